Context: an optimization exercise on an open-source flow, tuned for small area, a short achievable clock period and few clock cycles. The choices shown serve that exercise and are no tape-out recipe. In this exercise RTL edits were held to simulation tests only and were not proved equivalent to the original. Runs are listed by start time; runs that overlapped did not see each other's results, and the first one shown may already differ from the original design. Not every run is shown, and edits may drop behaviour that the tests do not exercise. Power and IR drop assume default switching activity.

[flow/config.mk]
export PLATFORM = sky130hd
export DESIGN_NAME = rv_muldiv
export DESIGN_NICKNAME = rv_muldiv
export VERILOG_FILES = /design/flow/design.v
export SDC_FILE = /design/flow/constraint.sdc
export NUM_CORES = 4
export LEC_CHECK = 0
export CAP_MARGIN = 20
export CORE_MARGIN = 2
export CORE_UTILIZATION = 40
export SLEW_MARGIN = 20
[flow/constraint.sdc]
create_clock -name core_clock -period 10.0 [get_ports {clk_i}]
set_input_delay 2.0000 -clock core_clock [delete_from_list [all_inputs] [get_ports {clk_i}]]
set_output_delay 2.0000 -clock core_clock [all_outputs]
set_load 0.01 [all_outputs]
[flow/design.v]
package rv_defs;
  typedef enum logic [2:0] {
    MD_MUL    = 3'b000,
    MD_MULH   = 3'b001,
    MD_MULHSU = 3'b010,
    MD_MULHU  = 3'b011,
    MD_DIV    = 3'b100,
    MD_DIVU   = 3'b101,
    MD_REM    = 3'b110,
    MD_REMU   = 3'b111
  } md_fun_e;
  localparam logic [2:0] ST_IDLE = 3'd0;
  localparam logic [2:0] ST_MUL  = 3'd1;   
  localparam logic [2:0] ST_MULC = 3'd2;   
  localparam logic [2:0] ST_DIV0 = 3'd3;   
  localparam logic [2:0] ST_DIV  = 3'd4;   
  localparam logic [2:0] ST_DONE = 3'd5;
  function automatic logic fun_is_div(logic [2:0] f);
    fun_is_div = f[2];
  endfunction
  function automatic logic fun_div_signed(logic [2:0] f);
    fun_div_signed = !f[0];
  endfunction
endpackage
module rv_divider (
  input  logic [31:0] x_i,
  output logic [5:0]  len_o
);
  logic [3:0] nz;
  logic [7:0] byte_sel;
  logic [1:0] bidx;
  logic [2:0] bit_idx;
  always_comb begin
    for (int i = 0; i < 4; i++) nz[i] = |x_i[8*i +: 8];
    bidx = 2'd0;
    for (int i = 1; i < 4; i++) if (nz[i]) bidx = 2'(i);
    byte_sel = x_i[8*bidx +: 8];
    bit_idx = 3'd0;
    for (int i = 1; i < 8; i++) if (byte_sel[i]) bit_idx = 3'(i);
    len_o = (|nz) ? {1'b0, bidx, bit_idx} + 6'd1 : 6'd0;
  end
endmodule
module rv_muldiv #(
  parameter int g_width = 32
) (
  input  logic               clk_i,
  input  logic               rst_n_i,
  input  logic               x_stall_i,
  input  logic               x_kill_i,
  input  logic               d_valid_i,
  input  logic               d_is_muldiv_i,
  input  logic [2:0]         d_fun_i,
  input  logic [g_width-1:0] d_rs1_i,
  input  logic [g_width-1:0] d_rs2_i,
  output logic               x_stall_req_o,
  output logic [g_width-1:0] x_rd_o,
  output logic               x_done_o
);
  logic [2:0]  state_q, state_d;
  logic [32:0] a_q, a_d;       
  logic [31:0] l_q, l_d;       
  logic [41:0] h_q, h_d;       
  logic [11:0] bsel_q, bsel_d;  
  logic [4:0]  cnt_q, cnt_d;
  logic        hi_q, hi_d, neg_q, neg_d, corr_q, corr_d, mhi_q, mhi_d;
  logic        start;
  assign start = rst_n_i & d_valid_i & d_is_muldiv_i & ~x_kill_i &
                 (state_q == rv_defs::ST_IDLE);
  logic        is_div, sa, sb, bz;
  logic [31:0] abs_a, abs_b;
  logic [5:0]  len_a_raw, len_b_raw;
  logic [4:0]  len_b_m1;
  assign is_div = rv_defs::fun_is_div(d_fun_i);
  assign sa     = rv_defs::fun_div_signed(d_fun_i) & d_rs1_i[31];
  assign sb     = rv_defs::fun_div_signed(d_fun_i) & d_rs2_i[31];
  assign abs_a  = sa ? -d_rs1_i : d_rs1_i;
  assign abs_b  = sb ? -d_rs2_i : d_rs2_i;
  assign bz     = (d_rs2_i == '0);
  rv_divider u_len_a (.x_i(d_rs1_i ^ {32{sa}}), .len_o(len_a_raw));
  rv_divider u_len_b (.x_i(d_rs2_i ^ {32{sb}}), .len_o(len_b_raw));
  assign len_b_m1 = (len_b_raw == 6'd0) ? 5'd0 : 5'(len_b_raw - 6'd1);
  function automatic logic [11:0] booth_dec(logic [8:0] x);
    logic [3:0] one, two, neg;
    for (int j = 0; j < 4; j++) begin
      one[j] = x[2*j] ^ x[2*j+1];
      two[j] = (x[2*j+2] & ~x[2*j+1] & ~x[2*j]) | (~x[2*j+2] & x[2*j+1] & x[2*j]);
      neg[j] = x[2*j+2];
    end
    booth_dec = {neg, two, one};
  endfunction
  localparam logic [11:0] BoothPlusOne = 12'b0000_0000_0001;
  logic [3:0]  b_one, b_two, b_neg;
  logic [33:0] pp [4];
  logic [41:0] h_in, msum;
  assign {b_neg, b_two, b_one} = bsel_q;
  always_comb begin
    for (int j = 0; j < 4; j++)
      pp[j] = (({34{b_one[j]}} & {a_q[32], a_q}) | ({34{b_two[j]}} & {a_q, 1'b0})) ^ {34{b_neg[j]}};
  end
  assign h_in = {{8{h_q[41]}}, h_q[41:8]};
  assign msum = h_in
              + {{8{pp[0][33]}}, pp[0]}
              + {{6{pp[1][33]}}, pp[1], 2'b0}
              + {{4{pp[2][33]}}, pp[2], 4'b0}
              + {{2{pp[3][33]}}, pp[3], 6'b0}
              + {35'd0, b_neg[3], 1'b0, b_neg[2], 1'b0, b_neg[1], 1'b0, b_neg[0]};
  logic [6:0]  dd;
  logic [33:0] diff;
  logic        ge;
  assign dd   = {1'b0, h_q[41:36]} + ~{2'b00, cnt_q} + {6'd0, h_q[35]};
  assign diff = {2'b00, h_q[31:0]} - {1'b0, a_q};
  assign ge   = ~diff[33];
  always_comb begin
    state_d       = state_q;
    a_d           = a_q;
    l_d           = l_q;
    h_d           = h_q;
    bsel_d        = bsel_q;
    cnt_d         = cnt_q;
    hi_d          = hi_q;
    neg_d         = neg_q;
    corr_d        = corr_q;
    mhi_d         = mhi_q;
    x_stall_req_o = 1'b0;
    x_done_o      = 1'b0;
    case (state_q)
      rv_defs::ST_IDLE: begin
        if (start) begin
          x_stall_req_o = 1'b1;
          if (is_div) begin
            a_d     = {1'b0, abs_b};
            h_d     = {len_a_raw, sa, 3'd0, abs_a};
            l_d     = bz ? '1 : '0;
            cnt_d   = len_b_m1;
            hi_d    = d_fun_i[1];
            mhi_d   = 1'b0;
            neg_d   = d_fun_i[1] ? sa : (sa ^ sb) & ~bz;
            state_d = bz ? rv_defs::ST_DONE : rv_defs::ST_DIV0;
          end else begin
            a_d     = {(d_fun_i[0] ^ d_fun_i[1]) & d_rs1_i[31], d_rs1_i};
            h_d     = '0;
            l_d     = d_rs2_i;
            bsel_d  = booth_dec({d_rs2_i[7:0], 1'b0});
            cnt_d   = 5'd3;
            hi_d    = 1'b0;
            mhi_d   = (d_fun_i[1:0] != 2'b00);
            neg_d   = 1'b0;
            corr_d  = d_fun_i[1] & d_rs2_i[31];
            state_d = rv_defs::ST_MUL;
          end
        end
      end
      rv_defs::ST_MUL: begin
        x_stall_req_o = 1'b1;
        h_d     = msum;
        l_d     = {msum[7:0], l_q[31:8]};
        bsel_d  = (cnt_q == 5'd0) ? BoothPlusOne : booth_dec(l_q[15:7]);
        cnt_d   = cnt_q - 5'd1;
        if (cnt_q == 5'd0) state_d = corr_q ? rv_defs::ST_MULC : rv_defs::ST_DONE;
      end
      rv_defs::ST_MULC: begin
        x_stall_req_o = 1'b1;
        h_d     = msum;
        hi_d    = 1'b1;
        mhi_d   = 1'b0;
        state_d = rv_defs::ST_DONE;
      end
      rv_defs::ST_DIV0: begin
        x_stall_req_o = 1'b1;
        a_d     = {1'b0, a_q[31:0]} << dd[4:0];
        cnt_d   = dd[4:0];
        state_d = dd[6] ? rv_defs::ST_DONE : rv_defs::ST_DIV;
      end
      rv_defs::ST_DIV: begin
        x_stall_req_o = 1'b1;
        a_d     = {1'b0, a_q[32:1]};
        h_d     = {10'd0, ge ? diff[31:0] : h_q[31:0]};
        l_d     = {l_q[30:0], ge};
        cnt_d   = cnt_q - 5'd1;
        state_d = (cnt_q == 5'd0) ? rv_defs::ST_DONE : rv_defs::ST_DIV;
      end
      rv_defs::ST_DONE: begin
        x_done_o = 1'b1;
        if (!x_stall_i) state_d = rv_defs::ST_IDLE;
      end
      default: state_d = rv_defs::ST_IDLE;
    endcase
    if (x_kill_i) begin
      state_d       = rv_defs::ST_IDLE;
      x_stall_req_o = 1'b0;
      x_done_o      = 1'b0;
    end
  end
  always_ff @(posedge clk_i or negedge rst_n_i) begin
    if (!rst_n_i) state_q <= rv_defs::ST_IDLE;
    else          state_q <= state_d;
  end
  always_ff @(posedge clk_i) begin
    a_q     <= a_d;
    l_q     <= l_d;
    h_q     <= h_d;
    bsel_q  <= bsel_d;
    cnt_q   <= cnt_d;
    hi_q    <= hi_d;
    neg_q   <= neg_d;
    corr_q  <= corr_d;
    mhi_q   <= mhi_d;
  end
  logic [31:0] res;
  assign res    = mhi_q ? h_q[39:8] : hi_q ? h_q[31:0] : l_q;
  assign x_rd_o = neg_q ? -res : res;
endmodule
[flow/run.sh]
#!/bin/bash
# synth_recipe.tcl (not shown) runs the flow's synth.tcl, then flattens the netlist and writes it again
# the make line also repeats each setting of config.mk as NAME=value (left out here)
make -C /OpenROAD-flow-scripts/flow DESIGN_CONFIG=/design/flow/config.mk WORK_HOME=/design/flow/orfs CLKGATE_MAP_FILE= SYNTH_SCRIPT=/design/flow/synth_recipe.tcl finish
==> impl_metrics.yaml, run 1 <==
cells_and_area:
  fin_nets: 2952
  area_growth_pct: 8.99
  final_cell_mix: "276 x inv_1, 228 x xnor2_1, 185 x nand2_1"
  nFillCells: 5407
  final_util_pct: 44.3
  layout-drive-gt1-share_pct: 5.35
  final_common_cell: "inv_1"
timing:
  relSlewSlack_pct: 26.9
  final.min_clock_period_ns: 6.67
  fmaxAchievable_mhz: 150
  finalSetupViolCount: 0
  slew_viol_final: 0
  finalCritPeriodShare_pct: 66.7
  fin_skew_ns: 0.0156
  finalHoldViolCount: 0
  setup_tns_ns: 0
  grt_setup_unrepaired: "false"
  tightest_slew_ns: 1.09
routing:
  drc: 0
  drt-pass1-iter-count: 6
  vias: 21200
  drtIter0Drc: 2394
  ant_nets: 0
  drt_wl_total_um: 86500
  wl_per_cell_um: 25.8
  routed_via_density: 6.32
setup_path:
  crit_path_top_delay_cell: "clkdlybuf4s50_1"
  critical_path_class: "reg2out"
  cpMostUsedCell: "nand2b_1"
  crit_chain: "buf_4 -> mux2_2 -> mux2i_1 -> and4_1 -> and3_1 -> nand2_1 -> or3_1 -> nand2b_1 -> nand2b_1 -> or2_1 -> o21ai_0 -> xor2_1 -> clkdlybuf4s50_1"
  worstPathRequired_ns: 8.00
  crit_arrival_ns: 4.67
  cp-end-kind: "output port"
  cp_max_fo: 32
  crit_path_max_incr_delay_ns: 0.57
  startpoint_type: "flop"
floorplanning:
  dieArea_mm2: 0.0568
  die_h_um: 238
  design.core.area_mm2: 0.0540
  fp.dieW_um: 238
  rows: 85
  start_util_pct: 40.7
  io_pins: 107
power_and_ir_drop:
  leakage_nw: 9.73
  power-per-cell-area_mw_per_mm2: 263
  comb_power_share_pct: 77.1
  clkPwrFrac_pct: 10.1
  internal-power_w: 0.00296
  power.switching_w: 0.00335
  pwr-share-seq_pct: 12.9
  ir_drop_uv: 214
  switching_share_pct: 53.1
synthesis:
  synth_fa_ha_area_share_pct: 17.4
  synth.area.top_cells: "edfxtp_1 17%, fa_1 10%, xnor2_1 9.1%"
  syn_area_per_cell_um2: 8.13
  synth_ff_type: "edfxtp_1"
  syn_inst: 2702
  synth_mux_area_share_pct: 5.51
  syn_nets: 3014
  ys_seq_area_share_pct: 17.8
  synth_top_cell_by_area: "edfxtp_1"
  synth_simple_gate_area_share_pct: 12.7
  synth_top_area_share_pct: 17.5
  ys_ff_latch: 131
  yosys.cell_types.count: 87
  synth_comb_area_leader: "compound AO/OA/AOI/OAI gates"
  synthArstFlopShare_pct: 2.29
  synthXorXnorAreaFrac_pct: 12.1
  synthesis.area_mm2: 0.0220
  synth_compound_area_share_pct: 25.7
  yosysWarningCount: 3
  synth_edf_count: 128
clocking:
  cts_resized: 0
  cts_root_buf: "clkbuf_16"
  cts.sink_count: 131
  cts_htree_levels: 4
  cts_tree: "built"
  cts_buffers: 17
  hold_buffers: 0
  clock_latency_ns: 0.47
  path_clk_slew_ns: 0.07
  cts_setup_buffers: 0
  clockBufferDepth: 2
place:
  io_buffers: 106
  gp_congestion: 0.975
  dp_hpwl_um: 66800
global_route:
  grt_pass1_vias: 20600
  grt_max_degree: 92
  grtUsageTotal_pct: 30.2
  grt_overflow: 0
  grt_first_pass_wirelength_um: 129000
  grt_antenna_before_repair: 2
worst_hold_path:
  worstHoldPathType: "reg2reg"
status:
  outcome: "no timing/DRC/antenna violations"
flow_run:
  cap_violations: 0
## Yosys cell counts, types with 17 or more instances
| master | instances |
|---|---|
| o21ai_0 | 172 |
| xnor2_1 | 229 |
| edfxtp_1 | 128 |
| nor2_1 | 148 |
| clkbuf_1 | 203 |
| nand4_1 | 18 |
| fa_1 | 111 |
| a211oi_1 | 29 |
| and3_1 | 18 |
| xor2_1 | 74 |
| nand3_1 | 36 |
| nand2_1 | 186 |
| mux2i_1 | 77 |
| ha_1 | 128 |
| o211ai_1 | 31 |
| nand2b_1 | 46 |
| nor3_1 | 31 |
| inv_1 | 276 |
| a221o_1 | 28 |
| o221ai_1 | 34 |
| or3_1 | 17 |
| a21oi_1 | 177 |
| a22oi_1 | 158 |
| a21o_1 | 46 |
| o22ai_1 | 18 |
## sequential cells by signal (all words and copies together), names as in the netlist
register,cells
state_q,3
neg_q,1
a_q,33
hi_q,1
corr_q,1
cnt_q,5
mhi_q,1
bsel_q,12
h_q,42
l_q,32
## metrics by stage
stage                     power (W)  hold slack (ns)  std cells  area, um2  setup WS (ns)
final                       0.00630            0.595       3350      23900           3.33
after global routing        0.00683            0.611       3349      23900           3.07
after CTS                   0.00624            0.587       3349      23900           3.29
after detailed placement    0.00556            0.572       3317      23400           3.41
after global placement      0.00553            0.570       3317      23400           3.48
after floorplan             0.00424            0.544       2702      22000           4.44
## metal layers
metal / global-route usage, % / vias up / part of all wire (%)
li1: - / 9499 / -
met1: 38.4 / 10300 / 40
met2: 50.1 / 1161 / 47
met3: 5.71 / 214 / 9.1
met4: 12.8 / 0 / 4.6
met5: 0 / - / 0
## cell families (layout without fill, tap and decap cells)
logic type / after synthesis / count (layout)
flops: 131 / 131
compound gates: 840 / 840
simple gates: 581 / 581
fa+ha+maj: 239 / 239
buf+inv: 506 / 457
mux: 102 / 102
other cells: 0 / 1
xor+xnor: 303 / 303
## worst paths after layout
kind,from,to,slack (ns),cells after the start
max,hi_q,x_rd_o[28],3.33,13
min,l_q[1],l_q[2],0.60,2
max reg2reg,bsel_q[0],h_q[40],3.55,20
min reg2reg,l_q[1],l_q[2],0.60,2
max in group asynchronous,rst_n_i,state_q[1],8.14,1
min in group asynchronous,rst_n_i,state_q[0],1.71,1
## worst max-delay path, delay by kind of cell (launching register included)
family / cells / cell delay (ns)
flip-flops: 1 / 0.34
buffers and inverters: 2 / 1.01
XOR/XNOR: 1 / 0.21
AND/OR/NAND/NOR: 7 / 1.68
AO/OA/AOI/OAI: 1 / 0.20
multiplexers: 2 / 0.70
## final cells by class
| cell class | instances | area (um2) | area share [%] |
|---|---|---|---|
| diodes | 1 | 2.50 | 0.0104 |
| clock buffers | 18 | 429 | 1.79 |
| clock inverters | 14 | 130 | 0.543 |
| inverters | 276 | 1040 | 4.33 |
| multi-input cells | 2065 | 16200 | 67.6 |
| flip-flops and latches | 131 | 3920 | 16.4 |
| well taps | 696 | 871 | 3.64 |
| repair buffers | 149 | 1380 | 5.76 |
## power groups by stage
| stage | Clock (W) | Combinational [W] | Sequential [W] |
|---|---|---|---|
| 6_report | 0.000634 | 0.00486 | 0.000811 |
| 5_1_grt | 0.000653 | 0.00536 | 0.000812 |
| 4_1_cts | 0.000634 | 0.00480 | 0.000804 |
| 3_5_place_dp | 0 | 0.00474 | 0.000816 |
| 3_3_place_gp | 0 | 0.00472 | 0.000815 |
| 2_1_floorplan | 0 | 0.00351 | 0.000727 |
Testbench counts, summed over its fixed seeds: cycles 21,290.
==> inputs of run 2 (changes only) <==
--- a/flow/config.mk
+++ b/flow/config.mk
@@ -7,5 +7,7 @@
 export LEC_CHECK = 0
+export ABC_CLOCK_PERIOD_IN_PS = 5000
 export CAP_MARGIN = 20
 export CORE_MARGIN = 2
-export CORE_UTILIZATION = 40
+export CORE_UTILIZATION = 55
+export SETUP_SLACK_MARGIN = 4.5
 export SLEW_MARGIN = 20
==> run 2 against run 1 <==
Total power grew 23%. Sequential power shrank 1%. Core utilization grew 22 points. Clock-buffer cell count shrank 1. Wire length grew 4.1%. Via count grew 5.4%. Die area shrank 27%. Worst setup slack gained 1.1 ns. Sequential share of layout area shrank 1.5 points. First-iteration DRC count grew 25%. Highest routed layer is now met5.
==> impl_metrics.yaml, run 2 <==
synthesis:
  syn_area_per_cell_um2: 8.13
  yosysWarningCount: 3
  ys_seq_area_share_pct: 17.8
  synth_ff_type: "edfxtp_1"
  synthArstFlopShare_pct: 2.29
  synth_most_common_cell: "inv_1"
  yosys-top-cells-count: "276 x inv_1, 229 x xnor2_1, 203 x clkbuf_1"
  ys_ff_latch: 131
  syn_inst: 2702
  yosys.cell_types.count: 87
  synth_top_area_share_pct: 17.5
  synthesis.area_mm2: 0.0220
  syn_nets: 3014
  synth_top_cell_by_area: "edfxtp_1"
  synth_edf_count: 128
  synth.area.top_cells: "edfxtp_1 17%, fa_1 10%, xnor2_1 9.1%"
setup_path:
  critical_path_class: "reg2reg"
  crit_end: "h_q[41]"
  cp_max_fo: 4
  crit_arrival_ns: 5.79
  r2r_start: "bsel_q[0]"
  worstPathRequired_ns: 10.19
  r2r_setup_slack_ns: 4.41
  worstSetupStartpoint: "bsel_q[0]"
  startpoint_type: "flop"
  r2r_end: "h_q[41]"
  ff2ff_path_depth: 23
  cp-end-kind: "flop"
timing:
  finalCritPeriodShare_pct: 55.9
  slew_viol_final: 0
  final.min_clock_period_ns: 5.59
  grt_setup_unrepaired: "true"
  setup_tns_ns: 0
  relSlewSlack_pct: 21.6
  finalHoldViolCount: 0
  fmaxAchievable_mhz: 179
  fin_skew_ns: 0.0169
  finalSetupViolCount: 0
  tightest_slew_ns: 1.17
  final.setup.worst_slack_ns: 4.41
  whs_ns: 0.582
place:
  io_buffers: 106
  place_ws_ns: 3.17
  dp_hpwl_um: 64100
  post_dp_cell_area_mm2: 0.0232
  gp_congestion: 1.03
  placed_cells: 3143
clocking:
  cts.sink_count: 131
  cts_root_buf: "clkbuf_16"
  clockBufferDepth: 2
  path_clk_slew_ns: 0.07
  cts_htree_levels: 4
  cts_tree: "built"
  hold_buffers: 0
  clock_latency_ns: 0.46
  cts_buffers: 17
power_and_ir_drop:
  power-per-cell-area_mw_per_mm2: 296
  leakage_nw: 10.9
  ir_drop_uv: 246
floorplanning:
  start_util_pct: 55.6
  io_pins: 107
  rows: 73
  fp.dieW_um: 204
  design.core.area_mm2: 0.0395
  dieArea_mm2: 0.0416
  die_h_um: 204
routing:
  vias: 22300
  drt-pass1-iter-count: 6
  drc: 0
  wl_per_cell_um: 27.3
  ant_nets: 0
  drtIter0Drc: 2991
  drt_wl_total_um: 90000
  routed_via_density: 6.76
cells_and_area:
  layout-drive-gt1-share_pct: 16.5
  fin_cells: 3301
  reg_top3: "h_q (42), a_q (33), l_q (32)"
  final_cell_area_mm2: 0.0263
  area_growth_pct: 19.6
  final_cell_mix: "266 x inv_1, 217 x xnor2_1, 182 x nand2_1"
  final_common_cell: "inv_1"
  regMostFlops: "h_q"
  largest_reg_flops: 42
  fin_nets: 3074
  nFillCells: 3252
global_route:
  grt_first_pass_wirelength_um: 132000
  grtUsageTotal_pct: 42.4
  grt_max_degree: 90
  grt_overflow: 0
  grt_antenna_before_repair: 5
  grt_pass1_vias: 21300
worst_hold_path:
  worstHoldPathType: "reg2reg"
status:
  outcome: "no timing/DRC/antenna violations"
flow_run:
  cap_violations: 0
run 2: cell counts after synthesis:
Identical to the previous run, type by type.
run 2: report_power, final:
group	total (W)	internal (W)	switching, W
clock	0.000699	0.000400	0.000298
sequential	0.000803	0.000687	0.000116
combinational	0.00627	0.00269	0.00358
run 2: worst min path at each step:
| stage | startpoint | end | slack, ns | cells past startpoint |
|---|---|---|---|---|
| final | l_q[31] | l_q[23] | 0.58 | 1 |
| after detailed placement | l_q[31] | l_q[23] | 0.57 | 1 |
| after global placement | l_q[31] | l_q[23] | 0.56 | 1 |
| after CTS | l_q[31] | l_q[23] | 0.58 | 1 |
| after floorplan | l_q[2] | l_q[3] | 0.54 | 2 |
| after global routing | l_q[31] | l_q[23] | 0.59 | 1 |
run 2: kinds of logic (layout without fill, tap and decap cells):
| family | count (synthesis) | count (layout) | synth area share (%) |
|---|---|---|---|
| compound gates | 840 | 840 | 25.7 |
| xor+xnor | 303 | 303 | 12.1 |
| fa+ha+maj | 239 | 239 | 17.4 |
| buf+inv | 506 | 578 | 8.76 |
| flops | 131 | 131 | 17.8 |
| mux | 102 | 102 | 5.51 |
| other cells | 0 | 1 | 0 |
| simple gates | 581 | 582 | 12.7 |
run 2: through the flow:
stage / total power, W / util, %
floorplan: 0.00424 / -
global placement: 0.00555 / 58.6
detailed placement: 0.00562 / 58.6
CTS: 0.00706 / 64.5
global route: 0.00825 / 66.4
finish: 0.00777 / 66.4
run 2: final cells by class:
type                    count  area, um2  share of cell area [%]
inverters                 276       1040                    3.95
repair buffers            270       2620                    9.96
clock buffers              17        425                    1.62
flip-flops and latches    131       3920                    14.9
diodes                      1       2.50                 0.00952
well taps                 525        657                    2.50
clock inverters            15        194                   0.738
multi-input cells        2066      17400                    66.3
run 2: timing repair:
item / 4_1_cts / 5_1_grt
pin swaps: 81 / 91
gates resized for setup: 239 / 143
setup endpoints to repair: 49 / 31
setup buffers: 90 / 26
gates cloned: 8 / 1
run 2: layer usage:
| layer | up-vias | routed length (um) | global-route usage [%] |
|---|---|---|---|
| met5 | - | 52 | 0 |
| met1 | 10900 | 33900 | 52.9 |
| met3 | 317 | 10800 | 12.6 |
| met2 | 1363 | 39900 | 66.1 |
| li1 | 9745 | - | - |
| met4 | 8 | 5370 | 22.9 |
run 2: critical path, cell delays in order (launching register included):
cell	delay, ns
edfxtp_1	0.38
buf_6	0.15
buf_12	0.13
buf_16	0.13
a22oi_2	0.23
xnor2_2	0.16
fa_1	0.47
fa_1	0.57
inv_2	0.04
fa_1	0.49
inv_2	0.05
ha_4	0.28
and3_4	0.20
nand3_2	0.06
a2111o_1	0.46
buf_6	0.16
a211oi_4	0.28
o21ai_4	0.13
o31ai_4	0.32
a21oi_2	0.10
nor2b_2	0.14
o21a_1	0.18
nand3b_1	0.13
nand4_1	0.10
==> inputs of run 3 (changes only) <==
--- a/flow/design.v
+++ b/flow/design.v
@@ -59,3 +59,3 @@
   logic [2:0]  state_q, state_d;
-  logic [32:0] a_q, a_d;       
+  logic [33:0] a_q, a_d;       
   logic [31:0] l_q, l_d;       
@@ -97,3 +97,3 @@
     for (int j = 0; j < 4; j++)
-      pp[j] = (({34{b_one[j]}} & {a_q[32], a_q}) | ({34{b_two[j]}} & {a_q, 1'b0})) ^ {34{b_neg[j]}};
+      pp[j] = (({34{b_one[j]}} & {a_q[32], a_q[32:0]}) | ({34{b_two[j]}} & {a_q[32:0], 1'b0})) ^ {34{b_neg[j]}};
   end
@@ -107,7 +107,11 @@
   logic [6:0]  dd;
-  logic [33:0] diff;
-  logic        ge;
-  assign dd   = {1'b0, h_q[41:36]} + ~{2'b00, cnt_q} + {6'd0, h_q[35]};
-  assign diff = {2'b00, h_q[31:0]} - {1'b0, a_q};
-  assign ge   = ~diff[33];
+  logic [34:0] diff1, diff2;
+  logic [31:0] rem1;
+  logic        ge1, ge2;
+  assign dd    = {1'b0, h_q[41:36]} + ~{2'b00, cnt_q} + {6'd0, h_q[35]};
+  assign diff1 = {3'b000, h_q[31:0]} - {1'b0, a_q};
+  assign ge1   = ~diff1[34];
+  assign rem1  = ge1 ? diff1[31:0] : h_q[31:0];
+  assign diff2 = {3'b000, rem1} - {2'b00, a_q[33:1]};
+  assign ge2   = ~diff2[34];
   always_comb begin
@@ -130,3 +134,3 @@
           if (is_div) begin
-            a_d     = {1'b0, abs_b};
+            a_d     = {2'b00, abs_b};
             h_d     = {len_a_raw, sa, 3'd0, abs_a};
@@ -139,3 +143,3 @@
           end else begin
-            a_d     = {(d_fun_i[0] ^ d_fun_i[1]) & d_rs1_i[31], d_rs1_i};
+            a_d     = {1'b0, (d_fun_i[0] ^ d_fun_i[1]) & d_rs1_i[31], d_rs1_i};
             h_d     = '0;
@@ -169,4 +173,4 @@
         x_stall_req_o = 1'b1;
-        a_d     = {1'b0, a_q[31:0]} << dd[4:0];
-        cnt_d   = dd[4:0];
+        a_d     = {2'b00, a_q[31:0]} << {dd[4:1], 1'b1};
+        cnt_d   = {1'b0, dd[4:1]};
         state_d = dd[6] ? rv_defs::ST_DONE : rv_defs::ST_DIV;
@@ -175,5 +179,5 @@
         x_stall_req_o = 1'b1;
-        a_d     = {1'b0, a_q[32:1]};
-        h_d     = {10'd0, ge ? diff[31:0] : h_q[31:0]};
-        l_d     = {l_q[30:0], ge};
+        a_d     = {2'b00, a_q[33:2]};
+        h_d     = {10'd0, ge2 ? diff2[31:0] : rem1};
+        l_d     = {l_q[29:0], ge1, ge2};
         cnt_d   = cnt_q - 5'd1;
==> run 3 against run 2 <==
Still clean on timing, DRC and antenna. Total power grew 0.41%. Sequential share of layout area shrank 1.1 points. Clock-buffer cell count grew 1. Die area grew 7.5%. Core utilization increased by 1.3 points. First-iteration DRC count increased by 32%. Maximum frequency shrank 2.1%. Largest cell class unchanged. Largest power group unchanged.
==> impl_metrics.yaml, run 3 <==
status:
  outcome: "no timing/DRC/antenna violations"
global_route:
  grtUsageTotal_pct: 44.4
  grt_pass1_vias: 23500
  grt_max_degree: 74
  grt_overflow: 0
  grt_first_pass_wirelength_um: 147000
  grt_antenna_before_repair: 3
clocking:
  cts_tree: "built"
  clock_latency_ns: 0.46
  cts_root_buf: "clkbuf_16"
  cts_buffers: 17
  clockBufferDepth: 2
  cts_htree_levels: 4
  path_clk_slew_ns: 0.07
  cts.sink_count: 132
cells_and_area:
  area_growth_pct: 21.0
  fin_cells: 3650
  seq_area_mm2: 0.00395
  layout-drive-gt1-share_pct: 18.6
  fin_nets: 3442
  largest_reg_flops: 42
  multi_input_area_mm2: 0.0194
  reg_top3: "h_q (42), a_q (34), l_q (32)"
  nFillCells: 3508
  final_common_cell: "inv_1"
  final_cell_mix: "258 x inv_1, 240 x nand2_1, 215 x xnor2_1"
  regMostFlops: "h_q"
timing:
  final.setup.worst_slack_ns: 4.29
  grt_setup_unrepaired: "true"
  fmaxAchievable_mhz: 175
  final.min_clock_period_ns: 5.71
  setup_tns_ns: 0
  fin_skew_ns: 0.0143
  finalCritPeriodShare_pct: 57.1
  slew_viol_final: 0
  finalHoldViolCount: 0
  tightest_slew_ns: 1.24
  relSlewSlack_pct: 17.4
  finalSetupViolCount: 0
synthesis:
  synth_edf_count: 129
  synthArstFlopShare_pct: 2.27
  syn_area_per_cell_um2: 7.94
  synth_top_cell_by_area: "edfxtp_1"
  ys_seq_area_share_pct: 16.7
  yosys.cell_types.count: 104
  synth.area.top_cells: "edfxtp_1 16%, fa_1 9.4%, ha_1 8.5%"
  syn_inst: 2979
  synth_ff_type: "edfxtp_1"
  synth_most_common_cell: "inv_1"
  yosysWarningCount: 3
  synth_top_area_share_pct: 16.4
  syn_nets: 3324
  synthesis.area_mm2: 0.0236
  ys_ff_latch: 132
  yosys-top-cells-count: "267 x inv_1, 253 x nand2_1, 231 x a21oi_1"
floorplanning:
  rows: 75
  fp.dieW_um: 211
  design.core.area_mm2: 0.0422
  die_h_um: 211
  io_pins: 107
  dieArea_mm2: 0.0447
  start_util_pct: 56.0
place:
  io_buffers: 106
  gp_congestion: 1.08
  dp_hpwl_um: 72800
  place_ws_ns: 2.30
  placed_cells: 3429
setup_path:
  crit_path_max_incr_delay_ns: 0.71
  crit_chain: "inv_1 -> ha_1 -> and2_1 -> a21oi_1 -> a21o_1 -> o32a_4 -> bufbuf_16 -> buf_4 -> o21ai_1 -> ha_1 -> nand2_2 -> nor2_4 -> and3_1 -> and2_1 -> a221oi_4 -> o31ai_2 -> a311oi_2 -> buf_4 -> nor2_4 -> buf_6 -> nand2_4 -> o22ai_1 -> a221o_1"
  cp_max_fo: 11
  critical_path_class: "reg2reg"
  startpoint_type: "flop"
  crit_arrival_ns: 5.92
  worstPathRequired_ns: 10.21
  cp-end-kind: "flop"
  crit_path_top_delay_cell: "edfxtp_1"
power_and_ir_drop:
  ir_drop_uv: 416
  leakage_nw: 11.8
  power-per-cell-area_mw_per_mm2: 273
routing:
  wl_per_cell_um: 27.8
  drc: 0
  ant_nets: 0
  routed_via_density: 6.94
  vias: 25300
  drt-pass1-iter-count: 7
  drt_wl_total_um: 102000
  drtIter0Drc: 3939
flow_run:
  cap_violations: 0
worst_hold_path:
  worstHoldPathType: "reg2reg"
## run 3: changes by cell type in the layout (fill, tap and decap cells not counted), sizes merged, moves of 14 or more
| cell | previous run | this run |
|---|---|---|
| a22oi | 158 | 144 |
| o22ai | 18 | 35 |
| nor2 | 149 | 194 |
| nand2b | 46 | 24 |
| nor3 | 32 | 48 |
| dlymetal6s2s | 24 | 7 |
| buf | 168 | 234 |
| xor2 | 74 | 102 |
| a221o | 28 | 54 |
| o21ai | 176 | 198 |
| ha | 128 | 161 |
| a21oi | 177 | 232 |
| nand2 | 186 | 253 |
## run 3: logic make-up after synthesis
kind of cell / count (synthesis) / share of synthesized area (%)
buf+inv: 505 / 8.52
flops: 132 / 16.7
mux: 91 / 4.03
xor+xnor: 322 / 11.9
simple gates: 699 / 13.8
compound gates: 958 / 27.1
fa+ha+maj: 272 / 17.9
## run 3: repair_timing
action / 4_1_cts / 5_1_grt
gates resized for setup: 312 / 170
endpoints found under the setup margin: 76 / 65
setup buffers: 128 / 46
cloned: 12 / 2
pin swaps: 116 / 71
hold buffers: 0 / 0
## run 3: worst paths after layout
| kind | from | slack [ns] | cells after the start | to |
|---|---|---|---|---|
| hold / removal | l_q[31] | 0.59 | 1 | l_q[23] |
| max in group asynchronous | rst_n_i | 8.46 | 1 | state_q[0] |
| setup reg to reg | a_q[25] | 4.29 | 23 | h_q[29] |
| setup / recovery | a_q[25] | 4.29 | 23 | h_q[29] |
| min in group asynchronous | rst_n_i | 1.36 | 1 | state_q[2] |
| hold reg to reg | l_q[31] | 0.59 | 1 | l_q[23] |
## run 3: critical path, delay by kind of cell (launching register included)
family | cells | cell delay (ns)
AO/OA/AOI/OAI | 9 | 1.87
flip-flops | 1 | 0.71
buffers and inverters | 5 | 1.12
adder cells (fa/ha/maj) | 2 | 0.79
AND/OR/NAND/NOR | 7 | 0.97
## run 3: layer usage
| layer | part of all wire (%) | global-route usage (%) | wire, um |
|---|---|---|---|
| met4 | 7.3 | 27.2 | 7390 |
| met2 | 41 | 64.8 | 41700 |
| met3 | 14 | 11.1 | 13900 |
| met1 | 38 | 58.8 | 38500 |
| met5 | 0.027 | 0 | 27 |
## run 3: area by class of cell
cell class | instances | share of cell area (%)
clock buffer | 18 | 1.50
multi-input combinational | 2347 | 67.7
timing repair buffer | 331 | 10.5
tap | 539 | 2.36
clock inverter | 13 | 0.595
antenna | 2 | 0.0175
sequential | 132 | 13.8
inverter | 268 | 3.52
## run 3: power by group
group | switching, W | internal, W
registers | 0.0000910 | 0.000690
clock network | 0.000293 | 0.000395
logic | 0.00368 | 0.00265
total | 0.00407 | 0.00373
## run 3: metrics by stage
| step | hold slack, ns | util [%] | area, um2 | power (W) |
|---|---|---|---|---|
| 2_1_floorplan | 0.547 | - | 23900 | 0.00430 |
| 3_3_place_gp | 0.566 | 58.9 | 24900 | 0.00567 |
| 3_5_place_dp | 0.572 | 59.0 | 24900 | 0.00577 |
| 4_1_cts | 0.588 | 65.6 | 27700 | 0.00727 |
| 5_1_grt | 0.602 | 67.7 | 28600 | 0.00825 |
| 6_report | 0.594 | 67.8 | 28600 | 0.00780 |
Testbench counts for the RTL of run 3, summed over its fixed seeds: cycles 19,097.
==> inputs of run 4 (changes only) <==
--- a/flow/config.mk
+++ b/flow/config.mk
@@ -7,3 +7,3 @@
 export LEC_CHECK = 0
-export ABC_CLOCK_PERIOD_IN_PS = 5000
+export ABC_CLOCK_PERIOD_IN_PS = 4500
 export CAP_MARGIN = 20
@@ -11,3 +11,3 @@
 export CORE_UTILIZATION = 55
-export SETUP_SLACK_MARGIN = 4.5
+export SETUP_SLACK_MARGIN = 5.0
 export SLEW_MARGIN = 20
==> run 4 against run 3 <==
Clock-buffer cell count shrank 1. Final cell count increased by 2.6%. Global-route usage rose by 0.61 points. Combinational power up 5.2%. Synthesized area did not move. Critical path type unchanged. Die area stayed put. Register-to-register slack worse by 0.12 ns. Maximum frequency decreased by 2.1%. Still clean on timing, DRC and antenna.
==> impl_metrics.yaml, run 4 <==
routing:
  drt_wl_total_um: 105000
  drc: 0
  wl_per_cell_um: 28.1
  vias: 26200
  ant_nets: 0
  routed_via_density: 7.00
  drtIter0Drc: 4120
  drt-pass1-iter-count: 13
power_and_ir_drop:
  leakage_nw: 12.6
  clkPwrFrac_pct: 8.2
  switching_share_pct: 52.7
  power-per-cell-area_mw_per_mm2: 268
  ir_drop_uv: 308
  power.switching_w: 0.00427
  internal-power_w: 0.00383
  comb_power_share_pct: 82.2
  pwr-share-seq_pct: 9.6
cells_and_area:
  nFillCells: 3299
  seq_area_mm2: 0.00395
  final_cell_area_mm2: 0.0303
  n_antenna_cell: 0
  final_cell_mix: "252 x inv_1, 237 x nand2_1, 233 x buf_4"
  area_growth_pct: 28.0
  final_common_cell: "inv_1"
  multi_input_area_mm2: 0.0200
  regMostFlops: "h_q"
  fin_nets: 3537
  layout-drive-gt1-share_pct: 24.5
  largest_reg_flops: 42
  reg_top3: "h_q (42), a_q (34), l_q (32)"
floorplanning:
  start_util_pct: 56.0
  dieArea_mm2: 0.0447
  fp.dieW_um: 211
  io_pins: 107
  rows: 75
  die_h_um: 211
  design.core.area_mm2: 0.0422
clocking:
  hold_buffers: 0
  cts_buffers: 17
  cts.sink_count: 132
  cts_root_buf: "clkbuf_16"
  cts_tree: "built"
  path_clk_slew_ns: 0.08
  clockBufferDepth: 2
  cts_htree_levels: 4
  clock_latency_ns: 0.46
setup_path:
  r2r_start: "h_q[0]"
  cp-end-kind: "flop"
  ff2ff_path_depth: 26
  crit_arrival_ns: 6.05
  r2r_end: "h_q[26]"
  startpoint_type: "flop"
  crit_path_max_incr_delay_ns: 0.49
  critical_path_class: "reg2reg"
  crit_path_top_delay_cell: "or4_4"
  worstPathRequired_ns: 10.21
  r2r_setup_slack_ns: 4.16
  cp_max_fo: 6
synthesis:
  yosys-top-cells-count: "267 x inv_1, 253 x nand2_1, 231 x a21oi_1"
  ys_seq_area_share_pct: 16.7
  syn_nets: 3324
  yosysWarningCount: 3
  synthXorXnorAreaFrac_pct: 11.9
  synth_most_common_cell: "inv_1"
  synth_ff_type: "edfxtp_1"
  synth_fa_ha_area_share_pct: 17.9
  syn_area_per_cell_um2: 7.94
  synth_top_cell_by_area: "edfxtp_1"
  ys_ff_latch: 132
  synth_comb_area_leader: "compound AO/OA/AOI/OAI gates"
  yosys.cell_types.count: 104
  synth_simple_gate_area_share_pct: 13.8
  syn_inst: 2979
  synth_edf_count: 129
  synth_top_area_share_pct: 16.4
  synth.area.top_cells: "edfxtp_1 16%, fa_1 9.4%, ha_1 8.5%"
  synth_compound_area_share_pct: 27.1
  synth_mux_area_share_pct: 4.03
  synthesis.area_mm2: 0.0236
  synthArstFlopShare_pct: 2.27
timing:
  tightest_slew_ns: 1.24
  fin_skew_ns: 0.0171
  relSlewSlack_pct: 16.8
  slew_viol_final: 0
  finalSetupViolCount: 0
  finalHoldViolCount: 0
  finalCritPeriodShare_pct: 58.4
  final.min_clock_period_ns: 5.84
  grt_setup_unrepaired: "true"
  fmaxAchievable_mhz: 171
  setup_tns_ns: 0
global_route:
  grt_overflow: 0
  grt_pass1_vias: 24200
  grt_max_degree: 74
  grt_first_pass_wirelength_um: 150000
  grtUsageTotal_pct: 45.0
  grt_antenna_before_repair: 3
worst_hold_path:
  worstHoldPathCells: 1
  hold_path_end: "l_q[23]"
  worstHoldPathType: "reg2reg"
  min_from: "l_q[31]"
place:
  io_buffers: 106
  dp_hpwl_um: 72100
  post_dp_cell_area_mm2: 0.0251
  gp_congestion: 1.00
status:
  outcome: "no timing/DRC/antenna violations"
flow_run:
  cap_violations: 0
run 4: cells by family (layout without fill, tap and decap cells):
logic type / after synthesis / after routing
compound gates: 958 / 959
simple gates: 699 / 703
buf+inv: 505 / 726
xor+xnor: 322 / 322
fa+ha+maj: 272 / 272
flops: 132 / 132
mux: 91 / 91
run 4: stage by stage:
stage / hold slack (ns) / setup slack (ns) / utilization (%) / cells / total power (W)
after global routing: 0.617 / 4.03 / 71.7 / 3744 / 0.00854
after detailed placement: 0.573 / 1.97 / 59.4 / 3424 / 0.00592
after floorplan: 0.547 / 4.41 / - / 2979 / 0.00443
final: 0.587 / 4.16 / 71.7 / 3744 / 0.00811
after global placement: 0.562 / 2.17 / 59.3 / 3422 / 0.00582
after CTS: 0.588 / 4.12 / 67.8 / 3657 / 0.00748
run 4: repair_timing:
item                                    in CTS  in global routing
setup buffers                              188                 81
endpoints found under the setup margin     114                108
gates cloned                                13                  5
resized for setup                          501                232
pin swaps                                  158                116
run 4: how the worst max path moves through the flow:
stage | start | end | slack, ns | cells past startpoint
floorplan | d_rs2_i[19] | cnt_q[3] | 4.41 | 17
global placement | a_q[0] | h_q[26] | 2.17 | 22
detailed placement | a_q[0] | h_q[26] | 1.97 | 22
CTS | h_q[0] | h_q[26] | 4.12 | 25
global route | bsel_q[4] | h_q[19] | 4.03 | 22
finish | h_q[0] | h_q[26] | 4.16 | 26
run 4: power by group through the flow:
| stage | Combinational (W) | Sequential, W | Clock [W] |
|---|---|---|---|
| after floorplan | 0.00370 | 0.000730 | 0 |
| after global placement | 0.00499 | 0.000824 | 0 |
| after detailed placement | 0.00510 | 0.000824 | 0 |
| after CTS | 0.00604 | 0.000781 | 0.000656 |
| after global routing | 0.00708 | 0.000779 | 0.000680 |
| final | 0.00666 | 0.000782 | 0.000664 |
run 4: critical path: cells and delay by family, from the launching register on:
family | cells | cell delay [ns]
AO/OA/AOI/OAI | 13 | 2.55
adder cells (fa/ha/maj) | 3 | 0.83
buffers and inverters | 6 | 0.71
flip-flops | 1 | 0.43
multiplexers | 1 | 0.32
AND/OR/NAND/NOR | 3 | 0.74
run 4: layer usage:
layer	vias to the layer above	GRT usage [%]	share of wire, %
met4	6	23.9	7.4
met2	2139	67.8	42
li1	11100	-	-
met1	12500	60.0	37
met5	-	0	0.087
met3	468	10.4	14
run 4: final cells by class:
type	instances	share of cell area [%]
inverters	268	3.33
multi-input cells	2347	66.2
clock inverters	15	0.521
flip-flops and latches	132	13.1
repair buffers	426	13.3
well taps	539	2.23
clock buffers	17	1.41
==> inputs of run 5 (changes only) <==
==> flow/design.v (replaced) <==
package rv_defs;
  typedef enum logic [2:0] {
    MD_MUL    = 3'b000,
    MD_MULH   = 3'b001,
    MD_MULHSU = 3'b010,
    MD_MULHU  = 3'b011,
    MD_DIV    = 3'b100,
    MD_DIVU   = 3'b101,
    MD_REM    = 3'b110,
    MD_REMU   = 3'b111
  } md_fun_e;
  localparam int S_IDLE = 0;
  localparam int S_MUL  = 1;   
  localparam int S_MULC = 2;   
  localparam int S_DIV0 = 3;   
  localparam int S_DIV  = 4;   
  localparam int S_DONE = 5;
  localparam int NumStates = 6;
  function automatic logic fun_is_div(logic [2:0] f);
    fun_is_div = f[2];
  endfunction
  function automatic logic fun_div_signed(logic [2:0] f);
    fun_div_signed = !f[0];
  endfunction
endpackage
module rv_divider (
  input  logic [31:0] x_i,
  output logic [5:0]  lz_o
);
  logic [15:0] z1;  logic [15:0][0:0] c1;
  logic [7:0]  z2;  logic [7:0][1:0]  c2;
  logic [3:0]  z3;  logic [3:0][2:0]  c3;
  logic [1:0]  z4;  logic [1:0][3:0]  c4;
  logic        z5;  logic [4:0]       c5;
  always_comb begin
    for (int i = 0; i < 16; i++) begin
      z1[i] = ~x_i[2*i+1] & ~x_i[2*i];
      c1[i] = ~x_i[2*i+1];
    end
    for (int i = 0; i < 8; i++) begin
      z2[i] = z1[2*i+1] & z1[2*i];
      c2[i] = z1[2*i+1] ? {1'b1, c1[2*i]} : {1'b0, c1[2*i+1]};
    end
    for (int i = 0; i < 4; i++) begin
      z3[i] = z2[2*i+1] & z2[2*i];
      c3[i] = z2[2*i+1] ? {1'b1, c2[2*i]} : {1'b0, c2[2*i+1]};
    end
    for (int i = 0; i < 2; i++) begin
      z4[i] = z3[2*i+1] & z3[2*i];
      c4[i] = z3[2*i+1] ? {1'b1, c3[2*i]} : {1'b0, c3[2*i+1]};
    end
    z5 = z4[1] & z4[0];
    c5 = z4[1] ? {1'b1, c4[0]} : {1'b0, c4[1]};
    lz_o = z5 ? 6'd32 : {1'b0, c5};
  end
endmodule
module rv_muldiv #(
  parameter int g_width = 32
) (
  input  logic               clk_i,
  input  logic               rst_n_i,
  input  logic               x_stall_i,
  input  logic               x_kill_i,
  input  logic               d_valid_i,
  input  logic               d_is_muldiv_i,
  input  logic [2:0]         d_fun_i,
  input  logic [g_width-1:0] d_rs1_i,
  input  logic [g_width-1:0] d_rs2_i,
  output logic               x_stall_req_o,
  output logic [g_width-1:0] x_rd_o,
  output logic               x_done_o
);
  localparam int NS = rv_defs::NumStates;
  logic [NS-1:0] st_q, st_d;   
  logic [32:0]   a_q, a_d;     
  logic [31:0]   l_q, l_d;     
  logic [39:0]   h_q, h_d;     
  logic [11:0]   bsel_q, bsel_d;   
  logic [4:0]    cnt_q, cnt_d;
  logic [2:0]    osel_q, osel_d;   
  logic          neg_q, neg_d, corr_q, corr_d;
  logic          start;
  assign start = rst_n_i & d_valid_i & d_is_muldiv_i & ~x_kill_i & st_q[rv_defs::S_IDLE];
  logic        is_div, sa, sb, bz;
  logic [31:0] abs_a;
  logic [5:0]  lz_a, lz_b;
  logic [4:0]  lz_b_c;
  assign is_div = rv_defs::fun_is_div(d_fun_i);
  assign sa     = rv_defs::fun_div_signed(d_fun_i) & d_rs1_i[31];
  assign sb     = rv_defs::fun_div_signed(d_fun_i) & d_rs2_i[31];
  assign abs_a  = sa ? -d_rs1_i : d_rs1_i;
  assign bz     = (d_rs2_i == '0);
  rv_divider u_lz_a (.x_i(d_rs1_i ^ {32{sa}}), .lz_o(lz_a));
  rv_divider u_lz_b (.x_i(d_rs2_i ^ {32{sb}}), .lz_o(lz_b));
  assign lz_b_c = lz_b[5] ? 5'd31 : lz_b[4:0];
  function automatic logic [11:0] booth_dec(logic [8:0] x);
    logic [3:0] one, two, neg;
    for (int j = 0; j < 4; j++) begin
      one[j] = x[2*j] ^ x[2*j+1];
      two[j] = (x[2*j+2] & ~x[2*j+1] & ~x[2*j]) | (~x[2*j+2] & x[2*j+1] & x[2*j]);
      neg[j] = x[2*j+2];
    end
    booth_dec = {neg, two, one};
  endfunction
  localparam logic [11:0] BoothPlusOne = 12'b0000_0000_0001;
  logic [3:0]  b_one, b_two, b_neg;
  logic [33:0] pp [4];
  logic [39:0] h_in, msum;
  assign {b_neg, b_two, b_one} = bsel_q;
  always_comb begin
    for (int j = 0; j < 4; j++)
      pp[j] = (({34{b_one[j]}} & {a_q[32], a_q}) |
               ({34{b_two[j]}} & {a_q, 1'b0})) ^ {34{b_neg[j]}};
  end
  assign h_in = {{8{h_q[39]}}, h_q[39:8]};
  logic [39:0] r0, r1, r2, r3, r4, r5;
  logic [39:0] s1, c1, s2, c2, s3, c3, s4, c4;
  function automatic logic [79:0] csa(logic [39:0] x, logic [39:0] y, logic [39:0] z);
    csa = {((x & y) | (x & z) | (y & z)) << 1, x ^ y ^ z};
  endfunction
  assign r0 = h_in;
  assign r1 = {{6{pp[0][33]}}, pp[0]};
  assign r2 = {{4{pp[1][33]}}, pp[1], 2'b0};
  assign r3 = {{2{pp[2][33]}}, pp[2], 4'b0};
  assign r4 = {pp[3], 6'b0};
  assign r5 = {33'd0, b_neg[3], 1'b0, b_neg[2], 1'b0, b_neg[1], 1'b0, b_neg[0]};
  assign {c1, s1} = csa(r0, r1, r2);
  assign {c2, s2} = csa(r3, r4, r5);
  assign {c3, s3} = csa(s1, c1, s2);
  assign {c4, s4} = csa(s3, c3, c2);
  assign msum = s4 + c4;
  logic [6:0]  dd;
  logic [33:0] diff;
  logic        ge;
  assign dd   = {2'b00, cnt_q} + {6'd0, h_q[33]} - {1'b0, h_q[39:34]};
  assign diff = {2'b00, h_q[31:0]} - {1'b0, a_q};
  assign ge   = ~diff[33];
  logic [31:0] res, neg_in, neg_out;
  logic        neg_en;
  assign res     = ({32{osel_q[2]}} & h_q[39:8]) |
                   ({32{osel_q[1]}} & h_q[31:0]) |
                   ({32{osel_q[0]}} & l_q);
  assign neg_in  = st_q[rv_defs::S_DIV0] ? a_q[31:0] : res;
  assign neg_en  = st_q[rv_defs::S_DIV0] ? a_q[32]   : neg_q;
  assign neg_out = (neg_in ^ {32{neg_en}}) + {31'd0, neg_en};
  always_comb begin
    st_d    = st_q;
    a_d     = a_q;
    l_d     = l_q;
    h_d     = h_q;
    bsel_d  = bsel_q;
    cnt_d   = cnt_q;
    osel_d  = osel_q;
    neg_d   = neg_q;
    corr_d  = corr_q;
    case (1'b1)
      st_q[rv_defs::S_IDLE]: begin
        if (start) begin
          st_d = '0;
          if (is_div) begin
            a_d    = {sb, d_rs2_i};
            h_d    = {lz_a, sa, 1'b0, abs_a};
            l_d    = bz ? '1 : '0;
            cnt_d  = lz_b_c;
            osel_d = d_fun_i[1] ? 3'b010 : 3'b001;
            neg_d  = d_fun_i[1] ? sa : (sa ^ sb) & ~bz;
            st_d[bz ? rv_defs::S_DONE : rv_defs::S_DIV0] = 1'b1;
          end else begin
            a_d    = {(d_fun_i[0] ^ d_fun_i[1]) & d_rs1_i[31], d_rs1_i};
            h_d    = '0;
            l_d    = d_rs2_i;
            bsel_d = booth_dec({d_rs2_i[7:0], 1'b0});
            cnt_d  = 5'd3;
            osel_d = (d_fun_i[1:0] != 2'b00) ? 3'b100 : 3'b001;
            neg_d  = 1'b0;
            corr_d = d_fun_i[1] & d_rs2_i[31];
            st_d[rv_defs::S_MUL] = 1'b1;
          end
        end
      end
      st_q[rv_defs::S_MUL]: begin
        h_d    = msum;
        l_d    = {msum[7:0], l_q[31:8]};
        bsel_d = (cnt_q == 5'd0) ? BoothPlusOne : booth_dec(l_q[15:7]);
        cnt_d  = cnt_q - 5'd1;
        if (cnt_q == 5'd0) begin
          st_d = '0;
          st_d[corr_q ? rv_defs::S_MULC : rv_defs::S_DONE] = 1'b1;
        end
      end
      st_q[rv_defs::S_MULC]: begin
        h_d    = msum;
        osel_d = 3'b010;
        st_d   = '0;
        st_d[rv_defs::S_DONE] = 1'b1;
      end
      st_q[rv_defs::S_DIV0]: begin
        a_d   = {1'b0, neg_out} << dd[4:0];
        cnt_d = dd[4:0];
        st_d  = '0;
        st_d[dd[6] ? rv_defs::S_DONE : rv_defs::S_DIV] = 1'b1;
      end
      st_q[rv_defs::S_DIV]: begin
        a_d   = {1'b0, a_q[32:1]};
        h_d   = {8'd0, ge ? diff[31:0] : h_q[31:0]};
        l_d   = {l_q[30:0], ge};
        cnt_d = cnt_q - 5'd1;
        if (cnt_q == 5'd0) begin
          st_d = '0;
          st_d[rv_defs::S_DONE] = 1'b1;
        end
      end
      st_q[rv_defs::S_DONE]: begin
        if (!x_stall_i) begin
          st_d = '0;
          st_d[rv_defs::S_IDLE] = 1'b1;
        end
      end
      default: begin
        st_d = '0;
        st_d[rv_defs::S_IDLE] = 1'b1;
      end
    endcase
    if (x_kill_i) begin
      st_d = '0;
      st_d[rv_defs::S_IDLE] = 1'b1;
    end
  end
  assign x_stall_req_o = ~x_kill_i & (start | ~(st_q[rv_defs::S_IDLE] | st_q[rv_defs::S_DONE]));
  assign x_done_o      = ~x_kill_i & st_q[rv_defs::S_DONE];
  always_ff @(posedge clk_i or negedge rst_n_i) begin
    if (!rst_n_i) st_q <= NS'(1) << rv_defs::S_IDLE;
    else          st_q <= st_d;
  end
  always_ff @(posedge clk_i) begin
    a_q    <= a_d;
    l_q    <= l_d;
    h_q    <= h_d;
    bsel_q <= bsel_d;
    cnt_q  <= cnt_d;
    osel_q <= osel_d;
    neg_q  <= neg_d;
    corr_q <= corr_d;
  end
  assign x_rd_o = neg_out;
endmodule
--- a/flow/config.mk
+++ b/flow/config.mk
@@ -7,3 +7,3 @@
 export LEC_CHECK = 0
-export ABC_CLOCK_PERIOD_IN_PS = 4500
+export ABC_AREA = 1
 export CAP_MARGIN = 20
@@ -11,3 +11,3 @@
 export CORE_UTILIZATION = 55
-export SETUP_SLACK_MARGIN = 5.0
+export SETUP_SLACK_MARGIN = 4.2
 export SLEW_MARGIN = 20
==> run 5 against run 4 <==
Register-to-register slack improved by 0.12 ns. Design area decreased by 14%. Sequential power decreased by 12%. Critical endpoint is now h_q[31]. Largest cell class unchanged.
==> impl_metrics.yaml, run 5 <==
status:
  outcome: "no timing/DRC/antenna violations"
synthesis:
  syn_area_per_cell_um2: 6.57
  synth_edf_count: 127
  synth_ff_type: "edfxtp_1"
  yosys.cell_types.count: 61
  synth_top_cell_by_area: "edfxtp_1"
  syn_nets: 3858
  yosysWarningCount: 3
  ys_seq_area_share_pct: 17.0
  syn_inst: 3550
  synth_top_area_share_pct: 16.3
  synth.area.top_cells: "edfxtp_1 16%, nand2_1 13%, fa_1 9.1%"
  synth_most_common_cell: "nand2_1"
  synthArstFlopShare_pct: 4.51
  yosys-top-cells-count: "813 x nand2_1, 489 x inv_1, 382 x nand3_1"
  synthesis.area_mm2: 0.0233
  ys_ff_latch: 133
cells_and_area:
  largest_reg_flops: 40
  seq_area_mm2: 0.00397
  fin_nets: 3903
  nFillCells: 3908
  fin_cells: 4150
  area_growth_pct: 11.0
  reg_top3: "h_q (40), a_q (33), l_q (32)"
  layout-drive-gt1-share_pct: 7.10
  final_cell_mix: "806 x nand2_1, 483 x inv_1, 382 x nand3_1"
  multi_input_area_mm2: 0.0168
  regMostFlops: "h_q"
  final_common_cell: "nand2_1"
timing:
  grt_setup_unrepaired: "false"
  finalHoldViolCount: 0
  fin_skew_ns: 0.0134
  fmaxAchievable_mhz: 175
  setup_tns_ns: 0
  relSlewSlack_pct: 27.9
  finalSetupViolCount: 0
  final.min_clock_period_ns: 5.72
  slew_viol_final: 0
  finalCritPeriodShare_pct: 57.2
  tightest_slew_ns: 1.08
routing:
  wl_per_cell_um: 25.8
  vias: 27800
  drtIter0Drc: 4563
  drt-pass1-iter-count: 10
  routed_via_density: 6.69
  drt_wl_total_um: 107000
  drc: 0
  ant_nets: 0
setup_path:
  worstPathRequired_ns: 10.18
  r2r_setup_slack_ns: 4.28
  cp_max_fo: 11
  critical_path_class: "reg2reg"
  cp-end-kind: "flop"
  startpoint_type: "flop"
  crit_arrival_ns: 5.90
place:
  io_buffers: 106
  placed_cells: 4071
  dp_hpwl_um: 81800
  gp_congestion: 1.09
global_route:
  grt_pass1_vias: 25600
  grt_max_degree: 53
  grt_overflow: 0
  grt_first_pass_wirelength_um: 156000
  grtUsageTotal_pct: 47.3
  grt_antenna_before_repair: 8
power_and_ir_drop:
  clkPwrFrac_pct: 18.0
  switching_share_pct: 52.3
  power.switching_w: 0.00206
  pwr-share-seq_pct: 17.5
  leakage_nw: 12.1
  power-per-cell-area_mw_per_mm2: 152
  ir_drop_uv: 126
  internal-power_w: 0.00188
  comb_power_share_pct: 64.5
clocking:
  clock_latency_ns: 0.46
  cts_htree_levels: 4
  clockBufferDepth: 2
  cts_root_buf: "clkbuf_16"
  cts.sink_count: 133
  cts_buffers: 17
  cts_tree: "built"
  path_clk_slew_ns: 0.07
  hold_buffers: 0
floorplanning:
  io_pins: 107
  rows: 75
  dieArea_mm2: 0.0441
  die_h_um: 210
  start_util_pct: 55.6
  design.core.area_mm2: 0.0419
  fp.dieW_um: 210
worst_hold_path:
  worstHoldPathType: "reg2reg"
flow_run:
  cap_violations: 0
run 5: repair_timing:
action,CTS,global route
setup buffers,5,28
endpoints found under the hold margin,0,0
gates cloned,7,3
resized for setup,12,38
pin swaps,1,2
endpoints found under the setup margin,38,40
run 5: area by class of cell:
class	instances	share of cell area (%)
Timing Repair inverter	2	0.0580
Clock buffer	20	1.80
Tap cell	539	2.60
Antenna cell	3	0.0290
Sequential cell	133	15.3
Inverter	525	7.77
Clock inverter	12	0.647
Multi-Input combinational cell	2740	65.0
Timing Repair Buffer	176	6.75
run 5: power groups by stage:
stage / registers (W) / logic, W / clock network [W]
2_1_floorplan: 0.000669 / 0.00162 / 0
3_3_place_gp: 0.000695 / 0.00235 / 0
3_5_place_dp: 0.000695 / 0.00238 / 0
4_1_cts: 0.000684 / 0.00241 / 0.000694
5_1_grt: 0.000687 / 0.00273 / 0.000711
6_report: 0.000690 / 0.00254 / 0.000708
run 5: worst max-delay path: stages (launching register included):
cell and delay [ns]:
edfxtp_1 0.43, clkinvlp_4 0.46, o22ai_1 0.36, xor2_1 0.12, fa_1 0.52, inv_1 0.08
fa_1 0.53, fa_1 0.58, inv_1 0.07, ha_1 0.35, a21oi_1 0.17, inv_1 0.06
a31oi_1 0.21, o221ai_1 0.18, a21oi_1 0.30, o21ai_0 0.25, nand2_1 0.11, nand2_1 0.07
or2_2 0.27, nand3_1 0.18, o211ai_1 0.12
run 5: kinds of logic (layout without fill, tap and decap cells):
group | count (synthesis) | after routing | synth area share [%]
AND/OR/NAND/NOR | 1623 | 1623 | 30.6
buffers and inverters | 682 | 735 | 11.5
AO/OA/AOI/OAI | 681 | 686 | 17.6
adder cells (fa/ha/maj) | 235 | 235 | 16.0
XOR/XNOR | 196 | 196 | 7.35
flip-flops | 133 | 133 | 17.0
other | 0 | 3 | 0
run 5: per-layer routing:
metal  routed length, um  vias up  global-route usage [%]
met3               17100      600                    19.5
met2               42400     2361                    66.8
met4                9030       10                    31.5
met5                 231        -                    3.45
met1               38400    12800                    58.8
li1                    -    12000                       -
run 5: metrics by stage:
| step | instance area [um2] | power (W) | hold slack [ns] | setup WS [ns] | utilization, % |
|---|---|---|---|---|---|
| after global routing | 25900 | 0.00413 | 0.578 | 4.20 | 61.7 |
| after global placement | 24700 | 0.00305 | 0.500 | 3.90 | 58.8 |
| after floorplan | 23300 | 0.00229 | 0.483 | 4.85 | - |
| after detailed placement | 24700 | 0.00308 | 0.538 | 3.82 | 58.8 |
| after CTS | 25500 | 0.00379 | 0.554 | 4.20 | 60.7 |
| final | 25900 | 0.00394 | 0.555 | 4.28 | 61.7 |
run 5: worst paths after layout:
kind | endpoint | cells past startpoint | start
worst max-delay path | h_q[31] | 20 | a_q[14]
max in group asynchronous | st_q[0] | 1 | rst_n_i
worst min register to register | st_q[5] | 2 | st_q[5]
worst max register to register | h_q[31] | 20 | a_q[14]
worst min-delay path | st_q[5] | 2 | st_q[5]
min in group asynchronous | st_q[5] | 1 | rst_n_i
Testbench counts for the RTL of run 5, summed over its fixed seeds: cycles 21,290.
==> inputs of run 6 (changes only) <==
--- a/flow/design.v
+++ b/flow/design.v
@@ -73,6 +73,6 @@
   localparam int NS = rv_defs::NumStates;
-  logic [NS-1:0] st_q, st_d;   
-  logic [32:0]   a_q, a_d;     
-  logic [31:0]   l_q, l_d;     
-  logic [39:0]   h_q, h_d;     
+  logic [NS-1:0] st_q, st_d;       
+  logic [32:0]   a_q, a_d;         
+  logic [31:0]   l_q, l_d;         
+  logic [39:0]   h_q, h_d;         
   logic [11:0]   bsel_q, bsel_d;   
@@ -81,16 +81,6 @@
   logic          neg_q, neg_d, corr_q, corr_d;
-  logic          start;
-  assign start = rst_n_i & d_valid_i & d_is_muldiv_i & ~x_kill_i & st_q[rv_defs::S_IDLE];
-  logic        is_div, sa, sb, bz;
-  logic [31:0] abs_a;
-  logic [5:0]  lz_a, lz_b;
-  logic [4:0]  lz_b_c;
-  assign is_div = rv_defs::fun_is_div(d_fun_i);
-  assign sa     = rv_defs::fun_div_signed(d_fun_i) & d_rs1_i[31];
-  assign sb     = rv_defs::fun_div_signed(d_fun_i) & d_rs2_i[31];
-  assign abs_a  = sa ? -d_rs1_i : d_rs1_i;
-  assign bz     = (d_rs2_i == '0);
-  rv_divider u_lz_a (.x_i(d_rs1_i ^ {32{sa}}), .lz_o(lz_a));
-  rv_divider u_lz_b (.x_i(d_rs2_i ^ {32{sb}}), .lz_o(lz_b));
-  assign lz_b_c = lz_b[5] ? 5'd31 : lz_b[4:0];
+  logic          busy_q;           
+  logic          load, start;
+  assign load  = d_valid_i & d_is_muldiv_i & st_q[rv_defs::S_IDLE];
+  assign start = load & rst_n_i & ~x_kill_i;
   function automatic logic [11:0] booth_dec(logic [8:0] x);
@@ -107,3 +97,3 @@
   logic [33:0] pp [4];
-  logic [39:0] h_in, msum;
+  logic [39:0] msum;
   assign {b_neg, b_two, b_one} = bsel_q;
@@ -114,3 +104,3 @@
   end
-  assign h_in = {{8{h_q[39]}}, h_q[39:8]};
+  localparam logic [39:0] SignFix = 40'h55_8000_0000;
   logic [39:0] r0, r1, r2, r3, r4, r5;
@@ -120,8 +110,8 @@
   endfunction
-  assign r0 = h_in;
-  assign r1 = {{6{pp[0][33]}}, pp[0]};
-  assign r2 = {{4{pp[1][33]}}, pp[1], 2'b0};
-  assign r3 = {{2{pp[2][33]}}, pp[2], 4'b0};
-  assign r4 = {pp[3], 6'b0};
-  assign r5 = {33'd0, b_neg[3], 1'b0, b_neg[2], 1'b0, b_neg[1], 1'b0, b_neg[0]};
+  assign r0 = {8'd0, ~h_q[39], h_q[38:8]};
+  assign r1 = {6'd0, ~pp[0][33], pp[0][32:0]};
+  assign r2 = {4'd0, ~pp[1][33], pp[1][32:0], 2'b0};
+  assign r3 = {2'd0, ~pp[2][33], pp[2][32:0], 4'b0};
+  assign r4 = {~pp[3][33], pp[3][32:0], 6'b0};
+  assign r5 = SignFix | {33'd0, b_neg[3], 1'b0, b_neg[2], 1'b0, b_neg[1], 1'b0, b_neg[0]};
   assign {c1, s1} = csa(r0, r1, r2);
@@ -131,10 +121,20 @@
   assign msum = s4 + c4;
+  logic        sa, sb, bz;
+  logic [5:0]  lz_a, lz_b;
+  logic [4:0]  lz_b_c;
   logic [6:0]  dd;
+  logic [31:0] abs_b;
   logic [33:0] diff;
   logic        ge;
-  assign dd   = {2'b00, cnt_q} + {6'd0, h_q[33]} - {1'b0, h_q[39:34]};
+  assign sa     = h_q[32];
+  assign sb     = h_q[33];
+  assign bz     = (l_q == '0);
+  rv_divider u_lz_a (.x_i(h_q[31:0] ^ {32{sa}}), .lz_o(lz_a));
+  rv_divider u_lz_b (.x_i(l_q ^ {32{sb}}), .lz_o(lz_b));
+  assign lz_b_c = lz_b[5] ? 5'd31 : lz_b[4:0];
+  assign dd     = {2'b00, lz_b_c} + {6'd0, sa} - {1'b0, lz_a};
+  assign abs_b  = (l_q ^ {32{sb}}) + {31'd0, sb};
   assign diff = {2'b00, h_q[31:0]} - {1'b0, a_q};
   assign ge   = ~diff[33];
-  logic [31:0] res, neg_in, neg_out;
-  logic        neg_en;
+  logic [31:0] res, neg_out;
   assign res     = ({32{osel_q[2]}} & h_q[39:8]) |
@@ -142,5 +142,7 @@
                    ({32{osel_q[0]}} & l_q);
-  assign neg_in  = st_q[rv_defs::S_DIV0] ? a_q[31:0] : res;
-  assign neg_en  = st_q[rv_defs::S_DIV0] ? a_q[32]   : neg_q;
-  assign neg_out = (neg_in ^ {32{neg_en}}) + {31'd0, neg_en};
+  assign neg_out = (res ^ {32{neg_q}}) + {31'd0, neg_q};
+  logic is_div, fsa, fsb;
+  assign is_div = rv_defs::fun_is_div(d_fun_i);
+  assign fsa    = rv_defs::fun_div_signed(d_fun_i) & d_rs1_i[31];
+  assign fsb    = rv_defs::fun_div_signed(d_fun_i) & d_rs2_i[31];
   always_comb begin
@@ -157,23 +159,19 @@
       st_q[rv_defs::S_IDLE]: begin
-        if (start) begin
-          st_d = '0;
-          if (is_div) begin
-            a_d    = {sb, d_rs2_i};
-            h_d    = {lz_a, sa, 1'b0, abs_a};
-            l_d    = bz ? '1 : '0;
-            cnt_d  = lz_b_c;
-            osel_d = d_fun_i[1] ? 3'b010 : 3'b001;
-            neg_d  = d_fun_i[1] ? sa : (sa ^ sb) & ~bz;
-            st_d[bz ? rv_defs::S_DONE : rv_defs::S_DIV0] = 1'b1;
-          end else begin
-            a_d    = {(d_fun_i[0] ^ d_fun_i[1]) & d_rs1_i[31], d_rs1_i};
-            h_d    = '0;
-            l_d    = d_rs2_i;
-            bsel_d = booth_dec({d_rs2_i[7:0], 1'b0});
-            cnt_d  = 5'd3;
-            osel_d = (d_fun_i[1:0] != 2'b00) ? 3'b100 : 3'b001;
-            neg_d  = 1'b0;
-            corr_d = d_fun_i[1] & d_rs2_i[31];
-            st_d[rv_defs::S_MUL] = 1'b1;
-          end
+        a_d    = {(d_fun_i[0] ^ d_fun_i[1]) & d_rs1_i[31], d_rs1_i};
+        l_d    = d_rs2_i;
+        bsel_d = booth_dec({d_rs2_i[7:0], 1'b0});
+        cnt_d  = 5'd3;
+        corr_d = d_fun_i[1] & d_rs2_i[31];
+        if (is_div) begin
+          h_d    = {5'd0, d_fun_i[1], fsb, fsa, d_rs1_i};
+          osel_d = 3'b010;
+          neg_d  = fsa;
+        end else begin
+          h_d    = '0;
+          osel_d = (d_fun_i[1:0] != 2'b00) ? 3'b100 : 3'b001;
+          neg_d  = 1'b0;
+        end
+        if (load) begin
+          st_d = '0;
+          st_d[is_div ? rv_defs::S_DIV0 : rv_defs::S_MUL] = 1'b1;
         end
@@ -197,6 +195,10 @@
       st_q[rv_defs::S_DIV0]: begin
-        a_d   = {1'b0, neg_out} << dd[4:0];
-        cnt_d = dd[4:0];
-        st_d  = '0;
-        st_d[dd[6] ? rv_defs::S_DONE : rv_defs::S_DIV] = 1'b1;
+        a_d    = {1'b0, abs_b} << dd[4:0];
+        h_d    = {8'd0, neg_out};
+        l_d    = bz ? '1 : '0;
+        cnt_d  = dd[4:0];
+        osel_d = h_q[34] ? 3'b010 : 3'b001;
+        neg_d  = h_q[34] ? sa : (sa ^ sb) & ~bz;
+        st_d   = '0;
+        st_d[(bz | dd[6]) ? rv_defs::S_DONE : rv_defs::S_DIV] = 1'b1;
       end
@@ -228,7 +230,12 @@
   end
-  assign x_stall_req_o = ~x_kill_i & (start | ~(st_q[rv_defs::S_IDLE] | st_q[rv_defs::S_DONE]));
+  assign x_stall_req_o = ~x_kill_i & (start | busy_q);
   assign x_done_o      = ~x_kill_i & st_q[rv_defs::S_DONE];
   always_ff @(posedge clk_i or negedge rst_n_i) begin
-    if (!rst_n_i) st_q <= NS'(1) << rv_defs::S_IDLE;
-    else          st_q <= st_d;
+    if (!rst_n_i) begin
+      st_q   <= NS'(1) << rv_defs::S_IDLE;
+      busy_q <= 1'b0;
+    end else begin
+      st_q   <= st_d;
+      busy_q <= ~(st_d[rv_defs::S_IDLE] | st_d[rv_defs::S_DONE]);
+    end
   end
--- a/flow/config.mk
+++ b/flow/config.mk
@@ -10,4 +10,4 @@
 export CORE_MARGIN = 2
-export CORE_UTILIZATION = 55
-export SETUP_SLACK_MARGIN = 4.2
+export CORE_UTILIZATION = 45
+export SETUP_SLACK_MARGIN = 4.4
 export SLEW_MARGIN = 20
==> run 6 against run 5 <==
Still clean on timing, DRC and antenna. Synthesized cell count decreased by 1.8%. Global-route usage decreased by 6.7 points. Maximum frequency increased by 3.7%. Hold slack got worse by 0.064 ns. Non-clock buffer count increased by 7. Worst setup slack improved by 0.21 ns. Via count decreased by 6.5%. Sequential share of layout area increased by 0.056 points. Final cell count increased by 2.1%. Critical endpoint is now x_done_o. Highest routed layer unchanged.
==> impl_metrics.yaml, run 6 <==
floorplanning:
  start_util_pct: 45.7
  fp.dieW_um: 230
  rows: 82
  io_pins: 107
  dieArea_mm2: 0.0529
  design.core.area_mm2: 0.0503
  die_h_um: 230
cells_and_area:
  multi_input_area_mm2: 0.0165
  area_growth_pct: 11.7
  n_antenna_cell: 0
  fin_nets: 3855
  regMostFlops: "h_q"
  nFillCells: 5141
  seq_area_mm2: 0.00394
  reg_top3: "h_q (40), a_q (33), l_q (32)"
  final_common_cell: "nand2_1"
  largest_reg_flops: 40
  final_cell_mix: "900 x nand2_1, 452 x inv_1, 317 x nand3_1"
  layout-drive-gt1-share_pct: 6.70
  final_cell_area_mm2: 0.0257
clocking:
  cts_htree_levels: 4
  cts_tree: "built"
  hold_buffers: 0
  clock_latency_ns: 0.48
  clockBufferDepth: 2
  path_clk_slew_ns: 0.06
  cts.sink_count: 134
  cts_root_buf: "clkbuf_16"
  cts_buffers: 17
synthesis:
  synthXorXnorAreaFrac_pct: 9.10
  yosys-top-cells-count: "902 x nand2_1, 455 x inv_1, 317 x nand3_1"
  yosysWarningCount: 3
  synth_edf_count: 122
  syn_area_per_cell_um2: 6.59
  syn_inst: 3485
  synth_most_common_cell: "nand2_1"
  ys_ff_latch: 134
  synth_simple_gate_area_share_pct: 29.9
  synth_fa_ha_area_share_pct: 15.6
  yosys.cell_types.count: 66
  synth_compound_area_share_pct: 16.9
  synthesis.area_mm2: 0.0230
  synth_comb_area_leader: "simple AND/OR/NAND/NOR gates"
  synth_ff_type: "edfxtp_1"
  ys_seq_area_share_pct: 17.2
  synth_mux_area_share_pct: 0
  synth_top_area_share_pct: 15.9
  synthArstFlopShare_pct: 5.22
  syn_nets: 3787
  synth_top_cell_by_area: "edfxtp_1"
  synth.area.top_cells: "edfxtp_1 16%, nand2_1 15%, fa_1 8.4%"
setup_path:
  r2r_end: "h_q[21]"
  critical_path_class: "in2out"
  worstSetupStartpoint: "x_kill_i"
  worstPathRequired_ns: 8.00
  startpoint_type: "primary input"
  crit_end: "x_done_o"
  cp_max_fo: 7
  cp-end-kind: "output port"
  r2r_setup_slack_ns: 4.50
  r2r_start: "a_q[10]"
  ff2ff_path_depth: 18
  crit_arrival_ns: 3.51
timing:
  finalCritPeriodShare_pct: 55.1
  setup_tns_ns: 0
  fmaxAchievable_mhz: 181
  finalSetupViolCount: 0
  slew_viol_final: 0
  final.min_clock_period_ns: 5.51
  finalHoldViolCount: 0
  relSlewSlack_pct: 37.1
  grt_setup_unrepaired: "false"
  tightest_slew_ns: 0.933
  fin_skew_ns: 0.00999
  whs_ns: 0.491
routing:
  drt_wl_total_um: 109000
  drt-pass1-iter-count: 6
  drc: 0
  ant_nets: 0
  routed_via_density: 6.12
  wl_per_cell_um: 25.7
  drtIter0Drc: 3193
  vias: 25900
global_route:
  grt_antenna_before_repair: 2
  grt_max_degree: 55
  grtUsageTotal_pct: 40.6
  grt_overflow: 0
  grt_pass1_vias: 25100
  grt_first_pass_wirelength_um: 159000
place:
  gp_congestion: 1.06
  post_dp_cell_area_mm2: 0.0245
  dp_hpwl_um: 85500
  io_buffers: 106
worst_hold_path:
  worstHoldPathType: "reg2reg"
flow_run:
  cap_violations: 0
status:
  outcome: "no timing/DRC/antenna violations"
run 6: cell count changes after synthesis, moves of 11 or more:
| cell | delta |
|---|---|
| nand2_2 | -19 |
| clkinv_1 | +17 |
| nand3_1 | -65 |
| nand3_2 | -18 |
| nand2_1 | +89 |
| inv_1 | -34 |
| xor2_2 | +16 |
| buf_2 | -14 |
| nor3_1 | -11 |
| o22ai_1 | -28 |
| clkbuf_1 | -19 |
| o221ai_1 | +24 |
run 6: layer usage:
layer / track usage, % / up-vias / wire length, um
li1: - / 11700 / -
met1: 49.2 / 12300 / 41300
met2: 64.8 / 1556 / 48700
met3: 7.70 / 402 / 9670
met4: 28.9 / 4 / 9100
met5: 0 / - / 20
run 6: cells by family after synthesis:
family | count (synthesis)
buf+inv | 640
simple gates | 1613
fa+ha+maj | 229
compound gates | 647
xor+xnor | 222
flops | 134
run 6: worst min path at each step:
stage | from | to | slack, ns | cells after the start
after floorplan | cnt_q[4] | cnt_q[4] | 0.46 | 2
after global placement | cnt_q[4] | cnt_q[4] | 0.48 | 2
after detailed placement | cnt_q[4] | cnt_q[4] | 0.49 | 2
after CTS | cnt_q[4] | cnt_q[4] | 0.50 | 2
after global routing | cnt_q[4] | cnt_q[4] | 0.53 | 2
final | cnt_q[4] | cnt_q[4] | 0.49 | 2
run 6: stage by stage:
step	cells	utilization, %	setup WS, ns
2_1_floorplan	3485	-	5.33
3_3_place_gp	4163	48.7	3.16
3_5_place_dp	4163	48.7	2.86
4_1_cts	4213	50.3	4.41
5_1_grt	4238	51.0	4.40
6_report	4238	51.0	4.49
run 6: critical path, stage by stage:
cell             delay, ns
clkdlybuf4s50_1       0.58
nor2_1                0.32
clkdlybuf4s50_1       0.61
run 6: layout make-up:
cell class	instances	area share, %
multi-input cells	2711	64.3
flip-flops and latches	134	15.4
inverters	504	7.59
repair buffers	183	7.01
well taps	672	3.28
clock buffers	17	1.66
clock inverters	15	0.688
repair inverters	2	0.0585
run 6: what timing repair did:
| item | 4_1_cts | 5_1_grt |
|---|---|---|
| endpoints found under the setup margin | 61 | 62 |
| resized for setup | 13 | 42 |
| cloned | 1 | 2 |
| hold endpoints to repair | 0 | 0 |
| pin swaps | 0 | 2 |
| setup buffers | 17 | 23 |
Testbench counts for the RTL of run 6, summed over its fixed seeds: cycles 21,290.
Power of run 6 is not shown: default switching activity piles up to over one toggle a cycle in this logic, so the estimate is an artifact.
==> inputs of run 7 (changes only) <==
==> flow/flow/run.sh (new file) <==
#!/bin/bash
set -euo pipefail
export BUFFER_PORTS_ARGS="-buffer_cell sky130_fd_sc_hd__buf_2"
bash standard.sh finish > standard_run.log 2>&1
==> flow/standard.sh (new file) <==
#!/bin/bash
# synth_recipe.tcl (not shown) runs the flow's synth.tcl, then flattens the netlist and writes it again
# the make line also repeats each setting of config.mk as NAME=value (left out here)
make -C /OpenROAD-flow-scripts/flow DESIGN_CONFIG=/design/flow/config.mk WORK_HOME=/design/flow/orfs CLKGATE_MAP_FILE= SYNTH_SCRIPT=/design/flow/synth_recipe.tcl "${@:-finish}"
removed: flow/run.sh
==> run 7 against run 6 <==
Still clean on timing, DRC and antenna. Design area is 2.8% lower. Register-to-register slack lost 0.03 ns. Core utilization decreased by 1.4 points. Non-clock buffer count is 14 lower. Hold slack improved by 0.017 ns. Synthesized area unchanged. Critical path depth up 16. Final cell count shrank 0.31%. Sequential share of layout area up 0.44 points. Global-route usage is 0.16 points lower. Largest cell class unchanged.
==> impl_metrics.yaml, run 7 <==
status:
  outcome: "no timing/DRC/antenna violations"
setup_path:
  crit_arrival_ns: 5.76
  crit_buf_inv: 3
  crit_path_top_delay_cell: "fa_1"
  crit_path_max_incr_delay_ns: 0.56
  worstPathRequired_ns: 10.23
  r2r_start: "a_q[13]"
  critical_path_class: "reg2reg"
  path_delay_family: "adder cells"
  cp-end-kind: "flop"
  worstSetupStartpoint: "a_q[13]"
  crit_chain: "clkinvlp_4 -> o22ai_1 -> xor2_1 -> fa_1 -> inv_1 -> fa_1 -> fa_1 -> inv_1 -> ha_1 -> a21oi_1 -> o21ai_0 -> nand2_1 -> nand2_1 -> nor2_1 -> nand2_1 -> or2_2 -> nand3_1 -> o21ai_0 -> o21bai_1"
  startpoint_type: "flop"
  cp_max_fo: 9
global_route:
  grt_first_pass_wirelength_um: 158000
  grt.busiest_layer: "met2"
  use_met2_pct: 64.4
  grt_overflow: 0
  grt_use_met3_pct: 7.08
  gr-usage-met1_pct: 49.0
  grtUsageTotal_pct: 40.5
  grt_pass1_vias: 24900
  grt_max_degree: 48
  grt_antenna_before_repair: 3
cells_and_area:
  final_cell_area_mm2: 0.0249
  final_common_cell: "nand2_1"
  reg_top3: "h_q (40), a_q (33), l_q (32)"
  regMostFlops: "h_q"
  largest_reg_flops: 40
  nFillCells: 5250
  area_growth_pct: 8.62
  seq_area_mm2: 0.00394
  final_cell_mix: "900 x nand2_1, 451 x inv_1, 317 x nand3_1"
  layout-drive-gt1-share_pct: 9.35
  multi_input_area_mm2: 0.0165
  fin_nets: 3841
synthesis:
  synth_top_cell_by_area: "edfxtp_1"
  syn_inst: 3485
  synth_ff_type: "edfxtp_1"
  synth_most_common_cell: "nand2_1"
  ys_ff_latch: 134
  synth_compound_area_share_pct: 16.9
  synth.area.top_cells: "edfxtp_1 16%, nand2_1 15%, fa_1 8.4%"
  synthXorXnorAreaFrac_pct: 9.10
  synth_simple_gate_area_share_pct: 29.9
  synth_edf_count: 122
  yosysWarningCount: 3
  synthesis.area_mm2: 0.0230
  synth_mux_area_share_pct: 0
  synth_top_area_share_pct: 15.9
  synth_comb_area_leader: "simple AND/OR/NAND/NOR gates"
  synthArstFlopShare_pct: 5.22
  yosys-top-cells-count: "902 x nand2_1, 455 x inv_1, 317 x nand3_1"
  yosys.cell_types.count: 66
  synth_fa_ha_area_share_pct: 15.6
  ys_seq_area_share_pct: 17.2
  syn_nets: 3787
  syn_area_per_cell_um2: 6.59
timing:
  fin_skew_ns: 0.0127
  fmaxAchievable_mhz: 181
  setup_tns_ns: 0
  tightest_slew_ns: 1.08
  final.min_clock_period_ns: 5.53
  finalSetupViolCount: 0
  slew_viol_final: 0
  finalHoldViolCount: 0
  relSlewSlack_pct: 27.5
  finalCritPeriodShare_pct: 55.3
  final.setup.worst_slack_ns: 4.47
  grt_setup_unrepaired: "true"
floorplanning:
  dieArea_mm2: 0.0529
  fp.dieW_um: 230
  io_pins: 107
  design.core.area_mm2: 0.0503
  start_util_pct: 45.7
  rows: 82
  die_h_um: 230
routing:
  drtIter0Drc: 3172
  drt_wl_total_um: 109000
  routed_via_density: 6.13
  wl_per_cell_um: 25.7
  ant_nets: 0
  vias: 25900
  drc: 0
  drt-pass1-iter-count: 8
clocking:
  cts.sink_count: 134
  clock_latency_ns: 0.49
  cts_root_buf: "clkbuf_16"
  cts_buffers: 17
  cts_tree: "built"
  cts_htree_levels: 4
  clockBufferDepth: 2
  path_clk_slew_ns: 0.07
flow_run:
  cap_violations: 0
place:
  place_ws_ns: 3.84
  gp_congestion: 1.05
  io_buffers: 106
  dp_hpwl_um: 86300
  post_dp_cell_area_mm2: 0.0240
worst_hold_path:
  min_from: "cnt_q[4]"
  worstHoldPathType: "reg2reg"
==> run 7: cell count changes in the layout (fill, tap and decap cells not counted), moves of 3 or more <==
cell | previous run | this run
buf_12 | 7 | 0
buf_2 | 0 | 107
buf_4 | 58 | 47
bufinv_16 | 3 | 0
clkdlybuf4s50_1 | 104 | 0
clkinv_4 | 3 | 0
clkinv_8 | 0 | 6
inv_6 | 4 | 7
o21ai_0 | 147 | 144
==> run 7: metal layers <==
layer  wire length, um  vias up
met5                37        -
met4              9580        6
met3             10100      433
met2             48200     1588
met1             40700    12200
li1                  -    11700
==> run 7: cell families after synthesis <==
logic type	Yosys count
and+or+nand+nor	1613
AOI/OAI and AO/OA	647
buffers and inverters	640
adders and majority gates	229
xor gates and xnor gates	222
DFF	134
==> run 7: worst paths after layout <==
kind	end	slack, ns	depth (start not counted)
worst max register to register	h_q[21]	4.47	19
worst min register to register	cnt_q[4]	0.51	2
worst max-delay path	h_q[21]	4.47	19
worst min-delay path	cnt_q[4]	0.51	2
max in group asynchronous	st_q[0]	8.37	1
min in group asynchronous	busy_q	1.37	1
==> run 7: layout make-up <==
class | count | share of cell area [%]
repair inverters | 2 | 0.0602
repair buffers | 169 | 4.37
multi-input cells | 2711 | 66.1
clock buffers | 17 | 1.71
diodes | 1 | 0.0100
clock inverters | 15 | 0.727
flip-flops and latches | 134 | 15.8
inverters | 504 | 7.81
well taps | 672 | 3.37
==> run 7: timing repair <==
item | in CTS | in global routing
cloned | 2 | 0
resized for setup | 16 | 37
setup buffers | 8 | 17
pin swaps | 0 | 1
hold buffers | 0 | 0
endpoints found under the setup margin | 38 | 65
==> run 7: stage by stage <==
| stage | utilization (%) | hold WS [ns] | std cells |
|---|---|---|---|
| floorplan | - | 0.459 | 3485 |
| global placement | 47.6 | 0.473 | 4163 |
| detailed placement | 47.7 | 0.489 | 4165 |
| CTS | 49.1 | 0.499 | 4207 |
| global route | 49.6 | 0.565 | 4224 |
| finish | 49.6 | 0.508 | 4225 |
==> run 7: worst min-delay path, stage by stage, from the launching register on <==
cell and delay [ns]:
dfxtp_1 0.32, inv_1 0.06, o32ai_1 0.08
Power of run 7 is left out for the same reason.
==> inputs of run 8 (changes only) <==
--- a/flow/design.v
+++ b/flow/design.v
@@ -120,3 +120,19 @@
   assign {c4, s4} = csa(s3, c3, c2);
-  assign msum = s4 + c4;
+  function automatic logic [39:0] ks_add(logic [39:0] x, logic [39:0] y);
+    logic [39:0] g, p, gn, pn;
+    g = x & y;
+    p = x ^ y;
+    for (int d = 1; d < 40; d = d * 2) begin
+      gn = g;
+      pn = p;
+      for (int i = d; i < 40; i++) begin
+        gn[i] = g[i] | (p[i] & g[i-d]);
+        pn[i] = p[i] & p[i-d];
+      end
+      g = gn;
+      p = pn;
+    end
+    ks_add = (x ^ y) ^ {g[38:0], 1'b0};
+  endfunction
+  assign msum = ks_add(s4, c4);
   logic        sa, sb, bz;
==> run 8 against run 7 <==
Final cell count is 2.6% lower. Critical path depth is 6 lower. Sequential share of layout area is 0.23 points higher.
==> impl_metrics.yaml, run 8 <==
timing:
  finalCritPeriodShare_pct: 54.2
  fmaxAchievable_mhz: 185
  grt_setup_unrepaired: "false"
  slew_viol_final: 0
  setup_tns_ns: 0
  relSlewSlack_pct: 29.2
  finalHoldViolCount: 0
  tightest_slew_ns: 1.06
  finalSetupViolCount: 0
  final.min_clock_period_ns: 5.42
  fin_skew_ns: 0.0209
global_route:
  grt_overflow: 0
  grt_pass1_vias: 24700
  grt_max_degree: 57
  grt_first_pass_wirelength_um: 157000
  grtUsageTotal_pct: 42.2
  grt_antenna_before_repair: 4
routing:
  drt-pass1-iter-count: 8
  vias: 25600
  drtIter0Drc: 3313
  drt_wl_total_um: 109000
  drc: 0
  routed_via_density: 6.23
  ant_nets: 0
  wl_per_cell_um: 26.4
synthesis:
  yosys-top-cells-count: "911 x nand2_1, 341 x inv_1, 330 x nand3_1"
  syn_nets: 3677
  yosysWarningCount: 3
  synthesis.area_mm2: 0.0224
  synth_top_area_share_pct: 16.4
  synthArstFlopShare_pct: 5.22
  yosys.cell_types.count: 63
  ys_ff_latch: 134
  synth_most_common_cell: "nand2_1"
  ys_seq_area_share_pct: 17.6
  synth_edf_count: 122
  synth_ff_type: "edfxtp_1"
  synth_top_cell_by_area: "edfxtp_1"
  syn_area_per_cell_um2: 6.63
  synth.area.top_cells: "edfxtp_1 16%, nand2_1 15%, fa_1 8.6%"
  syn_inst: 3375
setup_path:
  crit_chain: "buf_6 -> a21oi_1 -> ha_1 -> ha_1 -> nand3_1 -> nor2_2 -> nand2_2 -> nor2_4 -> nand2_1 -> nor2_2 -> nand2_1 -> xor2_1 -> buf_2"
  r2r_end: "a_q[25]"
  crit_path_max_incr_delay_ns: 0.69
  startpoint_type: "flop"
  cp-end-kind: "output port"
  r2r_setup_slack_ns: 4.59
  r2r_start: "h_q[29]"
  crit_arrival_ns: 3.42
  critical_path_class: "reg2out"
  worstSetupStartpoint: "osel_q[0]"
  crit_path_top_delay_cell: "edfxtp_1"
  cp_max_fo: 17
  ff2ff_path_depth: 27
  worstPathRequired_ns: 8.00
clocking:
  cts_root_buf: "clkbuf_16"
  cts_tree: "built"
  cts.sink_count: 134
  cts_htree_levels: 4
  hold_buffers: 0
  cts_buffers: 17
  clock_latency_ns: 0.49
  path_clk_slew_ns: 0.08
  clockBufferDepth: 2
flow_run:
  cap_violations: 0
cells_and_area:
  final_cell_mix: "910 x nand2_1, 335 x inv_1, 329 x nand3_1"
  fin_nets: 3739
  nFillCells: 5173
  regMostFlops: "h_q"
  area_growth_pct: 9.84
  layout-drive-gt1-share_pct: 9.57
  largest_reg_flops: 40
  final_common_cell: "nand2_1"
  reg_top3: "h_q (40), a_q (33), l_q (32)"
worst_hold_path:
  worstHoldPathCells: 2
  hold_path_end: "cnt_q[2]"
  worstHoldPathType: "reg2reg"
  min_from: "cnt_q[2]"
floorplanning:
  io_pins: 107
  fp.dieW_um: 227
  dieArea_mm2: 0.0515
  rows: 81
  design.core.area_mm2: 0.0491
  die_h_um: 227
  start_util_pct: 45.6
status:
  outcome: "no timing/DRC/antenna violations"
place:
  gp_congestion: 1.03
  io_buffers: 106
  dp_hpwl_um: 85800
run 8: cells by family (layout without fill, tap and decap cells):
family | count (synthesis) | in the layout | share of synthesized area (%)
and+or+nand+nor | 1625 | 1625 | 30.7
AOI/OAI and AO/OA | 652 | 652 | 17.5
buffers and inverters | 517 | 592 | 9.29
adders and majority gates | 229 | 229 | 16.0
xor gates and xnor gates | 218 | 218 | 8.90
DFF | 134 | 134 | 17.6
other | 0 | 3 | 0
run 8: timing repair:
action                     CTS  global route
pin swaps                    0             1
setup buffers                9            29
setup endpoints to repair   44            70
cloned                       2             0
gates resized for setup     20            41
run 8: cell type report:
type                            instances  area, um2  area share (%)
Clock buffer                           18        450            1.83
Tap cell                              664        831            3.38
Antenna cell                            3       7.51          0.0305
Clock inverter                         14        176           0.718
Timing Repair inverter                  2       15.0          0.0611
Inverter                              380       1490            6.04
Timing Repair Buffer                  178       1180            4.81
Sequential cell                       134       3940            16.0
Multi-Input combinational cell       2724      16500            67.1
run 8: worst max path at each step:
| stage | end | slack (ns) |
|---|---|---|
| 3_5_place_dp | a_q[28] | 3.36 |
| 5_1_grt | a_q[25] | 4.39 |
| 3_3_place_gp | a_q[28] | 3.51 |
| 4_1_cts | h_q[27] | 4.40 |
| 2_1_floorplan | h_q[27] | 5.29 |
| 6_report | x_rd_o[20] | 4.58 |
run 8: per-stage QoR:
step                setup WS [ns]  utilization [%]  hold slack (ns)  std cells  cell area (um2)
floorplan                    5.29                -            0.464       3375            22400
global placement             3.51             47.7            0.485       4040            23400
detailed placement           3.36             47.7            0.484       4040            23400
CTS                          4.40             49.2            0.496       4083            24200
global route                 4.39             50.1            0.543       4114            24600
finish                       4.58             50.1            0.502       4117            24600
run 8: metal layers:
layer,track usage (%),vias to the layer above,share of wire (%)
li1,-,11500,-
met2,66.4,1698,44
met5,0,-,0
met3,10.3,438,11
met4,35.1,0,9.7
met1,48.8,12000,35
run 8: worst max-delay path, delay by kind of cell, from the launching register on:
family	cells	cell delay, ns
AO/OA/AOI/OAI	1	0.22
AND/OR/NAND/NOR	7	0.89
XOR/XNOR	1	0.23
adder cells (fa/ha/maj)	2	0.41
flip-flops	1	0.69
buffers and inverters	2	0.48
Testbench counts for the RTL of run 8, summed over its fixed seeds: cycles 21,290.
Power of run 8 is left out for the same reason.
==> inputs of run 9 (changes only) <==
--- a/flow/config.mk
+++ b/flow/config.mk
@@ -11,3 +11,3 @@
 export CORE_UTILIZATION = 45
-export SETUP_SLACK_MARGIN = 4.4
+export SETUP_SLACK_MARGIN = 4.8
 export SLEW_MARGIN = 20
==> run 9 against run 8 <==
Still clean. Register-to-register slack better by 0.34 ns. Sequential share of layout area is 0.41 points lower. Wire length is 1.7% higher. Worst setup slack improved by 0.28 ns. Sequential cell count unchanged. Final cell count grew 0.29%. First-iteration DRC count is 3.0% lower. Global-route usage is 0.31 points higher. Core utilization is 1.3 points higher. Non-clock buffer count up 13. Design area is 2.6% higher. Critical path depth decreased by 4. Critical endpoint is now x_rd_o[17]. Largest cell class unchanged. Highest routed layer is now met5.
==> impl_metrics.yaml, run 9 <==
status:
  outcome: "no timing/DRC/antenna violations"
place:
  io_buffers: 106
  place_ws_ns: 3.36
  dp_hpwl_um: 85800
  gp_congestion: 1.03
synthesis:
  synth.area.top_cells: "edfxtp_1 16%, nand2_1 15%, fa_1 8.6%"
  syn_nets: 3677
  synthesis.area_mm2: 0.0224
  synth_top_area_share_pct: 16.4
  synth_most_common_cell: "nand2_1"
  yosysWarningCount: 3
  yosys-top-cells-count: "911 x nand2_1, 341 x inv_1, 330 x nand3_1"
  ys_ff_latch: 134
  syn_inst: 3375
  ys_seq_area_share_pct: 17.6
  synth_top_cell_by_area: "edfxtp_1"
  synthArstFlopShare_pct: 5.22
  synth_ff_type: "edfxtp_1"
  yosys.cell_types.count: 63
  synth_edf_count: 122
  syn_area_per_cell_um2: 6.63
floorplanning:
  start_util_pct: 45.6
  io_pins: 107
  fp.dieW_um: 227
  die_h_um: 227
  rows: 81
  design.core.area_mm2: 0.0491
  dieArea_mm2: 0.0515
global_route:
  grt_overflow: 0
  grt_pass1_vias: 24900
  grt_first_pass_wirelength_um: 158000
  grt_max_degree: 57
  grtUsageTotal_pct: 42.5
  grt_antenna_before_repair: 5
routing:
  drtIter0Drc: 3213
  drt-pass1-iter-count: 9
  ant_nets: 0
  vias: 25800
  drt_wl_total_um: 111000
  drc: 0
  wl_per_cell_um: 26.8
  routed_via_density: 6.26
timing:
  fin_skew_ns: 0.0231
  finalSetupViolCount: 0
  grt_setup_unrepaired: "true"
  setup_tns_ns: 0
  finalHoldViolCount: 0
  tightest_slew_ns: 1.10
  relSlewSlack_pct: 26.8
  final.min_clock_period_ns: 5.13
  slew_viol_final: 0
  final.setup.worst_slack_ns: 4.87
  fmaxAchievable_mhz: 195
  finalCritPeriodShare_pct: 51.3
setup_path:
  worstPathRequired_ns: 8.00
  ff2ff_path_depth: 24
  crit_chain: "nand2_1 -> nand3_1 -> xor2_1 -> nand2_1 -> nor2_2 -> nand2_2 -> nor3_1 -> xor2_1 -> buf_2"
  r2r_setup_slack_ns: 4.93
  cp_max_fo: 6
  startpoint_type: "flop"
  r2r_start: "h_q[27]"
  path_delay_family: "simple AND/OR/NAND/NOR gates"
  cp.depth: 9
  crit_path_top_delay_cell: "edfxtp_1"
  crit_arrival_ns: 3.13
  critical_path_class: "reg2out"
  crit_buf_inv: 1
  crit_path_max_incr_delay_ns: 0.71
  cp-end-kind: "output port"
  r2r_end: "a_q[20]"
cells_and_area:
  layout-drive-gt1-share_pct: 11.7
  nFillCells: 5092
  final_common_cell: "nand2_1"
  regMostFlops: "h_q"
  reg_top3: "h_q (40), a_q (33), l_q (32)"
  final_cell_mix: "907 x nand2_1, 331 x inv_1, 327 x nand3_1"
  area_growth_pct: 12.8
  fin_nets: 3753
  largest_reg_flops: 40
clocking:
  cts_buffers: 17
  cts_tree: "built"
  cts_htree_levels: 4
  cts.sink_count: 134
  clockBufferDepth: 2
  path_clk_slew_ns: 0.08
  clock_latency_ns: 0.49
  cts_root_buf: "clkbuf_16"
worst_hold_path:
  worstHoldPathCells: 2
  min_from: "cnt_q[4]"
  worstHoldPathType: "reg2reg"
  hold_path_end: "cnt_q[4]"
flow_run:
  cap_violations: 0
## run 9: cell counts after synthesis
No cell type changed its count.
## run 9: how the worst max path moves through the flow
stage	endpoint	startpoint	slack [ns]
6_report	x_rd_o[17]	h_q[12]	4.87
5_1_grt	h_q[33]	bsel_q[0]	4.75
4_1_cts	a_q[20]	h_q[13]	4.81
3_5_place_dp	a_q[28]	h_q[32]	3.36
3_3_place_gp	a_q[28]	h_q[32]	3.51
2_1_floorplan	h_q[27]	bsel_q[8]	5.29
## run 9: per-layer routing
layer / share of wire [%] / up-vias / track usage, %
li1: - / 11500 / -
met1: 36 / 12200 / 49.6
met2: 44 / 1636 / 66.9
met3: 9.9 / 477 / 9.73
met4: 10 / 2 / 35.3
met5: 0.0099 / - / 0
## run 9: layout make-up
type                    instances  area [um2]  share of cell area, %
inverters                     380        1510                   5.98
diodes                          1        2.50                0.00992
multi-input cells            2725       16900                   66.9
clock inverters                14         176                  0.699
clock buffers                  18         450                   1.78
repair inverters                2        15.0                 0.0595
repair buffers                191        1430                   5.65
flip-flops and latches        134        3940                   15.6
well taps                     664         831                   3.29
## run 9: logic make-up (layout without fill, tap and decap cells)
group / after synthesis / in the layout / share of synthesized area (%)
xor gates and xnor gates: 218 / 218 / 8.90
DFF: 134 / 134 / 17.6
and+or+nand+nor: 1625 / 1626 / 30.7
other: 0 / 1 / 0
AOI/OAI and AO/OA: 652 / 652 / 17.5
buffers and inverters: 517 / 605 / 9.29
adders and majority gates: 229 / 229 / 16.0
## run 9: worst min-delay path, stage by stage, from the launching register on
cell     delay, ns
dfxtp_1       0.31
inv_1         0.06
o32ai_1       0.08
## run 9: metrics by stage
step	hold slack, ns	utilization [%]	cell area, um2	cells
2_1_floorplan	0.464	-	22400	3375
3_3_place_gp	0.485	47.7	23400	4040
3_5_place_dp	0.484	47.7	23400	4040
4_1_cts	0.496	49.9	24500	4105
5_1_grt	0.543	51.4	25200	4128
6_report	0.509	51.4	25200	4129
## run 9: what timing repair did
item                       in CTS  in global routing
cloned                          2                  4
setup endpoints to repair      78                 64
setup buffers                  31                 17
hold buffers                    0                  0
resized for setup              55                114
pin swaps                       0                 25
Power of run 9 is left out for the same reason.
==> inputs of run 10 (changes only) <==
--- a/flow/config.mk
+++ b/flow/config.mk
@@ -11,3 +11,3 @@
 export CORE_UTILIZATION = 45
-export SETUP_SLACK_MARGIN = 4.8
+export SETUP_SLACK_MARGIN = 5.0
 export SLEW_MARGIN = 20
==> run 10 against run 9 <==
Critical path depth grew 25. Register-to-register slack gained 0.03 ns. Synthesized area unchanged.
==> impl_metrics.yaml, run 10 <==
routing:
  drtIter0Drc: 3424
  vias: 26300
  wl_per_cell_um: 26.9
  routed_via_density: 6.27
  ant_nets: 0
  drt-pass1-iter-count: 9
  drt_wl_total_um: 113000
  drc: 0
setup_path:
  cp-end-kind: "flop"
  worstSetupStartpoint: "h_q[9]"
  crit_path_max_incr_delay_ns: 0.60
  cpMostUsedCell: "buf_4"
  startpoint_type: "flop"
  crit_arrival_ns: 5.27
  worstPathRequired_ns: 10.23
  crit_path_top_delay_cell: "edfxtp_1"
  r2r_start: "h_q[9]"
  critical_path_class: "reg2reg"
  crit_buf_inv: 19
  cp_max_fo: 6
  path_delay_family: "buffers and inverters"
cells_and_area:
  area_growth_pct: 17.6
  fin_nets: 3821
  final_cell_mix: "882 x nand2_1, 329 x inv_1, 323 x nand3_1"
  final_cell_area_mm2: 0.0263
  largest_reg_flops: 40
  final_common_cell: "nand2_1"
  layout-drive-gt1-share_pct: 15.6
  nFillCells: 4966
  fin_cells: 4199
  reg_top3: "h_q (40), a_q (33), l_q (32)"
  regMostFlops: "h_q"
timing:
  final.setup.worst_slack_ns: 4.96
  fmaxAchievable_mhz: 199
  finalCritPeriodShare_pct: 50.4
  final.min_clock_period_ns: 5.04
  grt_setup_unrepaired: "true"
  slew_viol_final: 0
  relSlewSlack_pct: 23.5
  finalHoldViolCount: 0
  finalSetupViolCount: 0
  setup_tns_ns: 0
  tightest_slew_ns: 1.14
  fin_skew_ns: 0.0209
clocking:
  cts.sink_count: 134
  cts_root_buf: "clkbuf_16"
  path_clk_slew_ns: 0.08
  cts_buffers: 17
  cts_tree: "built"
  clockBufferDepth: 2
  cts_htree_levels: 4
  clock_latency_ns: 0.48
synthesis:
  synth.area.top_cells: "edfxtp_1 16%, nand2_1 15%, fa_1 8.6%"
  ys_ff_latch: 134
  yosys.cell_types.count: 63
  syn_inst: 3375
  yosysWarningCount: 3
  synth_most_common_cell: "nand2_1"
  yosys-top-cells-count: "911 x nand2_1, 341 x inv_1, 330 x nand3_1"
  synth_edf_count: 122
  synth_ff_type: "edfxtp_1"
  syn_area_per_cell_um2: 6.63
  synth_top_area_share_pct: 16.4
  synthArstFlopShare_pct: 5.22
  synthesis.area_mm2: 0.0224
  ys_seq_area_share_pct: 17.6
  syn_nets: 3677
  synth_top_cell_by_area: "edfxtp_1"
global_route:
  grtUsageTotal_pct: 43.0
  grt_pass1_vias: 25100
  grt_overflow: 0
  grt_first_pass_wirelength_um: 160000
  grt_max_degree: 57
  grt_antenna_before_repair: 4
worst_hold_path:
  min_from: "cnt_q[2]"
  worstHoldPathType: "reg2reg"
floorplanning:
  rows: 81
  design.core.area_mm2: 0.0491
  fp.dieW_um: 227
  start_util_pct: 45.6
  io_pins: 107
  die_h_um: 227
  dieArea_mm2: 0.0515
flow_run:
  cap_violations: 0
status:
  outcome: "no timing/DRC/antenna violations"
place:
  io_buffers: 106
  gp_congestion: 1.03
  dp_hpwl_um: 85800
  post_dp_cell_area_mm2: 0.0234
  place_ws_ns: 3.36
  placed_cells: 4040
==> run 10: cell counts after synthesis <==
No cell type changed its count.
==> run 10: final cells by class <==
| type | count | area (um2) | area share, % |
|---|---|---|---|
| Antenna cell | 3 | 7.51 | 0.0285 |
| Clock buffer | 18 | 450 | 1.71 |
| Clock inverter | 14 | 176 | 0.670 |
| Inverter | 380 | 1550 | 5.87 |
| Multi-Input combinational cell | 2725 | 17300 | 65.8 |
| Sequential cell | 134 | 3940 | 15.0 |
| Tap cell | 664 | 831 | 3.16 |
| Timing Repair Buffer | 258 | 2020 | 7.67 |
| Timing Repair inverter | 3 | 22.5 | 0.0855 |
==> run 10: stage by stage <==
stage	util, %	hold WS (ns)
after floorplan	-	0.464
after global placement	47.7	0.485
after detailed placement	47.7	0.484
after CTS	51.0	0.496
after global routing	53.7	0.543
final	53.7	0.502
==> run 10: cells by family (layout without fill, tap and decap cells) <==
kind of cell    after synthesis  count (layout)  synth area share [%]
fa+ha+maj                   229             229                  16.0
buf+inv                     517             673                  9.29
xor+xnor                    218             218                  8.90
other cells                   0               3                     0
flops                       134             134                  17.6
compound gates              652             652                  17.5
simple gates               1625            1626                  30.7
==> run 10: path summary, 6_finish.rpt <==
kind,end,slack [ns],depth (start not counted)
worst max-delay path,h_q[24],4.96,34
worst min-delay path,cnt_q[2],0.50,2
worst max register to register,h_q[24],4.96,34
worst min register to register,cnt_q[2],0.50,2
max in group asynchronous,st_q[0],8.41,1
min in group asynchronous,busy_q,1.35,1
==> run 10: routing by layer <==
layer | routed length [um] | track usage (%) | share of wire (%)
met5 | 0 | 0 | 0
met1 | 39200 | 49.9 | 35
met3 | 12500 | 10.2 | 11
met4 | 11300 | 35.8 | 10
met2 | 50100 | 67.4 | 44
==> run 10: worst min-delay path, stage by stage, from the launching register on <==
cell and delay [ns]:
dfxtp_1 0.32, o21ai_0 0.07, a21oi_1 0.06
==> run 10: repair_timing <==
action	4_1_cts	5_1_grt
pin swaps	17	51
hold buffers	0	0
resized for setup	105	188
setup buffers	69	44
endpoints found under the setup margin	93	73
cloned	2	7
Power of run 10 is left out for the same reason.
==> inputs of run 11 (changes only) <==
--- a/flow/config.mk
+++ b/flow/config.mk
@@ -11,3 +11,4 @@
 export CORE_UTILIZATION = 45
-export SETUP_SLACK_MARGIN = 5.0
+export CTS_BUF_LIST = sky130_fd_sc_hd__clkbuf_4 sky130_fd_sc_hd__clkbuf_8
+export SETUP_SLACK_MARGIN = 4.8
 export SLEW_MARGIN = 20
==> run 11 against run 10 <==
Design area is 4.1% lower. Non-clock buffer count is 58 lower. Clock skew is 0.0096 ns higher. Maximum frequency is 2.6% lower. Largest cell class unchanged.
==> impl_metrics.yaml, run 11 <==
clocking:
  cts_root_buf: "clkbuf_8"
  cts_htree_levels: 4
  path_clk_slew_ns: 0.11
  cts_tree: "built"
  cts_buffers: 17
  cts.sink_count: 134
  clock_latency_ns: 0.56
  clockBufferDepth: 2
synthesis:
  synth_most_common_cell: "nand2_1"
  syn_nets: 3677
  synth.area.top_cells: "edfxtp_1 16%, nand2_1 15%, fa_1 8.6%"
  synth_ff_type: "edfxtp_1"
  synth_top_area_share_pct: 16.4
  synth_edf_count: 122
  ys_ff_latch: 134
  yosys-top-cells-count: "911 x nand2_1, 341 x inv_1, 330 x nand3_1"
  synthArstFlopShare_pct: 5.22
  ys_seq_area_share_pct: 17.6
  yosys.cell_types.count: 63
  syn_inst: 3375
  yosysWarningCount: 3
  syn_area_per_cell_um2: 6.63
  synthesis.area_mm2: 0.0224
  synth_top_cell_by_area: "edfxtp_1"
place:
  io_buffers: 106
  dp_hpwl_um: 85800
  gp_congestion: 1.03
  place_ws_ns: 3.36
timing:
  grt_setup_unrepaired: "true"
  finalCritPeriodShare_pct: 51.7
  relSlewSlack_pct: 30.0
  slew_viol_final: 0
  setup_tns_ns: 0
  finalSetupViolCount: 0
  final.setup.worst_slack_ns: 4.83
  finalHoldViolCount: 0
  whs_ns: 0.506
  tightest_slew_ns: 1.05
  fin_skew_ns: 0.0305
  final.min_clock_period_ns: 5.17
  fmaxAchievable_mhz: 193
global_route:
  grt_first_pass_wirelength_um: 158000
  grtUsageTotal_pct: 42.6
  grt_pass1_vias: 24800
  grt_antenna_before_repair: 4
  grt_max_degree: 57
  grt_overflow: 0
routing:
  drc: 0
  wl_per_cell_um: 26.8
  drt-pass1-iter-count: 6
  routed_via_density: 6.26
  vias: 25900
  drtIter0Drc: 3177
  ant_nets: 0
  drt_wl_total_um: 111000
cells_and_area:
  layout-drive-gt1-share_pct: 12.2
  area_growth_pct: 12.8
  reg_top3: "h_q (40), a_q (33), l_q (32)"
  regMostFlops: "h_q"
  final_cell_mix: "903 x nand2_1, 330 x inv_1, 325 x nand3_1"
  final_common_cell: "nand2_1"
  largest_reg_flops: 40
  fin_nets: 3763
worst_hold_path:
  worstHoldPathType: "reg2reg"
  worstHoldPathCells: 2
  hold_path_end: "cnt_q[2]"
  min_from: "cnt_q[2]"
setup_path:
  crit_arrival_ns: 3.17
  cp-end-kind: "output port"
  r2r_end: "a_q[20]"
  cp_max_fo: 6
  ff2ff_path_depth: 24
  startpoint_type: "flop"
  critical_path_class: "reg2out"
  r2r_setup_slack_ns: 4.88
  r2r_start: "h_q[27]"
  worstPathRequired_ns: 8.00
floorplanning:
  io_pins: 107
  fp.dieW_um: 227
  dieArea_mm2: 0.0515
  design.core.area_mm2: 0.0491
  die_h_um: 227
  rows: 81
  start_util_pct: 45.6
status:
  outcome: "no timing/DRC/antenna violations"
flow_run:
  cap_violations: 0
==> run 11: changes by cell type in the layout (fill, tap and decap cells not counted), sizes merged <==
cell and delta:
clkinv -2, buf -59, inv +5, diode -1
bufinv +1, clkinvlp -3
==> run 11: stage by stage <==
stage	util (%)	instance area, um2	std cells
2_1_floorplan	-	22400	3375
3_3_place_gp	47.7	23400	4040
3_5_place_dp	47.7	23400	4040
4_1_cts	49.5	24300	4105
5_1_grt	51.5	25200	4139
6_report	51.5	25200	4140
==> run 11: logic make-up (layout without fill, tap and decap cells) <==
kind of cell / count (synthesis) / after routing / share of synthesized area (%)
adder cells (fa/ha/maj): 229 / 229 / 16.0
other: 0 / 2 / 0
XOR/XNOR: 218 / 218 / 8.90
AND/OR/NAND/NOR: 1625 / 1626 / 30.7
AO/OA/AOI/OAI: 652 / 652 / 17.5
buffers and inverters: 517 / 615 / 9.29
flip-flops: 134 / 134 / 17.6
==> run 11: routing by layer <==
layer	share of wire, %	vias to the layer above	global-route usage (%)
li1	-	11600	-
met1	35	12200	49.5
met2	44	1714	66.9
met3	10	467	10.4
met4	9.8	2	34.7
met5	0.014	-	0
==> run 11: timing repair <==
action,in CTS,in global routing
resized for setup,56,133
setup buffers,31,25
pin swaps,0,33
gates cloned,2,6
endpoints found under the setup margin,80,70
hold endpoints to repair,0,0
hold buffers,0,0
==> run 11: worst max-delay path by stage <==
| stage | slack [ns] | start | to |
|---|---|---|---|
| final | 4.83 | h_q[11] | x_rd_o[17] |
| after global routing | 4.73 | h_q[33] | a_q[17] |
| after CTS | 4.81 | neg_q | x_rd_o[31] |
| after detailed placement | 3.36 | h_q[32] | a_q[28] |
| after global placement | 3.51 | h_q[32] | a_q[28] |
| after floorplan | 5.29 | bsel_q[8] | h_q[27] |
==> run 11: final cells by class <==
| cell class | count | area [um2] |
|---|---|---|
| Fill cell | 5081 | 23800 |
| Multi-Input combinational cell | 2725 | 16900 |
| Sequential cell | 134 | 3940 |
| Timing Repair Buffer | 200 | 1540 |
| Inverter | 380 | 1520 |
| Tap cell | 664 | 831 |
| Clock buffer | 17 | 234 |
| Clock inverter | 15 | 206 |
| Timing Repair inverter | 3 | 22.5 |
| Antenna cell | 2 | 5.00 |
==> run 11: worst max-delay path, cell delays in order, from the launching register on <==
cell and delay [ns]:
edfxtp_1 0.66, nand2_1 0.10, nand3_1 0.13, xor2_1 0.39, nand2_1 0.12, nor2_2 0.17
nand2_2 0.12, nor3_1 0.31, xor2_1 0.41, buf_2 0.22
Power of run 11 is left out for the same reason.
==> inputs of run 12 (changes only) <==
--- a/flow/design.v
+++ b/flow/design.v
@@ -137,5 +137,4 @@
   assign msum = ks_add(s4, c4);
-  logic        sa, sb, bz;
+  logic        sa, sb, bz, fsa, fsb;
   logic [5:0]  lz_a, lz_b;
-  logic [4:0]  lz_b_c;
   logic [6:0]  dd;
@@ -144,2 +143,6 @@
   logic        ge;
+  assign fsa    = rv_defs::fun_div_signed(d_fun_i) & d_rs1_i[31];
+  assign fsb    = rv_defs::fun_div_signed(d_fun_i) & d_rs2_i[31];
+  rv_divider u_lz_a (.x_i(d_rs1_i ^ {32{fsa}}), .lz_o(lz_a));
+  rv_divider u_lz_b (.x_i(d_rs2_i ^ {32{fsb}}), .lz_o(lz_b));
   assign sa     = h_q[32];
@@ -147,6 +150,3 @@
   assign bz     = (l_q == '0);
-  rv_divider u_lz_a (.x_i(h_q[31:0] ^ {32{sa}}), .lz_o(lz_a));
-  rv_divider u_lz_b (.x_i(l_q ^ {32{sb}}), .lz_o(lz_b));
-  assign lz_b_c = lz_b[5] ? 5'd31 : lz_b[4:0];
-  assign dd     = {2'b00, lz_b_c} + {6'd0, sa} - {1'b0, lz_a};
+  assign dd     = {2'b00, cnt_q} - {1'b0, a_q[5:0]};
   assign abs_b  = (l_q ^ {32{sb}}) + {31'd0, sb};
@@ -159,6 +159,4 @@
   assign neg_out = (res ^ {32{neg_q}}) + {31'd0, neg_q};
-  logic is_div, fsa, fsb;
+  logic is_div;
   assign is_div = rv_defs::fun_is_div(d_fun_i);
-  assign fsa    = rv_defs::fun_div_signed(d_fun_i) & d_rs1_i[31];
-  assign fsb    = rv_defs::fun_div_signed(d_fun_i) & d_rs2_i[31];
   always_comb begin
@@ -178,6 +176,7 @@
         bsel_d = booth_dec({d_rs2_i[7:0], 1'b0});
-        cnt_d  = 5'd3;
         corr_d = d_fun_i[1] & d_rs2_i[31];
         if (is_div) begin
+          a_d[5:0] = lz_a - {5'd0, fsa};   
           h_d    = {5'd0, d_fun_i[1], fsb, fsa, d_rs1_i};
+          cnt_d  = lz_b[5] ? 5'd31 : lz_b[4:0];
           osel_d = 3'b010;
@@ -185,2 +184,3 @@
         end else begin
+          cnt_d  = 5'd3;
           h_d    = '0;
--- a/flow/config.mk
+++ b/flow/config.mk
@@ -11,3 +11,2 @@
 export CORE_UTILIZATION = 45
-export CTS_BUF_LIST = sky130_fd_sc_hd__clkbuf_4 sky130_fd_sc_hd__clkbuf_8
 export SETUP_SLACK_MARGIN = 4.8
==> run 12 against run 11 <==
First-iteration DRC count decreased by 3.7%. Register-to-register slack worse by 0.06 ns. Clock skew is 0.011 ns lower. Maximum frequency about the same. Via count down 0.65%. Design area is 0.12% higher. Sequential share of layout area rose by 0.17 points. Critical path type is now reg2reg. Hold slack improved by 0.11 ns. Die area increased by 1.8%. Final cell count increased by 1.2%.
==> impl_metrics.yaml, run 12 <==
status:
  outcome: "no timing/DRC/antenna violations"
clocking:
  cts_htree_levels: 4
  hold_buffers: 0
  cts_buffers: 17
  clock_latency_ns: 0.49
  path_clk_slew_ns: 0.07
  cts_root_buf: "clkbuf_16"
  cts.sink_count: 134
  clockBufferDepth: 2
  cts_tree: "built"
setup_path:
  critical_path_class: "reg2reg"
  r2r_start: "bsel_q[9]"
  startpoint_type: "flop"
  worstPathRequired_ns: 10.17
  worstSetupStartpoint: "bsel_q[9]"
  cp_max_fo: 32
  cp-end-kind: "flop"
  crit_arrival_ns: 5.35
routing:
  wl_per_cell_um: 26.3
  vias: 25700
  drt_wl_total_um: 110000
  drtIter0Drc: 3058
  ant_nets: 0
  drc: 0
  drt-pass1-iter-count: 8
  routed_via_density: 6.14
cells_and_area:
  final_util_pct: 50.5
  nFillCells: 5201
  largest_reg_flops: 40
  final_common_cell: "nand2_1"
  final_cell_mix: "915 x nand2_1, 353 x nand3_1, 316 x inv_1"
  area_growth_pct: 10.9
  layout-drive-gt1-share_pct: 11.3
  regMostFlops: "h_q"
  reg_top3: "h_q (40), a_q (33), l_q (32)"
  fin_nets: 3801
timing:
  setup_tns_ns: 0
  relSlewSlack_pct: 29.5
  finalCritPeriodShare_pct: 51.8
  finalSetupViolCount: 0
  grt_setup_unrepaired: "true"
  slew_viol_final: 0
  fin_skew_ns: 0.0196
  final.min_clock_period_ns: 5.18
  whs_ns: 0.612
  fmaxAchievable_mhz: 193
  tightest_slew_ns: 1.06
  finalHoldViolCount: 0
worst_hold_path:
  worstHoldPathType: "reg2reg"
  min_from: "a_q[29]"
floorplanning:
  fp.dieW_um: 229
  io_pins: 107
  dieArea_mm2: 0.0525
  rows: 82
  die_h_um: 229
  start_util_pct: 45.5
  design.core.area_mm2: 0.0501
synthesis:
  syn_area_per_cell_um2: 6.66
  synth_ff_type: "edfxtp_1"
  synthesis.area_mm2: 0.0228
  synth_top_cell_by_area: "edfxtp_1"
  synth_most_common_cell: "nand2_1"
  synth.area.top_cells: "edfxtp_1 17%, nand2_1 15%, fa_1 8.4%"
  syn_nets: 3723
  synth_edf_count: 127
  synth_top_area_share_pct: 16.7
  yosys-top-cells-count: "915 x nand2_1, 354 x nand3_1, 328 x inv_1"
  synthArstFlopShare_pct: 5.22
  yosys.cell_types.count: 68
  ys_ff_latch: 134
  syn_inst: 3425
  yosysWarningCount: 3
  ys_seq_area_share_pct: 17.5
global_route:
  grtUsageTotal_pct: 41.2
  grt_pass1_vias: 24300
  grt_antenna_before_repair: 5
  grt_max_degree: 57
  grt_first_pass_wirelength_um: 159000
  grt_overflow: 0
place:
  gp_congestion: 1.02
  io_buffers: 106
  dp_hpwl_um: 86400
flow_run:
  cap_violations: 0
-- run 12: cell count changes in the layout (fill, tap and decap cells not counted), sizes merged, moves of 7 or more --
cell      before  now
nand3        336  363
or2           10   19
o211ai        33   22
a31oi         23   16
inv          370  346
and2           3   11
xor2         190  202
o22ai        130  138
o21ai        170  198
clkinvlp      12   28
clkinv        14   21
-- run 12: per-layer routing --
metal  track usage (%)  vias to the layer above  routed length [um]
li1                  -                    11700                   -
met1              51.8                    12200               42800
met2              62.0                     1525               46700
met3              10.6                      355               11600
met4              28.4                       10                9000
met5                 0                        -                  64
-- run 12: per-stage QoR --
| step | instance area (um2) | setup WS (ns) | std cells |
|---|---|---|---|
| finish | 25300 | 4.82 | 4189 |
| global route | 25300 | 4.73 | 4188 |
| CTS | 24600 | 4.81 | 4151 |
| detailed placement | 23700 | 3.44 | 4088 |
| global placement | 23700 | 3.44 | 4088 |
| floorplan | 22800 | 5.35 | 3425 |
-- run 12: area by class of cell --
type                       instances  area (um2)  area share (%)
clock buffer                      19         443            1.75
clock inverter                    13         113           0.446
antenna                            1        2.50         0.00990
sequential                       134        3990            15.8
tap                              672         841            3.33
timing repair inverter            10        72.6           0.287
inverter                         372        1460            5.79
timing repair buffer             191        1330            5.25
multi-input combinational       2777       17000            67.3
-- run 12: path summary, 6_finish.rpt --
path	endpoint	slack [ns]	cells after the start
max	h_q[14]	4.82	14
max reg2reg	h_q[14]	4.82	14
max in group asynchronous	st_q[0]	8.39	1
min in group asynchronous	busy_q	1.36	1
min	a_q[28]	0.61	2
min reg2reg	a_q[28]	0.61	2
-- run 12: cells by family (layout without fill, tap and decap cells) --
group	after synthesis	in the layout	synth area share, %
XOR/XNOR	224	224	9.32
AND/OR/NAND/NOR	1666	1666	31.2
flip-flops	134	134	17.5
adder cells (fa/ha/maj)	225	225	15.5
buffers and inverters	514	605	9.19
multiplexers	1	1	0.0439
other	0	1	0
AO/OA/AOI/OAI	661	661	17.3
-- run 12: worst max-delay path: stages (launching register included) --
cell and delay [ns]:
edfxtp_1 0.37, buf_8 0.33, inv_1 0.28, xor2_1 0.24
fa_1 0.49, inv_1 0.05, fa_1 0.45, fa_1 0.49
ha_1 0.37, a21oi_1 0.23, nand2_1 0.29, a21oi_1 0.30
o21ai_2 0.13, o21ai_0 0.56, o221ai_1 0.26
-- run 12: repair_timing --
item,CTS,global route
setup buffers,23,34
cloned,8,2
pin swaps,0,4
resized for setup,34,72
setup endpoints to repair,55,51
Testbench counts for the RTL of run 12, summed over its fixed seeds: cycles 21,290.
Power of run 12 is left out for the same reason.
==> inputs of run 13 (changes only) <==
--- a/flow/config.mk
+++ b/flow/config.mk
@@ -11,3 +11,3 @@
 export CORE_UTILIZATION = 45
-export SETUP_SLACK_MARGIN = 4.8
+export SETUP_SLACK_MARGIN = 5.0
 export SLEW_MARGIN = 20
==> run 13 against run 12 <==
Clock-buffer cell count unchanged. Non-clock buffer count up 70. Critical path depth down 2. Critical path type is now reg2out.
==> impl_metrics.yaml, run 13 <==
place:
  io_buffers: 106
  gp_congestion: 1.02
  dp_hpwl_um: 86400
timing:
  final.min_clock_period_ns: 4.98
  setup_tns_ns: 0
  fin_skew_ns: 0.0164
  whs_ns: 0.616
  finalHoldViolCount: 0
  slew_viol_final: 0
  grt_setup_unrepaired: "true"
  finalSetupViolCount: 0
  finalCritPeriodShare_pct: 49.8
  fmaxAchievable_mhz: 201
  relSlewSlack_pct: 28.0
  tightest_slew_ns: 1.08
routing:
  drc: 0
  drtIter0Drc: 3216
  ant_nets: 0
  drt_wl_total_um: 112000
  vias: 26200
  wl_per_cell_um: 26.2
  routed_via_density: 6.15
  drt-pass1-iter-count: 8
floorplanning:
  die_h_um: 229
  start_util_pct: 45.5
  rows: 82
  dieArea_mm2: 0.0525
  io_pins: 107
  design.core.area_mm2: 0.0501
  fp.dieW_um: 229
global_route:
  grt_max_degree: 57
  grt_overflow: 0
  grt_first_pass_wirelength_um: 161000
  grtUsageTotal_pct: 41.6
  grt_antenna_before_repair: 5
  grt_pass1_vias: 24400
cells_and_area:
  area_growth_pct: 16.9
  fin_nets: 3871
  final_cell_mix: "894 x nand2_1, 351 x nand3_1, 315 x inv_1"
  layout-drive-gt1-share_pct: 16.3
  largest_reg_flops: 40
  regMostFlops: "h_q"
  reg_top3: "h_q (40), a_q (33), l_q (32)"
  final_common_cell: "nand2_1"
synthesis:
  synth_ff_type: "edfxtp_1"
  syn_area_per_cell_um2: 6.66
  ys_seq_area_share_pct: 17.5
  synthArstFlopShare_pct: 5.22
  synthesis.area_mm2: 0.0228
  ys_ff_latch: 134
  synth.area.top_cells: "edfxtp_1 17%, nand2_1 15%, fa_1 8.4%"
  synth_top_area_share_pct: 16.7
  yosysWarningCount: 3
  synth_edf_count: 127
  synth_most_common_cell: "nand2_1"
  syn_nets: 3723
  synth_top_cell_by_area: "edfxtp_1"
  yosys-top-cells-count: "915 x nand2_1, 354 x nand3_1, 328 x inv_1"
  syn_inst: 3425
  yosys.cell_types.count: 68
status:
  outcome: "no timing/DRC/antenna violations"
clocking:
  clockBufferDepth: 2
  cts_root_buf: "clkbuf_16"
  hold_buffers: 0
  clock_latency_ns: 0.49
  cts_tree: "built"
  cts_htree_levels: 4
  cts.sink_count: 134
  path_clk_slew_ns: 0.07
  cts_buffers: 17
setup_path:
  crit_chain: "a22o_1 -> a21oi_2 -> ha_2 -> ha_4 -> nand2_4 -> nor2_4 -> nand3_4 -> nor2_4 -> nand2_4 -> nor2_2 -> xor2_1 -> buf_2"
  startpoint_type: "flop"
  critical_path_class: "reg2out"
  crit_path_max_incr_delay_ns: 0.49
  cp_max_fo: 6
  crit_path_top_delay_cell: "edfxtp_1"
  crit_arrival_ns: 2.98
  worstPathRequired_ns: 8.00
  cp-end-kind: "output port"
worst_hold_path:
  worstHoldPathType: "reg2reg"
flow_run:
  cap_violations: 0
run 13: cell counts after synthesis:
No cell type changed its count.
run 13: worst max-delay path, delay by kind of cell, from the launching register on:
family,cells,cell delay (ns)
AOI/OAI and AO/OA,2,0.40
xor gates and xnor gates,1,0.30
adders and majority gates,2,0.38
buffers and inverters,1,0.20
DFF,1,0.49
and+or+nand+nor,6,0.73
run 13: repair_timing:
action / CTS / global route
setup buffers: 38 / 88
gates cloned: 9 / 2
resized for setup: 65 / 196
endpoints found under the setup margin: 65 / 55
pin swaps: 1 / 66
run 13: layout make-up:
class	instances	area [um2]
diodes	2	5.00
clock buffers	19	443
clock inverters	13	113
fillers	5058	23400
inverters	372	1480
multi-input cells	2777	17700
flip-flops and latches	134	3990
well taps	672	841
repair buffers	261	2010
repair inverters	10	72.6
run 13: path summary, 6_finish.rpt:
check	startpoint	to	slack, ns	cells after the start
setup / recovery	osel_q[1]	x_rd_o[20]	5.02	12
hold / removal	a_q[29]	a_q[28]	0.62	2
setup reg to reg	bsel_q[0]	h_q[20]	5.05	20
hold reg to reg	a_q[29]	a_q[28]	0.62	2
max in group asynchronous	rst_n_i	st_q[0]	8.38	1
min in group asynchronous	rst_n_i	st_q[5]	1.36	1
run 13: layer usage:
| layer | vias to the layer above | global-route usage [%] | routed length [um] |
|---|---|---|---|
| li1 | 11800 | - | - |
| met1 | 12300 | 52.5 | 42400 |
| met2 | 1662 | 62.5 | 46900 |
| met3 | 407 | 10.0 | 12400 |
| met4 | 10 | 29.0 | 10100 |
| met5 | - | 0 | 76 |
run 13: logic make-up after synthesis:
family	count (synthesis)	synth area share (%)
AOI/OAI and AO/OA	661	17.3
xor gates and xnor gates	224	9.32
adders and majority gates	225	15.5
buffers and inverters	514	9.19
DFF	134	17.5
muxes	1	0.0439
and+or+nand+nor	1666	31.2
run 13: stage by stage:
stage | setup WS (ns) | util, % | std cells | area (um2)
final | 5.02 | 53.2 | 4260 | 26600
after floorplan | 5.35 | - | 3425 | 22800
after global routing | 4.89 | 53.2 | 4258 | 26600
after global placement | 3.44 | 47.4 | 4088 | 23700
after detailed placement | 3.44 | 47.4 | 4088 | 23700
after CTS | 4.92 | 49.7 | 4167 | 24900
Power of run 13 is left out for the same reason.
==> inputs of run 14 (changes only) <==
--- a/flow/design.v
+++ b/flow/design.v
@@ -140,3 +140,2 @@
   logic [6:0]  dd;
-  logic [31:0] abs_b;
   logic [33:0] diff;
@@ -151,4 +150,3 @@
   assign dd     = {2'b00, cnt_q} - {1'b0, a_q[5:0]};
-  assign abs_b  = (l_q ^ {32{sb}}) + {31'd0, sb};
-  assign diff = {2'b00, h_q[31:0]} - {1'b0, a_q};
+  assign diff = {2'b00, h_q[31:0]} + ({a_q[32], a_q} ^ {34{~sb}}) + {33'd0, ~sb};
   assign ge   = ~diff[33];
@@ -211,4 +209,4 @@
       st_q[rv_defs::S_DIV0]: begin
-        a_d    = {1'b0, abs_b} << dd[4:0];
-        h_d    = {8'd0, neg_out};
+        a_d    = {sb, l_q} << dd[4:0];
+        h_d    = {h_q[39:32], neg_out};
         l_d    = bz ? '1 : '0;
@@ -221,4 +219,4 @@
       st_q[rv_defs::S_DIV]: begin
-        a_d   = {1'b0, a_q[32:1]};
-        h_d   = {8'd0, ge ? diff[31:0] : h_q[31:0]};
+        a_d   = {a_q[32], a_q[32:1]};
+        h_d   = {h_q[39:32], ge ? diff[31:0] : h_q[31:0]};
         l_d   = {l_q[30:0], ge};
--- a/flow/config.mk
+++ b/flow/config.mk
@@ -11,3 +11,3 @@
 export CORE_UTILIZATION = 45
-export SETUP_SLACK_MARGIN = 5.0
+export SETUP_SLACK_MARGIN = 4.8
 export SLEW_MARGIN = 20
==> run 14 against run 13 <==
Design area down 7.0%. Core utilization down 2.7 points. Critical endpoint is now h_q[21]. Final cell count down 1.0%. Worst setup slack worse by 0.18 ns. Die area down 1.6%. Synthesized cell count up 0.93%. Still clean on timing, DRC and antenna.
==> impl_metrics.yaml, run 14 <==
floorplanning:
  io_pins: 107
  start_util_pct: 45.7
  design.core.area_mm2: 0.0491
  die_h_um: 227
  fp.dieW_um: 227
  dieArea_mm2: 0.0516
  rows: 81
routing:
  drc: 0
  vias: 26100
  wl_per_cell_um: 26.2
  drt_wl_total_um: 110000
  routed_via_density: 6.20
  drtIter0Drc: 3431
  ant_nets: 0
  drt-pass1-iter-count: 8
synthesis:
  synth.area.top_cells: "edfxtp_1 17%, nand2_1 16%, fa_1 8.6%"
  synth_ff_type: "edfxtp_1"
  ys_ff_latch: 134
  synth_top_area_share_pct: 17.0
  yosys-top-cells-count: "927 x nand2_1, 442 x inv_1, 283 x nor2_1"
  ys_seq_area_share_pct: 17.8
  synth_edf_count: 127
  syn_inst: 3457
  synth_top_cell_by_area: "edfxtp_1"
  yosys.cell_types.count: 59
  synthesis.area_mm2: 0.0224
  yosysWarningCount: 3
  synthArstFlopShare_pct: 5.22
  synth_most_common_cell: "nand2_1"
  syn_area_per_cell_um2: 6.48
  syn_nets: 3752
timing:
  finalSetupViolCount: 0
  slew_viol_final: 0
  finalHoldViolCount: 0
  relSlewSlack_pct: 30.1
  finalCritPeriodShare_pct: 51.6
  setup_tns_ns: 0
  tightest_slew_ns: 1.05
  final.min_clock_period_ns: 5.16
  final.setup.worst_slack_ns: 4.84
  fin_skew_ns: 0.0184
  grt_setup_unrepaired: "true"
  fmaxAchievable_mhz: 194
worst_hold_path:
  worstHoldPathType: "reg2reg"
  hold_path_end: "st_q[4]"
  worstHoldPathCells: 2
  min_from: "st_q[4]"
cells_and_area:
  reg_top3: "h_q (40), a_q (33), l_q (32)"
  nFillCells: 5106
  final_common_cell: "nand2_1"
  largest_reg_flops: 40
  layout-drive-gt1-share_pct: 9.05
  seq_area_mm2: 0.00399
  final_util_pct: 50.5
  regMostFlops: "h_q"
  final_cell_area_mm2: 0.0248
  multi_input_area_mm2: 0.0162
  fin_nets: 3830
  area_growth_pct: 10.5
  final_cell_mix: "925 x nand2_1, 433 x inv_1, 275 x nor2_1"
place:
  post_dp_cell_area_mm2: 0.0234
  io_buffers: 106
  dp_hpwl_um: 87200
  place_ws_ns: 4.04
  gp_congestion: 1.02
setup_path:
  cp-end-kind: "flop"
  ff2ff_path_depth: 21
  r2r_end: "h_q[21]"
  path_delay_family: "adder cells"
  crit_arrival_ns: 5.41
  critical_path_class: "reg2reg"
  worstPathRequired_ns: 10.25
  crit_path_max_incr_delay_ns: 0.56
  cp_max_fo: 10
  cpMostUsedCell: "nand2_1"
  r2r_setup_slack_ns: 4.84
  crit_path_top_delay_cell: "fa_1"
  crit_chain: "buf_12 -> clkinvlp_4 -> buf_4 -> o22ai_1 -> xor2_1 -> fa_1 -> inv_1 -> fa_1 -> fa_1 -> ha_2 -> nand2_1 -> nor2_1 -> inv_1 -> nor2_1 -> inv_1 -> o21ai_0 -> nand2_1 -> nand2_1 -> o21ai_0 -> nand2_1 -> nand2_1"
  startpoint_type: "flop"
  r2r_start: "bsel_q[4]"
  crit_buf_inv: 6
global_route:
  grt_antenna_before_repair: 0
  grt_pass1_vias: 23900
  grt_overflow: 0
  grtUsageTotal_pct: 42.4
  grt_max_degree: 66
  grt_first_pass_wirelength_um: 158000
clocking:
  cts_tree: "built"
  clockBufferDepth: 2
  cts_root_buf: "clkbuf_16"
  cts.sink_count: 134
  cts_htree_levels: 4
  cts_buffers: 17
  path_clk_slew_ns: 0.08
  clock_latency_ns: 0.50
  hold_buffers: 0
status:
  outcome: "no timing/DRC/antenna violations"
flow_run:
  cap_violations: 0
-- run 14: cell types whose count changed in the layout (fill, tap and decap cells not counted), moves of 23 or more --
cell     previous run  this run
a21oi_2            26         3
buf_4             125        70
inv_1             315       433
nand2_1           894       925
nand3_1           351       226
nor2_1            245       275
o21ai_0           159       236
xnor2_1            20        45
-- run 14: kinds of logic after synthesis --
family	Yosys count	synth area share, %
simple gates	1580	29.4
fa+ha+maj	222	15.6
mux	20	0.893
xor+xnor	199	7.84
buf+inv	608	10.5
flops	134	17.8
compound gates	694	18.0
-- run 14: final cells by class --
type | count | area share (%)
Antenna cell | 4 | 0.0404
Clock buffer | 18 | 1.77
Clock inverter | 14 | 0.636
Inverter | 471 | 7.33
Multi-Input combinational cell | 2715 | 65.4
Sequential cell | 134 | 16.1
Tap cell | 664 | 3.35
Timing Repair Buffer | 189 | 5.15
Timing Repair inverter | 7 | 0.212
-- run 14: per-stage QoR --
| step | hold WS (ns) | instances |
|---|---|---|
| detailed placement | 0.570 | 4118 |
| floorplan | 0.497 | 3457 |
| CTS | 0.589 | 4186 |
| global route | 0.623 | 4212 |
| finish | 0.614 | 4216 |
| global placement | 0.573 | 4118 |
-- run 14: worst max-delay path by stage --
stage	slack, ns	start	cells past startpoint	endpoint
after floorplan	5.41	bsel_q[9]	22	h_q[34]
after global placement	4.16	bsel_q[9]	17	h_q[26]
after detailed placement	4.04	bsel_q[9]	20	h_q[34]
after CTS	4.82	bsel_q[4]	20	h_q[17]
after global routing	4.67	bsel_q[4]	21	h_q[24]
final	4.84	bsel_q[4]	21	h_q[21]
-- run 14: timing repair --
action / 4_1_cts / 5_1_grt
hold endpoints to repair: 0 / 0
setup buffers: 31 / 24
setup endpoints to repair: 53 / 39
resized for setup: 23 / 45
pin swaps: 0 / 2
cloned: 5 / 2
-- run 14: tightest hold or removal path: cells and delay by family (launching register included) --
kind	cells	cell delay [ns]
flip-flops	1	0.44
AND/OR/NAND/NOR	1	0.08
AO/OA/AOI/OAI	1	0.07
-- run 14: metal layers --
layer  part of all wire [%]  global-route usage [%]
met3                     12                    9.56
met1                     40                    56.7
met2                     42                    62.5
met4                    7.0                    25.3
met5                      0                       0
Testbench counts for the RTL of run 14, summed over its fixed seeds: cycles 21,290.
Power of run 14 is left out for the same reason.
==> inputs of run 15 (changes only) <==
--- a/flow/design.v
+++ b/flow/design.v
@@ -74,3 +74,3 @@
   logic [NS-1:0] st_q, st_d;       
-  logic [32:0]   a_q, a_d;         
+  logic [33:0]   a_q, a_d;         
   logic [31:0]   l_q, l_d;         
@@ -101,4 +101,4 @@
     for (int j = 0; j < 4; j++)
-      pp[j] = (({34{b_one[j]}} & {a_q[32], a_q}) |
-               ({34{b_two[j]}} & {a_q, 1'b0})) ^ {34{b_neg[j]}};
+      pp[j] = (({34{b_one[j]}} & {a_q[32], a_q[32:0]}) |
+               ({34{b_two[j]}} & {a_q[32:0], 1'b0})) ^ {34{b_neg[j]}};
   end
@@ -140,4 +140,5 @@
   logic [6:0]  dd;
-  logic [33:0] diff;
-  logic        ge;
+  logic [34:0] dm, diff1, diff2;
+  logic [31:0] rem1;
+  logic        ge1, ge2;
   assign fsa    = rv_defs::fun_div_signed(d_fun_i) & d_rs1_i[31];
@@ -150,4 +151,8 @@
   assign dd     = {2'b00, cnt_q} - {1'b0, a_q[5:0]};
-  assign diff = {2'b00, h_q[31:0]} + ({a_q[32], a_q} ^ {34{~sb}}) + {33'd0, ~sb};
-  assign ge   = ~diff[33];
+  assign dm    = {a_q[33], a_q} ^ {35{~sb}};
+  assign diff1 = {3'b000, h_q[31:0]} + dm + {34'd0, ~sb};
+  assign ge1   = ~diff1[34];
+  assign rem1  = ge1 ? diff1[31:0] : h_q[31:0];
+  assign diff2 = {3'b000, rem1} + {dm[34], dm[34:1]} + {34'd0, ~sb};
+  assign ge2   = ~diff2[34];
   logic [31:0] res, neg_out;
@@ -171,3 +176,3 @@
       st_q[rv_defs::S_IDLE]: begin
-        a_d    = {(d_fun_i[0] ^ d_fun_i[1]) & d_rs1_i[31], d_rs1_i};
+        a_d    = {1'b0, (d_fun_i[0] ^ d_fun_i[1]) & d_rs1_i[31], d_rs1_i};
         l_d    = d_rs2_i;
@@ -209,6 +214,6 @@
       st_q[rv_defs::S_DIV0]: begin
-        a_d    = {sb, l_q} << dd[4:0];
+        a_d    = {sb, sb, l_q} << {dd[4:1], 1'b1};
         h_d    = {h_q[39:32], neg_out};
         l_d    = bz ? '1 : '0;
-        cnt_d  = dd[4:0];
+        cnt_d  = {1'b0, dd[4:1]};
         osel_d = h_q[34] ? 3'b010 : 3'b001;
@@ -219,5 +224,5 @@
       st_q[rv_defs::S_DIV]: begin
-        a_d   = {a_q[32], a_q[32:1]};
-        h_d   = {h_q[39:32], ge ? diff[31:0] : h_q[31:0]};
-        l_d   = {l_q[30:0], ge};
+        a_d   = {{2{a_q[33]}}, a_q[33:2]};
+        h_d   = {h_q[39:32], ge2 ? diff2[31:0] : rem1};
+        l_d   = {l_q[29:0], ge1, ge2};
         cnt_d = cnt_q - 5'd1;
==> run 15 against run 14 <==
Still clean. Clock-buffer cell count rose by 1. Sequential cell count is 1 higher. First-iteration DRC count grew 8.2%. Hold slack worse by 0.039 ns. Critical path depth is 11 higher. Synthesized cell count shrank 3.6%. Maximum frequency down 6.0%. Largest cell class unchanged. Highest routed layer unchanged.
==> impl_metrics.yaml, run 15 <==
place:
  io_buffers: 106
  dp_hpwl_um: 85300
  gp_congestion: 1.03
clocking:
  cts_buffers: 17
  clockBufferDepth: 2
  path_clk_slew_ns: 0.07
  cts_htree_levels: 4
  cts_root_buf: "clkbuf_16"
  cts_tree: "built"
  clock_latency_ns: 0.45
  hold_buffers: 0
  cts.sink_count: 135
timing:
  relSlewSlack_pct: 26.1
  fmaxAchievable_mhz: 182
  final.min_clock_period_ns: 5.49
  slew_viol_final: 0
  finalHoldViolCount: 0
  tightest_slew_ns: 1.10
  grt_setup_unrepaired: "true"
  setup_tns_ns: 0
  finalCritPeriodShare_pct: 54.9
  fin_skew_ns: 0.0165
  finalSetupViolCount: 0
routing:
  drtIter0Drc: 3714
  drt-pass1-iter-count: 6
  wl_per_cell_um: 26.9
  drt_wl_total_um: 114000
  drc: 0
  vias: 26500
  ant_nets: 0
  routed_via_density: 6.23
cells_and_area:
  layout-drive-gt1-share_pct: 23.7
  final_common_cell: "nand2_1"
  largest_reg_flops: 40
  area_growth_pct: 30.8
  regMostFlops: "h_q"
  nFillCells: 4649
  seq_area_mm2: 0.00401
  multi_input_area_mm2: 0.0195
  reg_top3: "h_q (40), a_q (34), l_q (32)"
  final_util_pct: 59.5
  fin_nets: 3899
  final_cell_mix: "727 x nand2_1, 380 x inv_1, 219 x o21ai_0"
floorplanning:
  die_h_um: 229
  fp.dieW_um: 229
  rows: 82
  design.core.area_mm2: 0.0500
  io_pins: 107
  dieArea_mm2: 0.0523
  start_util_pct: 45.4
synthesis:
  yosys-top-cells-count: "802 x nand2_1, 399 x inv_1, 276 x o21ai_0"
  syn_nets: 3657
  synth_edf_count: 127
  synth_top_area_share_pct: 16.8
  synth.area.top_cells: "edfxtp_1 17%, nand2_1 13%, ha_1 8.6%"
  yosys.cell_types.count: 65
  synthesis.area_mm2: 0.0227
  synth_top_cell_by_area: "edfxtp_1"
  ys_seq_area_share_pct: 17.7
  synth_ff_type: "edfxtp_1"
  synthArstFlopShare_pct: 5.19
  synth_most_common_cell: "nand2_1"
  syn_inst: 3331
  syn_area_per_cell_um2: 6.82
  ys_ff_latch: 135
  yosysWarningCount: 3
global_route:
  grt.busiest_layer: "met2"
  grt_use_met3_pct: 6.71
  use_met2_pct: 61.8
  grt_first_pass_wirelength_um: 161000
  grt_overflow: 0
  grtUsageTotal_pct: 41.3
  gr-usage-met1_pct: 56.2
  grt_pass1_vias: 24400
  grt_antenna_before_repair: 3
  grt_max_degree: 63
status:
  outcome: "no timing/DRC/antenna violations"
setup_path:
  cp_max_fo: 8
  crit_arrival_ns: 5.68
  crit_path_top_delay_cell: "edfxtp_1"
  worstPathRequired_ns: 10.19
  cp-end-kind: "flop"
  critical_path_class: "reg2reg"
  crit_path_max_incr_delay_ns: 0.42
  startpoint_type: "flop"
flow_run:
  cap_violations: 0
worst_hold_path:
  worstHoldPathType: "reg2reg"
## run 15: cell count changes after synthesis, moves of 33 or more
cell and change:
a21oi_1 +39, xor2_1 +62, o221ai_1 +33, nor2_1 -66, nand3_1 -97, inv_1 -43, nand2_1 -125
## run 15: kinds of logic (layout without fill, tap and decap cells)
group | after synthesis | after routing | synth area share, %
and+or+nand+nor | 1267 | 1267 | 23.2
other | 0 | 2 | 0
AOI/OAI and AO/OA | 813 | 813 | 21.1
xor gates and xnor gates | 285 | 285 | 11.1
buffers and inverters | 578 | 833 | 9.78
DFF | 135 | 135 | 17.7
adders and majority gates | 253 | 253 | 17.2
## run 15: final cells by class
class | count | area share [%]
clock inverters | 13 | 0.493
flip-flops and latches | 135 | 13.5
clock buffers | 19 | 1.46
diodes | 2 | 0.0168
repair buffers | 355 | 10.1
inverters | 444 | 5.91
multi-input cells | 2618 | 65.6
well taps | 672 | 2.83
repair inverters | 2 | 0.0842
## run 15: routing by layer
metal  share of wire [%]  up-vias
met5                   0        -
met4                 7.1        0
met3                  11      342
met2                  42     1868
met1                  39    12600
li1                    -    11700
## run 15: worst paths after layout
check	from	end	slack (ns)	cells past startpoint
max reg2reg	h_q[33]	h_q[6]	4.51	32
max	h_q[33]	h_q[6]	4.51	32
max in group asynchronous	rst_n_i	st_q[0]	8.38	1
min in group asynchronous	rst_n_i	busy_q	1.38	1
min	a_q[33]	a_q[33]	0.58	2
min reg2reg	a_q[33]	a_q[33]	0.58	2
## run 15: timing repair
action,4_1_cts,5_1_grt
pin swaps,88,151
endpoints found under the setup margin,65,61
setup buffers,97,107
gates cloned,7,7
resized for setup,306,380
## run 15: critical path: cells and delay by family (launching register included)
family          cells  cell delay, ns
simple gates       12            1.44
xor+xnor            1            0.20
buf+inv             9            1.28
compound gates      8            1.22
flops               1            0.42
fa+ha+maj           2            0.66
## run 15: through the flow
step                instance area, um2  std cells  hold slack, ns  setup slack (ns)
floorplan                        22700       3331           0.482              4.86
global placement                 23800       4007           0.529              2.43
detailed placement               23800       4008           0.535              2.32
CTS                              26900       4144           0.545              4.58
global route                     29700       4258           0.561              4.38
finish                           29700       4260           0.575              4.51
Testbench counts for the RTL of run 15, summed over its fixed seeds: cycles 19,097.
Power of run 15 is left out for the same reason.
==> inputs of run 16 (changes only) <==
--- a/flow/design.v
+++ b/flow/design.v
@@ -74,3 +74,3 @@
   logic [NS-1:0] st_q, st_d;       
-  logic [33:0]   a_q, a_d;         
+  logic [32:0]   a_q, a_d;         
   logic [31:0]   l_q, l_d;         
@@ -101,4 +101,4 @@
     for (int j = 0; j < 4; j++)
-      pp[j] = (({34{b_one[j]}} & {a_q[32], a_q[32:0]}) |
-               ({34{b_two[j]}} & {a_q[32:0], 1'b0})) ^ {34{b_neg[j]}};
+      pp[j] = (({34{b_one[j]}} & {a_q[32], a_q}) |
+               ({34{b_two[j]}} & {a_q, 1'b0})) ^ {34{b_neg[j]}};
   end
@@ -140,5 +140,4 @@
   logic [6:0]  dd;
-  logic [34:0] dm, diff1, diff2;
-  logic [31:0] rem1;
-  logic        ge1, ge2;
+  logic [33:0] diff;
+  logic        ge;
   assign fsa    = rv_defs::fun_div_signed(d_fun_i) & d_rs1_i[31];
@@ -151,8 +150,4 @@
   assign dd     = {2'b00, cnt_q} - {1'b0, a_q[5:0]};
-  assign dm    = {a_q[33], a_q} ^ {35{~sb}};
-  assign diff1 = {3'b000, h_q[31:0]} + dm + {34'd0, ~sb};
-  assign ge1   = ~diff1[34];
-  assign rem1  = ge1 ? diff1[31:0] : h_q[31:0];
-  assign diff2 = {3'b000, rem1} + {dm[34], dm[34:1]} + {34'd0, ~sb};
-  assign ge2   = ~diff2[34];
+  assign diff = {2'b00, h_q[31:0]} + ({a_q[32], a_q} ^ {34{~sb}}) + {33'd0, ~sb};
+  assign ge   = ~diff[33];
   logic [31:0] res, neg_out;
@@ -176,3 +171,3 @@
       st_q[rv_defs::S_IDLE]: begin
-        a_d    = {1'b0, (d_fun_i[0] ^ d_fun_i[1]) & d_rs1_i[31], d_rs1_i};
+        a_d    = {(d_fun_i[0] ^ d_fun_i[1]) & d_rs1_i[31], d_rs1_i};
         l_d    = d_rs2_i;
@@ -214,6 +209,6 @@
       st_q[rv_defs::S_DIV0]: begin
-        a_d    = {sb, sb, l_q} << {dd[4:1], 1'b1};
+        a_d    = {sb, l_q} << dd[4:0];
         h_d    = {h_q[39:32], neg_out};
         l_d    = bz ? '1 : '0;
-        cnt_d  = {1'b0, dd[4:1]};
+        cnt_d  = dd[4:0];
         osel_d = h_q[34] ? 3'b010 : 3'b001;
@@ -224,5 +219,5 @@
       st_q[rv_defs::S_DIV]: begin
-        a_d   = {{2{a_q[33]}}, a_q[33:2]};
-        h_d   = {h_q[39:32], ge2 ? diff2[31:0] : rem1};
-        l_d   = {l_q[29:0], ge1, ge2};
+        a_d   = {a_q[32], a_q[32:1]};
+        h_d   = {h_q[39:32], ge ? diff[31:0] : h_q[31:0]};
+        l_d   = {l_q[30:0], ge};
         cnt_d = cnt_q - 5'd1;
--- a/flow/config.mk
+++ b/flow/config.mk
@@ -11,2 +11,3 @@
 export CORE_UTILIZATION = 45
+export PLACE_DENSITY = 0.75
 export SETUP_SLACK_MARGIN = 4.8
==> run 16 against run 15 <==
Hold slack improved by 0.013 ns. Via count down 4.1%. Synthesized cell count grew 3.8%. Wire length down 12%. Core utilization fell by 9.6 points. Sequential cell count decreased by 1. Global-route usage decreased by 2.7 points. Final cell count is 1.6% lower. Maximum frequency is 7.1% higher. Largest cell class unchanged.
==> impl_metrics.yaml, run 16 <==
synthesis:
  ys_ff_latch: 134
  yosys.cell_types.count: 59
  syn_nets: 3752
  syn_inst: 3457
  synth_top_cell_by_area: "edfxtp_1"
  yosysWarningCount: 3
  synthArstFlopShare_pct: 5.22
  synth_top_area_share_pct: 17.0
  synth_edf_count: 127
  synth_most_common_cell: "nand2_1"
  syn_area_per_cell_um2: 6.48
  yosys-top-cells-count: "927 x nand2_1, 442 x inv_1, 283 x nor2_1"
  synthesis.area_mm2: 0.0224
  ys_seq_area_share_pct: 17.8
  synth_ff_type: "edfxtp_1"
  synth.area.top_cells: "edfxtp_1 17%, nand2_1 16%, fa_1 8.6%"
clocking:
  clockBufferDepth: 2
  cts_root_buf: "clkbuf_16"
  cts_htree_levels: 4
  cts_buffers: 17
  cts_tree: "built"
  hold_buffers: 0
  clock_latency_ns: 0.48
  path_clk_slew_ns: 0.07
  cts.sink_count: 134
setup_path:
  ff2ff_path_depth: 18
  cp_max_fo: 9
  r2r_end: "h_q[31]"
  startpoint_type: "flop"
  cpMostUsedCell: "nand2_1"
  crit_chain: "clkinvlp_4 -> o22ai_1 -> xor2_1 -> fa_1 -> fa_1 -> ha_1 -> ha_1 -> nand3_1 -> nand2_2 -> a21oi_1 -> o21ai_1 -> nand3_1 -> nand2_1 -> nand2_1 -> nand2_1 -> o21ai_0 -> nand2_1 -> nand2_1"
  cp-end-kind: "flop"
  crit_arrival_ns: 5.36
  worstPathRequired_ns: 10.24
  crit_path_max_incr_delay_ns: 0.50
  r2r_setup_slack_ns: 4.88
  crit_path_top_delay_cell: "edfxtp_1"
  r2r_start: "a_q[2]"
  critical_path_class: "reg2reg"
worst_hold_path:
  min_from: "corr_q"
  worstHoldPathCells: 2
  hold_path_end: "st_q[2]"
  worstHoldPathType: "reg2reg"
timing:
  finalCritPeriodShare_pct: 51.2
  fin_skew_ns: 0.0110
  finalHoldViolCount: 0
  final.min_clock_period_ns: 5.12
  grt_setup_unrepaired: "true"
  fmaxAchievable_mhz: 195
  tightest_slew_ns: 1.05
  finalSetupViolCount: 0
  setup_tns_ns: 0
  relSlewSlack_pct: 29.4
  slew_viol_final: 0
global_route:
  grt_antenna_before_repair: 1
  grt_overflow: 0
  grt_pass1_vias: 22700
  grt_first_pass_wirelength_um: 146000
  grt_max_degree: 66
  grtUsageTotal_pct: 38.7
routing:
  drt_wl_total_um: 100000
  vias: 25400
  drt-pass1-iter-count: 7
  drc: 0
  drtIter0Drc: 3621
  wl_per_cell_um: 23.9
  ant_nets: 0
  routed_via_density: 6.07
cells_and_area:
  final_util_pct: 49.9
  final_cell_mix: "925 x nand2_1, 437 x inv_1, 280 x nor2_1"
  final_common_cell: "nand2_1"
  area_growth_pct: 9.11
  largest_reg_flops: 40
  reg_top3: "h_q (40), a_q (33), l_q (32)"
  layout-drive-gt1-share_pct: 7.88
  final_cell_area_mm2: 0.0245
  fin_nets: 3810
  regMostFlops: "h_q"
  n_antenna_cell: 0
floorplanning:
  dieArea_mm2: 0.0516
  io_pins: 107
  fp.dieW_um: 227
  rows: 81
  design.core.area_mm2: 0.0491
  start_util_pct: 45.7
  die_h_um: 227
flow_run:
  cap_violations: 0
status:
  outcome: "no timing/DRC/antenna violations"
place:
  post_dp_cell_area_mm2: 0.0234
  gp_congestion: 1.08
  dp_hpwl_um: 79200
  io_buffers: 106
==> run 16: worst max-delay path: cells and delay by family (launching register included) <==
family	cells	cell delay [ns]
fa+ha+maj	4	1.68
simple gates	8	1.23
compound gates	4	0.83
flops	1	0.50
buf+inv	1	0.35
xor+xnor	1	0.26
==> run 16: what timing repair did <==
| action | in CTS | in global routing |
|---|---|---|
| gates cloned | 5 | 0 |
| endpoints found under the hold margin | 0 | 0 |
| setup endpoints to repair | 50 | 46 |
| setup buffers | 9 | 26 |
| gates resized for setup | 18 | 21 |
| pin swaps | 0 | 2 |
==> run 16: worst max path at each step <==
stage / endpoint / depth (start not counted) / start
3_3_place_gp: h_q[21] / 18 / bsel_q[9]
5_1_grt: h_q[17] / 19 / a_q[12]
3_5_place_dp: h_q[34] / 20 / bsel_q[9]
6_report: h_q[31] / 18 / a_q[2]
2_1_floorplan: h_q[34] / 22 / bsel_q[9]
4_1_cts: h_q[31] / 18 / bsel_q[1]
==> run 16: layer usage <==
metal  track usage (%)  routed length [um]  share of wire [%]
met1              49.1               38000                 38
met2              56.6               41600                 41
met3              10.1               11800                 12
met4              28.5                8940                8.9
met5                 0                  16              0.016
==> run 16: kinds of logic after synthesis <==
group | synth area share [%]
simple gates | 29.4
compound gates | 18.0
buf+inv | 10.5
fa+ha+maj | 15.6
xor+xnor | 7.84
flops | 17.8
mux | 0.893
==> run 16: layout make-up <==
type	count	area (um2)
clock buffers	18	429
multi-input cells	2715	16100
inverters	471	1820
repair buffers	171	1070
flip-flops and latches	134	3990
clock inverters	14	151
repair inverters	5	37.5
well taps	664	831
fillers	5075	24600
==> run 16: stage by stage <==
step	hold slack (ns)	cells	worst slack (ns)
after detailed placement	0.584	4120	3.59
final	0.588	4192	4.88
after floorplan	0.497	3457	5.41
after global placement	0.559	4120	3.78
after global routing	0.634	4192	4.79
after CTS	0.595	4166	4.78
Testbench counts for the RTL of run 16, summed over its fixed seeds: cycles 21,290.
Power of run 16 is left out for the same reason.
==> inputs of run 17 (changes only) <==
--- a/flow/config.mk
+++ b/flow/config.mk
@@ -11,3 +11,3 @@
 export CORE_UTILIZATION = 45
-export PLACE_DENSITY = 0.75
+export PLACE_DENSITY = 0.88
 export SETUP_SLACK_MARGIN = 4.8
==> run 17 against run 16 <==
Maximum frequency is 1.5% lower. Clock-buffer cell count grew 1. Hold slack worse by 0.016 ns. Wire length increased by 1.3%. Register-to-register slack got worse by 0.08 ns. Sequential cell count is the same. Global-route usage is 0.20 points higher. Die area did not move. Via count up 1.5%. Synthesized area did not move. Worst setup slack got worse by 0.079 ns. Core utilization rose by 0.12 points. Largest cell class unchanged.
==> impl_metrics.yaml, run 17 <==
place:
  place_ws_ns: 3.54
  placed_cells: 4119
  dp_hpwl_um: 78600
  io_buffers: 106
  gp_congestion: 1.10
routing:
  drt-pass1-iter-count: 10
  drt_wl_total_um: 102000
  routed_via_density: 6.16
  drtIter0Drc: 3923
  wl_per_cell_um: 24.2
  vias: 25800
  ant_nets: 0
  drc: 0
synthesis:
  synthArstFlopShare_pct: 5.22
  syn_inst: 3457
  synthesis.area_mm2: 0.0224
  syn_area_per_cell_um2: 6.48
  synth_top_area_share_pct: 17.0
  synth.area.top_cells: "edfxtp_1 17%, nand2_1 16%, fa_1 8.6%"
  syn_nets: 3752
  synth_ff_type: "edfxtp_1"
  synth_most_common_cell: "nand2_1"
  yosys.cell_types.count: 59
  ys_seq_area_share_pct: 17.8
  ys_ff_latch: 134
  yosysWarningCount: 3
  synth_top_cell_by_area: "edfxtp_1"
  yosys-top-cells-count: "927 x nand2_1, 442 x inv_1, 283 x nor2_1"
  synth_edf_count: 127
timing:
  tightest_slew_ns: 1.19
  finalHoldViolCount: 0
  fmaxAchievable_mhz: 192
  whs_ns: 0.572
  final.min_clock_period_ns: 5.20
  slew_viol_final: 0
  relSlewSlack_pct: 19.6
  finalSetupViolCount: 0
  grt_setup_unrepaired: "true"
  fin_skew_ns: 0.0138
  setup_tns_ns: 0
  final.setup.worst_slack_ns: 4.80
  finalCritPeriodShare_pct: 52.0
clocking:
  clockBufferDepth: 2
  path_clk_slew_ns: 0.07
  clock_latency_ns: 0.48
  cts_root_buf: "clkbuf_16"
  cts_buffers: 17
  cts_htree_levels: 4
  cts_tree: "built"
  cts.sink_count: 134
  hold_buffers: 0
global_route:
  grt_overflow: 0
  grt_max_degree: 66
  grt_first_pass_wirelength_um: 147000
  grt_pass1_vias: 22900
  grt_antenna_before_repair: 4
  grtUsageTotal_pct: 38.9
cells_and_area:
  fin_nets: 3807
  regMostFlops: "h_q"
  fin_cells: 4193
  reg_top3: "h_q (40), a_q (33), l_q (32)"
  final_common_cell: "nand2_1"
  layout-drive-gt1-share_pct: 8.06
  final_cell_mix: "923 x nand2_1, 437 x inv_1, 280 x nor2_1"
  nFillCells: 5000
  largest_reg_flops: 40
  area_growth_pct: 9.38
setup_path:
  startpoint_type: "flop"
  r2r_start: "bsel_q[5]"
  cp_max_fo: 11
  worstPathRequired_ns: 10.32
  r2r_setup_slack_ns: 4.80
  critical_path_class: "reg2reg"
  ff2ff_path_depth: 19
  crit_arrival_ns: 5.52
  cp-end-kind: "flop"
  r2r_end: "h_q[36]"
floorplanning:
  io_pins: 107
  design.core.area_mm2: 0.0491
  die_h_um: 227
  rows: 81
  start_util_pct: 45.7
  dieArea_mm2: 0.0516
  fp.dieW_um: 227
worst_hold_path:
  worstHoldPathCells: 2
  min_from: "corr_q"
  hold_path_end: "st_q[2]"
  worstHoldPathType: "reg2reg"
status:
  outcome: "no timing/DRC/antenna violations"
flow_run:
  cap_violations: 0
run 17: cell counts after synthesis:
No cell type changed its count.
run 17: worst max path at each step:
stage	start	endpoint	cells after the start
after floorplan	bsel_q[9]	h_q[34]	22
after global placement	bsel_q[9]	h_q[34]	20
after detailed placement	bsel_q[9]	h_q[34]	20
after CTS	a_q[1]	h_q[34]	21
after global routing	bsel_q[4]	h_q[21]	20
final	bsel_q[5]	h_q[36]	19
run 17: cell families after synthesis:
group	share of synthesized area, %
adders and majority gates	15.6
buffers and inverters	10.5
xor gates and xnor gates	7.84
muxes	0.893
and+or+nand+nor	29.4
AOI/OAI and AO/OA	18.0
DFF	17.8
run 17: cell type report:
cell class	count	area (um2)	area share (%)
multi-input cells	2715	16200	65.9
clock inverters	13	171	0.699
well taps	664	831	3.39
diodes	4	10.0	0.0408
inverters	471	1820	7.42
repair buffers	168	1070	4.38
repair inverters	5	37.5	0.153
flip-flops and latches	134	3990	16.3
clock buffers	19	433	1.77
run 17: what timing repair did:
item / CTS / global route
setup endpoints to repair: 46 / 44
gates resized for setup: 15 / 40
gates cloned: 5 / 0
pin swaps: 0 / 4
setup buffers: 5 / 28
run 17: layer usage:
layer  vias up  GRT usage, %  wire length, um
li1      11600             -                -
met1     11700          48.3            36300
met2      2059          55.7            41000
met3       507          12.1            14200
met4         0          30.8            10200
met5         -             0                0
run 17: worst max-delay path, cell delays in order (launching register included):
cell and delay [ns]:
edfxtp_1 0.40, buf_4 0.18, clkinvlp_4 0.08, buf_4 0.20
buf_4 0.17, buf_4 0.15, o22ai_1 0.25, xor2_1 0.22
fa_1 0.46, fa_1 0.53, fa_1 0.52, ha_1 0.42
nand2_1 0.11, nor2_1 0.22, inv_1 0.12, nor4_1 0.40
o21ai_0 0.25, nand3_1 0.14, nand2_1 0.05, a21oi_1 0.14
run 17: per-stage QoR:
step	instance area, um2	util (%)
after floorplan	22400	-
after global placement	23400	47.8
after detailed placement	23400	47.8
after CTS	24200	49.3
after global routing	24500	50.0
final	24500	50.0
Power of run 17 is left out for the same reason.
==> inputs of run 18 (changes only) <==
--- a/flow/config.mk
+++ b/flow/config.mk
@@ -7,3 +7,2 @@
 export LEC_CHECK = 0
-export ABC_AREA = 1
 export CAP_MARGIN = 20
@@ -11,3 +10,3 @@
 export CORE_UTILIZATION = 45
-export PLACE_DENSITY = 0.88
+export PLACE_DENSITY = 0.75
 export SETUP_SLACK_MARGIN = 4.8
==> run 18 against run 17 <==
Final cell count decreased by 22%. Clock-buffer cell count grew 2. Critical path depth down 9. First-iteration DRC count shrank 7.1%. Synthesized cell count down 28%. Non-clock buffer count rose by 200.
==> impl_metrics.yaml, run 18 <==
status:
  outcome: "no timing/DRC/antenna violations"
worst_hold_path:
  worstHoldPathCells: 2
  worstHoldPathType: "reg2reg"
  hold_path_end: "st_q[2]"
  min_from: "corr_q"
floorplanning:
  start_util_pct: 45.6
  rows: 78
  fp.dieW_um: 218
  io_pins: 107
  dieArea_mm2: 0.0476
  die_h_um: 218
  design.core.area_mm2: 0.0453
synthesis:
  syn_nets: 2782
  synthArstFlopShare_pct: 5.22
  yosys-top-cells-count: "212 x xnor2_1, 202 x nand2_1, 180 x a21oi_1"
  synth.area.top_cells: "edfxtp_1 18%, fa_1 9.3%, xnor2_1 9.0%"
  synth_top_area_share_pct: 18.5
  synth_most_common_cell: "xnor2_1"
  ys_ff_latch: 134
  ys_seq_area_share_pct: 19.3
  synth_top_cell_by_area: "edfxtp_1"
  synth_ff_type: "edfxtp_1"
  synthesis.area_mm2: 0.0206
  yosysWarningCount: 3
  synth_edf_count: 127
  yosys.cell_types.count: 83
  syn_inst: 2487
  syn_area_per_cell_um2: 8.30
clocking:
  clockBufferDepth: 2
  clock_latency_ns: 0.46
  cts_buffers: 17
  cts.sink_count: 134
  path_clk_slew_ns: 0.06
  cts_root_buf: "clkbuf_16"
  cts_tree: "built"
  cts_htree_levels: 4
  hold_buffers: 0
setup_path:
  crit_arrival_ns: 3.61
  worstSetupStartpoint: "osel_q[0]"
  critical_path_class: "reg2out"
  r2r_end: "h_q[26]"
  cp_max_fo: 4
  r2r_setup_slack_ns: 4.76
  worstPathRequired_ns: 8.00
  ff2ff_path_depth: 19
  r2r_start: "bsel_q[4]"
  cp-end-kind: "output port"
  startpoint_type: "flop"
routing:
  drc: 0
  dr_wl_met3_um: 13100
  wl_per_cell_um: 29.7
  ant_nets: 0
  drtIter0Drc: 3643
  drt-pass1-iter-count: 10
  wl_met1_um: 34200
  vias: 22700
  wl_met2_um: 40500
  routed_via_density: 6.92
  highest_layer: "met5"
  drt_wl_total_um: 97700
cells_and_area:
  regMostFlops: "h_q"
  final_cell_area_mm2: 0.0249
  area_growth_pct: 20.7
  final_util_pct: 55.0
  largest_reg_flops: 40
  final_common_cell: "buf_4"
  fin_nets: 2966
  nFillCells: 4174
  final_cell_mix: "241 x buf_4, 201 x nand2_1, 193 x xnor2_1"
  reg_top3: "h_q (40), a_q (33), l_q (32)"
  layout-drive-gt1-share_pct: 22.1
timing:
  fmaxAchievable_mhz: 178
  tightest_slew_ns: 1.05
  relSlewSlack_pct: 29.6
  fin_skew_ns: 0.0164
  finalSetupViolCount: 0
  slew_viol_final: 0
  setup_tns_ns: 0
  grt_setup_unrepaired: "true"
  finalCritPeriodShare_pct: 56.1
  finalHoldViolCount: 0
  final.min_clock_period_ns: 5.61
global_route:
  grt_first_pass_wirelength_um: 138000
  grt_antenna_before_repair: 5
  grtUsageTotal_pct: 39.6
  grt_pass1_vias: 21100
  grt_overflow: 0
  grt_max_degree: 86
flow_run:
  cap_violations: 0
place:
  gp_congestion: 1.03
  post_dp_cell_area_mm2: 0.0215
  dp_hpwl_um: 68200
  io_buffers: 106
==> run 18: cell count changes in the layout (fill, tap and decap cells not counted), moves of 111 or more <==
cell     before  now
nand2_1     923  201
inv_1       437  124
nor2_1      280  169
xnor2_1      45  193
o21ai_0     233  122
a22oi_1       5  133
nand3_1     226   42
buf_4        53  241
o22ai_1     143   14
==> run 18: worst max path at each step <==
stage	to	slack, ns	cells past startpoint
final	x_rd_o[22]	4.39	10
after CTS	x_rd_o[26]	4.51	11
after floorplan	x_rd_o[26]	4.80	14
after detailed placement	h_q[30]	3.52	15
after global routing	x_rd_o[26]	4.34	12
after global placement	h_q[30]	3.56	15
==> run 18: final cells by class <==
| class | count | area (um2) | area share, % |
|---|---|---|---|
| multi-input cells | 2021 | 16400 | 65.9 |
| inverters | 129 | 488 | 1.96 |
| repair buffers | 368 | 2670 | 10.7 |
| well taps | 600 | 751 | 3.01 |
| clock inverters | 10 | 130 | 0.523 |
| diodes | 3 | 7.51 | 0.0301 |
| clock buffers | 21 | 440 | 1.77 |
| flip-flops and latches | 134 | 4000 | 16.0 |
==> run 18: through the flow <==
stage          hold slack, ns  worst slack [ns]  instances
4_1_cts                 0.573              4.51       3240
2_1_floorplan           0.512              4.80       2487
5_1_grt                 0.609              4.34       3284
3_5_place_dp            0.562              3.52       3028
6_report                0.579              4.39       3286
3_3_place_gp            0.543              3.56       3027
==> run 18: worst max-delay path, stage by stage (launching register included) <==
cell	delay [ns]
edfxtp_1	0.46
buf_6	0.17
a222oi_1	0.58
ha_2	0.33
ha_4	0.16
o221ai_4	0.12
or2_1	0.33
nor4b_2	0.29
o22ai_1	0.15
xor2_1	0.36
buf_2	0.20
==> run 18: repair_timing <==
item / 4_1_cts / 5_1_grt
resized for setup: 89 / 116
setup endpoints to repair: 64 / 51
gates cloned: 0 / 3
pin swaps: 57 / 69
setup buffers: 181 / 39
==> run 18: cells by family (layout without fill, tap and decap cells) <==
kind of cell,after synthesis,after routing,synth area share [%]
simple gates,639,639,14.7
buf+inv,332,528,6.10
fa+ha+maj,222,222,17.0
xor+xnor,278,278,11.8
mux,87,87,5.34
flops,134,134,19.3
compound gates,795,795,25.8
other cells,0,3,0
==> run 18: routing by layer <==
layer | GRT usage [%] | vias up
li1 | - | 9545
met1 | 48.5 | 10800
met2 | 59.0 | 1802
met3 | 11.0 | 550
met4 | 30.2 | 4
met5 | 0 | -
Power of run 18 is left out for the same reason.
==> inputs of run 19 (changes only) <==
--- a/flow/config.mk
+++ b/flow/config.mk
@@ -7,2 +7,3 @@
 export LEC_CHECK = 0
+export ABC_AREA = 1
 export CAP_MARGIN = 20
@@ -11,3 +12,3 @@
 export PLACE_DENSITY = 0.75
-export SETUP_SLACK_MARGIN = 4.8
+export SETUP_SLACK_MARGIN = 5.0
 export SLEW_MARGIN = 20
==> run 19 against run 18 <==
Sequential share of layout area about the same. Core utilization fell by 4.3 points. Still clean. Global-route usage is 0.75 points lower. Design area about the same. Highest routed layer is now met4. Clock-buffer cell count decreased by 3. Clock skew down 0.0031 ns. Critical path type unchanged. Critical path depth up 5.
==> impl_metrics.yaml, run 19 <==
status:
  outcome: "no timing/DRC/antenna violations"
setup_path:
  cp_max_fo: 7
  startpoint_type: "flop"
  worstPathRequired_ns: 8.00
  worstSetupStartpoint: "osel_q[1]"
  critical_path_class: "reg2out"
  cpMostUsedCell: "nand2_1"
  cp-end-kind: "output port"
  path_delay_family: "simple AND/OR/NAND/NOR gates"
  r2r_setup_slack_ns: 5.06
  crit_chain: "buf_12 -> buf_4 -> nand2_1 -> nand3_2 -> xor2_1 -> inv_1 -> ha_4 -> nand3_4 -> nor2_4 -> nand2_2 -> nor2_4 -> nand2_1 -> nand2_1 -> and2_1 -> buf_2"
  r2r_start: "bsel_q[0]"
  crit_path_max_incr_delay_ns: 0.43
  crit_buf_inv: 4
  crit_arrival_ns: 2.97
  crit_path_top_delay_cell: "edfxtp_1"
cells_and_area:
  final_cell_mix: "919 x nand2_1, 434 x inv_1, 269 x nor2_1"
  fin_nets: 3827
  final_common_cell: "nand2_1"
  n_antenna_cell: 0
  largest_reg_flops: 40
  final_util_pct: 50.7
  layout-drive-gt1-share_pct: 9.59
  regMostFlops: "h_q"
  area_growth_pct: 11.0
  reg_top3: "h_q (40), a_q (33), l_q (32)"
timing:
  tightest_slew_ns: 1.06
  setup_tns_ns: 0
  finalSetupViolCount: 0
  finalCritPeriodShare_pct: 49.7
  slew_viol_final: 0
  fin_skew_ns: 0.0133
  whs_ns: 0.595
  relSlewSlack_pct: 28.9
  grt_setup_unrepaired: "true"
  final.min_clock_period_ns: 4.97
  finalHoldViolCount: 0
  fmaxAchievable_mhz: 201
floorplanning:
  fp.dieW_um: 227
  io_pins: 107
  dieArea_mm2: 0.0516
  die_h_um: 227
  design.core.area_mm2: 0.0491
  start_util_pct: 45.7
  rows: 81
synthesis:
  yosys-top-cells-count: "927 x nand2_1, 442 x inv_1, 283 x nor2_1"
  ys_ff_latch: 134
  syn_inst: 3457
  yosys.cell_types.count: 59
  synth_ff_type: "edfxtp_1"
  synth_edf_count: 127
  synth_top_area_share_pct: 17.0
  synthArstFlopShare_pct: 5.22
  yosysWarningCount: 3
  syn_nets: 3752
  synth_top_cell_by_area: "edfxtp_1"
  syn_area_per_cell_um2: 6.48
  synthesis.area_mm2: 0.0224
  ys_seq_area_share_pct: 17.8
  synth_most_common_cell: "nand2_1"
  synth.area.top_cells: "edfxtp_1 17%, nand2_1 16%, fa_1 8.6%"
global_route:
  grt.busiest_layer: "met2"
  grt_use_met3_pct: 9.69
  grt_pass1_vias: 22800
  gr-usage-met1_pct: 49.5
  grt_antenna_before_repair: 0
  use_met2_pct: 56.5
  grtUsageTotal_pct: 38.8
  grt_first_pass_wirelength_um: 146000
  grt_max_degree: 66
  grt_overflow: 0
clocking:
  path_clk_slew_ns: 0.07
  cts_htree_levels: 4
  cts.sink_count: 134
  cts_tree: "built"
  clock_latency_ns: 0.49
  cts_buffers: 17
  cts_root_buf: "clkbuf_16"
  hold_buffers: 0
  clockBufferDepth: 2
routing:
  vias: 25800
  drt_wl_total_um: 101000
  drc: 0
  drtIter0Drc: 3634
  routed_via_density: 6.13
  wl_per_cell_um: 24.1
  ant_nets: 0
  drt-pass1-iter-count: 14
worst_hold_path:
  worstHoldPathType: "reg2reg"
  min_from: "corr_q"
place:
  gp_congestion: 1.08
  io_buffers: 106
  dp_hpwl_um: 79200
flow_run:
  cap_violations: 0
==> run 19: through the flow <==
step | cells | setup WS [ns] | area (um2)
detailed placement | 4120 | 3.59 | 23400
global route | 4209 | 4.94 | 24900
floorplan | 3457 | 5.41 | 22400
global placement | 4120 | 3.78 | 23400
finish | 4209 | 5.03 | 24900
CTS | 4180 | 5.00 | 24400
==> run 19: logic make-up after synthesis <==
group	share of synthesized area, %
xor+xnor	7.84
fa+ha+maj	15.6
simple gates	29.4
buf+inv	10.5
mux	0.893
compound gates	18.0
flops	17.8
==> run 19: timing repair <==
item,4_1_cts,5_1_grt
resized for setup,35,70
pin swaps,2,10
hold endpoints to repair,0,0
setup buffers,22,27
cloned,6,1
setup endpoints to repair,64,48
==> run 19: area by class of cell <==
| type | count | area, um2 |
|---|---|---|
| Fill cell | 5022 | 24200 |
| Multi-Input combinational cell | 2715 | 16300 |
| Sequential cell | 134 | 3990 |
| Inverter | 471 | 1820 |
| Timing Repair Buffer | 188 | 1330 |
| Tap cell | 664 | 831 |
| Clock buffer | 18 | 429 |
| Clock inverter | 14 | 151 |
| Timing Repair inverter | 5 | 37.5 |
==> run 19: routing by layer <==
metal  vias up  wire length, um
met4         0             9290
met3       420            12700
met2      1946            41600
met1     11800            37900
li1      11700                -
met5         -                0
==> run 19: worst register-to-register path, stage by stage (launching register included) <==
cell       delay, ns
edfxtp_1        0.40
buf_4           0.16
buf_4           0.13
o21ai_0         0.61
xor2_1          0.20
ha_1            0.39
fa_1            0.45
fa_1            0.52
ha_1            0.44
a21oi_1         0.34
o21a_1          0.22
nor2_1          0.06
a2111oi_0       0.52
nand2_1         0.10
nand2_1         0.09
a21oi_1         0.06
==> run 19: path summary, 6_finish.rpt <==
kind / end / cells after the start
max reg2reg: h_q[39] / 15
min in group asynchronous: st_q[1] / 1
max: x_rd_o[22] / 15
min reg2reg: st_q[2] / 2
min: st_q[2] / 2
max in group asynchronous: st_q[0] / 1
Power of run 19 is left out for the same reason.
==> inputs of run 20 (changes only) <==
--- a/flow/config.mk
+++ b/flow/config.mk
@@ -11,4 +11,4 @@
 export CORE_UTILIZATION = 45
-export PLACE_DENSITY = 0.75
-export SETUP_SLACK_MARGIN = 5.0
+export PLACE_DENSITY = 0.65
+export SETUP_SLACK_MARGIN = 4.8
 export SLEW_MARGIN = 20
==> run 20 against run 19 <==
Hold slack lost 0.023 ns. Via count shrank 2.0%. Register-to-register slack lost 0.22 ns. Global-route usage shrank 0.26 points. Clock-buffer cell count grew 3. Die area is the same. Final cell count shrank 0.36%. First-iteration DRC count grew 0.25%. Critical endpoint is now l_q[30]. Largest cell class unchanged. Wire length shrank 0.90%.
==> impl_metrics.yaml, run 20 <==
cells_and_area:
  fin_nets: 3812
  layout-drive-gt1-share_pct: 8.13
  largest_reg_flops: 40
  area_growth_pct: 9.42
  final_util_pct: 50.0
  regMostFlops: "h_q"
  nFillCells: 5141
  final_common_cell: "nand2_1"
  n_antenna_cell: 0
  final_cell_mix: "926 x nand2_1, 437 x inv_1, 280 x nor2_1"
  reg_top3: "h_q (40), a_q (33), l_q (32)"
routing:
  ant_nets: 0
  vias: 25300
  routed_via_density: 6.03
  drt-pass1-iter-count: 7
  wl_per_cell_um: 24.0
  drc: 0
  drt_wl_total_um: 101000
  drtIter0Drc: 3643
clocking:
  clock_latency_ns: 0.48
  cts_tree: "built"
  path_clk_slew_ns: 0.08
  cts_htree_levels: 4
  cts_buffers: 17
  clockBufferDepth: 2
  cts_root_buf: "clkbuf_16"
  cts.sink_count: 134
synthesis:
  yosys.cell_types.count: 59
  syn_inst: 3457
  synth.area.top_cells: "edfxtp_1 17%, nand2_1 16%, fa_1 8.6%"
  syn_nets: 3752
  synthArstFlopShare_pct: 5.22
  ys_ff_latch: 134
  synthesis.area_mm2: 0.0224
  yosysWarningCount: 3
  synth_top_cell_by_area: "edfxtp_1"
  syn_area_per_cell_um2: 6.48
  synth_ff_type: "edfxtp_1"
  synth_edf_count: 127
  synth_top_area_share_pct: 17.0
  ys_seq_area_share_pct: 17.8
  yosys-top-cells-count: "927 x nand2_1, 442 x inv_1, 283 x nor2_1"
  synth_most_common_cell: "nand2_1"
global_route:
  grtUsageTotal_pct: 38.6
  grt_pass1_vias: 22900
  grt_antenna_before_repair: 1
  grt_max_degree: 66
  grt_first_pass_wirelength_um: 146000
  grt_overflow: 0
timing:
  final.min_clock_period_ns: 5.16
  tightest_slew_ns: 1.09
  fin_skew_ns: 0.0171
  finalHoldViolCount: 0
  relSlewSlack_pct: 26.6
  grt_setup_unrepaired: "true"
  setup_tns_ns: 0
  fmaxAchievable_mhz: 194
  finalSetupViolCount: 0
  finalCritPeriodShare_pct: 51.6
  slew_viol_final: 0
floorplanning:
  die_h_um: 227
  start_util_pct: 45.7
  fp.dieW_um: 227
  rows: 81
  dieArea_mm2: 0.0516
  design.core.area_mm2: 0.0491
  io_pins: 107
place:
  gp_congestion: 1.08
  dp_hpwl_um: 78300
  io_buffers: 106
setup_path:
  cp-end-kind: "flop"
  worstPathRequired_ns: 10.22
  startpoint_type: "flop"
  crit_arrival_ns: 5.38
  r2r_setup_slack_ns: 4.84
  cp_max_fo: 5
  worstSetupStartpoint: "bsel_q[4]"
  ff2ff_path_depth: 17
  r2r_start: "bsel_q[4]"
  critical_path_class: "reg2reg"
  r2r_end: "l_q[30]"
worst_hold_path:
  min_from: "corr_q"
  hold_path_end: "st_q[2]"
  worstHoldPathType: "reg2reg"
  worstHoldPathCells: 2
flow_run:
  cap_violations: 0
status:
  outcome: "no timing/DRC/antenna violations"
[run 20: cell counts after synthesis]
No cell type changed its count.
[run 20: repair_timing]
action | CTS | global route
gates cloned | 5 | 0
hold buffers | 0 | 0
pin swaps | 0 | 1
setup buffers | 14 | 23
endpoints found under the setup margin | 48 | 47
gates resized for setup | 19 | 26
[run 20: cells by family after synthesis]
kind of cell	share of synthesized area (%)
AO/OA/AOI/OAI	18.0
XOR/XNOR	7.84
multiplexers	0.893
buffers and inverters	10.5
AND/OR/NAND/NOR	29.4
adder cells (fa/ha/maj)	15.6
flip-flops	17.8
[run 20: worst max-delay path, cell delays in order, from the launching register on]
cell	delay, ns
edfxtp_1	0.48
clkinvlp_4	0.22
buf_4	0.18
o22ai_1	0.18
xor2_1	0.11
fa_1	0.49
inv_1	0.05
fa_1	0.50
inv_1	0.05
ha_1	0.27
ha_1	0.22
fa_1	0.63
inv_1	0.16
o21ai_1	0.17
o21ai_0	0.89
nand2_1	0.13
nand2_1	0.11
o21ai_0	0.08
[run 20: area by class of cell]
| type | instances | area, um2 | share of cell area, % |
|---|---|---|---|
| timing repair buffer | 173 | 1090 | 4.46 |
| clock inverter | 11 | 92.6 | 0.377 |
| clock buffer | 21 | 514 | 2.10 |
| tap | 664 | 831 | 3.39 |
| multi-input combinational | 2715 | 16100 | 65.8 |
| inverter | 471 | 1820 | 7.42 |
| sequential | 134 | 3990 | 16.3 |
| timing repair inverter | 5 | 37.5 | 0.153 |
[run 20: worst max-delay path by stage]
stage,to,slack (ns)
after CTS,h_q[32],4.79
after global placement,h_q[21],3.80
final,l_q[30],4.84
after floorplan,h_q[34],5.41
after detailed placement,h_q[32],3.74
after global routing,h_q[21],4.72
[run 20: stage by stage]
stage / cell area, um2 / instances / hold WS [ns] / setup WS (ns)
floorplan: 22400 / 3457 / 0.497 / 5.41
global placement: 23400 / 4120 / 0.571 / 3.80
detailed placement: 23400 / 4120 / 0.567 / 3.74
CTS: 24200 / 4171 / 0.576 / 4.79
global route: 24500 / 4194 / 0.607 / 4.72
finish: 24500 / 4194 / 0.572 / 4.84
[run 20: routing by layer]
metal	part of all wire, %	track usage [%]	up-vias	wire length (um)
li1	-	-	11600	-
met1	37	47.2	11500	37200
met2	41	55.8	1757	41000
met3	13	12.7	435	12800
met4	9.4	29.9	4	9460
met5	0.073	0	-	73
Power of run 20 is left out for the same reason.
==> inputs of run 21 (changes only) <==
==> flow/flow/run.sh (replaced) <==
#!/bin/bash
set -euo pipefail
export BUFFER_PORTS_ARGS="-buffer_cell sky130_fd_sc_hd__buf_2"
bash standard.sh SETUP_SLACK_MARGIN=5.3 finish > standard_run.log 2>&1
--- a/flow/config.mk
+++ b/flow/config.mk
@@ -11,4 +11,4 @@
 export CORE_UTILIZATION = 45
-export PLACE_DENSITY = 0.65
-export SETUP_SLACK_MARGIN = 4.8
+export PLACE_DENSITY = 0.75
+export SETUP_SLACK_MARGIN = 5.0
 export SLEW_MARGIN = 20
==> run 21 against run 20 <==
Sequential cell count did not move. Global-route usage rose by 1.2 points. Synthesized cell count did not move. Sequential share of layout area fell by 1.5 points. Register-to-register slack improved by 0.30 ns. Synthesized area did not move. Hold slack improved by 0.028 ns. Critical path depth fell by 4. Maximum frequency rose by 4.2%. Core utilization rose by 5.0 points. Critical path type is now reg2out.
==> impl_metrics.yaml, run 21 <==
floorplanning:
  design.core.area_mm2: 0.0491
  fp.dieW_um: 227
  rows: 81
  io_pins: 107
  die_h_um: 227
  dieArea_mm2: 0.0516
  start_util_pct: 45.7
global_route:
  grt_antenna_before_repair: 1
  grt_first_pass_wirelength_um: 150000
  use_met2_pct: 58.8
  gr-usage-met1_pct: 49.8
  grt.busiest_layer: "met2"
  grt_max_degree: 66
  grt_overflow: 0
  grt_pass1_vias: 23600
  grt_use_met3_pct: 10.4
  grtUsageTotal_pct: 39.8
setup_path:
  worstPathRequired_ns: 8.00
  r2r_start: "osel_q[2]"
  r2r_setup_slack_ns: 5.14
  cp_max_fo: 5
  critical_path_class: "reg2out"
  cp-end-kind: "output port"
  r2r_end: "h_q[16]"
  ff2ff_path_depth: 31
  startpoint_type: "flop"
  crit_arrival_ns: 2.95
cells_and_area:
  final_util_pct: 55.1
  area_growth_pct: 20.5
  final_common_cell: "nand2_1"
  largest_reg_flops: 40
  layout-drive-gt1-share_pct: 17.7
  regMostFlops: "h_q"
  n_antenna_cell: 0
  final_cell_mix: "865 x nand2_1, 431 x inv_1, 238 x nor2_1"
  fin_nets: 3942
  reg_top3: "h_q (40), a_q (33), l_q (32)"
synthesis:
  synth_top_cell_by_area: "edfxtp_1"
  synthXorXnorAreaFrac_pct: 7.84
  synthArstFlopShare_pct: 5.22
  synth_top_area_share_pct: 17.0
  synth_simple_gate_area_share_pct: 29.4
  synth_mux_area_share_pct: 0.893
  ys_ff_latch: 134
  synth.area.top_cells: "edfxtp_1 17%, nand2_1 16%, fa_1 8.6%"
  syn_nets: 3752
  yosysWarningCount: 3
  synthesis.area_mm2: 0.0224
  synth_most_common_cell: "nand2_1"
  yosys-top-cells-count: "927 x nand2_1, 442 x inv_1, 283 x nor2_1"
  ys_seq_area_share_pct: 17.8
  syn_area_per_cell_um2: 6.48
  yosys.cell_types.count: 59
  synth_ff_type: "edfxtp_1"
  synth_comb_area_leader: "simple AND/OR/NAND/NOR gates"
  synth_edf_count: 127
  synth_compound_area_share_pct: 18.0
  syn_inst: 3457
  synth_fa_ha_area_share_pct: 15.6
status:
  outcome: "no timing/DRC/antenna violations"
routing:
  vias: 26400
  drc: 0
  wl_per_cell_um: 24.3
  drt-pass1-iter-count: 8
  drtIter0Drc: 3836
  ant_nets: 0
  drt_wl_total_um: 105000
  routed_via_density: 6.10
clocking:
  clockBufferDepth: 2
  clock_latency_ns: 0.49
  cts_root_buf: "clkbuf_16"
  cts_htree_levels: 4
  cts_buffers: 17
  path_clk_slew_ns: 0.07
  cts.sink_count: 134
  cts_tree: "built"
  hold_buffers: 0
timing:
  slew_viol_final: 0
  grt_setup_unrepaired: "true"
  final.min_clock_period_ns: 4.95
  relSlewSlack_pct: 30.9
  finalSetupViolCount: 0
  tightest_slew_ns: 1.03
  setup_tns_ns: 0
  fin_skew_ns: 0.0170
  finalHoldViolCount: 0
  fmaxAchievable_mhz: 202
  finalCritPeriodShare_pct: 49.5
place:
  gp_congestion: 1.08
  io_buffers: 106
  dp_hpwl_um: 79200
worst_hold_path:
  min_from: "corr_q"
  hold_path_end: "st_q[2]"
  worstHoldPathType: "reg2reg"
  worstHoldPathCells: 2
flow_run:
  cap_violations: 0
run 21: cell types whose count changed in the layout (fill, tap and decap cells not counted), sizes merged, moves of 3 or more:
cell	delta
clkbuf	-3
clkinv	+10
inv	-7
buf	+128
run 21: how the worst max path moves through the flow:
stage	endpoint	start
after floorplan	h_q[34]	bsel_q[9]
after global placement	h_q[21]	bsel_q[9]
after detailed placement	h_q[34]	bsel_q[9]
after CTS	x_rd_o[28]	osel_q[1]
after global routing	x_rd_o[12]	osel_q[1]
final	x_rd_o[12]	osel_q[2]
run 21: routing by layer:
layer,wire length (um),vias up
met4,9940,2
met3,13200,451
met5,9,-
met2,43500,1982
met1,38300,12000
li1,-,11900
run 21: cell type report:
| cell class | instances | area [um2] |
|---|---|---|
| clock buffers | 18 | 429 |
| clock inverters | 14 | 151 |
| fillers | 4774 | 22000 |
| inverters | 471 | 1830 |
| multi-input cells | 2715 | 17400 |
| flip-flops and latches | 134 | 3990 |
| well taps | 664 | 831 |
| repair buffers | 303 | 2290 |
| repair inverters | 5 | 37.5 |
run 21: kinds of logic after synthesis:
group | count (synthesis)
simple gates | 1580
compound gates | 694
buf+inv | 608
fa+ha+maj | 222
xor+xnor | 199
flops | 134
mux | 20
run 21: through the flow:
stage,setup WS (ns),instances,instance area (um2),hold WS (ns)
floorplan,5.41,3457,22400,0.497
global placement,3.78,4120,23400,0.559
detailed placement,3.59,4120,23400,0.584
CTS,5.18,4284,25500,0.595
global route,5.02,4324,27000,0.633
finish,5.05,4324,27000,0.600
run 21: critical path, stage by stage, from the launching register on:
cell	delay [ns]
edfxtp_1	0.45
buf_12	0.17
a22o_1	0.19
a21oi_2	0.17
ha_2	0.23
ha_4	0.15
nand3_4	0.09
nor2_4	0.18
nand2_4	0.14
nor2_4	0.16
buf_6	0.12
xor2_2	0.16
inv_1	0.09
buf_2	0.15
run 21: repair_timing:
item                       CTS  global route
pin swaps                   24            81
setup buffers              125            40
gates cloned                 7             0
setup endpoints to repair   71            62
resized for setup          118           278
Power of run 21 is left out for the same reason.
==> inputs of run 22 (changes only) <==
==> flow/flow/run.sh (replaced) <==
#!/bin/bash
set -euo pipefail
export BUFFER_PORTS_ARGS="-buffer_cell sky130_fd_sc_hd__buf_2"
bash standard.sh finish > standard_run.log 2>&1
--- a/flow/config.mk
+++ b/flow/config.mk
@@ -14 +14,2 @@
 export SLEW_MARGIN = 20
+export TNS_END_PERCENT = 10
==> run 22 against run 21 <==
Still clean. Non-clock buffer count decreased by 123. Via count decreased by 3.1%. Core utilization decreased by 4.5 points. Final cell count decreased by 2.8%. Largest cell class unchanged. Highest routed layer is now met4.
==> impl_metrics.yaml, run 22 <==
cells_and_area:
  final_util_pct: 50.5
  area_growth_pct: 10.6
  final_cell_area_mm2: 0.0248
  n_antenna_cell: 0
  nFillCells: 5039
  reg_top3: "h_q (40), a_q (33), l_q (32)"
  seq_area_mm2: 0.00399
  multi_input_area_mm2: 0.0163
  fin_nets: 3819
  regMostFlops: "h_q"
  layout-drive-gt1-share_pct: 9.16
  largest_reg_flops: 40
  final_common_cell: "nand2_1"
  final_cell_mix: "923 x nand2_1, 436 x inv_1, 274 x nor2_1"
synthesis:
  synthesis.area_mm2: 0.0224
  synth_top_area_share_pct: 17.0
  syn_inst: 3457
  syn_nets: 3752
  synth_top_cell_by_area: "edfxtp_1"
  yosys-top-cells-count: "927 x nand2_1, 442 x inv_1, 283 x nor2_1"
  synth_ff_type: "edfxtp_1"
  synth.area.top_cells: "edfxtp_1 17%, nand2_1 16%, fa_1 8.6%"
  synth_most_common_cell: "nand2_1"
  yosys.cell_types.count: 59
  synth_edf_count: 127
  ys_ff_latch: 134
  syn_area_per_cell_um2: 6.48
  yosysWarningCount: 3
  ys_seq_area_share_pct: 17.8
  synthArstFlopShare_pct: 5.22
place:
  post_dp_cell_area_mm2: 0.0234
  gp_congestion: 1.08
  dp_hpwl_um: 79200
  io_buffers: 106
routing:
  drt-pass1-iter-count: 8
  ant_nets: 0
  routed_via_density: 6.08
  wl_per_cell_um: 24.1
  drtIter0Drc: 3799
  drc: 0
  drt_wl_total_um: 101000
  vias: 25600
timing:
  fmaxAchievable_mhz: 197
  finalCritPeriodShare_pct: 50.8
  setup_tns_ns: 0
  final.min_clock_period_ns: 5.08
  grt_setup_unrepaired: "true"
  finalHoldViolCount: 0
  fin_skew_ns: 0.0156
  finalSetupViolCount: 0
  relSlewSlack_pct: 28.0
  slew_viol_final: 0
  tightest_slew_ns: 1.07
floorplanning:
  design.core.area_mm2: 0.0491
  start_util_pct: 45.7
  dieArea_mm2: 0.0516
  die_h_um: 227
  rows: 81
  io_pins: 107
  fp.dieW_um: 227
status:
  outcome: "no timing/DRC/antenna violations"
clocking:
  cts_root_buf: "clkbuf_16"
  cts_tree: "built"
  hold_buffers: 0
  clock_latency_ns: 0.50
  cts_htree_levels: 4
  cts_buffers: 17
  cts.sink_count: 134
  path_clk_slew_ns: 0.07
  clockBufferDepth: 2
worst_hold_path:
  worstHoldPathType: "reg2reg"
global_route:
  grt_overflow: 0
  grtUsageTotal_pct: 38.8
  grt_max_degree: 66
  grt_antenna_before_repair: 0
  grt_first_pass_wirelength_um: 146000
  grt_pass1_vias: 22700
setup_path:
  crit_arrival_ns: 3.08
  cp_max_fo: 32
  worstPathRequired_ns: 8.00
  cp-end-kind: "output port"
  startpoint_type: "flop"
  critical_path_class: "reg2out"
flow_run:
  cap_violations: 0
==> run 22: cell counts after synthesis <==
No cell type changed its count.
==> run 22: repair_timing <==
action / 4_1_cts / 5_1_grt
endpoints found under the hold margin: 0 / 0
pin swaps: 2 / 4
cloned: 5 / 1
endpoints found under the setup margin: 64 / 54
setup buffers: 19 / 24
resized for setup: 32 / 59
==> run 22: critical path, cell delays in order, from the launching register on <==
cell	delay (ns)
edfxtp_1	0.38
buf_6	0.22
a22o_1	0.24
a21oi_2	0.17
ha_2	0.21
ha_2	0.20
nand3_2	0.12
nor2_4	0.15
buf_4	0.13
nand2_4	0.10
nor2_4	0.22
nand3_2	0.12
and2_1	0.16
buf_2	0.14
==> run 22: kinds of logic after synthesis <==
logic type | after synthesis | share of synthesized area, %
multiplexers | 20 | 0.893
AO/OA/AOI/OAI | 694 | 18.0
adder cells (fa/ha/maj) | 222 | 15.6
XOR/XNOR | 199 | 7.84
flip-flops | 134 | 17.8
AND/OR/NAND/NOR | 1580 | 29.4
buffers and inverters | 608 | 10.5
==> run 22: worst paths after layout <==
check,startpoint,end,cells after the start,slack (ns)
max in group asynchronous,rst_n_i,st_q[0],1,8.39
min in group asynchronous,rst_n_i,st_q[1],1,1.35
hold / removal,corr_q,st_q[2],2,0.59
hold reg to reg,corr_q,st_q[2],2,0.59
setup / recovery,osel_q[2],x_rd_o[28],13,4.92
setup reg to reg,a_q[14],h_q[20],17,5.00
==> run 22: layer usage <==
layer | vias up | GRT usage, % | wire, um
met3 | 394 | 10.0 | 12700
met2 | 1812 | 56.6 | 41400
met1 | 11700 | 49.4 | 37900
met5 | - | 0 | 0
li1 | 11600 | - | -
met4 | 0 | 28.7 | 9280
==> run 22: per-stage QoR <==
stage / std cells / worst slack, ns / hold WS, ns
floorplan: 3457 / 5.41 / 0.497
global placement: 4120 / 3.78 / 0.559
detailed placement: 4120 / 3.59 / 0.584
CTS: 4176 / 4.97 / 0.595
global route: 4201 / 4.84 / 0.634
finish: 4201 / 4.92 / 0.593
==> run 22: final cells by class <==
class | instances | share of cell area [%]
multi-input combinational | 2715 | 65.8
timing repair inverter | 5 | 0.151
sequential | 134 | 16.1
clock inverter | 14 | 0.611
inverter | 471 | 7.30
timing repair buffer | 180 | 4.97
clock buffer | 18 | 1.73
tap | 664 | 3.35
Power of run 22 is left out for the same reason.
==> inputs of run 23 (changes only) <==
==> flow/flow/run.sh (replaced) <==
#!/bin/bash
set -euo pipefail
export BUFFER_PORTS_ARGS="-buffer_cell sky130_fd_sc_hd__buf_1"
bash standard.sh finish > standard_run.log 2>&1
--- a/flow/config.mk
+++ b/flow/config.mk
@@ -14,2 +14 @@
 export SLEW_MARGIN = 20
-export TNS_END_PERCENT = 10
==> run 23 against run 22 <==
Still clean on timing, DRC and antenna. Sequential share of layout area about the same. Final cell count increased by 0.64%. Global-route usage decreased by 0.54 points. Synthesized area unchanged. Synthesized cell count unchanged. Critical endpoint is now h_q[27]. Largest cell class unchanged.
==> impl_metrics.yaml, run 23 <==
floorplanning:
  io_pins: 107
  fp.dieW_um: 227
  die_h_um: 227
  start_util_pct: 45.7
  rows: 81
  design.core.area_mm2: 0.0491
  dieArea_mm2: 0.0516
synthesis:
  synth_top_cell_by_area: "edfxtp_1"
  synthesis.area_mm2: 0.0224
  synthArstFlopShare_pct: 5.22
  synth_ff_type: "edfxtp_1"
  syn_area_per_cell_um2: 6.48
  yosysWarningCount: 3
  yosys-top-cells-count: "927 x nand2_1, 442 x inv_1, 283 x nor2_1"
  ys_seq_area_share_pct: 17.8
  yosys.cell_types.count: 59
  synth.area.top_cells: "edfxtp_1 17%, nand2_1 16%, fa_1 8.6%"
  synth_top_area_share_pct: 17.0
  ys_ff_latch: 134
  syn_nets: 3752
  synth_most_common_cell: "nand2_1"
  syn_inst: 3457
  synth_edf_count: 127
setup_path:
  r2r_setup_slack_ns: 5.02
  r2r_start: "a_q[23]"
  worstPathRequired_ns: 10.23
  r2r_end: "h_q[27]"
  crit_path_max_incr_delay_ns: 0.66
  critical_path_class: "reg2reg"
  crit_chain: "inv_2 -> o22ai_1 -> xor2_1 -> fa_1 -> fa_1 -> fa_1 -> ha_1 -> nand2_1 -> inv_1 -> nand2_1 -> nor2_1 -> nand4_1 -> nand2_1 -> nand2_1 -> nand3_1 -> nand2_1 -> nand2_1 -> nand2_1"
  crit_path_top_delay_cell: "edfxtp_1"
  startpoint_type: "flop"
  cp_max_fo: 8
  cp-end-kind: "flop"
  ff2ff_path_depth: 18
  crit_arrival_ns: 5.21
  crit_buf_inv: 2
  path_delay_family: "adder cells"
  cpMostUsedCell: "nand2_1"
global_route:
  grt_use_met3_pct: 10.6
  gr-usage-met1_pct: 48.5
  grt.busiest_layer: "met2"
  grt_pass1_vias: 23100
  grt_first_pass_wirelength_um: 146000
  use_met2_pct: 55.6
  grtUsageTotal_pct: 38.3
  grt_overflow: 0
  grt_max_degree: 71
  grt_antenna_before_repair: 2
timing:
  relSlewSlack_pct: 35.0
  tightest_slew_ns: 0.965
  fmaxAchievable_mhz: 201
  setup_tns_ns: 0
  final.min_clock_period_ns: 4.98
  finalSetupViolCount: 0
  fin_skew_ns: 0.0131
  grt_setup_unrepaired: "true"
  finalCritPeriodShare_pct: 49.8
  finalHoldViolCount: 0
  slew_viol_final: 0
clocking:
  hold_buffers: 0
  cts_buffers: 17
  clockBufferDepth: 2
  path_clk_slew_ns: 0.07
  cts_root_buf: "clkbuf_16"
  cts.sink_count: 134
  cts_htree_levels: 4
  cts_tree: "built"
  clock_latency_ns: 0.47
flow_run:
  cap_violations: 0
cells_and_area:
  n_antenna_cell: 0
  regMostFlops: "h_q"
  layout-drive-gt1-share_pct: 6.71
  largest_reg_flops: 40
  final_common_cell: "nand2_1"
  reg_top3: "h_q (40), a_q (33), l_q (32)"
  fin_nets: 3847
  area_growth_pct: 10.8
  final_cell_mix: "925 x nand2_1, 435 x inv_1, 279 x nor2_1"
routing:
  drt_wl_total_um: 101000
  routed_via_density: 6.09
  drt-pass1-iter-count: 11
  wl_per_cell_um: 23.9
  ant_nets: 0
  drtIter0Drc: 3897
  drc: 0
  vias: 25800
worst_hold_path:
  min_from: "corr_q"
  hold_path_end: "st_q[2]"
  worstHoldPathType: "reg2reg"
  worstHoldPathCells: 2
place:
  dp_hpwl_um: 78500
  gp_congestion: 1.09
  io_buffers: 106
status:
  outcome: "no timing/DRC/antenna violations"
## run 23: cell counts after synthesis
Identical to the previous run, type by type.
## run 23: stage by stage
step | std cells | hold slack [ns] | instance area (um2) | setup WS (ns) | utilization (%)
2_1_floorplan | 3457 | 0.497 | 22400 | 5.41 | -
3_3_place_gp | 4123 | 0.560 | 23300 | 4.21 | 47.6
5_1_grt | 4228 | 0.596 | 24800 | 4.86 | 50.6
3_5_place_dp | 4123 | 0.569 | 23300 | 4.25 | 47.6
4_1_cts | 4167 | 0.577 | 24100 | 4.98 | 49.1
6_report | 4228 | 0.578 | 24800 | 5.02 | 50.6
## run 23: per-layer routing
layer | share of wire, % | vias up
met3 | 13 | 415
li1 | - | 11700
met2 | 41 | 1907
met4 | 9.4 | 4
met1 | 37 | 11700
met5 | 0.040 | -
## run 23: cell families (layout without fill, tap and decap cells)
kind of cell / Yosys count / count (layout) / synth area share [%]
and+or+nand+nor: 1580 / 1580 / 29.4
AOI/OAI and AO/OA: 694 / 694 / 18.0
buffers and inverters: 608 / 715 / 10.5
adders and majority gates: 222 / 222 / 15.6
xor gates and xnor gates: 199 / 199 / 7.84
DFF: 134 / 134 / 17.8
muxes: 20 / 20 / 0.893
## run 23: timing repair
item / 4_1_cts / 5_1_grt
cloned: 3 / 3
pin swaps: 2 / 10
setup endpoints to repair: 56 / 52
hold endpoints to repair: 0 / 0
setup buffers: 10 / 58
resized for setup: 24 / 77
## run 23: worst max-delay path by stage
stage	startpoint	endpoint	slack (ns)	cells after the start
floorplan	bsel_q[9]	h_q[34]	5.41	22
global placement	bsel_q[1]	h_q[18]	4.21	21
detailed placement	bsel_q[1]	h_q[34]	4.25	21
CTS	osel_q[1]	x_rd_o[20]	4.98	13
global route	a_q[14]	h_q[21]	4.86	19
finish	a_q[23]	h_q[27]	5.02	18
## run 23: cell type report
| class | count | area (um2) |
|---|---|---|
| clock buffer | 18 | 429 |
| fill | 5067 | 24200 |
| multi-input combinational | 2715 | 16200 |
| timing repair buffer | 209 | 1340 |
| sequential | 134 | 3990 |
| inverter | 471 | 1840 |
| tap | 664 | 831 |
| clock inverter | 13 | 149 |
| timing repair inverter | 4 | 27.5 |
## run 23: tightest hold or removal path, cell delays in order, from the launching register on
cell and delay [ns]:
edfxtp_1 0.36, nand2_1 0.11, o41ai_1 0.07
Power of run 23 is left out for the same reason.
==> inputs of run 24 (changes only) <==
--- a/flow/design.v
+++ b/flow/design.v
@@ -137,3 +137,3 @@
   assign msum = ks_add(s4, c4);
-  logic        sa, sb, bz, fsa, fsb;
+  logic        sa, sb, bz, fsa, fsb, fa_p2;
   logic [5:0]  lz_a, lz_b;
@@ -145,2 +145,3 @@
   rv_divider u_lz_a (.x_i(d_rs1_i ^ {32{fsa}}), .lz_o(lz_a));
+  assign fa_p2  = ((~d_rs1_i >> 1) & d_rs1_i) == '0;
   rv_divider u_lz_b (.x_i(d_rs2_i ^ {32{fsb}}), .lz_o(lz_b));
@@ -176,3 +177,3 @@
         if (is_div) begin
-          a_d[5:0] = lz_a - {5'd0, fsa};   
+          a_d[5:0] = lz_a - {5'd0, fsa & fa_p2};   
           h_d    = {5'd0, d_fun_i[1], fsb, fsa, d_rs1_i};
==> flow/flow/run.sh (replaced) <==
#!/bin/bash
set -euo pipefail
export BUFFER_PORTS_ARGS="-buffer_cell sky130_fd_sc_hd__buf_2"
bash standard.sh finish > standard_run.log 2>&1
==> run 24 against run 23 <==
Still clean. Die area increased by 0.93%. Worst setup slack better by 0.055 ns. Critical path depth is 8 lower. Synthesized area increased by 0.95%. Wire length grew 1.5%. Clock skew up 0.0064 ns. Design area grew 0.93%. Final cell count fell by 0.95%. Core utilization is 0.36 points lower. Critical endpoint is now x_rd_o[14].
==> impl_metrics.yaml, run 24 <==
timing:
  relSlewSlack_pct: 33.1
  setup_tns_ns: 0
  grt_setup_unrepaired: "false"
  finalCritPeriodShare_pct: 49.2
  finalSetupViolCount: 0
  tightest_slew_ns: 1.00
  finalHoldViolCount: 0
  fmaxAchievable_mhz: 203
  final.min_clock_period_ns: 4.92
  fin_skew_ns: 0.0195
  slew_viol_final: 0
place:
  dp_hpwl_um: 80600
  io_buffers: 106
  gp_congestion: 1.05
floorplanning:
  rows: 82
  start_util_pct: 45.4
  io_pins: 107
  fp.dieW_um: 228
  dieArea_mm2: 0.0521
  die_h_um: 228
  design.core.area_mm2: 0.0499
setup_path:
  crit_arrival_ns: 2.92
  critical_path_class: "reg2out"
  cp_max_fo: 5
  startpoint_type: "flop"
  cp-end-kind: "output port"
  worstPathRequired_ns: 8.00
routing:
  dr_wl_met3_um: 14300
  wl_per_cell_um: 24.5
  vias: 25600
  drtIter0Drc: 3793
  ant_nets: 0
  wl_met2_um: 42500
  drc: 0
  highest_layer: "met5"
  routed_via_density: 6.10
  drt-pass1-iter-count: 8
  drt_wl_total_um: 103000
  wl_met1_um: 38900
synthesis:
  synthArstFlopShare_pct: 5.22
  yosys.cell_types.count: 69
  synth_most_common_cell: "nand2_1"
  yosysWarningCount: 3
  synth_top_cell_by_area: "edfxtp_1"
  yosys-top-cells-count: "920 x nand2_1, 403 x inv_1, 239 x nor2_1"
  synth_edf_count: 127
  syn_nets: 3726
  synthesis.area_mm2: 0.0226
  syn_inst: 3431
  synth.area.top_cells: "edfxtp_1 17%, nand2_1 15%, fa_1 8.5%"
  synth_top_area_share_pct: 16.9
  ys_seq_area_share_pct: 17.6
  synth_ff_type: "edfxtp_1"
  syn_area_per_cell_um2: 6.60
  ys_ff_latch: 134
clocking:
  cts_tree: "built"
  clockBufferDepth: 2
  path_clk_slew_ns: 0.07
  hold_buffers: 0
  clock_latency_ns: 0.48
  cts_buffers: 17
  cts_root_buf: "clkbuf_16"
  cts.sink_count: 134
  cts_htree_levels: 4
cells_and_area:
  largest_reg_flops: 40
  reg_top3: "h_q (40), a_q (33), l_q (32)"
  regMostFlops: "h_q"
  fin_nets: 3797
  final_cell_mix: "916 x nand2_1, 395 x inv_1, 236 x nand3_1"
  layout-drive-gt1-share_pct: 10.8
  nFillCells: 5147
  area_growth_pct: 10.8
  final_common_cell: "nand2_1"
global_route:
  grt_antenna_before_repair: 6
  grt_pass1_vias: 23200
  grt_overflow: 0
  grt_max_degree: 66
  grt_first_pass_wirelength_um: 149000
  grtUsageTotal_pct: 38.3
flow_run:
  cap_violations: 0
worst_hold_path:
  worstHoldPathType: "reg2reg"
status:
  outcome: "no timing/DRC/antenna violations"
## run 24: repair_timing
| item | CTS | global route |
|---|---|---|
| gates cloned | 6 | 2 |
| pin swaps | 0 | 6 |
| setup buffers | 28 | 26 |
| resized for setup | 23 | 94 |
| setup endpoints to repair | 63 | 45 |
## run 24: critical path: stages (launching register included)
cell	delay [ns]
edfxtp_1	0.50
a22o_1	0.25
a21oi_1	0.16
ha_1	0.20
ha_1	0.16
nand2_1	0.08
inv_2	0.13
nand3_1	0.18
nor2_4	0.23
xor2_2	0.33
buf_2	0.21
## run 24: final timing paths
kind,from,end,slack (ns),cells after the start
worst max-delay path,h_q[8],x_rd_o[14],5.08,10
worst min-delay path,corr_q,st_q[2],0.58,2
worst max register to register,bsel_q[4],h_q[27],5.08,20
worst min register to register,corr_q,st_q[2],0.58,2
max in group asynchronous,rst_n_i,st_q[0],8.43,1
min in group asynchronous,rst_n_i,st_q[5],1.34,1
## run 24: layout make-up
class,instances,area [um2],area share [%]
diodes,2,5.00,0.0200
repair inverters,8,60.1,0.240
clock buffers,17,425,1.70
well taps,672,841,3.35
inverters,441,1720,6.86
repair buffers,188,1240,4.95
multi-input cells,2712,16600,66.4
flip-flops and latches,134,3990,15.9
clock inverters,14,151,0.604
## run 24: kinds of logic after synthesis
logic type / count (synthesis) / synth area share (%)
DFF: 134 / 17.6
and+or+nand+nor: 1565 / 29.6
buffers and inverters: 585 / 10.2
adders and majority gates: 222 / 15.5
muxes: 14 / 0.619
AOI/OAI and AO/OA: 707 / 18.5
xor gates and xnor gates: 204 / 8.04
## run 24: metal layers
layer / vias up / GRT usage (%)
li1: 11600 / -
met1: 11700 / 50.6
met2: 1823 / 56.5
met3: 338 / 11.0
met4: 12 / 20.9
met5: - / 0
## run 24: metrics by stage
step | std cells | area (um2) | worst slack, ns | util, % | hold WS (ns)
floorplan | 3431 | 22600 | 5.39 | - | 0.497
global placement | 4093 | 23600 | 3.92 | 47.3 | 0.536
detailed placement | 4093 | 23600 | 3.90 | 47.3 | 0.568
CTS | 4158 | 24500 | 4.94 | 49.2 | 0.577
global route | 4186 | 25100 | 4.95 | 50.3 | 0.610
finish | 4188 | 25100 | 5.08 | 50.3 | 0.578
Testbench counts for the RTL of run 24, summed over its fixed seeds: cycles 21,105.
Power of run 24 is left out for the same reason.
==> inputs of run 25 (changes only) <==
--- a/flow/config.mk
+++ b/flow/config.mk
@@ -11,3 +11,3 @@
 export CORE_UTILIZATION = 45
-export PLACE_DENSITY = 0.75
+export PLACE_DENSITY = 0.8
 export SETUP_SLACK_MARGIN = 5.0
==> run 25 against run 24 <==
Critical path depth up 9. Global-route usage down 1.5 points. Non-clock buffer count grew 7. Synthesized cell count is the same. Register-to-register slack got worse by 0.03 ns.
==> impl_metrics.yaml, run 25 <==
floorplanning:
  dieArea_mm2: 0.0521
  die_h_um: 228
  design.core.area_mm2: 0.0499
  start_util_pct: 45.4
  rows: 82
  io_pins: 107
  fp.dieW_um: 228
timing:
  finalHoldViolCount: 0
  fin_skew_ns: 0.0217
  finalSetupViolCount: 0
  setup_tns_ns: 0
  fmaxAchievable_mhz: 202
  tightest_slew_ns: 1.00
  whs_ns: 0.568
  final.setup.worst_slack_ns: 5.05
  grt_setup_unrepaired: "true"
  finalCritPeriodShare_pct: 49.5
  final.min_clock_period_ns: 4.95
  relSlewSlack_pct: 33.0
  slew_viol_final: 0
synthesis:
  ys_seq_area_share_pct: 17.6
  syn_area_per_cell_um2: 6.60
  yosys-top-cells-count: "920 x nand2_1, 403 x inv_1, 239 x nor2_1"
  synthesis.area_mm2: 0.0226
  yosysWarningCount: 3
  synth_ff_type: "edfxtp_1"
  syn_inst: 3431
  syn_nets: 3726
  synth_top_area_share_pct: 16.9
  ys_ff_latch: 134
  synth_edf_count: 127
  yosys.cell_types.count: 69
  synth.area.top_cells: "edfxtp_1 17%, nand2_1 15%, fa_1 8.5%"
  synth_top_cell_by_area: "edfxtp_1"
  synth_most_common_cell: "nand2_1"
  synthArstFlopShare_pct: 5.22
routing:
  drt-pass1-iter-count: 9
  wl_per_cell_um: 23.8
  routed_via_density: 6.18
  drtIter0Drc: 4176
  ant_nets: 0
  drc: 0
  drt_wl_total_um: 100000
  vias: 25900
clocking:
  cts.sink_count: 134
  hold_buffers: 0
  path_clk_slew_ns: 0.07
  cts_root_buf: "clkbuf_16"
  clockBufferDepth: 2
  cts_tree: "built"
  clock_latency_ns: 0.47
  cts_htree_levels: 4
  cts_buffers: 17
cells_and_area:
  layout-drive-gt1-share_pct: 10.2
  final_util_pct: 50.1
  reg_top3: "h_q (40), a_q (33), l_q (32)"
  regMostFlops: "h_q"
  nFillCells: 5098
  fin_nets: 3806
  area_growth_pct: 10.5
  final_cell_mix: "918 x nand2_1, 395 x inv_1, 236 x nor2_1, 236 x nand3_1, 217 x o21ai_0"
  seq_area_mm2: 0.00399
  final_common_cell: "nand2_1"
  multi_input_area_mm2: 0.0164
  largest_reg_flops: 40
global_route:
  grt_overflow: 0
  grt_antenna_before_repair: 7
  grtUsageTotal_pct: 36.8
  grt_pass1_vias: 23200
  grt_first_pass_wirelength_um: 145000
  grt_max_degree: 61
setup_path:
  cp_max_fo: 9
  worstPathRequired_ns: 10.22
  startpoint_type: "flop"
  critical_path_class: "reg2reg"
  crit_arrival_ns: 5.17
  cp-end-kind: "flop"
place:
  gp_congestion: 1.09
  dp_hpwl_um: 77300
  place_ws_ns: 3.78
  io_buffers: 106
flow_run:
  cap_violations: 0
status:
  outcome: "no timing/DRC/antenna violations"
worst_hold_path:
  worstHoldPathType: "reg2reg"
-- run 25: cell types whose count changed in the layout (fill, tap and decap cells not counted), sizes merged --
cell | before | now
clkinv | 26 | 16
diode | 2 | 3
buf | 188 | 195
bufinv | 2 | 5
clkinvlp | 24 | 32
clkbuf | 17 | 18
-- run 25: cells by family (layout without fill, tap and decap cells) --
| logic type | after synthesis | in the layout | share of synthesized area (%) |
|---|---|---|---|
| multiplexers | 14 | 14 | 0.619 |
| adder cells (fa/ha/maj) | 222 | 222 | 15.5 |
| buffers and inverters | 585 | 677 | 10.2 |
| other | 0 | 3 | 0 |
| XOR/XNOR | 204 | 204 | 8.04 |
| flip-flops | 134 | 134 | 17.6 |
| AND/OR/NAND/NOR | 1565 | 1565 | 29.6 |
| AO/OA/AOI/OAI | 707 | 707 | 18.5 |
-- run 25: final cells by class --
class | count | share of cell area, %
antenna | 3 | 0.0300
clock buffer | 18 | 1.72
tap | 672 | 3.36
timing repair inverter | 10 | 0.300
clock inverter | 13 | 0.876
inverter | 441 | 6.98
sequential | 134 | 16.0
timing repair buffer | 195 | 5.02
multi-input combinational | 2712 | 65.8
-- run 25: timing repair --
action                     CTS  global route
setup buffers               22            41
hold endpoints to repair     0             0
gates cloned                 5             5
gates resized for setup     20            52
setup endpoints to repair   61            44
pin swaps                    0             2
-- run 25: worst paths after layout --
check,startpoint,to,slack (ns),cells after the start
max,bsel_q[3],h_q[31],5.05,19
min in group asynchronous,rst_n_i,st_q[2],1.36,1
min reg2reg,corr_q,st_q[2],0.57,2
max reg2reg,bsel_q[3],h_q[31],5.05,19
max in group asynchronous,rst_n_i,st_q[0],8.40,1
min,corr_q,st_q[2],0.57,2
-- run 25: worst max-delay path, stage by stage, from the launching register on --
cell and delay (ns):
edfxtp_1 0.60, clkinvlp_4 0.30, buf_4 0.25, o22ai_1 0.22, xor2_1 0.18, ha_1 0.26, fa_1 0.49, fa_1 0.54
ha_1 0.47, nand2_1 0.17, nor2_1 0.13, inv_1 0.09, o21ai_0 0.26, a21oi_1 0.10, nand2_1 0.16, nand2_1 0.08
nand2_1 0.05, o21ai_0 0.15, nand2_1 0.16, nand2_1 0.06
-- run 25: layer usage --
layer  global-route usage, %  routed length (um)  vias to the layer above
li1                        -                   -                    11700
met1                    48.5               37300                    11900
met2                    53.1               40400                     1987
met3                    10.9               14900                      416
met4                    21.9                7500                        8
met5                       0                 100                        -
-- run 25: stage by stage --
| stage | std cells | instance area (um2) |
|---|---|---|
| floorplan | 3431 | 22600 |
| global placement | 4091 | 23600 |
| detailed placement | 4091 | 23600 |
| CTS | 4149 | 24500 |
| global route | 4196 | 25000 |
| finish | 4198 | 25000 |
Power of run 25 is left out for the same reason.
==> inputs of run 26 (changes only) <==
--- a/flow/config.mk
+++ b/flow/config.mk
@@ -10,4 +10,4 @@
 export CORE_MARGIN = 2
-export CORE_UTILIZATION = 45
-export PLACE_DENSITY = 0.8
+export CORE_UTILIZATION = 50
+export PLACE_DENSITY = 0.75
 export SETUP_SLACK_MARGIN = 5.0
==> run 26 against run 25 <==
Still clean. Die area fell by 9.8%. Worst setup slack better by 0.010 ns. Global-route usage rose by 4.6 points. Largest cell class unchanged. Highest routed layer unchanged.
==> impl_metrics.yaml, run 26 <==
synthesis:
  yosysWarningCount: 3
  synth_top_area_share_pct: 16.9
  ys_ff_latch: 134
  synth_top_cell_by_area: "edfxtp_1"
  yosys.cell_types.count: 69
  synth_most_common_cell: "nand2_1"
  synth_edf_count: 127
  ys_seq_area_share_pct: 17.6
  syn_nets: 3726
  syn_inst: 3431
  yosys-top-cells-count: "920 x nand2_1, 403 x inv_1, 239 x nor2_1"
  synthArstFlopShare_pct: 5.22
  synth.area.top_cells: "edfxtp_1 17%, nand2_1 15%, fa_1 8.5%"
  synth_ff_type: "edfxtp_1"
  syn_area_per_cell_um2: 6.60
  synthesis.area_mm2: 0.0226
setup_path:
  cp-end-kind: "output port"
  crit_end: "x_rd_o[14]"
  cp_max_fo: 5
  crit_arrival_ns: 2.94
  r2r_setup_slack_ns: 5.07
  r2r_end: "h_q[26]"
  worstSetupStartpoint: "h_q[8]"
  r2r_start: "bsel_q[0]"
  critical_path_class: "reg2out"
  startpoint_type: "flop"
  ff2ff_path_depth: 20
  worstPathRequired_ns: 8.00
timing:
  final.min_clock_period_ns: 4.94
  setup_tns_ns: 0
  grt_setup_unrepaired: "true"
  finalHoldViolCount: 0
  relSlewSlack_pct: 29.0
  fmaxAchievable_mhz: 202
  slew_viol_final: 0
  tightest_slew_ns: 1.06
  finalSetupViolCount: 0
  fin_skew_ns: 0.0131
  finalCritPeriodShare_pct: 49.4
clocking:
  cts_buffers: 17
  cts.sink_count: 134
  path_clk_slew_ns: 0.07
  cts_root_buf: "clkbuf_16"
  clockBufferDepth: 2
  clock_latency_ns: 0.48
  hold_buffers: 0
  cts_tree: "built"
  cts_htree_levels: 4
place:
  dp_hpwl_um: 77900
  placed_cells: 4012
  post_dp_cell_area_mm2: 0.0235
  io_buffers: 106
  gp_congestion: 1.06
routing:
  vias: 25800
  routed_via_density: 6.27
  ant_nets: 0
  drt_wl_total_um: 100000
  drc: 0
  drt-pass1-iter-count: 7
  drtIter0Drc: 4278
  wl_per_cell_um: 24.3
cells_and_area:
  reg_top3: "h_q (40), a_q (33), l_q (32)"
  largest_reg_flops: 40
  fin_cells: 4113
  fin_nets: 3801
  nFillCells: 4387
  layout-drive-gt1-share_pct: 10.6
  final_cell_area_mm2: 0.0249
  final_cell_mix: "918 x nand2_1, 394 x inv_1, 235 x nand3_1"
  final_util_pct: 56.1
  final_common_cell: "nand2_1"
  area_growth_pct: 10.0
  regMostFlops: "h_q"
floorplanning:
  design.core.area_mm2: 0.0444
  start_util_pct: 51.0
  rows: 77
  dieArea_mm2: 0.0470
  fp.dieW_um: 217
  die_h_um: 217
  io_pins: 107
global_route:
  grt_overflow: 0
  grt_pass1_vias: 22700
  grt_max_degree: 49
  grt_first_pass_wirelength_um: 144000
  grt_antenna_before_repair: 8
  grtUsageTotal_pct: 41.3
flow_run:
  cap_violations: 0
worst_hold_path:
  worstHoldPathType: "reg2reg"
status:
  outcome: "no timing/DRC/antenna violations"
run 26: cell counts after synthesis:
Identical to the previous run, type by type.
run 26: routing by layer:
layer,wire length [um],GRT usage (%),up-vias,share of wire [%]
met5,80,0,-,0.080
met4,6530,21.8,14,6.5
met3,15900,15.3,361,16
met2,40600,59.5,1949,40
met1,37000,53.9,11800,37
li1,-,-,11700,-
run 26: area by class of cell:
class	count	area [um2]	area share, %
Clock buffer	17	425	1.71
Multi-Input combinational cell	2712	16600	66.6
Timing Repair Buffer	189	1240	5.00
Inverter	441	1710	6.87
Tap cell	592	741	2.98
Antenna cell	2	5.00	0.0201
Timing Repair inverter	11	80.1	0.322
Clock inverter	15	131	0.528
Sequential cell	134	3990	16.0
run 26: worst max-delay path, cell delays in order, from the launching register on:
cell,delay (ns)
edfxtp_1,0.48
a22o_1,0.24
a21oi_1,0.18
ha_1,0.22
ha_1,0.17
nand2_1,0.07
inv_1,0.17
nand3_1,0.20
nor2_4,0.24
xor2_2,0.30
buf_2,0.20
run 26: how the worst min path moves through the flow:
stage | startpoint | slack [ns] | endpoint | cells after the start
3_3_place_gp | corr_q | 0.55 | st_q[2] | 2
2_1_floorplan | st_q[4] | 0.50 | st_q[4] | 2
3_5_place_dp | corr_q | 0.55 | st_q[2] | 2
4_1_cts | corr_q | 0.56 | st_q[2] | 2
5_1_grt | corr_q | 0.61 | st_q[2] | 2
6_report | corr_q | 0.56 | st_q[2] | 2
run 26: logic make-up after synthesis:
group / after synthesis / synth area share [%]
AOI/OAI and AO/OA: 707 / 18.5
and+or+nand+nor: 1565 / 29.6
muxes: 14 / 0.619
buffers and inverters: 585 / 10.2
adders and majority gates: 222 / 15.5
DFF: 134 / 17.6
xor gates and xnor gates: 204 / 8.04
run 26: what timing repair did:
item / 4_1_cts / 5_1_grt
pin swaps: 0 / 6
cloned: 7 / 4
gates resized for setup: 24 / 79
setup endpoints to repair: 62 / 49
setup buffers: 27 / 29
run 26: per-stage QoR:
stage	setup slack (ns)	hold slack [ns]
global placement	3.89	0.548
detailed placement	3.79	0.549
finish	5.06	0.556
global route	4.90	0.606
CTS	5.00	0.558
floorplan	5.39	0.497
Power of run 26 is left out for the same reason.
==> inputs of run 27 (changes only) <==
--- a/flow/design.v
+++ b/flow/design.v
@@ -138,3 +138,5 @@
   logic        sa, sb, bz, fsa, fsb, fa_p2;
-  logic [5:0]  lz_a, lz_b;
+  logic [5:0]  lz_a, lz_b, lz_abs_a;
+  logic [4:0]  lz_b_c;
+  logic        q_zero;
   logic [6:0]  dd;
@@ -146,2 +148,5 @@
   assign fa_p2  = ((~d_rs1_i >> 1) & d_rs1_i) == '0;
+  assign lz_abs_a = lz_a - {5'd0, fsa & fa_p2};
+  assign lz_b_c   = lz_b[5] ? 5'd31 : lz_b[4:0];
+  assign q_zero   = (d_rs2_i != '0) & ({1'b0, lz_b_c} < lz_abs_a);
   rv_divider u_lz_b (.x_i(d_rs2_i ^ {32{fsb}}), .lz_o(lz_b));
@@ -177,7 +182,7 @@
         if (is_div) begin
-          a_d[5:0] = lz_a - {5'd0, fsa & fa_p2};   
+          a_d[5:0] = lz_abs_a;
           h_d    = {5'd0, d_fun_i[1], fsb, fsa, d_rs1_i};
-          cnt_d  = lz_b[5] ? 5'd31 : lz_b[4:0];
-          osel_d = 3'b010;
-          neg_d  = fsa;
+          cnt_d  = lz_b_c;
+          osel_d = q_zero ? {1'b0, d_fun_i[1], 1'b0} : 3'b010;
+          neg_d  = fsa & ~q_zero;
         end else begin
@@ -190,3 +195,3 @@
           st_d = '0;
-          st_d[is_div ? rv_defs::S_DIV0 : rv_defs::S_MUL] = 1'b1;
+          st_d[!is_div ? rv_defs::S_MUL : q_zero ? rv_defs::S_DONE : rv_defs::S_DIV0] = 1'b1;
         end
--- a/flow/config.mk
+++ b/flow/config.mk
@@ -10,3 +10,3 @@
 export CORE_MARGIN = 2
-export CORE_UTILIZATION = 50
+export CORE_UTILIZATION = 45
 export PLACE_DENSITY = 0.75
==> run 27 against run 26 <==
Still clean. Sequential cell count stayed put. Design area is 2.8% higher. Global-route usage is 4.3 points lower. Synthesized area is 5.9% lower. Maximum frequency is 3.4% lower. Highest routed layer unchanged.
==> impl_metrics.yaml, run 27 <==
status:
  outcome: "no timing/DRC/antenna violations"
synthesis:
  synth_top_cell_by_area: "edfxtp_1"
  syn_inst: 3019
  yosysWarningCount: 3
  ys_ff_latch: 134
  synth_ff_type: "edfxtp_1"
  ys_seq_area_share_pct: 18.7
  synth_most_common_cell: "nand2_1"
  synthArstFlopShare_pct: 5.22
  synth_edf_count: 127
  synthesis.area_mm2: 0.0213
  yosys.cell_types.count: 63
  yosys-top-cells-count: "626 x nand2_1, 360 x inv_1, 232 x o21ai_0"
  syn_area_per_cell_um2: 7.05
  syn_nets: 3318
  synth_top_area_share_pct: 17.9
  synth.area.top_cells: "edfxtp_1 18%, nand2_1 11%, fa_1 9.0%"
timing:
  tightest_slew_ns: 1.16
  fmaxAchievable_mhz: 195
  finalSetupViolCount: 0
  fin_skew_ns: 0.0124
  relSlewSlack_pct: 22.3
  finalCritPeriodShare_pct: 51.2
  setup_tns_ns: 0
  grt_setup_unrepaired: "true"
  final.setup.worst_slack_ns: 4.88
  final.min_clock_period_ns: 5.12
  finalHoldViolCount: 0
  slew_viol_final: 0
floorplanning:
  design.core.area_mm2: 0.0467
  fp.dieW_um: 221
  die_h_um: 221
  rows: 79
  io_pins: 107
  dieArea_mm2: 0.0491
  start_util_pct: 45.6
setup_path:
  ff2ff_path_depth: 34
  startpoint_type: "flop"
  crit_buf_inv: 22
  critical_path_class: "reg2reg"
  crit_path_top_delay_cell: "xor2_1"
  crit_arrival_ns: 5.31
  cp-end-kind: "flop"
  r2r_setup_slack_ns: 4.88
  crit_path_max_incr_delay_ns: 0.47
  path_delay_family: "buffers and inverters"
  r2r_start: "osel_q[1]"
  r2r_end: "h_q[31]"
  cpMostUsedCell: "buf_4"
  cp_max_fo: 16
  worstPathRequired_ns: 10.19
cells_and_area:
  largest_reg_flops: 40
  regMostFlops: "h_q"
  nFillCells: 4387
  reg_top3: "h_q (40), a_q (33), l_q (32)"
  area_growth_pct: 20.3
  fin_nets: 3478
  final_common_cell: "nand2_1"
  layout-drive-gt1-share_pct: 19.1
  final_cell_mix: "582 x nand2_1, 343 x inv_1, 200 x o21ai_0"
worst_hold_path:
  worstHoldPathCells: 2
  hold_path_end: "st_q[4]"
  worstHoldPathType: "reg2reg"
  min_from: "st_q[4]"
global_route:
  grt_antenna_before_repair: 7
  gr-usage-met1_pct: 49.5
  use_met2_pct: 53.7
  grt_overflow: 0
  grt_max_degree: 61
  grt_first_pass_wirelength_um: 137000
  grtUsageTotal_pct: 37.0
  grt.busiest_layer: "met2"
  grt_use_met3_pct: 11.6
  grt_pass1_vias: 21900
clocking:
  clock_latency_ns: 0.45
  clockBufferDepth: 2
  hold_buffers: 0
  cts_tree: "built"
  cts_buffers: 17
  cts_htree_levels: 4
  path_clk_slew_ns: 0.07
  cts.sink_count: 134
  cts_root_buf: "clkbuf_16"
place:
  io_buffers: 106
  gp_congestion: 1.07
  dp_hpwl_um: 72000
  place_ws_ns: 3.67
routing:
  drt-pass1-iter-count: 25
  vias: 24400
  wl_per_cell_um: 25.4
  routed_via_density: 6.43
  drt_wl_total_um: 96500
  drc: 0
  drtIter0Drc: 4224
  ant_nets: 0
flow_run:
  cap_violations: 0
==> run 27: worst max-delay path by stage <==
stage,from,to,slack (ns),cells after the start
finish,osel_q[1],h_q[31],4.88,34
global route,osel_q[2],x_rd_o[30],4.77,17
CTS,osel_q[2],x_rd_o[31],4.90,17
detailed placement,bsel_q[9],h_q[32],3.67,21
global placement,bsel_q[9],h_q[32],3.52,21
floorplan,d_rs1_i[31],osel_q[1],5.00,21
==> run 27: area by class of cell <==
type | instances | area [um2] | area share [%]
antenna | 3 | 7.51 | 0.0293
clock buffer | 18 | 429 | 1.68
clock inverter | 14 | 163 | 0.635
inverter | 401 | 1590 | 6.22
multi-input combinational | 2354 | 16700 | 65.1
sequential | 134 | 3990 | 15.6
tap | 607 | 759 | 2.97
timing repair buffer | 271 | 1990 | 7.76
==> run 27: repair_timing <==
item / 4_1_cts / 5_1_grt
resized for setup: 133 / 245
setup buffers: 74 / 53
setup endpoints to repair: 71 / 42
gates cloned: 2 / 3
pin swaps: 54 / 135
==> run 27: per-stage QoR <==
| stage | util [%] | hold slack, ns | cells | area (um2) |
|---|---|---|---|---|
| after floorplan | - | 0.541 | 3019 | 21300 |
| after global placement | 47.8 | 0.573 | 3635 | 22300 |
| after detailed placement | 47.8 | 0.574 | 3635 | 22300 |
| after CTS | 51.6 | 0.583 | 3743 | 24100 |
| after global routing | 54.9 | 0.608 | 3799 | 25600 |
| final | 54.9 | 0.591 | 3802 | 25600 |
==> run 27: cell families after synthesis <==
family,synth area share [%]
buffers and inverters,9.68
and+or+nand+nor,21.6
muxes,1.46
xor gates and xnor gates,10.2
adders and majority gates,16.7
AOI/OAI and AO/OA,21.7
DFF,18.7
==> run 27: worst register-to-register path: cells and delay by family (launching register included) <==
family,cells,cell delay (ns)
buf+inv,22,2.75
simple gates,11,1.23
xor+xnor,1,0.47
flops,1,0.40
==> run 27: metal layers <==
layer / wire length (um) / vias to the layer above / share of wire [%]
met1: 35800 / 11300 / 37
li1: - / 10600 / -
met5: 78 / - / 0.081
met2: 39200 / 2081 / 41
met3: 15200 / 435 / 16
met4: 6300 / 10 / 6.5
Testbench counts for the RTL of run 27, summed over its fixed seeds: cycles 20,791.
Power of run 27 is left out for the same reason.

[re-timing with driven ports]
Ports are ideal in the flow. The routed layouts listed here were re-timed in OpenROAD.
Step 1 sets driving cells, clkbuf_16 on the clock port and buf_2 on the other inputs (assumed; they add their load-dependent delay and slew).
Step 2 times the ports against the registers' clock, not the clock port: input delays grow and output delays shrink by t, the midpoint of the rising clock arrivals with the driver on.
a / b / c = ideal / step 1 / step 2; a / b = the first two.
run	t, ns	setup slack, ns	hold slack, ns	latest minus earliest clock arrival (ns)
run 1	0.520	3.327 / 3.269 / 3.383	0.595 / 0.595 / 0.595	0.016 / 0.015
run 2	0.510	4.408 / 4.390 / 4.150	0.582 / 0.582 / 0.582	0.017 / 0.017
run 3	0.510	4.287 / 4.287 / 3.827	0.594 / 0.594 / 0.594	0.015 / 0.015
run 4	0.506	4.162 / 4.162 / 3.983	0.587 / 0.587 / 0.587	0.017 / 0.017
run 5	0.507	4.280 / 4.280 / 3.963	0.555 / 0.555 / 0.555	0.013 / 0.014
run 6	0.534	4.486 / 4.462 / 4.462	0.491 / 0.491 / 0.491	0.010 / 0.010
run 7	0.538	4.470 / 4.470 / 4.470	0.508 / 0.508 / 0.508	0.013 / 0.013
run 8	0.546	4.582 / 4.516 / 4.591	0.502 / 0.502 / 0.502	0.021 / 0.021
run 9	0.540	4.866 / 4.800 / 4.931	0.509 / 0.509 / 0.509	0.024 / 0.023
run 10	0.538	4.963 / 4.930 / 4.963	0.502 / 0.502 / 0.502	0.020 / 0.021
run 11	0.608	4.827 / 4.765 / 4.884	0.506 / 0.506 / 0.506	0.030 / 0.030
run 12	0.542	4.822 / 4.822 / 4.487	0.612 / 0.612 / 0.612	0.019 / 0.019
run 13	0.545	5.019 / 4.956 / 4.827	0.616 / 0.616 / 0.616	0.017 / 0.016
run 14	0.554	4.843 / 4.843 / 4.843	0.614 / 0.614 / 0.614	0.019 / 0.018
run 15	0.498	4.513 / 4.510 / 4.447	0.575 / 0.575 / 0.575	0.016 / 0.016
run 16	0.535	4.879 / 4.879 / 4.879	0.588 / 0.588 / 0.588	0.011 / 0.012
run 17	0.534	4.799 / 4.799 / 4.799	0.572 / 0.572 / 0.572	0.013 / 0.013
run 18	0.508	4.390 / 4.335 / 4.295	0.579 / 0.579 / 0.579	0.017 / 0.017
run 19	0.544	5.033 / 4.975 / 5.060	0.595 / 0.595 / 0.595	0.014 / 0.013
run 20	0.532	4.842 / 4.842 / 4.842	0.572 / 0.572 / 0.572	0.017 / 0.018
run 21	0.536	5.049 / 4.994 / 5.136	0.600 / 0.600 / 0.600	0.017 / 0.017
run 22	0.545	4.924 / 4.867 / 5.000	0.593 / 0.593 / 0.593	0.016 / 0.016
run 23	0.518	5.021 / 4.965 / 5.021	0.578 / 0.578 / 0.578	0.014 / 0.013
run 24	0.527	5.076 / 5.019 / 4.724	0.578 / 0.578 / 0.578	0.019 / 0.020
run 25	0.522	5.048 / 5.024 / 4.746	0.568 / 0.568 / 0.568	0.021 / 0.022
run 26	0.528	5.059 / 5.003 / 4.764	0.556 / 0.556 / 0.556	0.013 / 0.013
run 27	0.492	4.882 / 4.838 / 4.615	0.591 / 0.591 / 0.591	0.013 / 0.013
After both steps every run listed still meets setup and hold. For run 3, which loses most, drivers alone change the setup slack by 0.000 ns; drivers and shift together by -0.460 ns.
